From an optimization exercise on the open Yosys and OpenROAD flow, aimed at small area, a short achievable clock period and few clock cycles; shortcuts taken in it are not production practice. RTL that was checked went through simulation tests only; none was proved equivalent to the original. The runs stand in the order in which they began. Some may have run side by side, so a run need not build on the results above it, and the first need not be the original design. The series may have gaps, and a smaller design here may also do less where the tests do not look. No functional check of the RTL was part of runs 2 to 6 and 14. Power figures rest on the tool's default switching activity, not on a simulated workload.

$ cat config.mk
export PLATFORM = sky130hd
export DESIGN_NAME = fft_stage_top
export DESIGN_NICKNAME = fft_stage_top
export VERILOG_FILES = /design/flow/design.v
export SDC_FILE = /design/flow/constraint.sdc
export NUM_CORES = 4
export LEC_CHECK = 0
export CAP_MARGIN = 20
export CORE_MARGIN = 2
export CORE_UTILIZATION = 30
export SLEW_MARGIN = 20
$ cat constraint.sdc
create_clock -name core_clock -period 8.5 [get_ports {clk}]
set_input_delay 1.7000 -clock core_clock [delete_from_list [all_inputs] [get_ports {clk}]]
set_output_delay 1.7000 -clock core_clock [all_outputs]
set_load 0.01 [all_outputs]
$ cat design.v
package fft_pkg;
	localparam int N_POINTS = 16;
	localparam int ADDR_W = 4;
	localparam int PAIR_W = 3;
	localparam int LEVEL_W = 2;
	localparam int DATA_W = 16;
	localparam int TW_FRAC = 14;
	typedef logic signed [DATA_W-1:0] sample_t;
	typedef logic [ADDR_W-1:0] addr_t;
	typedef logic [PAIR_W-1:0] pair_t;
	typedef logic [LEVEL_W-1:0] level_t;
	typedef enum logic [1:0]
	{
		seq_idle = 2'd0,
		seq_run = 2'd1,
		seq_drain = 2'd2
	} seq_state_e;
endpackage
`timescale 1ns/1ps
module pair_sequencer
(
	input logic clk,
	input logic reset,
	input logic start,
	input fft_pkg::level_t level,
	input logic done,
	output logic busy,
	output logic issue,
	output fft_pkg::addr_t rd_even_addr,
	output fft_pkg::addr_t rd_odd_addr,
	output fft_pkg::pair_t tw_index,
	output fft_pkg::addr_t issue_even_addr,
	output fft_pkg::addr_t issue_odd_addr,
	output logic issue_last
);
	fft_pkg::seq_state_e state, state_d;
	fft_pkg::pair_t pair_cnt, pair_cnt_d;
	fft_pkg::pair_t series_mask, series_mask_d;
	fft_pkg::addr_t span, span_d;
	fft_pkg::addr_t even_addr;
	fft_pkg::addr_t odd_addr;
	assign even_addr = {1'b0, pair_cnt & series_mask} | ({1'b0, pair_cnt & ~series_mask} << 1);
	assign odd_addr = even_addr + span;
	assign issue = (state == fft_pkg::seq_run);
	assign busy = (state != fft_pkg::seq_idle);
	assign rd_even_addr = even_addr;
	assign rd_odd_addr = odd_addr;
	assign issue_even_addr = even_addr;
	assign issue_odd_addr = odd_addr;
	assign tw_index = pair_cnt & ~series_mask;
	assign issue_last = issue && (pair_cnt == fft_pkg::pair_t'('1));
	always_comb
	begin
		state_d = state;
		pair_cnt_d = pair_cnt;
		series_mask_d = series_mask;
		span_d = span;
		case (state)
			fft_pkg::seq_idle:
			begin
				if (start)
				begin
					series_mask_d = fft_pkg::pair_t'('1) >> level;
					span_d = fft_pkg::addr_t'(fft_pkg::N_POINTS / 2) >> level;
					pair_cnt_d = '0;
					state_d = fft_pkg::seq_run;
				end
			end
			fft_pkg::seq_run:
			begin
				if (pair_cnt == fft_pkg::pair_t'('1))
				begin
					state_d = fft_pkg::seq_drain;
				end
				else
				begin
					pair_cnt_d = pair_cnt + 1'b1;
				end
			end
			fft_pkg::seq_drain:
			begin
				if (done)
				begin
					state_d = fft_pkg::seq_idle;
				end
			end
			default:
			begin
				state_d = fft_pkg::seq_idle;
			end
		endcase
	end
	always_ff @(posedge clk)
	begin
		if (reset)
		begin
			state <= fft_pkg::seq_idle;
			pair_cnt <= '0;
			series_mask <= '0;
			span <= '0;
		end
		else
		begin
			state <= state_d;
			pair_cnt <= pair_cnt_d;
			series_mask <= series_mask_d;
			span <= span_d;
		end
	end
endmodule
`timescale 1ns/1ps
module sample_buffer
(
	input logic clk,
	input logic reset,
	input logic issue,
	input fft_pkg::addr_t rd_even_addr,
	input fft_pkg::addr_t rd_odd_addr,
	input logic res_valid,
	input logic res_last,
	input fft_pkg::addr_t res_even_addr,
	input fft_pkg::addr_t res_odd_addr,
	input fft_pkg::sample_t res_even_real,
	input fft_pkg::sample_t res_even_imag,
	input fft_pkg::sample_t res_odd_real,
	input fft_pkg::sample_t res_odd_imag,
	input logic load_en,
	input fft_pkg::addr_t load_addr,
	input fft_pkg::sample_t load_real,
	input fft_pkg::sample_t load_imag,
	input fft_pkg::addr_t rd_addr,
	output fft_pkg::sample_t even_real,
	output fft_pkg::sample_t even_imag,
	output fft_pkg::sample_t odd_real,
	output fft_pkg::sample_t odd_imag,
	output fft_pkg::sample_t rd_real,
	output fft_pkg::sample_t rd_imag,
	output logic done
);
	fft_pkg::sample_t bank_real [0:1][0:fft_pkg::N_POINTS-1];
	fft_pkg::sample_t bank_imag [0:1][0:fft_pkg::N_POINTS-1];
	logic src_bank;
	logic dst_bank;
	assign dst_bank = ~src_bank;
	always_ff @(posedge clk)
	begin
		if (reset)
		begin
			src_bank <= 1'b0;
			done <= 1'b0;
		end
		else
		begin
			if (res_valid && res_last)
			begin
				src_bank <= ~src_bank;
			end
			done <= res_valid && res_last;
		end
	end
	always_ff @(posedge clk)
	begin
		if (issue)
		begin
			even_real <= bank_real[src_bank][rd_even_addr];
			even_imag <= bank_imag[src_bank][rd_even_addr];
			odd_real <= bank_real[src_bank][rd_odd_addr];
			odd_imag <= bank_imag[src_bank][rd_odd_addr];
		end
	end
	always_ff @(posedge clk)
	begin
		rd_real <= bank_real[src_bank][rd_addr];
		rd_imag <= bank_imag[src_bank][rd_addr];
	end
	always_ff @(posedge clk)
	begin
		if (load_en)
		begin
			bank_real[src_bank][load_addr] <= load_real;
			bank_imag[src_bank][load_addr] <= load_imag;
		end
		if (res_valid)
		begin
			bank_real[dst_bank][res_even_addr] <= res_even_real;
			bank_imag[dst_bank][res_even_addr] <= res_even_imag;
			bank_real[dst_bank][res_odd_addr] <= res_odd_real;
			bank_imag[dst_bank][res_odd_addr] <= res_odd_imag;
		end
	end
endmodule
`timescale 1ns/1ps
module butterfly
(
	input logic clk,
	input logic reset,
	input logic issue,
	input fft_pkg::pair_t tw_index,
	input fft_pkg::addr_t issue_even_addr,
	input fft_pkg::addr_t issue_odd_addr,
	input logic issue_last,
	input fft_pkg::sample_t even_real,
	input fft_pkg::sample_t even_imag,
	input fft_pkg::sample_t odd_real,
	input fft_pkg::sample_t odd_imag,
	output logic res_valid,
	output logic res_last,
	output fft_pkg::addr_t res_even_addr,
	output fft_pkg::addr_t res_odd_addr,
	output fft_pkg::sample_t res_even_real,
	output fft_pkg::sample_t res_even_imag,
	output fft_pkg::sample_t res_odd_real,
	output fft_pkg::sample_t res_odd_imag
);
	logic [2*fft_pkg::DATA_W-1:0] tw_rom [0:fft_pkg::N_POINTS/2-1];
	initial
	begin
		$readmemh("twiddle.hex", tw_rom);
	end
	logic [2:0] valid_sr;
	logic [2:0] last_sr;
	fft_pkg::sample_t tw_real_s0, tw_imag_s0;
	fft_pkg::addr_t even_addr_s0, odd_addr_s0;
	fft_pkg::addr_t even_addr_s1, odd_addr_s1;
	fft_pkg::sample_t even_real_s1, even_imag_s1;
	fft_pkg::sample_t prod_real_s1, prod_imag_s1;
	logic signed [2*fft_pkg::DATA_W-1:0] pp_rr, pp_ii, pp_ri, pp_ir;
	logic signed [2*fft_pkg::DATA_W:0] prod_real_full, prod_imag_full;
	logic signed [2*fft_pkg::DATA_W:0] prod_real_sh, prod_imag_sh;
	assign pp_rr = odd_real * tw_real_s0;
	assign pp_ii = odd_imag * tw_imag_s0;
	assign pp_ri = odd_real * tw_imag_s0;
	assign pp_ir = odd_imag * tw_real_s0;
	assign prod_real_full = pp_rr - pp_ii;
	assign prod_imag_full = pp_ri + pp_ir;
	assign prod_real_sh = prod_real_full >>> fft_pkg::TW_FRAC;
	assign prod_imag_sh = prod_imag_full >>> fft_pkg::TW_FRAC;
	always_ff @(posedge clk)
	begin
		if (reset)
		begin
			valid_sr <= '0;
			last_sr <= '0;
		end
		else
		begin
			valid_sr <= {valid_sr[1:0], issue};
			last_sr <= {last_sr[1:0], issue && issue_last};
		end
	end
	assign res_valid = valid_sr[2];
	assign res_last = last_sr[2];
	always_ff @(posedge clk)
	begin
		tw_real_s0 <= tw_rom[tw_index][2*fft_pkg::DATA_W-1:fft_pkg::DATA_W];
		tw_imag_s0 <= tw_rom[tw_index][fft_pkg::DATA_W-1:0];
		even_addr_s0 <= issue_even_addr;
		odd_addr_s0 <= issue_odd_addr;
		prod_real_s1 <= prod_real_sh[fft_pkg::DATA_W-1:0];
		prod_imag_s1 <= prod_imag_sh[fft_pkg::DATA_W-1:0];
		even_real_s1 <= even_real;
		even_imag_s1 <= even_imag;
		even_addr_s1 <= even_addr_s0;
		odd_addr_s1 <= odd_addr_s0;
		res_even_real <= even_real_s1 + prod_real_s1;
		res_even_imag <= even_imag_s1 + prod_imag_s1;
		res_odd_real <= even_real_s1 - prod_real_s1;
		res_odd_imag <= even_imag_s1 - prod_imag_s1;
		res_even_addr <= even_addr_s1;
		res_odd_addr <= odd_addr_s1;
	end
endmodule
`timescale 1ns/1ps
module fft_stage_top
(
	input logic clk,
	input logic reset,
	input logic start,
	input fft_pkg::level_t level,
	input logic load_en,
	input fft_pkg::addr_t load_addr,
	input fft_pkg::sample_t load_real,
	input fft_pkg::sample_t load_imag,
	input fft_pkg::addr_t rd_addr,
	output logic busy,
	output logic done,
	output fft_pkg::sample_t rd_real,
	output fft_pkg::sample_t rd_imag
);
	logic issue;
	logic issue_last;
	fft_pkg::addr_t rd_even_addr, rd_odd_addr;
	fft_pkg::addr_t issue_even_addr, issue_odd_addr;
	fft_pkg::pair_t tw_index;
	fft_pkg::sample_t even_real, even_imag, odd_real, odd_imag;
	logic res_valid;
	logic res_last;
	fft_pkg::addr_t res_even_addr, res_odd_addr;
	fft_pkg::sample_t res_even_real, res_even_imag, res_odd_real, res_odd_imag;
	pair_sequencer u_seq
	(
		.clk(clk), .reset(reset), .start(start), .level(level), .done(done),
		.busy(busy), .issue(issue), .rd_even_addr(rd_even_addr),
		.rd_odd_addr(rd_odd_addr), .tw_index(tw_index),
		.issue_even_addr(issue_even_addr), .issue_odd_addr(issue_odd_addr),
		.issue_last(issue_last)
	);
	sample_buffer u_buf
	(
		.clk(clk), .reset(reset), .issue(issue),
		.rd_even_addr(rd_even_addr), .rd_odd_addr(rd_odd_addr),
		.res_valid(res_valid), .res_last(res_last),
		.res_even_addr(res_even_addr), .res_odd_addr(res_odd_addr),
		.res_even_real(res_even_real), .res_even_imag(res_even_imag),
		.res_odd_real(res_odd_real), .res_odd_imag(res_odd_imag),
		.load_en(load_en), .load_addr(load_addr),
		.load_real(load_real), .load_imag(load_imag), .rd_addr(rd_addr),
		.even_real(even_real), .even_imag(even_imag),
		.odd_real(odd_real), .odd_imag(odd_imag),
		.rd_real(rd_real), .rd_imag(rd_imag), .done(done)
	);
	butterfly u_bfly
	(
		.clk(clk), .reset(reset), .issue(issue), .tw_index(tw_index),
		.issue_even_addr(issue_even_addr), .issue_odd_addr(issue_odd_addr),
		.issue_last(issue_last),
		.even_real(even_real), .even_imag(even_imag),
		.odd_real(odd_real), .odd_imag(odd_imag),
		.res_valid(res_valid), .res_last(res_last),
		.res_even_addr(res_even_addr), .res_odd_addr(res_odd_addr),
		.res_even_real(res_even_real), .res_even_imag(res_even_imag),
		.res_odd_real(res_odd_real), .res_odd_imag(res_odd_imag)
	);
endmodule
$ cat twiddle.hex
// twiddle k = exp(-j*2*pi*k/16) for k = 0 to 7, one word per k
// upper half is the real part, lower half the imaginary part, both Q2.14
40000000
3B21E782
2D41D2BF
187EC4DF
0000C000
E782C4DF
D2BFD2BF
C4DFE782

$ cat run.sh
#!/bin/bash
# synth_recipe.tcl (not shown) runs the flow's synth.tcl, then flattens the netlist and writes it again
# the make line also repeats each setting of config.mk as NAME=value (left out here)
make -C /OpenROAD-flow-scripts/flow DESIGN_CONFIG=/design/flow/config.mk WORK_HOME=/design/flow/orfs CLKGATE_MAP_FILE= SYNTH_SCRIPT=/design/flow/synth_recipe.tcl finish
==> notes.md, run 1 <==
Crit path required time: 9.27 ns
placed instance area: 0.1294 mm2
number of rows created at floorplan: 234
clock buffers created by TritonCTS: 167
number of antenna violations at the first check in global routing: 47
y dimension of the die: 643.9 um
total detailed-routing wirelength: 502900 um
r2r setup slk: 0.60 ns
number of library cell types mapped by synthesis: 62
source-to-sink clock delay at the later pin of the worst-skew pair: 0.91 ns
cell types occupying the most area after synthesis: edfxtp_1 27%, fa_1 17%, mux4_2 12%
endpoint class of the critical path: flip-flop
capture point of the worst reg-to-reg path: u_bfly.prod_imag_s1[15]$_DFF_P_
sequential share of the synthesized area: 30.17%
share of the clock period used by the worst path after layout: 92.91%
setup TNS: 0 ns
routed wl met3: 71420 um
number of cells traversed by the worst register-to-register path: 22
mean instance size in the synthesized netlist: 10.12 um2
classification of the worst setup path: reg -> reg
source of the worst hold timing path: u_bfly.odd_addr_s0[2]$_DFF_P_
data arrival at the endpoint of the critical path: 8.67 ns
DR WL/cell: 29.23 um
top-area cell type share of the netlist area: 26.60%
Post-Route Skew: 0.1199 ns
number of slew-limit violations in the final report: 0
Reg-to-Reg Start: u_buf.odd_real[6]$_DFFE_PP_
unrepaired setup endpoints after global routing: no
CTS HTree Levels: 4
end point of the worst hold path: u_bfly.odd_addr_s1[2]$_DFF_P_
area of the die: 0.4146 mm2
vias post-DR: 98210
share of cells above drive strength 1: 12.59%
top achievable clock speed: 126.6 MHz
vias in the first global route: 95700
number of warnings issued by yosys: 3
first-pass iteration count of the detailed router: 7
Antenna Violating Nets Remaining: 0
weighted congestion reported at the end of routability-driven placement: 0.9383
synthesized flop and latch total: 1307
Worst setup SP type: flip-flop
clock-pin slew on the worst setup and hold paths: 0.06 ns
Root Buffer Master: clkbuf_16
DR WL met2: 216600 um
Max rail drop VDD: 0.7814 mV
top metal layer carrying routed signals: met5
relative max-transition margin: 15.83%
grt ovf: 0
clock period minus worst slack: 7.897 ns
origin of the worst setup path: u_buf.odd_real[6]$_DFFE_PP_
Final Hold Slack: 0.2831 ns
HPWL reported at the end of detailed placement: 314600 um
wire length on met1: 174100 um
first-pass GRT wire length: 711200 um
number of DRC markers after the initial detailed-route iteration: 15130
number of nets at the end of the flow: 13100
max-cap viol count: 0
number of cells on the worst hold path: 0
number of remaining DRC errors: 0
EDFF count, synth: 1088
hold-fix buffers at CTS: 0
area inside the core boundary: 0.4070 mm2
actual transition at the worst max-transition pin: 1.263 ns
via count normalized by instance count: 5.708
clock buffer depth: 4
relative area change from synthesis to final layout: 9.872%
Boundary Pins: 80
ys async rst share: 0%
power per standard cell area: 257.3 mW/mm2
min-delay worst type: reg -> reg
die width: 643.9 um
starting utilization of the core area: 30.18%
cell count after synthesis: 12140
CTS tree: done
number of setup buffers added after CTS: 0
outcome: timing/DRC/antenna clean
static power due to leakage: 55.43 nW
top fanout value on the critical path: 20
endpoints failing hold: 0
number of setup violations in the final report: 0
clock sink count: 1307
Primary FF master, synth: edfxtp_1
Post-Synthesis Cell Area: 0.1228 mm2
final standard cell area without fillers: 0.1350 mm2
total chip power: 34.72 mW
maximum number of pins on one net before global-route repair: 150
Tot GR Track Use: 23.69%
core occupancy in the finished layout: 33.16%
largest area contributor in the synthesized netlist: edfxtp_1
post-synth net total: 13620
buffers added on ports: 79
number of gates resized after cts: 0
Yosys cell counts, drive strengths merged (14+ instances only):
library cell  number
nor2             634
dfxtp            219
nor3              27
nand2           1910
mux4             640
a21o              47
mux2i            960
o21ai            515
a31oi             36
xor2              33
nand3            530
nor2b             15
a211oi            14
xnor2            125
o211ai            36
ha               392
mux2             129
and3              74
buf              221
clkbuf           880
a311oi           160
inv             1429
nand2b            43
edfxtp          1088
a21oi            539
and2             307
fa              1040
registers in the layout, indices dropped and copies added (netlist names), 11 cells and up:
register,flops
u_buf.odd_real,16
u_buf.odd_imag,16
u_bfly.res_odd_real,15
u_buf.even_real,16
u_bfly.tw_real_s0,11
u_bfly.res_even_real,16
u_buf.rd_real,16
u_bfly.res_even_imag,16
u_buf.rd_imag,16
u_bfly.even_imag_s1,16
u_bfly.prod_imag_s1,16
u_buf.even_imag,16
u_bfly.even_real_s1,16
u_bfly.res_odd_imag,15
u_buf.bank_imag,512
u_buf.bank_real,512
u_bfly.prod_real_s1,16
worst max-delay path by stage:
stage                                       to  slack, ns  cells after the start
2_1_floorplan  u_bfly.prod_real_s1[15]$_DFF_P_       0.89                     26
3_5_place_dp   u_bfly.prod_imag_s1[15]$_DFF_P_       0.56                     22
3_3_place_gp   u_bfly.prod_imag_s1[15]$_DFF_P_       0.52                     22
4_1_cts        u_bfly.prod_imag_s1[15]$_DFF_P_       0.64                     22
6_report       u_bfly.prod_imag_s1[15]$_DFF_P_       0.60                     22
5_1_grt        u_bfly.prod_real_s1[10]$_DFF_P_       0.22                     24
kinds of logic (layout without fill, tap and decap cells):
family	count (synthesis)	after routing	share of synthesized area, %
fa+ha+maj	1432	1432	20.94
xor+xnor	158	158	1.127
other cells	0	33	0
mux	1729	1729	20.74
buf+inv	2531	2132	7.848
compound gates	1395	1395	6.602
simple gates	3592	3592	12.58
flops	1307	1307	30.17
cell type report:
| class | instances | area [um2] |
|---|---|---|
| timing repair buffer | 405 | 3412 |
| tap | 5428 | 6792 |
| fill | 40920 | 272000 |
| clock buffer | 226 | 4715 |
| sequential | 1307 | 37080 |
| multi-input combinational | 8306 | 76730 |
| inverter | 1430 | 5398 |
| antenna | 33 | 82.58 |
| clock inverter | 71 | 758.2 |
power by group:
part           switching, mW  internal, mW  total [mW]  leakage [nW]
Combinational           11.2          7.63        18.8          41.1
Clock                   3.11          4.31        7.42          2.69
Sequential             0.938          7.57        8.51          11.7
Total                   15.2          19.5        34.7          55.4
metal layers:
| layer | global-route usage (%) | vias up |
|---|---|---|
| li1 | - | 40270 |
| met1 | 28.48 | 48100 |
| met2 | 35.51 | 7809 |
| met3 | 8.442 | 2004 |
| met4 | 15.98 | 29 |
| met5 | 0.6129 | - |
worst max-delay path, cell delays in order, from the launching register on:
cell and delay [ns]:
edfxtp_1 1.02, nand2_1 0.38, fa_1 0.63, fa_1 0.43, fa_1 0.50, fa_1 0.56, inv_1 0.05, fa_1 0.48
fa_1 0.50, fa_1 0.49, inv_1 0.05, fa_1 0.47, inv_1 0.04, ha_1 0.26, o2111a_1 0.27, a21boi_1 0.13
o21a_1 0.17, a41o_2 0.30, a41oi_4 0.40, o2111ai_4 0.19, o31a_1 0.31, a21oi_2 0.15, xnor2_1 0.07
per-stage QoR:
step	cells	setup slack, ns
floorplan	12140	0.8876
global placement	16880	0.5204
detailed placement	16880	0.5571
CTS	17170	0.6437
global route	17190	0.2193
finish	17210	0.6026
layout by cell type (no fill, tap or decap), types with 129 or more instances in the layout:
cell	netlist	final
buf_4	0	311
a311oi_1	160	160
inv_1	1428	1425
dfxtp_1	219	199
fa_1	1040	1039
mux2i_1	960	960
and2_1	307	307
mux4_2	640	640
o21ai_0	512	511
a21oi_1	538	537
mux2_2	129	129
nor2_1	634	602
ha_1	392	391
nand2_1	1910	1876
nand3_1	530	530
edfxtp_1	1088	1088
clkbuf_16	0	170
Testbench counts, summed over its fixed seeds: cycles 13,192.
==> inputs of run 2 (changes only) <==
==> design.v (replaced) <==
package fft_pkg;
	localparam int N_POINTS = 16;
	localparam int ADDR_W = 4;
	localparam int PAIR_W = 3;
	localparam int LEVEL_W = 2;
	localparam int DATA_W = 16;
	localparam int TW_FRAC = 14;
	typedef logic signed [DATA_W-1:0] sample_t;
	typedef logic [ADDR_W-1:0] addr_t;
	typedef logic [PAIR_W-1:0] pair_t;
	typedef logic [LEVEL_W-1:0] level_t;
endpackage
`timescale 1ns/1ps
module pair_sequencer
(
	input logic clk,
	input logic reset,
	input logic start,
	input fft_pkg::level_t level,
	output logic busy,
	output logic done,
	output logic rd_valid,
	output fft_pkg::addr_t rd_even_addr,
	output fft_pkg::addr_t rd_odd_addr,
	output fft_pkg::pair_t rd_tw
);
	logic run;
	fft_pkg::level_t lvl;
	fft_pkg::pair_t pair_cnt;
	fft_pkg::pair_t mask;
	logic [0:0] last_sr;
	assign mask = fft_pkg::pair_t'(3'b111 >> lvl);
	assign rd_valid = run;
	assign rd_even_addr = {1'b0, pair_cnt & mask} | ({1'b0, pair_cnt & ~mask} << 1);
	assign rd_odd_addr = rd_even_addr | (fft_pkg::addr_t'(8) >> lvl);
	assign rd_tw = pair_cnt & ~mask;
	always_ff @(posedge clk)
	begin
		if (reset)
		begin
			run <= 1'b0;
			busy <= 1'b0;
			done <= 1'b0;
			last_sr <= '0;
			pair_cnt <= '0;
		end
		else
		begin
			if (!busy && start)
			begin
				run <= 1'b1;
				busy <= 1'b1;
				pair_cnt <= '0;
			end
			else if (run)
			begin
				pair_cnt <= pair_cnt + 1'b1;
				if (pair_cnt == 3'd7) run <= 1'b0;
			end
			last_sr[0] <= run && (pair_cnt == 3'd7);
			done <= last_sr[0];
			if (done) busy <= 1'b0;
		end
	end
	always_ff @(posedge clk)
	begin
		if (!busy && start) lvl <= level;
	end
endmodule
`timescale 1ns/1ps
module sample_buffer
(
	input logic clk,
	input fft_pkg::addr_t pr_even_addr,
	input fft_pkg::addr_t pr_odd_addr,
	output logic [31:0] pr_even,
	output logic [31:0] pr_odd,
	input logic we0,
	input logic [2:0] wi0,
	input logic [31:0] wd0,
	input logic we1,
	input logic [2:0] wi1,
	input logic [31:0] wd1,
	input fft_pkg::addr_t rd_addr,
	output fft_pkg::sample_t rd_real,
	output fft_pkg::sample_t rd_imag
);
	logic [31:0] bank0 [0:7];
	logic [31:0] bank1 [0:7];
	logic even_par;
	logic [2:0] ri0, ri1;
	logic [31:0] rd0, rd1;
	assign even_par = ^pr_even_addr;
	assign ri0 = even_par ? pr_odd_addr[2:0] : pr_even_addr[2:0];
	assign ri1 = even_par ? pr_even_addr[2:0] : pr_odd_addr[2:0];
	assign rd0 = bank0[ri0];
	assign rd1 = bank1[ri1];
	assign pr_even = even_par ? rd1 : rd0;
	assign pr_odd = even_par ? rd0 : rd1;
	always_ff @(posedge clk)
	begin
		if (^rd_addr)
			{rd_real, rd_imag} <= bank1[rd_addr[2:0]];
		else
			{rd_real, rd_imag} <= bank0[rd_addr[2:0]];
	end
	always_ff @(posedge clk)
	begin
		if (we0) bank0[wi0] <= wd0;
		if (we1) bank1[wi1] <= wd1;
	end
endmodule
`timescale 1ns/1ps
module butterfly
(
	input logic clk,
	input logic reset,
	input logic rd_valid,
	input fft_pkg::addr_t rd_even_addr,
	input fft_pkg::addr_t rd_odd_addr,
	input fft_pkg::pair_t rd_tw,
	input logic [31:0] pr_even,
	input logic [31:0] pr_odd,
	output logic wr_valid,
	output logic [2:0] wi0,
	output logic [31:0] wd0,
	output logic [2:0] wi1,
	output logic [31:0] wd1
);
	logic m_valid;
	fft_pkg::pair_t m_k;
	fft_pkg::addr_t m_ea, m_oa;
	logic [31:0] m_xe;
	logic signed [16:0] m_xr, m_xi, m_ure, m_uim;
	logic signed [16:0] xr_in, xi_in, ua, ub;
	assign xr_in = {pr_odd[31], pr_odd[31:16]};
	assign xi_in = {pr_odd[15], pr_odd[15:0]};
	assign ua = xr_in + xi_in;
	assign ub = xi_in - xr_in;
	always_ff @(posedge clk)
	begin
		if (reset) m_valid <= 1'b0;
		else m_valid <= rd_valid;
	end
	always_ff @(posedge clk)
	begin
		m_k <= rd_tw;
		m_ea <= rd_even_addr;
		m_oa <= rd_odd_addr;
		m_xe <= pr_even;
		m_xr <= xr_in;
		m_xi <= xi_in;
		m_ure <= rd_tw[2] ? ub : ua;
		m_uim <= rd_tw[2] ? ua : ub;
	end
	logic w2, triv, odd;
	logic [11:0] g;
	logic k017, k345;
	assign odd = m_k[0];
	assign w2 = (m_k[1:0] == 2'b10);
	assign triv = (m_k[1:0] == 2'b00);
	assign k017 = (m_k == 3'd0) || (m_k == 3'd1) || (m_k == 3'd7);
	assign k345 = (m_k == 3'd3) || (m_k == 3'd4) || (m_k == 3'd5);
	always_comb
	begin
		if (odd) g = 12'b0111_1111_1111;
		else if (w2) g = 12'b1010_0011_0101;
		else g = 12'b0000_0010_0000;
	end
	logic [16:0] re_c, re_s, im_c, im_s;
	logic re_nc, re_ns, im_nc, im_ns, im_ne;
	assign re_c = w2 ? m_ure : (k017 ? m_xr : m_xi);
	assign re_s = w2 ? m_ure : ((m_k == 3'd1 || m_k == 3'd7) ? m_xi : m_xr);
	assign re_nc = (m_k == 3'd7);
	assign re_ns = (m_k == 3'd5);
	assign im_c = w2 ? m_uim : (k017 ? m_xi : m_xr);
	assign im_s = w2 ? m_uim : ((m_k == 3'd1 || m_k == 3'd7) ? m_xr : m_xi);
	assign im_nc = (m_k >= 3'd3);
	assign im_ns = (m_k == 3'd1) || (m_k >= 3'd5);
	assign im_ne = (m_k == 3'd6);
	logic [15:0] re_h1, re_h2, im_h1, im_h2;
	logic re_c14, im_c14;
	tw_tree u_re
	(
		.opc(re_c), .ops(re_s), .ope(m_ure), .nc(re_nc), .ns(re_ns), .ne(1'b0),
		.g(g), .h1(re_h1), .h2(re_h2), .c14(re_c14)
	);
	tw_tree u_im
	(
		.opc(im_c), .ops(im_s), .ope(m_uim), .nc(im_nc), .ns(im_ns), .ne(im_ne),
		.g(g), .h1(im_h1), .h2(im_h2), .c14(im_c14)
	);
	fft_pkg::addr_t w_ea, w_oa;
	logic [31:0] w_xe;
	logic [15:0] w_re_h1, w_re_h2, w_im_h1, w_im_h2;
	logic w_re_c14, w_im_c14;
	always_ff @(posedge clk)
	begin
		if (reset) wr_valid <= 1'b0;
		else wr_valid <= m_valid;
	end
	always_ff @(posedge clk)
	begin
		w_ea <= m_ea;
		w_oa <= m_oa;
		w_xe <= m_xe;
		w_re_h1 <= re_h1;
		w_re_h2 <= re_h2;
		w_re_c14 <= re_c14;
		w_im_h1 <= im_h1;
		w_im_h2 <= im_h2;
		w_im_c14 <= im_c14;
	end
	logic [15:0] t_re, t_im;
	logic [15:0] ye_re, ye_im, yo_re, yo_im;
	logic ea_par;
	assign t_re = w_re_h1 + w_re_h2 + {15'd0, w_re_c14};
	assign t_im = w_im_h1 + w_im_h2 + {15'd0, w_im_c14};
	assign ye_re = w_xe[31:16] + t_re;
	assign ye_im = w_xe[15:0] + t_im;
	assign yo_re = w_xe[31:16] - t_re;
	assign yo_im = w_xe[15:0] - t_im;
	assign ea_par = ^w_ea;
	assign wi0 = ea_par ? w_oa[2:0] : w_ea[2:0];
	assign wi1 = ea_par ? w_ea[2:0] : w_oa[2:0];
	assign wd0 = ea_par ? {yo_re, yo_im} : {ye_re, ye_im};
	assign wd1 = ea_par ? {ye_re, ye_im} : {yo_re, yo_im};
endmodule
module tw_tree
(
	input logic [16:0] opc, ops, ope,
	input logic nc, ns, ne,
	input logic [11:0] g,
	output logic [15:0] h1, h2,
	output logic c14
);
	wire r0_n = g[0] & (nc);
	wire [16:0] r0_w = opc ^ {17{nc}};
	wire r0_b0 = g[0] & r0_w[0];
	wire r0_b1 = g[0] & r0_w[1];
	wire r0_b2 = g[0] & r0_w[2];
	wire r0_b3 = g[0] & r0_w[3];
	wire r0_b4 = g[0] & r0_w[4];
	wire r0_b5 = g[0] & r0_w[5];
	wire r0_b6 = g[0] & r0_w[6];
	wire r0_b7 = g[0] & r0_w[7];
	wire r0_b8 = g[0] & r0_w[8];
	wire r0_b9 = g[0] & r0_w[9];
	wire r0_b10 = g[0] & r0_w[10];
	wire r0_b11 = g[0] & r0_w[11];
	wire r0_b12 = g[0] & r0_w[12];
	wire r0_b13 = g[0] & r0_w[13];
	wire r0_b14 = g[0] & r0_w[14];
	wire r0_b15 = g[0] & r0_w[15];
	wire r0_b16 = ~(g[0] & r0_w[16]);
	wire r1_n = g[1] & (nc);
	wire [16:0] r1_w = opc ^ {17{nc}};
	wire r1_b0 = g[1] & r1_w[0];
	wire r1_b1 = g[1] & r1_w[1];
	wire r1_b2 = g[1] & r1_w[2];
	wire r1_b3 = g[1] & r1_w[3];
	wire r1_b4 = g[1] & r1_w[4];
	wire r1_b5 = g[1] & r1_w[5];
	wire r1_b6 = g[1] & r1_w[6];
	wire r1_b7 = g[1] & r1_w[7];
	wire r1_b8 = g[1] & r1_w[8];
	wire r1_b9 = g[1] & r1_w[9];
	wire r1_b10 = g[1] & r1_w[10];
	wire r1_b11 = g[1] & r1_w[11];
	wire r1_b12 = g[1] & r1_w[12];
	wire r1_b13 = g[1] & r1_w[13];
	wire r1_b14 = g[1] & r1_w[14];
	wire r1_b15 = g[1] & r1_w[15];
	wire r1_b16 = ~(g[1] & r1_w[16]);
	wire r2_n = g[2] & (nc);
	wire [16:0] r2_w = opc ^ {17{nc}};
	wire r2_b0 = g[2] & r2_w[0];
	wire r2_b1 = g[2] & r2_w[1];
	wire r2_b2 = g[2] & r2_w[2];
	wire r2_b3 = g[2] & r2_w[3];
	wire r2_b4 = g[2] & r2_w[4];
	wire r2_b5 = g[2] & r2_w[5];
	wire r2_b6 = g[2] & r2_w[6];
	wire r2_b7 = g[2] & r2_w[7];
	wire r2_b8 = g[2] & r2_w[8];
	wire r2_b9 = g[2] & r2_w[9];
	wire r2_b10 = g[2] & r2_w[10];
	wire r2_b11 = g[2] & r2_w[11];
	wire r2_b12 = g[2] & r2_w[12];
	wire r2_b13 = g[2] & r2_w[13];
	wire r2_b14 = g[2] & r2_w[14];
	wire r2_b15 = g[2] & r2_w[15];
	wire r2_b16 = ~(g[2] & r2_w[16]);
	wire r3_n = g[3] & (~nc);
	wire [16:0] r3_w = opc ^ {17{~nc}};
	wire r3_b0 = g[3] & r3_w[0];
	wire r3_b1 = g[3] & r3_w[1];
	wire r3_b2 = g[3] & r3_w[2];
	wire r3_b3 = g[3] & r3_w[3];
	wire r3_b4 = g[3] & r3_w[4];
	wire r3_b5 = g[3] & r3_w[5];
	wire r3_b6 = g[3] & r3_w[6];
	wire r3_b7 = g[3] & r3_w[7];
	wire r3_b8 = g[3] & r3_w[8];
	wire r3_b9 = g[3] & r3_w[9];
	wire r3_b10 = g[3] & r3_w[10];
	wire r3_b11 = g[3] & r3_w[11];
	wire r3_b12 = g[3] & r3_w[12];
	wire r3_b13 = g[3] & r3_w[13];
	wire r3_b14 = g[3] & r3_w[14];
	wire r3_b15 = g[3] & r3_w[15];
	wire r3_b16 = ~(g[3] & r3_w[16]);
	wire r4_n = g[4] & (~nc);
	wire [16:0] r4_w = opc ^ {17{~nc}};
	wire r4_b0 = g[4] & r4_w[0];
	wire r4_b1 = g[4] & r4_w[1];
	wire r4_b2 = g[4] & r4_w[2];
	wire r4_b3 = g[4] & r4_w[3];
	wire r4_b4 = g[4] & r4_w[4];
	wire r4_b5 = g[4] & r4_w[5];
	wire r4_b6 = g[4] & r4_w[6];
	wire r4_b7 = g[4] & r4_w[7];
	wire r4_b8 = g[4] & r4_w[8];
	wire r4_b9 = g[4] & r4_w[9];
	wire r4_b10 = g[4] & r4_w[10];
	wire r4_b11 = g[4] & r4_w[11];
	wire r4_b12 = g[4] & r4_w[12];
	wire r4_b13 = g[4] & r4_w[13];
	wire r4_b14 = g[4] & r4_w[14];
	wire r4_b15 = g[4] & r4_w[15];
	wire r4_b16 = ~(g[4] & r4_w[16]);
	wire r5_n = g[5] & (nc);
	wire [16:0] r5_w = opc ^ {17{nc}};
	wire r5_b0 = g[5] & r5_w[0];
	wire r5_b1 = g[5] & r5_w[1];
	wire r5_b2 = g[5] & r5_w[2];
	wire r5_b3 = g[5] & r5_w[3];
	wire r5_b4 = g[5] & r5_w[4];
	wire r5_b5 = g[5] & r5_w[5];
	wire r5_b6 = g[5] & r5_w[6];
	wire r5_b7 = g[5] & r5_w[7];
	wire r5_b8 = g[5] & r5_w[8];
	wire r5_b9 = g[5] & r5_w[9];
	wire r5_b10 = g[5] & r5_w[10];
	wire r5_b11 = g[5] & r5_w[11];
	wire r5_b12 = g[5] & r5_w[12];
	wire r5_b13 = g[5] & r5_w[13];
	wire r5_b14 = g[5] & r5_w[14];
	wire r5_b15 = g[5] & r5_w[15];
	wire r6_n = g[6] & (~ns);
	wire [16:0] r6_w = ops ^ {17{~ns}};
	wire r6_b0 = g[6] & r6_w[0];
	wire r6_b1 = g[6] & r6_w[1];
	wire r6_b2 = g[6] & r6_w[2];
	wire r6_b3 = g[6] & r6_w[3];
	wire r6_b4 = g[6] & r6_w[4];
	wire r6_b5 = g[6] & r6_w[5];
	wire r6_b6 = g[6] & r6_w[6];
	wire r6_b7 = g[6] & r6_w[7];
	wire r6_b8 = g[6] & r6_w[8];
	wire r6_b9 = g[6] & r6_w[9];
	wire r6_b10 = g[6] & r6_w[10];
	wire r6_b11 = g[6] & r6_w[11];
	wire r6_b12 = g[6] & r6_w[12];
	wire r6_b13 = g[6] & r6_w[13];
	wire r6_b14 = g[6] & r6_w[14];
	wire r6_b15 = g[6] & r6_w[15];
	wire r6_b16 = ~(g[6] & r6_w[16]);
	wire r7_n = g[7] & (ns);
	wire [16:0] r7_w = ops ^ {17{ns}};
	wire r7_b0 = g[7] & r7_w[0];
	wire r7_b1 = g[7] & r7_w[1];
	wire r7_b2 = g[7] & r7_w[2];
	wire r7_b3 = g[7] & r7_w[3];
	wire r7_b4 = g[7] & r7_w[4];
	wire r7_b5 = g[7] & r7_w[5];
	wire r7_b6 = g[7] & r7_w[6];
	wire r7_b7 = g[7] & r7_w[7];
	wire r7_b8 = g[7] & r7_w[8];
	wire r7_b9 = g[7] & r7_w[9];
	wire r7_b10 = g[7] & r7_w[10];
	wire r7_b11 = g[7] & r7_w[11];
	wire r7_b12 = g[7] & r7_w[12];
	wire r7_b13 = g[7] & r7_w[13];
	wire r7_b14 = g[7] & r7_w[14];
	wire r7_b15 = g[7] & r7_w[15];
	wire r7_b16 = ~(g[7] & r7_w[16]);
	wire r8_n = g[8] & (ns);
	wire [16:0] r8_w = ops ^ {17{ns}};
	wire r8_b0 = g[8] & r8_w[0];
	wire r8_b1 = g[8] & r8_w[1];
	wire r8_b2 = g[8] & r8_w[2];
	wire r8_b3 = g[8] & r8_w[3];
	wire r8_b4 = g[8] & r8_w[4];
	wire r8_b5 = g[8] & r8_w[5];
	wire r8_b6 = g[8] & r8_w[6];
	wire r8_b7 = g[8] & r8_w[7];
	wire r8_b8 = g[8] & r8_w[8];
	wire r8_b9 = g[8] & r8_w[9];
	wire r8_b10 = g[8] & r8_w[10];
	wire r8_b11 = g[8] & r8_w[11];
	wire r8_b12 = g[8] & r8_w[12];
	wire r8_b13 = g[8] & r8_w[13];
	wire r8_b14 = g[8] & r8_w[14];
	wire r8_b15 = g[8] & r8_w[15];
	wire r8_b16 = ~(g[8] & r8_w[16]);
	wire r9_n = g[9] & (~ns);
	wire [16:0] r9_w = ops ^ {17{~ns}};
	wire r9_b0 = g[9] & r9_w[0];
	wire r9_b1 = g[9] & r9_w[1];
	wire r9_b2 = g[9] & r9_w[2];
	wire r9_b3 = g[9] & r9_w[3];
	wire r9_b4 = g[9] & r9_w[4];
	wire r9_b5 = g[9] & r9_w[5];
	wire r9_b6 = g[9] & r9_w[6];
	wire r9_b7 = g[9] & r9_w[7];
	wire r9_b8 = g[9] & r9_w[8];
	wire r9_b9 = g[9] & r9_w[9];
	wire r9_b10 = g[9] & r9_w[10];
	wire r9_b11 = g[9] & r9_w[11];
	wire r9_b12 = g[9] & r9_w[12];
	wire r9_b13 = g[9] & r9_w[13];
	wire r9_b14 = g[9] & r9_w[14];
	wire r9_b15 = g[9] & r9_w[15];
	wire r9_b16 = ~(g[9] & r9_w[16]);
	wire r10_n = g[10] & (ns);
	wire [16:0] r10_w = ops ^ {17{ns}};
	wire r10_b0 = g[10] & r10_w[0];
	wire r10_b1 = g[10] & r10_w[1];
	wire r10_b2 = g[10] & r10_w[2];
	wire r10_b3 = g[10] & r10_w[3];
	wire r10_b4 = g[10] & r10_w[4];
	wire r10_b5 = g[10] & r10_w[5];
	wire r10_b6 = g[10] & r10_w[6];
	wire r10_b7 = g[10] & r10_w[7];
	wire r10_b8 = g[10] & r10_w[8];
	wire r10_b9 = g[10] & r10_w[9];
	wire r10_b10 = g[10] & r10_w[10];
	wire r10_b11 = g[10] & r10_w[11];
	wire r10_b12 = g[10] & r10_w[12];
	wire r10_b13 = g[10] & r10_w[13];
	wire r10_b14 = g[10] & r10_w[14];
	wire r10_b15 = g[10] & r10_w[15];
	wire r10_b16 = ~(g[10] & r10_w[16]);
	wire r11_n = g[11] & (ne);
	wire [16:0] r11_w = ope ^ {17{ne}};
	wire r11_b0 = g[11] & r11_w[0];
	wire r11_b1 = g[11] & r11_w[1];
	wire r11_b2 = g[11] & r11_w[2];
	wire r11_b3 = g[11] & r11_w[3];
	wire r11_b4 = g[11] & r11_w[4];
	wire r11_b5 = g[11] & r11_w[5];
	wire r11_b6 = g[11] & r11_w[6];
	wire r11_b7 = g[11] & r11_w[7];
	wire r11_b8 = g[11] & r11_w[8];
	wire r11_b9 = g[11] & r11_w[9];
	wire r11_b10 = g[11] & r11_w[10];
	wire r11_b11 = g[11] & r11_w[11];
	wire r11_b12 = g[11] & r11_w[12];
	wire r11_b13 = g[11] & r11_w[13];
	wire r11_b14 = g[11] & r11_w[14];
	wire r11_b15 = g[11] & r11_w[15];
	wire r11_b16 = ~(g[11] & r11_w[16]);
	wire t1 = r0_b11 ^ r1_b6;
	wire t2 = r0_b11 & r1_b6;
	wire t3 = r0_b12 ^ r1_b7 ^ r2_b4;
	wire t4 = (r0_b12 & r1_b7) | (r0_b12 & r2_b4) | (r1_b7 & r2_b4);
	wire t5 = r3_b3 ^ r4_b2;
	wire t6 = r3_b3 & r4_b2;
	wire t7 = r0_b13 ^ r1_b8 ^ r2_b5;
	wire t8 = (r0_b13 & r1_b8) | (r0_b13 & r2_b5) | (r1_b8 & r2_b5);
	wire t9 = r3_b4 ^ r4_b3 ^ r6_b12;
	wire t10 = (r3_b4 & r4_b3) | (r3_b4 & r6_b12) | (r4_b3 & r6_b12);
	wire t11 = r7_b6 ^ r8_b2;
	wire t12 = r7_b6 & r8_b2;
	wire t13 = r0_b14 ^ r1_b9 ^ r2_b6;
	wire t14 = (r0_b14 & r1_b9) | (r0_b14 & r2_b6) | (r1_b9 & r2_b6);
	wire t15 = r3_b5 ^ r4_b4 ^ r5_b0;
	wire t16 = (r3_b5 & r4_b4) | (r3_b5 & r5_b0) | (r4_b4 & r5_b0);
	wire t17 = r5_n ^ r6_b13 ^ r7_b7;
	wire t18 = (r5_n & r6_b13) | (r5_n & r7_b7) | (r6_b13 & r7_b7);
	wire t19 = r8_b3 ^ r9_b2;
	wire t20 = r8_b3 & r9_b2;
	wire t21 = r0_b15 ^ r1_b10 ^ r2_b7;
	wire t22 = (r0_b15 & r1_b10) | (r0_b15 & r2_b7) | (r1_b10 & r2_b7);
	wire t23 = r3_b6 ^ r4_b5 ^ r5_b1;
	wire t24 = (r3_b6 & r4_b5) | (r3_b6 & r5_b1) | (r4_b5 & r5_b1);
	wire t25 = r6_b14 ^ r7_b8 ^ r8_b4;
	wire t26 = (r6_b14 & r7_b8) | (r6_b14 & r8_b4) | (r7_b8 & r8_b4);
	wire t27 = r9_b3 ^ r10_b2;
	wire t28 = r9_b3 & r10_b2;
	wire t29 = r0_b16 ^ r1_b11 ^ r2_b8;
	wire t30 = (r0_b16 & r1_b11) | (r0_b16 & r2_b8) | (r1_b11 & r2_b8);
	wire t31 = r3_b7 ^ r4_b6 ^ r5_b2;
	wire t32 = (r3_b7 & r4_b6) | (r3_b7 & r5_b2) | (r4_b6 & r5_b2);
	wire t33 = r6_b15 ^ r7_b9 ^ r8_b5;
	wire t34 = (r6_b15 & r7_b9) | (r6_b15 & r8_b5) | (r7_b9 & r8_b5);
	wire t35 = r9_b4 ^ r10_b3 ^ r11_b10;
	wire t36 = (r9_b4 & r10_b3) | (r9_b4 & r11_b10) | (r10_b3 & r11_b10);
	wire t37 = r1_b12 ^ r2_b9 ^ r3_b8;
	wire t38 = (r1_b12 & r2_b9) | (r1_b12 & r3_b8) | (r2_b9 & r3_b8);
	wire t39 = r4_b7 ^ r5_b3 ^ r6_b16;
	wire t40 = (r4_b7 & r5_b3) | (r4_b7 & r6_b16) | (r5_b3 & r6_b16);
	wire t41 = r7_b10 ^ r8_b6 ^ r9_b5;
	wire t42 = (r7_b10 & r8_b6) | (r7_b10 & r9_b5) | (r8_b6 & r9_b5);
	wire t43 = r1_b13 ^ r2_b10 ^ r3_b9;
	wire t44 = (r1_b13 & r2_b10) | (r1_b13 & r3_b9) | (r2_b10 & r3_b9);
	wire t45 = r4_b8 ^ r5_b4 ^ r7_b11;
	wire t46 = (r4_b8 & r5_b4) | (r4_b8 & r7_b11) | (r5_b4 & r7_b11);
	wire t47 = r8_b7 ^ r9_b6;
	wire t48 = r8_b7 & r9_b6;
	wire t49 = r1_b14 ^ r2_b11 ^ r3_b10;
	wire t50 = (r1_b14 & r2_b11) | (r1_b14 & r3_b10) | (r2_b11 & r3_b10);
	wire t51 = r4_b9 ^ r5_b5 ^ r7_b12;
	wire t52 = (r4_b9 & r5_b5) | (r4_b9 & r7_b12) | (r5_b5 & r7_b12);
	wire t53 = r8_b8 ^ r9_b7;
	wire t54 = r8_b8 & r9_b7;
	wire t55 = r1_b15 ^ r2_b12 ^ r3_b11;
	wire t56 = (r1_b15 & r2_b12) | (r1_b15 & r3_b11) | (r2_b12 & r3_b11);
	wire t57 = r4_b10 ^ r5_b6 ^ r7_b13;
	wire t58 = (r4_b10 & r5_b6) | (r4_b10 & r7_b13) | (r5_b6 & r7_b13);
	wire t59 = r8_b9 ^ r9_b8;
	wire t60 = r8_b9 & r9_b8;
	wire t61 = r1_b16 ^ r2_b13 ^ r3_b12;
	wire t62 = (r1_b16 & r2_b13) | (r1_b16 & r3_b12) | (r2_b13 & r3_b12);
	wire t63 = r4_b11 ^ r5_b7 ^ r7_b14;
	wire t64 = (r4_b11 & r5_b7) | (r4_b11 & r7_b14) | (r5_b7 & r7_b14);
	wire t65 = r2_b14 ^ r3_b13 ^ r4_b12;
	wire t66 = (r2_b14 & r3_b13) | (r2_b14 & r4_b12) | (r3_b13 & r4_b12);
	wire t67 = r0_b8 ^ r1_b3;
	wire t68 = r0_b8 & r1_b3;
	wire t69 = r0_b9 ^ r1_b4 ^ r2_b1;
	wire t70 = (r0_b9 & r1_b4) | (r0_b9 & r2_b1) | (r1_b4 & r2_b1);
	wire t71 = r3_b0 ^ r3_n;
	wire t72 = r3_b0 & r3_n;
	wire t73 = r0_b10 ^ r1_b5 ^ r2_b2;
	wire t74 = (r0_b10 & r1_b5) | (r0_b10 & r2_b2) | (r1_b5 & r2_b2);
	wire t75 = r3_b1 ^ r4_b0 ^ r4_n;
	wire t76 = (r3_b1 & r4_b0) | (r3_b1 & r4_n) | (r4_b0 & r4_n);
	wire t77 = r6_b9 ^ r7_b3;
	wire t78 = r6_b9 & r7_b3;
	wire t79 = t1 ^ r2_b3 ^ r3_b2;
	wire t80 = (t1 & r2_b3) | (t1 & r3_b2) | (r2_b3 & r3_b2);
	wire t81 = r4_b1 ^ r6_b10 ^ r7_b4;
	wire t82 = (r4_b1 & r6_b10) | (r4_b1 & r7_b4) | (r6_b10 & r7_b4);
	wire t83 = r8_b0 ^ r8_n ^ r11_b5;
	wire t84 = (r8_b0 & r8_n) | (r8_b0 & r11_b5) | (r8_n & r11_b5);
	wire t85 = t2 ^ t3 ^ t5;
	wire t86 = (t2 & t3) | (t2 & t5) | (t3 & t5);
	wire t87 = r6_b11 ^ r7_b5 ^ r8_b1;
	wire t88 = (r6_b11 & r7_b5) | (r6_b11 & r8_b1) | (r7_b5 & r8_b1);
	wire t89 = r9_b0 ^ r9_n ^ r11_b6;
	wire t90 = (r9_b0 & r9_n) | (r9_b0 & r11_b6) | (r9_n & r11_b6);
	wire t91 = t4 ^ t6 ^ t7;
	wire t92 = (t4 & t6) | (t4 & t7) | (t6 & t7);
	wire t93 = t9 ^ t11 ^ r9_b1;
	wire t94 = (t9 & t11) | (t9 & r9_b1) | (t11 & r9_b1);
	wire t95 = r10_b0 ^ r10_n ^ r11_b7;
	wire t96 = (r10_b0 & r10_n) | (r10_b0 & r11_b7) | (r10_n & r11_b7);
	wire t97 = t8 ^ t10 ^ t12;
	wire t98 = (t8 & t10) | (t8 & t12) | (t10 & t12);
	wire t99 = t13 ^ t15 ^ t17;
	wire t100 = (t13 & t15) | (t13 & t17) | (t15 & t17);
	wire t101 = t19 ^ r10_b1 ^ r11_b8;
	wire t102 = (t19 & r10_b1) | (t19 & r11_b8) | (r10_b1 & r11_b8);
	wire t103 = t14 ^ t16 ^ t18;
	wire t104 = (t14 & t16) | (t14 & t18) | (t16 & t18);
	wire t105 = t20 ^ t21 ^ t23;
	wire t106 = (t20 & t21) | (t20 & t23) | (t21 & t23);
	wire t107 = t25 ^ t27 ^ r11_b9;
	wire t108 = (t25 & t27) | (t25 & r11_b9) | (t27 & r11_b9);
	wire t109 = t22 ^ t24 ^ t26;
	wire t110 = (t22 & t24) | (t22 & t26) | (t24 & t26);
	wire t111 = t28 ^ t29 ^ t31;
	wire t112 = (t28 & t29) | (t28 & t31) | (t29 & t31);
	wire t113 = t33 ^ t35 ^ 1'b1;
	wire t114 = (t33 & t35) | (t33 & 1'b1) | (t35 & 1'b1);
	wire t115 = t30 ^ t32 ^ t34;
	wire t116 = (t30 & t32) | (t30 & t34) | (t32 & t34);
	wire t117 = t36 ^ t37 ^ t39;
	wire t118 = (t36 & t37) | (t36 & t39) | (t37 & t39);
	wire t119 = t41 ^ r10_b4 ^ r11_b11;
	wire t120 = (t41 & r10_b4) | (t41 & r11_b11) | (r10_b4 & r11_b11);
	wire t121 = t38 ^ t40 ^ t42;
	wire t122 = (t38 & t40) | (t38 & t42) | (t40 & t42);
	wire t123 = t43 ^ t45 ^ t47;
	wire t124 = (t43 & t45) | (t43 & t47) | (t45 & t47);
	wire t125 = r10_b5 ^ r11_b12 ^ 1'b1;
	wire t126 = (r10_b5 & r11_b12) | (r10_b5 & 1'b1) | (r11_b12 & 1'b1);
	wire t127 = t44 ^ t46 ^ t48;
	wire t128 = (t44 & t46) | (t44 & t48) | (t46 & t48);
	wire t129 = t49 ^ t51 ^ t53;
	wire t130 = (t49 & t51) | (t49 & t53) | (t51 & t53);
	wire t131 = r10_b6 ^ r11_b13 ^ 1'b1;
	wire t132 = (r10_b6 & r11_b13) | (r10_b6 & 1'b1) | (r11_b13 & 1'b1);
	wire t133 = t50 ^ t52 ^ t54;
	wire t134 = (t50 & t52) | (t50 & t54) | (t52 & t54);
	wire t135 = t55 ^ t57 ^ t59;
	wire t136 = (t55 & t57) | (t55 & t59) | (t57 & t59);
	wire t137 = r10_b7 ^ r11_b14 ^ 1'b1;
	wire t138 = (r10_b7 & r11_b14) | (r10_b7 & 1'b1) | (r11_b14 & 1'b1);
	wire t139 = t56 ^ t58 ^ t60;
	wire t140 = (t56 & t58) | (t56 & t60) | (t58 & t60);
	wire t141 = t61 ^ t63 ^ r8_b10;
	wire t142 = (t61 & t63) | (t61 & r8_b10) | (t63 & r8_b10);
	wire t143 = r9_b9 ^ r10_b8 ^ r11_b15;
	wire t144 = (r9_b9 & r10_b8) | (r9_b9 & r11_b15) | (r10_b8 & r11_b15);
	wire t145 = t62 ^ t64 ^ t65;
	wire t146 = (t62 & t64) | (t62 & t65) | (t64 & t65);
	wire t147 = r5_b8 ^ r7_b15 ^ r8_b11;
	wire t148 = (r5_b8 & r7_b15) | (r5_b8 & r8_b11) | (r7_b15 & r8_b11);
	wire t149 = r9_b10 ^ r10_b9 ^ r11_b16;
	wire t150 = (r9_b10 & r10_b9) | (r9_b10 & r11_b16) | (r10_b9 & r11_b16);
	wire t151 = t66 ^ r2_b15 ^ r3_b14;
	wire t152 = (t66 & r2_b15) | (t66 & r3_b14) | (r2_b15 & r3_b14);
	wire t153 = r4_b13 ^ r5_b9 ^ r7_b16;
	wire t154 = (r4_b13 & r5_b9) | (r4_b13 & r7_b16) | (r5_b9 & r7_b16);
	wire t155 = r8_b12 ^ r9_b11 ^ r10_b10;
	wire t156 = (r8_b12 & r9_b11) | (r8_b12 & r10_b10) | (r9_b11 & r10_b10);
	wire t157 = r2_b16 ^ r3_b15 ^ r4_b14;
	wire t158 = (r2_b16 & r3_b15) | (r2_b16 & r4_b14) | (r3_b15 & r4_b14);
	wire t159 = r5_b10 ^ r8_b13 ^ r9_b12;
	wire t160 = (r5_b10 & r8_b13) | (r5_b10 & r9_b12) | (r8_b13 & r9_b12);
	wire t161 = r3_b16 ^ r4_b15 ^ r5_b11;
	wire t162 = (r3_b16 & r4_b15) | (r3_b16 & r5_b11) | (r4_b15 & r5_b11);
	wire t163 = r0_b6 ^ r1_b1;
	wire t164 = r0_b6 & r1_b1;
	wire t165 = r0_b7 ^ r1_b2 ^ r6_b6;
	wire t166 = (r0_b7 & r1_b2) | (r0_b7 & r6_b6) | (r1_b2 & r6_b6);
	wire t167 = r7_b0 ^ r7_n;
	wire t168 = r7_b0 & r7_n;
	wire t169 = t67 ^ r2_b0 ^ r2_n;
	wire t170 = (t67 & r2_b0) | (t67 & r2_n) | (r2_b0 & r2_n);
	wire t171 = r6_b7 ^ r7_b1 ^ r11_b2;
	wire t172 = (r6_b7 & r7_b1) | (r6_b7 & r11_b2) | (r7_b1 & r11_b2);
	wire t173 = t68 ^ t69 ^ t71;
	wire t174 = (t68 & t69) | (t68 & t71) | (t69 & t71);
	wire t175 = r6_b8 ^ r7_b2 ^ r11_b3;
	wire t176 = (r6_b8 & r7_b2) | (r6_b8 & r11_b3) | (r7_b2 & r11_b3);
	wire t177 = t70 ^ t72 ^ t73;
	wire t178 = (t70 & t72) | (t70 & t73) | (t72 & t73);
	wire t179 = t75 ^ t77 ^ r11_b4;
	wire t180 = (t75 & t77) | (t75 & r11_b4) | (t77 & r11_b4);
	wire t181 = t74 ^ t76 ^ t78;
	wire t182 = (t74 & t76) | (t74 & t78) | (t76 & t78);
	wire t183 = t79 ^ t81 ^ t83;
	wire t184 = (t79 & t81) | (t79 & t83) | (t81 & t83);
	wire t185 = t80 ^ t82 ^ t84;
	wire t186 = (t80 & t82) | (t80 & t84) | (t82 & t84);
	wire t187 = t85 ^ t87 ^ t89;
	wire t188 = (t85 & t87) | (t85 & t89) | (t87 & t89);
	wire t189 = t86 ^ t88 ^ t90;
	wire t190 = (t86 & t88) | (t86 & t90) | (t88 & t90);
	wire t191 = t91 ^ t93 ^ t95;
	wire t192 = (t91 & t93) | (t91 & t95) | (t93 & t95);
	wire t193 = t92 ^ t94 ^ t96;
	wire t194 = (t92 & t94) | (t92 & t96) | (t94 & t96);
	wire t195 = t97 ^ t99 ^ t101;
	wire t196 = (t97 & t99) | (t97 & t101) | (t99 & t101);
	wire t197 = t98 ^ t100 ^ t102;
	wire t198 = (t98 & t100) | (t98 & t102) | (t100 & t102);
	wire t199 = t103 ^ t105 ^ t107;
	wire t200 = (t103 & t105) | (t103 & t107) | (t105 & t107);
	wire t201 = t104 ^ t106 ^ t108;
	wire t202 = (t104 & t106) | (t104 & t108) | (t106 & t108);
	wire t203 = t109 ^ t111 ^ t113;
	wire t204 = (t109 & t111) | (t109 & t113) | (t111 & t113);
	wire t205 = t110 ^ t112 ^ t114;
	wire t206 = (t110 & t112) | (t110 & t114) | (t112 & t114);
	wire t207 = t115 ^ t117 ^ t119;
	wire t208 = (t115 & t117) | (t115 & t119) | (t117 & t119);
	wire t209 = t116 ^ t118 ^ t120;
	wire t210 = (t116 & t118) | (t116 & t120) | (t118 & t120);
	wire t211 = t121 ^ t123 ^ t125;
	wire t212 = (t121 & t123) | (t121 & t125) | (t123 & t125);
	wire t213 = t122 ^ t124 ^ t126;
	wire t214 = (t122 & t124) | (t122 & t126) | (t124 & t126);
	wire t215 = t127 ^ t129 ^ t131;
	wire t216 = (t127 & t129) | (t127 & t131) | (t129 & t131);
	wire t217 = t128 ^ t130 ^ t132;
	wire t218 = (t128 & t130) | (t128 & t132) | (t130 & t132);
	wire t219 = t133 ^ t135 ^ t137;
	wire t220 = (t133 & t135) | (t133 & t137) | (t135 & t137);
	wire t221 = t134 ^ t136 ^ t138;
	wire t222 = (t134 & t136) | (t134 & t138) | (t136 & t138);
	wire t223 = t139 ^ t141 ^ t143;
	wire t224 = (t139 & t141) | (t139 & t143) | (t141 & t143);
	wire t225 = t140 ^ t142 ^ t144;
	wire t226 = (t140 & t142) | (t140 & t144) | (t142 & t144);
	wire t227 = t145 ^ t147 ^ t149;
	wire t228 = (t145 & t147) | (t145 & t149) | (t147 & t149);
	wire t229 = t146 ^ t148 ^ t150;
	wire t230 = (t146 & t148) | (t146 & t150) | (t148 & t150);
	wire t231 = t151 ^ t153 ^ t155;
	wire t232 = (t151 & t153) | (t151 & t155) | (t153 & t155);
	wire t233 = t152 ^ t154 ^ t156;
	wire t234 = (t152 & t154) | (t152 & t156) | (t154 & t156);
	wire t235 = t157 ^ t159 ^ r10_b11;
	wire t236 = (t157 & t159) | (t157 & r10_b11) | (t159 & r10_b11);
	wire t237 = t158 ^ t160 ^ t161;
	wire t238 = (t158 & t160) | (t158 & t161) | (t160 & t161);
	wire t239 = r8_b14 ^ r9_b13 ^ r10_b12;
	wire t240 = (r8_b14 & r9_b13) | (r8_b14 & r10_b12) | (r9_b13 & r10_b12);
	wire t241 = t162 ^ r4_b16 ^ r5_b12;
	wire t242 = (t162 & r4_b16) | (t162 & r5_b12) | (r4_b16 & r5_b12);
	wire t243 = r8_b15 ^ r9_b14 ^ r10_b13;
	wire t244 = (r8_b15 & r9_b14) | (r8_b15 & r10_b13) | (r9_b14 & r10_b13);
	wire t245 = r5_b13 ^ r8_b16 ^ r9_b15;
	wire t246 = (r5_b13 & r8_b16) | (r5_b13 & r9_b15) | (r8_b16 & r9_b15);
	wire t247 = r0_b5 ^ r1_b0;
	wire t248 = r0_b5 & r1_b0;
	wire t249 = t163 ^ r6_b5 ^ r11_b0;
	wire t250 = (t163 & r6_b5) | (t163 & r11_b0) | (r6_b5 & r11_b0);
	wire t251 = t164 ^ t165 ^ t167;
	wire t252 = (t164 & t165) | (t164 & t167) | (t165 & t167);
	wire t253 = t166 ^ t168 ^ t169;
	wire t254 = (t166 & t168) | (t166 & t169) | (t168 & t169);
	wire t255 = t170 ^ t172 ^ t173;
	wire t256 = (t170 & t172) | (t170 & t173) | (t172 & t173);
	wire t257 = t174 ^ t176 ^ t177;
	wire t258 = (t174 & t176) | (t174 & t177) | (t176 & t177);
	wire t259 = t178 ^ t180 ^ t181;
	wire t260 = (t178 & t180) | (t178 & t181) | (t180 & t181);
	wire t261 = t182 ^ t184 ^ t185;
	wire t262 = (t182 & t184) | (t182 & t185) | (t184 & t185);
	wire t263 = t186 ^ t188 ^ t189;
	wire t264 = (t186 & t188) | (t186 & t189) | (t188 & t189);
	wire t265 = t190 ^ t192 ^ t193;
	wire t266 = (t190 & t192) | (t190 & t193) | (t192 & t193);
	wire t267 = t194 ^ t196 ^ t197;
	wire t268 = (t194 & t196) | (t194 & t197) | (t196 & t197);
	wire t269 = t198 ^ t200 ^ t201;
	wire t270 = (t198 & t200) | (t198 & t201) | (t200 & t201);
	wire t271 = t202 ^ t204 ^ t205;
	wire t272 = (t202 & t204) | (t202 & t205) | (t204 & t205);
	wire t273 = t206 ^ t208 ^ t209;
	wire t274 = (t206 & t208) | (t206 & t209) | (t208 & t209);
	wire t275 = t210 ^ t212 ^ t213;
	wire t276 = (t210 & t212) | (t210 & t213) | (t212 & t213);
	wire t277 = t214 ^ t216 ^ t217;
	wire t278 = (t214 & t216) | (t214 & t217) | (t216 & t217);
	wire t279 = t218 ^ t220 ^ t221;
	wire t280 = (t218 & t220) | (t218 & t221) | (t220 & t221);
	wire t281 = t222 ^ t224 ^ t225;
	wire t282 = (t222 & t224) | (t222 & t225) | (t224 & t225);
	wire t283 = t226 ^ t228 ^ t229;
	wire t284 = (t226 & t228) | (t226 & t229) | (t228 & t229);
	wire t285 = t230 ^ t232 ^ t233;
	wire t286 = (t230 & t232) | (t230 & t233) | (t232 & t233);
	wire t287 = t234 ^ t236 ^ t237;
	wire t288 = (t234 & t236) | (t234 & t237) | (t236 & t237);
	wire t289 = t238 ^ t240 ^ t241;
	wire t290 = (t238 & t240) | (t238 & t241) | (t240 & t241);
	wire t291 = t242 ^ t244 ^ t245;
	wire t292 = (t242 & t244) | (t242 & t245) | (t244 & t245);
	wire t293 = t246 ^ r5_b14 ^ r9_b16;
	wire t294 = (t246 & r5_b14) | (t246 & r9_b16) | (r5_b14 & r9_b16);
	wire t295 = r0_b1 ^ r6_b0;
	wire t296 = r0_b1 & r6_b0;
	wire t297 = r0_b2 ^ r6_b1;
	wire t298 = r0_b2 & r6_b1;
	wire t299 = r0_b3 ^ r6_b2;
	wire t300 = r0_b3 & r6_b2;
	wire t301 = r0_b4 ^ r6_b3;
	wire t302 = r0_b4 & r6_b3;
	wire t303 = t247 ^ r1_n ^ r6_b4;
	wire t304 = (t247 & r1_n) | (t247 & r6_b4) | (r1_n & r6_b4);
	wire t305 = t248 ^ t249 ^ r11_n;
	wire t306 = (t248 & t249) | (t248 & r11_n) | (t249 & r11_n);
	wire t307 = t250 ^ t251 ^ r11_b1;
	wire t308 = (t250 & t251) | (t250 & r11_b1) | (t251 & r11_b1);
	wire t309 = t252 ^ t253 ^ t171;
	wire t310 = (t252 & t253) | (t252 & t171) | (t253 & t171);
	wire t311 = t254 ^ t255 ^ t175;
	wire t312 = (t254 & t255) | (t254 & t175) | (t255 & t175);
	wire t313 = t256 ^ t257 ^ t179;
	wire t314 = (t256 & t257) | (t256 & t179) | (t257 & t179);
	wire t315 = t258 ^ t259 ^ t183;
	wire t316 = (t258 & t259) | (t258 & t183) | (t259 & t183);
	wire t317 = t260 ^ t261 ^ t187;
	wire t318 = (t260 & t261) | (t260 & t187) | (t261 & t187);
	wire t319 = t262 ^ t263 ^ t191;
	wire t320 = (t262 & t263) | (t262 & t191) | (t263 & t191);
	wire t321 = t264 ^ t265 ^ t195;
	wire t322 = (t264 & t265) | (t264 & t195) | (t265 & t195);
	wire t323 = t266 ^ t267 ^ t199;
	wire t324 = (t266 & t267) | (t266 & t199) | (t267 & t199);
	wire t325 = t268 ^ t269 ^ t203;
	wire t326 = (t268 & t269) | (t268 & t203) | (t269 & t203);
	wire t327 = t270 ^ t271 ^ t207;
	wire t328 = (t270 & t271) | (t270 & t207) | (t271 & t207);
	wire t329 = t272 ^ t273 ^ t211;
	wire t330 = (t272 & t273) | (t272 & t211) | (t273 & t211);
	wire t331 = t274 ^ t275 ^ t215;
	wire t332 = (t274 & t275) | (t274 & t215) | (t275 & t215);
	wire t333 = t276 ^ t277 ^ t219;
	wire t334 = (t276 & t277) | (t276 & t219) | (t277 & t219);
	wire t335 = t278 ^ t279 ^ t223;
	wire t336 = (t278 & t279) | (t278 & t223) | (t279 & t223);
	wire t337 = t280 ^ t281 ^ t227;
	wire t338 = (t280 & t281) | (t280 & t227) | (t281 & t227);
	wire t339 = t282 ^ t283 ^ t231;
	wire t340 = (t282 & t283) | (t282 & t231) | (t283 & t231);
	wire t341 = t284 ^ t285 ^ t235;
	wire t342 = (t284 & t285) | (t284 & t235) | (t285 & t235);
	wire t343 = t286 ^ t287 ^ t239;
	wire t344 = (t286 & t287) | (t286 & t239) | (t287 & t239);
	wire t345 = t288 ^ t289 ^ t243;
	wire t346 = (t288 & t289) | (t288 & t243) | (t289 & t243);
	wire t347 = t290 ^ t291 ^ r10_b14;
	wire t348 = (t290 & t291) | (t290 & r10_b14) | (t291 & r10_b14);
	wire t349 = t292 ^ t293 ^ r10_b15;
	wire t350 = (t292 & t293) | (t292 & r10_b15) | (t293 & r10_b15);
	wire t351 = t294 ^ r5_b15 ^ r10_b16;
	wire t352 = (t294 & r5_b15) | (t294 & r10_b16) | (r5_b15 & r10_b16);
	wire [29:0] v1 = {t350, t348, t346, t344, t342, t340, t338, t336, t334, t332, t330, t328, t326, t324, t322, t320, t318, t316, t314, t312, t310, t308, t306, t304, t302, t300, t298, t296, t295, r0_b0};
	wire [29:0] v2 = {t351, t349, t347, t345, t343, t341, t339, t337, t335, t333, t331, t329, t327, t325, t323, t321, t319, t317, t315, t313, t311, t309, t307, t305, t303, t301, t299, t297, r6_n, r0_n};
	wire [14:0] lo = {1'b0, v1[13:0]} + {1'b0, v2[13:0]};
	assign c14 = lo[14];
	assign h1 = v1[29:14];
	assign h2 = v2[29:14];
endmodule
`timescale 1ns/1ps
module fft_stage_top
(
	input logic clk,
	input logic reset,
	input logic start,
	input fft_pkg::level_t level,
	input logic load_en,
	input fft_pkg::addr_t load_addr,
	input fft_pkg::sample_t load_real,
	input fft_pkg::sample_t load_imag,
	input fft_pkg::addr_t rd_addr,
	output logic busy,
	output logic done,
	output fft_pkg::sample_t rd_real,
	output fft_pkg::sample_t rd_imag
);
	logic rd_valid;
	fft_pkg::addr_t rd_even_addr, rd_odd_addr;
	fft_pkg::pair_t rd_tw;
	logic [31:0] pr_even, pr_odd;
	logic bf_we;
	logic [2:0] bf_wi0, bf_wi1;
	logic [31:0] bf_wd0, bf_wd1;
	logic we0, we1;
	logic [2:0] wi0, wi1;
	logic [31:0] wd0, wd1;
	logic load_par;
	pair_sequencer u_seq
	(
		.clk(clk), .reset(reset), .start(start), .level(level),
		.busy(busy), .done(done), .rd_valid(rd_valid),
		.rd_even_addr(rd_even_addr), .rd_odd_addr(rd_odd_addr), .rd_tw(rd_tw)
	);
	butterfly u_bfly
	(
		.clk(clk), .reset(reset), .rd_valid(rd_valid),
		.rd_even_addr(rd_even_addr), .rd_odd_addr(rd_odd_addr), .rd_tw(rd_tw),
		.pr_even(pr_even), .pr_odd(pr_odd),
		.wr_valid(bf_we), .wi0(bf_wi0), .wd0(bf_wd0), .wi1(bf_wi1), .wd1(bf_wd1)
	);
	assign load_par = ^load_addr;
	assign we0 = bf_we || (load_en && !load_par);
	assign we1 = bf_we || (load_en && load_par);
	assign wi0 = bf_we ? bf_wi0 : load_addr[2:0];
	assign wi1 = bf_we ? bf_wi1 : load_addr[2:0];
	assign wd0 = bf_we ? bf_wd0 : {load_real, load_imag};
	assign wd1 = bf_we ? bf_wd1 : {load_real, load_imag};
	sample_buffer u_buf
	(
		.clk(clk),
		.pr_even_addr(rd_even_addr), .pr_odd_addr(rd_odd_addr),
		.pr_even(pr_even), .pr_odd(pr_odd),
		.we0(we0), .wi0(wi0), .wd0(wd0), .we1(we1), .wi1(wi1), .wd1(wd1),
		.rd_addr(rd_addr), .rd_real(rd_real), .rd_imag(rd_imag)
	);
endmodule
removed: twiddle.hex
==> run 2 against run 1 <==
Compared with the run above:
- die area down 60%
- still clean on timing, DRC and antenna
- clock power is 51% lower
- sequential share of layout area grew 9.8 points
- sequential power shrank 44%
- highest routed layer is now met4
- first-iteration DRC count decreased by 77%
- area after synthesis fell by 60%
- fmax increased by 27%
- clock skew shrank 0.078 ns
- largest cell class unchanged
- total power down 54%
==> notes.md, run 2 <==
CTS tree: done
fill count: 15920 (-61%)
share of cells above drive strength 1: 14.16% (+1.6 points)
post-synthesis share of cell area spent on and, or, nand and nor gates: 7.121% (-5.5 points)
Post-Route Skew: 0.04241 ns (-0.07751 ns)
endpoints failing hold: 0 (unchanged)
hold-fix buffers at CTS: 0 (unchanged)
combinational family with the most area after synthesis: adder cells
Tot GR Track Use: 16.69% (-7.0 points)
grt ovf: 0 (unchanged)
CTS HTree Levels: 3 (-1)
ys async rst share: 0% (unchanged)
FF/Latch Area: 0.02049 mm2 (-45%)
source of the worst hold timing path: u_bfly.m_xe[5]$_DFF_P_
crit path max-delay cell type: buf_4
buffers added on ports: 79 (unchanged)
Root Buffer Master: clkbuf_16
unrepaired setup endpoints after global routing: no
synthesized flop and latch total: 766 (-41%)
number of setup buffers added after CTS: 0 (unchanged)
top fanout value on the critical path: 94 (+370%)
data arrival at the endpoint of the critical path: 6.85 ns (-1.82 ns)
placed instance area: 0.05220 mm2 (-60%)
clock sink count: 766 (-41%)
EDFF count, synth: 514 (-53%)
top-area cell type share of the netlist area: 31.53% (+4.9 points)
number of antenna violations at the first check in global routing: 3 (-94%)
classification of the worst setup path: reg -> reg
synthesized-area fraction occupied by xor and xnor cells: 3.042% (+1.9 points)
Post-Place Setup Slack: 2.309 ns (+1.752 ns)
first-pass iteration count of the detailed router: 6 (-1)
clock buffer depth: 3 (-1)
maximum number of pins on one net before global-route repair: 95 (-37%)
share of the clock period used by the worst path after layout: 73.41% (-19 points)
most used cells in the layout excluding fill and tap cells: 514 x edfxtp_1, 446 x inv_1, 307 x fa_1
source-to-sink clock delay at the later pin of the worst-skew pair: 0.68 ns (-0.23 ns)
adder-cell share of the synthesized area: 17.75% (-3.2 points)
post-synth net total: 4481 (-67%)
y dimension of the die: 407.9 um (-37%)
HPWL reported at the end of detailed placement: 102100 um (-68%)
sequential share of the synthesized area: 41.84% (+12 points)
Antenna Violating Nets Remaining: 0 (unchanged)
static power due to leakage: 21.20 nW (-62%)
largest area contributor in the synthesized netlist: edfxtp_1
core occupancy in the finished layout: 33.83% (+0.67 points)
number of cells traversed by the worst register-to-register path: 15 (-32%)
power per standard cell area: 288.9 mW/mm2 (+12%)
min-delay worst type: reg -> reg
mean instance size in the synthesized netlist: 12.47 um2 (+23%)
actual transition at the worst max-transition pin: 1.162 ns (-0.1002 ns)
Crit path required time: 9.11 ns (-0.16 ns)
top achievable clock speed: 160.3 MHz (+27%)
area inside the core boundary: 0.1624 mm2 (-60%)
r2r setup slk: 2.26 ns (+1.66 ns)
final standard cell area without fillers: 0.05494 mm2 (-59%)
number of rows created at floorplan: 148 (-37%)
number of cells on the worst hold path: 0 (unchanged)
Final Hold Slack: 0.3080 ns (+0.02485 ns)
vias in the first global route: 32190 (-66%)
clock period minus worst slack: 6.240 ns (-1.657 ns)
die width: 407.9 um (-37%)
share of synthesized area spent on multiplexers: 17.59% (-3.1 points)
clock buffers created by TritonCTS: 82 (-51%)
area taken by multi-input logic gates: 0.02605 mm2 (-66%)
endpoint class of the critical path: flip-flop
number of nets at the end of the flow: 4502 (-66%)
setup TNS: 0 ns (unchanged)
Compound-Gate Fraction of Synth Area: 7.400% (+0.80 points)
Max rail drop VDD: 0.1969 mV (-75%)
relative max-transition margin: 22.14% (+6.3 points)
Top cell by count, worst path: fa_1
Worst setup SP type: flip-flop
maximum cell stage delay along the critical path: 0.80 ns (-0.22 ns)
non-filler instance count after layout: 6193 (-64%)
top-count cell post-synth: edfxtp_1
cell-by-cell trace of the critical path: buf_4, o21bai_1, a21oi_1, and2_1, fa_1, fa_1, fa_1, inv_1, fa_1, fa_1, inv_1, ha_1, nand4_1, a2111oi_0, or3_1
vias post-DR: 31610 (-68%)
via count normalized by instance count: 5.104 (-11%)
number of setup violations in the final report: 0 (unchanged)
weighted congestion reported at the end of routability-driven placement: 0.9338 (-0.48%)
number of library cell types mapped by synthesis: 82 (+32%)
cell count after synthesis: 3927 (-68%)
first-pass GRT wire length: 209300 um (-71%)
top cells by count, synth: 514 x edfxtp_1, 447 x inv_1, 307 x fa_1
Post-Synthesis Cell Area: 0.04895 mm2 (-60%)
max-cap viol count: 0 (unchanged)
DR WL/cell: 22.70 um (-22%)
relative area change from synthesis to final layout: 12.23%
largest registers ranked by flip-flop count: u_buf.bank0 (256), u_buf.bank1 (256)
Boundary Pins: 80 (unchanged)
Primary FF master, synth: edfxtp_1
setup slack of the critical path after layout: 2.260 ns (+1.657 ns)
area of the die: 0.1664 mm2 (-60%)
instance count after placement with tap cells included: 6039 (-64%)
commonest non-fill, non-tap cell in the layout: edfxtp_1
number of remaining DRC errors: 0 (unchanged)
end point of the worst hold path: u_bfly.w_xe[5]$_DFF_P_
Diodes inserted: 0 (-100%)
starting utilization of the core area: 30.14% (-0.042 points)
number of DRC markers after the initial detailed-route iteration: 3503 (-77%)
total detailed-routing wirelength: 140600 um (-72%)
Reg-to-Reg Start: u_bfly.m_k[0]$_DFF_P_
total chip power: 15.87 mW (-54%)
capture point of the worst reg-to-reg path: u_bfly.w_re_c14$_DFF_P_
number of slew-limit violations in the final report: 0 (unchanged)
cell types occupying the most area after synthesis: edfxtp_1 32%, mux4_2 13%, fa_1 13%
clock-pin slew on the worst setup and hold paths: 0.07 ns (about the same)
number of warnings issued by yosys: 3 (unchanged)
number of gates resized after cts: 0 (unchanged)
outcome: timing/DRC/antenna clean
==> run 2: cell types whose count changed after synthesis, moves of 574 or more <==
cell      previous run  this run
nand2_1           1910       212
inv_1             1428       447
mux2i_1            960       176
clkbuf_1           880       107
fa_1              1040       307
edfxtp_1          1088       514
==> run 2: per-layer routing <==
metal / part of all wire [%] / global-route usage (%)
met5: 0 / 0
met4: 3.1 / 5.396
met3: 7.2 / 2.050
met2: 47 / 27.38
met1: 42 / 22.92
==> run 2: cells by family after synthesis <==
| kind of cell | Yosys count |
|---|---|
| adders and majority gates | 511 |
| DFF | 766 |
| AOI/OAI and AO/OA | 585 |
| xor gates and xnor gates | 164 |
| and+or+nand+nor | 760 |
| buffers and inverters | 647 |
| muxes | 494 |
==> run 2: worst max path at each step <==
stage / startpoint / end
6_report: u_bfly.m_k[0]$_DFF_P_ / u_bfly.w_re_c14$_DFF_P_
3_3_place_gp: u_bfly.m_k[0]$_DFF_P_ / u_bfly.w_re_c14$_DFF_P_
4_1_cts: u_bfly.m_k[2]$_DFF_P_ / u_bfly.w_im_c14$_DFF_P_
3_5_place_dp: u_bfly.m_k[2]$_DFF_P_ / u_bfly.w_im_c14$_DFF_P_
2_1_floorplan: load_addr[2] / u_buf.bank1[2][0]$_DFFE_PP_
5_1_grt: u_bfly.m_k[2]$_DFF_P_ / u_bfly.w_im_c14$_DFF_P_
==> run 2: critical path: cells and delay by family (launching register included) <==
kind            cells  cell delay [ns]
compound gates      3             1.26
fa+ha+maj           6             2.63
buf+inv             3             0.92
flops               1             0.79
simple gates        3             0.49
==> run 2: report_power, final <==
| part | internal, mW | total (mW) | switching (mW) |
|---|---|---|---|
| combinational | 2.89 | 7.48 | 4.59 |
| clock | 2.04 | 3.60 | 1.56 |
| sequential | 4.50 | 4.80 | 0.298 |
==> run 2: layout make-up <==
cell class | count | share of cell area [%]
multi-input combinational | 2514 | 47.41
sequential | 766 | 37.30
tap | 2175 | 4.953
clock buffer | 118 | 4.263
inverter | 449 | 3.068
timing repair buffer | 135 | 2.268
clock inverter | 36 | 0.7333
==> inputs of run 3 (changes only) <==
--- a/config.mk
+++ b/config.mk
@@ -7,5 +7,6 @@
 export LEC_CHECK = 0
 export CAP_MARGIN = 20
 export CORE_MARGIN = 2
-export CORE_UTILIZATION = 30
+export CORE_UTILIZATION = 50
+export SETUP_SLACK_MARGIN = 4.5
 export SLEW_MARGIN = 20
==> run 3 against run 2 <==
Compared with the run above:
- worst hold slack improved by 0.0050 ns
- sequential power about the same
- count of clock-buffer cells in the layout decreased by 5
- via count rose by 8.3%
- critical endpoint is now u_bfly.w_im_c14$_DFF_P_
- combinational power grew 55%
- highest routed layer unchanged
- sequential share of layout area down 4.3 points
- critical path depth grew 2
- still clean
==> notes.md, run 3 <==
Clk network pwr share: 18.1% (-4.6 points)
buffers added on ports: 79 (unchanged)
fill count: 7140 (-55%)
number of cells on the worst hold path: 0 (unchanged)
clock-pin slew on the worst setup and hold paths: 0.07 ns (about the same)
wire length on met1: 60950 um (+2.5%)
relative area change from synthesis to final layout: 26.81%
fraction of power spent switching nets: 41.56% (+0.97 points)
power per standard cell area: 323.8 mW/mm2 (+12%)
endpoint class of the critical path: flip-flop
Antenna Violating Nets Remaining: 0 (unchanged)
Gate power share: 57.9% (+11 points)
clock sink count: 766 (unchanged)
Primary FF master, synth: edfxtp_1
number of antenna violations at the first check in global routing: 2 (-1)
die width: 316.9 um (-22%)
vias post-DR: 34220 (+8.3%)
number of rows created at floorplan: 114 (-23%)
Worst setup SP type: flip-flop
vias in the first global route: 34290 (+6.5%)
Boundary Pins: 80 (unchanged)
top fanout value on the critical path: 7 (-93%)
actual transition at the worst max-transition pin: 1.069 ns (-0.09356 ns)
number of remaining DRC errors: 0 (unchanged)
clock buffers created by TritonCTS: 82 (unchanged)
core occupancy in the finished layout: 64.10% (+30 points)
min-delay worst type: reg -> reg
largest area contributor in the synthesized netlist: edfxtp_1
starting utilization of the core area: 50.54% (+20 points)
Post-Route Skew: 0.04096 ns (-0.001447 ns)
source of the worst hold timing path: u_bfly.m_xe[31]$_DFF_P_
relative max-transition margin: 28.66% (+6.5 points)
via count normalized by instance count: 6.086 (+19%)
routed wl met3: 13260 um (+31%)
number of setup violations in the final report: 0 (unchanged)
maximum number of pins on one net before global-route repair: 90 (-5.3%)
ys async rst share: 0% (unchanged)
DR WL met2: 73620 um (+11%)
number of cells traversed by the worst register-to-register path: 17 (+2)
number of nets at the end of the flow: 4831 (+7.3%)
top metal layer carrying routed signals: met4
capture point of the worst reg-to-reg path: u_bfly.w_im_c14$_DFF_P_
sequential share of the synthesized area: 41.84% (unchanged)
first-pass GRT wire length: 223500 um (+6.8%)
internal power consumption: 11.75 mW (+25%)
area inside the core boundary: 0.09685 mm2 (-40%)
grt ovf: 0 (unchanged)
clock buffer depth: 3 (unchanged)
CTS tree: done
Tot GR Track Use: 30.80% (+14 points)
weighted congestion reported at the end of routability-driven placement: 0.9324 (-0.15%)
outcome: timing/DRC/antenna clean
clock period minus worst slack: 4.827 ns (-1.413 ns)
number of warnings issued by yosys: 3 (unchanged)
share of the clock period used by the worst path after layout: 56.79% (-17 points)
end point of the worst hold path: u_bfly.w_xe[31]$_DFF_P_
top-area cell type share of the netlist area: 31.53% (unchanged)
synthesized flop and latch total: 766 (unchanged)
Root Buffer Master: clkbuf_16
number of DRC markers after the initial detailed-route iteration: 3603 (+2.9%)
cell types occupying the most area after synthesis: edfxtp_1 32%, mux4_2 13%, fa_1 13%
post-synth net total: 4481 (unchanged)
Post-Synthesis Cell Area: 0.04895 mm2 (unchanged)
first-pass iteration count of the detailed router: 6 (unchanged)
top-count cell post-synth: edfxtp_1
mean instance size in the synthesized netlist: 12.47 um2 (unchanged)
switching power: 8.353 mW (+30%)
number of slew-limit violations in the final report: 0 (unchanged)
static power due to leakage: 23.86 nW (+13%)
share of cells above drive strength 1: 35.85% (+22 points)
instance count after placement with tap cells included: 5134 (-15%)
CTS HTree Levels: 3 (unchanged)
Reg power frac: 24.0% (-6.2 points)
classification of the worst setup path: reg -> reg
area of the die: 0.1004 mm2 (-40%)
cell count after synthesis: 3927 (unchanged)
number of library cell types mapped by synthesis: 82 (unchanged)
top achievable clock speed: 207.2 MHz (+29%)
commonest non-fill, non-tap cell in the layout: edfxtp_1
Max rail drop VDD: 0.3565 mV (+81%)
source-to-sink clock delay at the later pin of the worst-skew pair: 0.67 ns (about the same)
DR WL/cell: 27.46 um (+21%)
y dimension of the die: 316.9 um (-22%)
setup TNS: 0 ns (unchanged)
Reg-to-Reg Start: u_bfly.m_k[2]$_DFF_P_
data arrival at the endpoint of the critical path: 5.34 ns (-1.51 ns)
non-filler instance count after layout: 5623 (-9.2%)
largest registers ranked by flip-flop count: u_buf.bank0 (256), u_buf.bank1 (256)
Crit path required time: 9.01 ns (-0.10 ns)
Final Hold Slack: 0.3130 ns (+0.004996 ns)
HPWL reported at the end of detailed placement: 99410 um (-2.6%)
total detailed-routing wirelength: 154400 um (+9.8%)
max-cap viol count: 0 (unchanged)
EDFF count, synth: 514 (unchanged)
r2r setup slk: 3.67 ns (+1.41 ns)
endpoints failing hold: 0 (unchanged)
hold-fix buffers at CTS: 0 (unchanged)
most used cells in the layout excluding fill and tap cells: 514 x edfxtp_1, 383 x inv_1, 282 x mux4_2
unrepaired setup endpoints after global routing: yes
top cells by count, synth: 514 x edfxtp_1, 447 x inv_1, 307 x fa_1
-- run 3: power groups by stage --
stage | clock network, mW | registers (mW) | logic (mW)
2_1_floorplan | 0 | 4.73 | 5.55
3_3_place_gp | 0 | 4.85 | 7.46
4_1_cts | 3.70 | 4.79 | 9.60
3_5_place_dp | 0 | 4.85 | 7.47
6_report | 3.65 | 4.82 | 11.6
5_1_grt | 3.86 | 4.84 | 12.4
-- run 3: critical path, stage by stage, from the launching register on --
cell	delay, ns
dfxtp_4	0.45
buf_6	0.15
buf_16	0.14
mux2_4	0.31
a21o_1	0.18
a21oi_4	0.20
and2_4	0.18
fa_1	0.43
fa_2	0.35
inv_2	0.06
fa_1	0.42
fa_1	0.46
fa_1	0.49
inv_1	0.04
ha_2	0.16
or3_1	0.36
a221oi_2	0.18
a31oi_1	0.12
-- run 3: routing by layer --
metal  vias up  track usage, %
met3       320           4.982
li1      14700               -
met5         -               0
met1     17470           42.18
met2      1726           49.78
met4         0           11.67
-- run 3: final cells by class --
| class | count | area (um2) | share of cell area, % |
|---|---|---|---|
| Multi-Input combinational cell | 2515 | 30360 | 48.90 |
| Sequential cell | 766 | 20510 | 33.04 |
| Timing Repair Buffer | 463 | 5119 | 8.246 |
| Clock buffer | 113 | 2344 | 3.775 |
| Inverter | 449 | 1724 | 2.777 |
| Tap cell | 1276 | 1597 | 2.572 |
| Clock inverter | 40 | 425.4 | 0.6853 |
| Antenna cell | 1 | 2.502 | 0.004031 |
-- run 3: cell families (layout without fill, tap and decap cells) --
| kind of cell | Yosys count | after routing | synth area share [%] |
|---|---|---|---|
| compound gates | 585 | 586 | 7.400 |
| xor+xnor | 164 | 164 | 3.042 |
| fa+ha+maj | 511 | 511 | 17.75 |
| simple gates | 760 | 760 | 7.121 |
| mux | 494 | 494 | 17.59 |
| other cells | 0 | 1 | 0 |
| buf+inv | 647 | 1065 | 5.255 |
| flops | 766 | 766 | 41.84 |
-- run 3: worst max path at each step --
| stage | depth (start not counted) | slack, ns | end | start |
|---|---|---|---|---|
| 2_1_floorplan | 18 | 3.79 | u_bfly.w_im_c14$_DFF_P_ | u_bfly.m_k[2]$_DFF_P_ |
| 3_3_place_gp | 22 | 2.41 | u_bfly.w_re_c14$_DFF_P_ | u_bfly.m_k[0]$_DFF_P_ |
| 3_5_place_dp | 22 | 2.24 | u_bfly.w_re_c14$_DFF_P_ | u_bfly.m_k[0]$_DFF_P_ |
| 4_1_cts | 17 | 3.71 | u_bfly.w_re_c14$_DFF_P_ | u_bfly.m_k[2]$_DFF_P_ |
| 5_1_grt | 23 | 3.50 | u_bfly.w_re_c14$_DFF_P_ | u_bfly.m_k[2]$_DFF_P_ |
| 6_report | 17 | 3.67 | u_bfly.w_im_c14$_DFF_P_ | u_bfly.m_k[2]$_DFF_P_ |
-- run 3: through the flow --
| step | setup slack (ns) | power (mW) | area (um2) |
|---|---|---|---|
| after detailed placement | 2.244 | 12.32 | 51340 |
| after CTS | 3.708 | 18.09 | 59730 |
| after global routing | 3.500 | 21.11 | 62070 |
| final | 3.673 | 20.10 | 62080 |
| after global placement | 2.405 | 12.31 | 51340 |
| after floorplan | 3.789 | 10.28 | 49470 |
-- run 3: what timing repair did --
item,in CTS,in global routing
hold endpoints to repair,0,0
resized for setup,646,387
setup endpoints to repair,776,695
pin swaps,172,231
setup buffers,213,103
cloned,19,0
==> inputs of run 4 (changes only) <==
--- a/design.v
+++ b/design.v
@@ -17,64 +17,88 @@
 	input logic reset,
 	input logic start,
 	input fft_pkg::level_t level,
+	input logic wr_last,
 	output logic busy,
 	output logic done,
-	output logic rd_valid,
-	output fft_pkg::addr_t rd_even_addr,
-	output fft_pkg::addr_t rd_odd_addr,
-	output fft_pkg::pair_t rd_tw
+	output logic rs_start,
+	output logic rs_valid,
+	output logic rs_last,
+	output logic rs_bypass,
+	output logic [2:0] rs_ri0,
+	output logic [2:0] rs_ri1,
+	output logic rs_swap,
+	output fft_pkg::pair_t rs_k,
+	output logic [1:0] rs_start_sel
 );
 	logic run;
-	fft_pkg::level_t lvl;
-	fft_pkg::pair_t pair_cnt;
+	logic start_acc;
+	fft_pkg::level_t lvl, lvl_eff;
+	fft_pkg::pair_t pc, pc_next;
 	fft_pkg::pair_t mask;
-	logic [0:0] last_sr;
-	assign mask = fft_pkg::pair_t'(3'b111 >> lvl);
-	assign rd_valid = run;
-	assign rd_even_addr = {1'b0, pair_cnt & mask} | ({1'b0, pair_cnt & ~mask} << 1);
-	assign rd_odd_addr = rd_even_addr | (fft_pkg::addr_t'(8) >> lvl);
-	assign rd_tw = pair_cnt & ~mask;
+	fft_pkg::addr_t ea, oa;
+	logic [2:0] ri0_q, ri1_q;
+	logic swap_q;
+	fft_pkg::pair_t k_q;
+	assign start_acc = start && !busy && !reset;
+	assign lvl_eff = run ? lvl : level;
+	assign pc_next = run ? pc + 1'b1 : 3'd1;
+	assign mask = fft_pkg::pair_t'(3'b111 >> lvl_eff);
+	assign ea = {1'b0, pc_next & mask} | ({1'b0, pc_next & ~mask} << 1);
+	assign oa = ea | (fft_pkg::addr_t'(8) >> lvl_eff);
+	assign rs_start = start_acc;
+	assign rs_valid = run || start_acc;
+	assign rs_last = run && (pc == 3'd7);
+	assign rs_bypass = run ? !lvl[1] : !level[1];
+	assign rs_ri0 = ri0_q;
+	assign rs_ri1 = ri1_q;
+	assign rs_swap = swap_q;
+	assign rs_k = run ? k_q : 3'd0;
+	assign rs_start_sel = level;
+	assign done = wr_last;
 	always_ff @(posedge clk)
 	begin
 		if (reset)
 		begin
 			run <= 1'b0;
 			busy <= 1'b0;
-			done <= 1'b0;
-			last_sr <= '0;
-			pair_cnt <= '0;
+			pc <= '0;
 		end
 		else
 		begin
-			if (!busy && start)
+			if (start_acc)
 			begin
 				run <= 1'b1;
 				busy <= 1'b1;
-				pair_cnt <= '0;
+				pc <= 3'd1;
 			end
 			else if (run)
 			begin
-				pair_cnt <= pair_cnt + 1'b1;
-				if (pair_cnt == 3'd7) run <= 1'b0;
+				pc <= pc + 1'b1;
+				if (pc == 3'd7) run <= 1'b0;
 			end
-			last_sr[0] <= run && (pair_cnt == 3'd7);
-			done <= last_sr[0];
-			if (done) busy <= 1'b0;
+			if (wr_last) busy <= 1'b0;
 		end
 	end
 	always_ff @(posedge clk)
 	begin
-		if (!busy && start) lvl <= level;
+		if (start_acc) lvl <= level;
+		swap_q <= ^ea;
+		ri0_q <= (^ea) ? oa[2:0] : ea[2:0];
+		ri1_q <= (^ea) ? ea[2:0] : oa[2:0];
+		k_q <= pc_next & ~mask;
 	end
 endmodule
 `timescale 1ns/1ps
 module sample_buffer
 (
 	input logic clk,
-	input fft_pkg::addr_t pr_even_addr,
-	input fft_pkg::addr_t pr_odd_addr,
-	output logic [31:0] pr_even,
-	output logic [31:0] pr_odd,
+	input logic [2:0] ri0,
+	input logic [2:0] ri1,
+	input logic [1:0] start_sel,
+	output logic [31:0] rd0,
+	output logic [31:0] rd1,
+	output logic [31:0] x0_start,
+	output logic [31:0] xs_start,
 	input logic we0,
 	input logic [2:0] wi0,
 	input logic [31:0] wd0,
@@ -87,16 +111,18 @@
 );
 	logic [31:0] bank0 [0:7];
 	logic [31:0] bank1 [0:7];
-	logic even_par;
-	logic [2:0] ri0, ri1;
-	logic [31:0] rd0, rd1;
-	assign even_par = ^pr_even_addr;
-	assign ri0 = even_par ? pr_odd_addr[2:0] : pr_even_addr[2:0];
-	assign ri1 = even_par ? pr_even_addr[2:0] : pr_odd_addr[2:0];
 	assign rd0 = bank0[ri0];
 	assign rd1 = bank1[ri1];
-	assign pr_even = even_par ? rd1 : rd0;
-	assign pr_odd = even_par ? rd0 : rd1;
+	assign x0_start = bank0[0];
+	always_comb
+	begin
+		case (start_sel)
+			2'd0: xs_start = bank1[0];
+			2'd1: xs_start = bank1[4];
+			2'd2: xs_start = bank1[2];
+			default: xs_start = bank1[1];
+		endcase
+	end
 	always_ff @(posedge clk)
 	begin
 		if (^rd_addr)
@@ -115,116 +141,187 @@
 (
 	input logic clk,
 	input logic reset,
-	input logic rd_valid,
-	input fft_pkg::addr_t rd_even_addr,
-	input fft_pkg::addr_t rd_odd_addr,
-	input fft_pkg::pair_t rd_tw,
-	input logic [31:0] pr_even,
-	input logic [31:0] pr_odd,
+	input logic rs_start,
+	input logic rs_valid,
+	input logic rs_last,
+	input logic rs_bypass,
+	input logic [2:0] rs_ri0,
+	input logic [2:0] rs_ri1,
+	input logic rs_swap,
+	input fft_pkg::pair_t rs_k,
+	input fft_pkg::level_t rs_level,
+	input logic [31:0] rd0,
+	input logic [31:0] rd1,
+	input logic [31:0] x0_start,
+	input logic [31:0] xs_start,
 	output logic wr_valid,
+	output logic wr_last,
 	output logic [2:0] wi0,
 	output logic [31:0] wd0,
 	output logic [2:0] wi1,
 	output logic [31:0] wd1
 );
-	logic m_valid;
-	fft_pkg::pair_t m_k;
-	fft_pkg::addr_t m_ea, m_oa;
-	logic [31:0] m_xe;
-	logic signed [16:0] m_xr, m_xi, m_ure, m_uim;
-	logic signed [16:0] xr_in, xi_in, ua, ub;
-	assign xr_in = {pr_odd[31], pr_odd[31:16]};
-	assign xi_in = {pr_odd[15], pr_odd[15:0]};
-	assign ua = xr_in + xi_in;
-	assign ub = xi_in - xr_in;
-	always_ff @(posedge clk)
+	logic [31:0] xe_n, xo_n, xe_r, xo_r;
+	logic signed [16:0] xr_n, xi_n, ua, ub;
+	logic [2:0] r_wi0, r_wi1;
+	logic r_swap;
+	assign xe_n = rs_swap ? rd1 : rd0;
+	assign xo_n = rs_swap ? rd0 : rd1;
+	assign xe_r = rs_start ? x0_start : xe_n;
+	assign xo_r = rs_start ? xs_start : xo_n;
+	assign xr_n = {xo_n[31], xo_n[31:16]};
+	assign xi_n = {xo_n[15], xo_n[15:0]};
+	assign ua = xr_n + xi_n;
+	assign ub = xi_n - xr_n;
+	assign r_wi0 = rs_start ? 3'd0 : rs_ri0;
+	assign r_wi1 = rs_start ? {rs_level == 2'd1, rs_level == 2'd2, rs_level == 2'd3} : rs_ri1;
+	assign r_swap = rs_start ? 1'b0 : rs_swap;
+	logic [11:0] r_g;
+	logic r_w2, r_sa, r_sb, r_ta;
+	fft_pkg::pair_t k;
+	assign k = rs_k;
+	assign r_w2 = (k[1:0] == 2'b10);
+	assign r_sa = (k == 3'd0) || (k == 3'd1) || (k == 3'd7);
+	assign r_sb = (k == 3'd3) || (k == 3'd4) || (k == 3'd5);
+	assign r_ta = (k == 3'd1) || (k == 3'd7);
+	always_comb
 	begin
-		if (reset) m_valid <= 1'b0;
-		else m_valid <= rd_valid;
+		if (k[0]) r_g = 12'b0111_1111_1111;
+		else if (r_w2) r_g = 12'b1010_0011_0101;
+		else r_g = 12'b0000_0010_0000;
 	end
+	logic m_valid, m_last;
+	logic [2:0] m_wi0, m_wi1;
+	logic m_swap;
+	logic [31:0] m_xe;
+	logic [15:0] m_xr, m_xi;
+	logic [16:0] m_ure, m_uim;
+	logic [11:0] m_g;
+	logic m_w2, m_sa, m_sb, m_ta, m_tb;
+	logic m_re_nc, m_re_ns, m_im_nc, m_im_ns, m_im_ne;
 	always_ff @(posedge clk)
 	begin
-		m_k <= rd_tw;
-		m_ea <= rd_even_addr;
-		m_oa <= rd_odd_addr;
-		m_xe <= pr_even;
-		m_xr <= xr_in;
-		m_xi <= xi_in;
-		m_ure <= rd_tw[2] ? ub : ua;
-		m_uim <= rd_tw[2] ? ua : ub;
+		if (reset)
+		begin
+			m_valid <= 1'b0;
+			m_last <= 1'b0;
+		end
+		else
+		begin
+			m_valid <= rs_valid && !rs_bypass;
+			m_last <= rs_valid && !rs_bypass && rs_last;
+		end
 	end
-	logic w2, triv, odd;
-	logic [11:0] g;
-	logic k017, k345;
-	assign odd = m_k[0];
-	assign w2 = (m_k[1:0] == 2'b10);
-	assign triv = (m_k[1:0] == 2'b00);
-	assign k017 = (m_k == 3'd0) || (m_k == 3'd1) || (m_k == 3'd7);
-	assign k345 = (m_k == 3'd3) || (m_k == 3'd4) || (m_k == 3'd5);
-	always_comb
+	always_ff @(posedge clk)
 	begin
-		if (odd) g = 12'b0111_1111_1111;
-		else if (w2) g = 12'b1010_0011_0101;
-		else g = 12'b0000_0010_0000;
+		m_wi0 <= r_wi0;
+		m_wi1 <= r_wi1;
+		m_swap <= r_swap;
+		m_xe <= xe_r;
+		m_xr <= xo_r[31:16];
+		m_xi <= xo_r[15:0];
+		m_ure <= k[2] ? ub : ua;
+		m_uim <= k[2] ? ua : ub;
+		m_g <= r_g;
+		m_w2 <= r_w2;
+		m_sa <= r_sa;
+		m_sb <= r_sb;
+		m_ta <= r_ta;
+		m_tb <= !r_ta && !r_w2;
+		m_re_nc <= (k == 3'd7);
+		m_re_ns <= (k == 3'd5);
+		m_im_nc <= (k >= 3'd3);
+		m_im_ns <= (k == 3'd1) || (k >= 3'd5);
+		m_im_ne <= (k == 3'd6);
 	end
+	logic [16:0] xr17, xi17;
 	logic [16:0] re_c, re_s, im_c, im_s;
-	logic re_nc, re_ns, im_nc, im_ns, im_ne;
-	assign re_c = w2 ? m_ure : (k017 ? m_xr : m_xi);
-	assign re_s = w2 ? m_ure : ((m_k == 3'd1 || m_k == 3'd7) ? m_xi : m_xr);
-	assign re_nc = (m_k == 3'd7);
-	assign re_ns = (m_k == 3'd5);
-	assign im_c = w2 ? m_uim : (k017 ? m_xi : m_xr);
-	assign im_s = w2 ? m_uim : ((m_k == 3'd1 || m_k == 3'd7) ? m_xr : m_xi);
-	assign im_nc = (m_k >= 3'd3);
-	assign im_ns = (m_k == 3'd1) || (m_k >= 3'd5);
-	assign im_ne = (m_k == 3'd6);
+	assign xr17 = {m_xr[15], m_xr};
+	assign xi17 = {m_xi[15], m_xi};
+	assign re_c = ({17{m_sa}} & xr17) | ({17{m_sb}} & xi17) | ({17{m_w2}} & m_ure);
+	assign re_s = ({17{m_ta}} & xi17) | ({17{m_tb}} & xr17) | ({17{m_w2}} & m_ure);
+	assign im_c = ({17{m_sa}} & xi17) | ({17{m_sb}} & xr17) | ({17{m_w2}} & m_uim);
+	assign im_s = ({17{m_ta}} & xr17) | ({17{m_tb}} & xi17) | ({17{m_w2}} & m_uim);
 	logic [15:0] re_h1, re_h2, im_h1, im_h2;
-	logic re_c14, im_c14;
+	logic [13:0] re_l1, re_l2, im_l1, im_l2;
 	tw_tree u_re
 	(
-		.opc(re_c), .ops(re_s), .ope(m_ure), .nc(re_nc), .ns(re_ns), .ne(1'b0),
-		.g(g), .h1(re_h1), .h2(re_h2), .c14(re_c14)
+		.opc(re_c), .ops(re_s), .ope(m_ure), .nc(m_re_nc), .ns(m_re_ns), .ne(1'b0),
+		.g(m_g), .h1(re_h1), .h2(re_h2), .l1(re_l1), .l2(re_l2)
 	);
 	tw_tree u_im
 	(
-		.opc(im_c), .ops(im_s), .ope(m_uim), .nc(im_nc), .ns(im_ns), .ne(im_ne),
-		.g(g), .h1(im_h1), .h2(im_h2), .c14(im_c14)
+		.opc(im_c), .ops(im_s), .ope(m_uim), .nc(m_im_nc), .ns(m_im_ns), .ne(m_im_ne),
+		.g(m_g), .h1(im_h1), .h2(im_h2), .l1(im_l1), .l2(im_l2)
 	);
-	fft_pkg::addr_t w_ea, w_oa;
+	logic [2:0] w_wi0, w_wi1;
+	logic w_swap, w_byp, w_cx;
 	logic [31:0] w_xe;
 	logic [15:0] w_re_h1, w_re_h2, w_im_h1, w_im_h2;
-	logic w_re_c14, w_im_c14;
+	logic [13:0] w_re_l1, w_re_l2, w_im_l1, w_im_l2;
+	logic bp_k4;
+	assign bp_k4 = k[2];
 	always_ff @(posedge clk)
 	begin
-		if (reset) wr_valid <= 1'b0;
-		else wr_valid <= m_valid;
+		if (reset)
+		begin
+			wr_valid <= 1'b0;
+			wr_last <= 1'b0;
+		end
+		else
+		begin
+			wr_valid <= m_valid || (rs_valid && rs_bypass);
+			wr_last <= m_last || (rs_valid && rs_bypass && rs_last);
+		end
 	end
 	always_ff @(posedge clk)
 	begin
-		w_ea <= m_ea;
-		w_oa <= m_oa;
-		w_xe <= m_xe;
-		w_re_h1 <= re_h1;
-		w_re_h2 <= re_h2;
-		w_re_c14 <= re_c14;
-		w_im_h1 <= im_h1;
-		w_im_h2 <= im_h2;
-		w_im_c14 <= im_c14;
+		if (m_valid)
+		begin
+			w_byp <= 1'b0;
+			w_cx <= 1'b0;
+			w_wi0 <= m_wi0;
+			w_wi1 <= m_wi1;
+			w_swap <= m_swap;
+			w_xe <= m_xe;
+			w_re_h1 <= re_h1;
+			w_re_h2 <= re_h2;
+			w_im_h1 <= im_h1;
+			w_im_h2 <= im_h2;
+		end
+		else
+		begin
+			w_byp <= 1'b1;
+			w_cx <= bp_k4;
+			w_wi0 <= r_wi0;
+			w_wi1 <= r_wi1;
+			w_swap <= r_swap;
+			w_xe <= xe_r;
+			w_re_h1 <= bp_k4 ? xo_r[15:0] : xo_r[31:16];
+			w_re_h2 <= '0;
+			w_im_h1 <= bp_k4 ? ~xo_r[31:16] : xo_r[15:0];
+			w_im_h2 <= '0;
+		end
+		w_re_l1 <= re_l1;
+		w_re_l2 <= re_l2;
+		w_im_l1 <= im_l1;
+		w_im_l2 <= im_l2;
 	end
-	logic [15:0] t_re, t_im;
+	logic [14:0] re_lo, im_lo;
+	logic re_c14, im_c14;
 	logic [15:0] ye_re, ye_im, yo_re, yo_im;
-	logic ea_par;
-	assign t_re = w_re_h1 + w_re_h2 + {15'd0, w_re_c14};
-	assign t_im = w_im_h1 + w_im_h2 + {15'd0, w_im_c14};
-	assign ye_re = w_xe[31:16] + t_re;
-	assign ye_im = w_xe[15:0] + t_im;
-	assign yo_re = w_xe[31:16] - t_re;
-	assign yo_im = w_xe[15:0] - t_im;
-	assign ea_par = ^w_ea;
-	assign wi0 = ea_par ? w_oa[2:0] : w_ea[2:0];
-	assign wi1 = ea_par ? w_ea[2:0] : w_oa[2:0];
-	assign wd0 = ea_par ? {yo_re, yo_im} : {ye_re, ye_im};
-	assign wd1 = ea_par ? {ye_re, ye_im} : {yo_re, yo_im};
+	assign re_lo = {1'b0, w_re_l1} + {1'b0, w_re_l2};
+	assign im_lo = {1'b0, w_im_l1} + {1'b0, w_im_l2};
+	assign re_c14 = w_byp ? 1'b0 : re_lo[14];
+	assign im_c14 = w_byp ? w_cx : im_lo[14];
+	assign ye_re = w_xe[31:16] + w_re_h1 + w_re_h2 + {15'd0, re_c14};
+	assign ye_im = w_xe[15:0] + w_im_h1 + w_im_h2 + {15'd0, im_c14};
+	assign yo_re = w_xe[31:16] - w_re_h1 - w_re_h2 - {15'd0, re_c14};
+	assign yo_im = w_xe[15:0] - w_im_h1 - w_im_h2 - {15'd0, im_c14};
+	assign wi0 = w_wi0;
+	assign wi1 = w_wi1;
+	assign wd0 = w_swap ? {yo_re, yo_im} : {ye_re, ye_im};
+	assign wd1 = w_swap ? {ye_re, ye_im} : {yo_re, yo_im};
 endmodule
 module tw_tree
 (
@@ -232,7 +329,7 @@
 	input logic nc, ns, ne,
 	input logic [11:0] g,
 	output logic [15:0] h1, h2,
-	output logic c14
+	output logic [13:0] l1, l2
 );
 	wire r0_n = g[0] & (nc);
 	wire [16:0] r0_w = opc ^ {17{nc}};
@@ -815,10 +912,10 @@
 	wire t352 = (t294 & r5_b15) | (t294 & r10_b16) | (r5_b15 & r10_b16);
 	wire [29:0] v1 = {t350, t348, t346, t344, t342, t340, t338, t336, t334, t332, t330, t328, t326, t324, t322, t320, t318, t316, t314, t312, t310, t308, t306, t304, t302, t300, t298, t296, t295, r0_b0};
 	wire [29:0] v2 = {t351, t349, t347, t345, t343, t341, t339, t337, t335, t333, t331, t329, t327, t325, t323, t321, t319, t317, t315, t313, t311, t309, t307, t305, t303, t301, t299, t297, r6_n, r0_n};
-	wire [14:0] lo = {1'b0, v1[13:0]} + {1'b0, v2[13:0]};
-	assign c14 = lo[14];
 	assign h1 = v1[29:14];
 	assign h2 = v2[29:14];
+	assign l1 = v1[13:0];
+	assign l2 = v2[13:0];
 endmodule
 `timescale 1ns/1ps
 module fft_stage_top
@@ -837,11 +934,12 @@
 	output fft_pkg::sample_t rd_real,
 	output fft_pkg::sample_t rd_imag
 );
-	logic rd_valid;
-	fft_pkg::addr_t rd_even_addr, rd_odd_addr;
-	fft_pkg::pair_t rd_tw;
-	logic [31:0] pr_even, pr_odd;
-	logic bf_we;
+	logic rs_start, rs_valid, rs_last, rs_bypass, rs_swap;
+	logic [2:0] rs_ri0, rs_ri1;
+	fft_pkg::pair_t rs_k;
+	logic [1:0] rs_start_sel;
+	logic [31:0] rd0, rd1, x0_start, xs_start;
+	logic bf_we, bf_last;
 	logic [2:0] bf_wi0, bf_wi1;
 	logic [31:0] bf_wd0, bf_wd1;
 	logic we0, we1;
@@ -850,16 +948,19 @@
 	logic load_par;
 	pair_sequencer u_seq
 	(
-		.clk(clk), .reset(reset), .start(start), .level(level),
-		.busy(busy), .done(done), .rd_valid(rd_valid),
-		.rd_even_addr(rd_even_addr), .rd_odd_addr(rd_odd_addr), .rd_tw(rd_tw)
+		.clk(clk), .reset(reset), .start(start), .level(level), .wr_last(bf_last),
+		.busy(busy), .done(done), .rs_start(rs_start), .rs_valid(rs_valid),
+		.rs_last(rs_last), .rs_bypass(rs_bypass), .rs_ri0(rs_ri0), .rs_ri1(rs_ri1),
+		.rs_swap(rs_swap), .rs_k(rs_k), .rs_start_sel(rs_start_sel)
 	);
 	butterfly u_bfly
 	(
-		.clk(clk), .reset(reset), .rd_valid(rd_valid),
-		.rd_even_addr(rd_even_addr), .rd_odd_addr(rd_odd_addr), .rd_tw(rd_tw),
-		.pr_even(pr_even), .pr_odd(pr_odd),
-		.wr_valid(bf_we), .wi0(bf_wi0), .wd0(bf_wd0), .wi1(bf_wi1), .wd1(bf_wd1)
+		.clk(clk), .reset(reset), .rs_start(rs_start), .rs_valid(rs_valid),
+		.rs_last(rs_last), .rs_bypass(rs_bypass), .rs_ri0(rs_ri0), .rs_ri1(rs_ri1),
+		.rs_swap(rs_swap), .rs_k(rs_k), .rs_level(rs_start_sel),
+		.rd0(rd0), .rd1(rd1), .x0_start(x0_start), .xs_start(xs_start),
+		.wr_valid(bf_we), .wr_last(bf_last),
+		.wi0(bf_wi0), .wd0(bf_wd0), .wi1(bf_wi1), .wd1(bf_wd1)
 	);
 	assign load_par = ^load_addr;
 	assign we0 = bf_we || (load_en && !load_par);
@@ -870,9 +971,8 @@
 	assign wd1 = bf_we ? bf_wd1 : {load_real, load_imag};
 	sample_buffer u_buf
 	(
-		.clk(clk),
-		.pr_even_addr(rd_even_addr), .pr_odd_addr(rd_odd_addr),
-		.pr_even(pr_even), .pr_odd(pr_odd),
+		.clk(clk), .ri0(rs_ri0), .ri1(rs_ri1), .start_sel(rs_start_sel),
+		.rd0(rd0), .rd1(rd1), .x0_start(x0_start), .xs_start(xs_start),
 		.we0(we0), .wi0(wi0), .wd0(wd0), .we1(we1), .wi1(wi1), .wd1(wd1),
 		.rd_addr(rd_addr), .rd_real(rd_real), .rd_imag(rd_imag)
 	);
==> run 4 against run 3 <==
Compared with the run above:
- largest power group unchanged
- register-to-register slack better by 0.31 ns
- synthesized cell count up 11%
- sequential power grew 22%
- count of clock-buffer cells in the layout up 24
- global-route usage is 1.9 points higher
- sequential share of layout area grew 0.74 points
- still clean on timing, DRC and antenna
- core utilization fell by 3.1 points
- total power increased by 16%
- first-iteration DRC count rose by 29%
- critical path type unchanged
- fmax grew 6.9%
- clock skew increased by 0.013 ns
==> notes.md, run 4 <==
commonest non-fill, non-tap cell in the layout: edfxtp_1
Reg power frac: 25.2% (+1.2 points)
Root Buffer Master: clkbuf_16
number of setup violations in the final report: 0 (unchanged)
CP bufs+invs: 6 (+2)
Antenna Violating Nets Remaining: 0 (unchanged)
instance count after placement with tap cells included: 5716 (+11%)
Post-Route Skew: 0.05349 ns (+0.01253 ns)
DR WL/cell: 29.57 um (+7.7%)
ys async rst share: 0% (unchanged)
min-delay worst type: reg -> reg
HPWL reported at the end of detailed placement: 127000 um (+28%)
clock buffer depth: 3 (unchanged)
total detailed-routing wirelength: 181900 um (+18%)
placed instance area: 0.05658 mm2 (+10%)
Worst setup SP type: flip-flop
Gate power share: 56.8% (-1.1 points)
number of library cell types mapped by synthesis: 77 (-6.1%)
number of remaining DRC errors: 0 (unchanged)
cell types occupying the most area after synthesis: edfxtp_1 29%, fa_1 14%, mux4_2 13%
clock buffers created by TritonCTS: 94 (+15%)
static power due to leakage: 25.50 nW (+6.9%)
share of the clock period used by the worst path after layout: 53.12% (-3.7 points)
buffers added on ports: 79 (unchanged)
mean instance size in the synthesized netlist: 12.35 um2 (-0.89%)
number of warnings issued by yosys: 3 (unchanged)
relative area change from synthesis to final layout: 20.94%
internal power consumption: 13.14 mW (+12%)
largest area contributor in the synthesized netlist: edfxtp_1
first-pass GRT wire length: 262200 um (+17%)
Post-Synthesis Cell Area: 0.05401 mm2 (+10%)
total chip power: 23.28 mW (+16%)
weighted congestion reported at the end of routability-driven placement: 1.006 (+7.9%)
fill count: 8389 (+17%)
endpoints failing hold: 0 (unchanged)
clock period minus worst slack: 4.516 ns (-0.3114 ns)
fraction of power spent switching nets: 43.55% (+2.0 points)
number of nets at the end of the flow: 5303 (+9.8%)
maximum cell stage delay along the critical path: 0.59 ns (+0.10 ns)
relative max-transition margin: 30.89% (+2.2 points)
area inside the core boundary: 0.1071 mm2 (+11%)
starting utilization of the core area: 50.45% (-0.089 points)
CTS HTree Levels: 3 (unchanged)
EDFF count, synth: 514 (unchanged)
number of slew-limit violations in the final report: 0 (unchanged)
top-count cell post-synth: edfxtp_1
source-to-sink clock delay at the later pin of the worst-skew pair: 0.72 ns (+0.05 ns)
classification of the worst setup path: reg -> reg
Max rail drop VDD: 0.2985 mV (-16%)
share of cells above drive strength 1: 32.38% (-3.5 points)
hold-fix buffers at CTS: 0 (unchanged)
top-area cell type share of the netlist area: 28.58% (-3.0 points)
y dimension of the die: 332.7 um (+5.0%)
final standard cell area without fillers: 0.06532 mm2 (+5.2%)
cell-by-cell trace of the critical path: buf_12, buf_16, a222oi_1, xnor2_1, buf_4, buf_6, nor2_2, fa_2, inv_2, fa_2, fa_2, fa_2, inv_2, fa_2, mux2_2
number of rows created at floorplan: 120 (+5.3%)
vias post-DR: 38220 (+12%)
switching power: 10.14 mW (+21%)
number of DRC markers after the initial detailed-route iteration: 4652 (+29%)
clock sink count: 843 (+10%)
Top cell by count, worst path: fa_2
sequential share of the synthesized area: 40.77% (-1.1 points)
actual transition at the worst max-transition pin: 1.026 ns (-0.04312 ns)
first-pass iteration count of the detailed router: 6 (unchanged)
unrepaired setup endpoints after global routing: yes
Boundary Pins: 80 (unchanged)
setup TNS: 0 ns (unchanged)
non-filler instance count after layout: 6149 (+9.4%)
synthesized flop and latch total: 843 (+10%)
post-synth net total: 5012 (+12%)
power per standard cell area: 356.4 mW/mm2 (+10%)
Crit path required time: 9.06 ns (+0.05 ns)
Primary FF master, synth: edfxtp_1
crit path max-delay cell type: fa_2
cell count after synthesis: 4372 (+11%)
Tot GR Track Use: 32.73% (+1.9 points)
data arrival at the endpoint of the critical path: 5.07 ns (-0.27 ns)
top achievable clock speed: 221.5 MHz (+6.9%)
endpoint class of the critical path: flip-flop
die width: 332.7 um (+5.0%)
top cells by count, synth: 514 x edfxtp_1, 487 x inv_1, 371 x fa_1
outcome: timing/DRC/antenna clean
CP delay by family, top: adder cells
top fanout value on the critical path: 8 (+1)
CTS tree: done
Clk network pwr share: 18.0% (about the same)
area of the die: 0.1107 mm2 (+10%)
via count normalized by instance count: 6.215 (+2.1%)
clock-pin slew on the worst setup and hold paths: 0.06 ns (about the same)
number of antenna violations at the first check in global routing: 6 (+4)
vias in the first global route: 38370 (+12%)
maximum number of pins on one net before global-route repair: 84 (-6.7%)
grt ovf: 0 (unchanged)
max-cap viol count: 0 (unchanged)
largest registers ranked by flip-flop count: u_buf.bank0 (256), u_buf.bank1 (256)
most used cells in the layout excluding fill and tap cells: 514 x edfxtp_1, 395 x inv_1, 320 x nand2_1
run 4: path summary, 6_finish.rpt:
kind,startpoint,endpoint,slack (ns),depth (start not counted)
worst max-delay path,u_bfly.m_sb$_DFF_P_,u_bfly.w_im_h1[3]$_DFF_P_,3.98,15
worst min-delay path,u_bfly.m_last$_SDFF_PP0_,u_bfly.wr_last$_SDFF_PP0_,0.45,2
worst max register to register,u_bfly.m_sb$_DFF_P_,u_bfly.w_im_h1[3]$_DFF_P_,3.98,15
worst min register to register,u_bfly.m_last$_SDFF_PP0_,u_bfly.wr_last$_SDFF_PP0_,0.45,2
run 4: layout make-up:
class	count	area [um2]	area share, %
clock inverters	39	484.2	0.7413
repair inverters	1	5.005	0.007662
well taps	1403	1755	2.687
multi-input cells	2799	31930	48.88
diodes	3	7.507	0.01149
inverters	492	1877	2.873
clock buffers	137	2713	4.153
flip-flops and latches	843	22070	33.78
repair buffers	432	4479	6.857
run 4: per-stage QoR:
| step | hold WS, ns | setup WS, ns | utilization [%] |
|---|---|---|---|
| after floorplan | 0.4056 | 4.261 | - |
| after global placement | 0.4234 | 3.004 | 52.85 |
| after detailed placement | 0.4297 | 2.977 | 52.85 |
| after CTS | 0.4444 | 3.891 | 59.42 |
| after global routing | 0.4704 | 3.826 | 61.01 |
| final | 0.4467 | 3.984 | 61.02 |
run 4: cells by family (layout without fill, tap and decap cells):
| group | after synthesis | in the layout | synth area share [%] |
|---|---|---|---|
| flops | 843 | 843 | 40.77 |
| buf+inv | 730 | 1101 | 5.282 |
| mux | 509 | 509 | 17.08 |
| other cells | 0 | 3 | 0 |
| simple gates | 872 | 872 | 7.218 |
| xor+xnor | 176 | 176 | 2.907 |
| fa+ha+maj | 594 | 594 | 18.92 |
| compound gates | 648 | 648 | 7.825 |
run 4: what timing repair did:
item	in CTS	in global routing
setup buffers	162	78
cloned	9	3
resized for setup	555	243
pin swaps	271	194
endpoints found under the setup margin	655	571
run 4: layer usage:
layer | track usage [%] | routed length [um] | vias up
met1 | 44.99 | 70420 | 19540
li1 | - | - | 16140
met2 | 51.04 | 83790 | 2048
met3 | 6.163 | 18310 | 488
met5 | 0 | 21 | -
met4 | 14.31 | 9308 | 4
run 4: power by group through the flow:
stage               sequential (mW)  combinational, mW  clock [mW]
global placement               5.96               9.99           0
CTS                            5.84               12.0        4.24
global route                   5.91               14.2        4.39
floorplan                      5.65               6.95           0
finish                         5.87               13.2        4.18
detailed placement             5.96               10.0           0
run 4: worst reg2reg max path, delay by kind of cell, from the launching register on:
family,cells,cell delay (ns)
muxes,1,0.28
AOI/OAI and AO/OA,1,0.48
DFF,1,0.37
and+or+nand+nor,1,0.04
adders and majority gates,5,2.34
xor gates and xnor gates,1,0.27
buffers and inverters,6,0.63
==> inputs of run 5 (changes only) <==
--- a/config.mk
+++ b/config.mk
@@ -5,8 +5,9 @@
 export SDC_FILE = /design/flow/constraint.sdc
 export NUM_CORES = 4
 export LEC_CHECK = 0
+export ABC_CLOCK_PERIOD_IN_PS = 3500
 export CAP_MARGIN = 20
 export CORE_MARGIN = 2
 export CORE_UTILIZATION = 50
-export SETUP_SLACK_MARGIN = 4.5
+export SETUP_SLACK_MARGIN = 5
 export SLEW_MARGIN = 20
==> run 5 against run 4 <==
Compared with the run above:
- sequential power grew 1%
- count of clock-buffer cells in the layout fell by 1
- non-clock buffer count increased by 84
- critical path type unchanged
==> notes.md, run 5 <==
maximum cell stage delay along the critical path: 0.46 ns (-0.13 ns)
share of cells above drive strength 1: 37.77% (+5.4 points)
number of DRC markers after the initial detailed-route iteration: 4974 (+6.9%)
combinational family with the most area after synthesis: adder cells
first-pass iteration count of the detailed router: 12 (+6)
Boundary Pins: 80 (unchanged)
sequential share of the synthesized area: 40.77% (unchanged)
CTS HTree Levels: 3 (unchanged)
post-synth net total: 5012 (unchanged)
total detailed-routing wirelength: 191800 um (+5.5%)
starting utilization of the core area: 50.45% (unchanged)
commonest non-fill, non-tap cell in the layout: edfxtp_1
top-area cell type share of the netlist area: 28.58% (unchanged)
unrepaired setup endpoints after global routing: yes
vias in the first global route: 39160 (+2.0%)
CP bufs+invs: 3 (-3)
largest registers ranked by flip-flop count: u_buf.bank0 (256), u_buf.bank1 (256)
area taken by multi-input logic gates: 0.03325 mm2 (+4.1%)
setup slack of the critical path after layout: 3.929 ns (-0.05517 ns)
actual transition at the worst max-transition pin: 1.039 ns (+0.01359 ns)
clock-pin slew on the worst setup and hold paths: 0.06 ns (about the same)
top achievable clock speed: 218.8 MHz (-1.2%)
static power due to leakage: 26.28 nW (+3.1%)
clock buffer depth: 3 (unchanged)
fill count: 8089 (-3.6%)
clock buffers created by TritonCTS: 94 (unchanged)
synthesized-area fraction occupied by xor and xnor cells: 2.907% (unchanged)
setup TNS: 0 ns (unchanged)
Crit path required time: 8.94 ns (-0.12 ns)
buffers added on ports: 79 (unchanged)
Post-Synthesis Cell Area: 0.05401 mm2 (unchanged)
vias post-DR: 39080 (+2.2%)
Compound-Gate Fraction of Synth Area: 7.825% (unchanged)
cell-by-cell trace of the critical path: ha_4, a31o_2, a21o_1, a211o_1, a21oi_2, o21ai_4, a221o_1, fa_1, fa_2, inv_2, fa_2, a211oi_4, o21ai_2, buf_4, nand2_2, a21oi_4, mux2i_1, o211ai_1, buf_4
CP delay by family, top: compound AO/OA/AOI/OAI gates
classification of the worst setup path: reg -> reg
outcome: timing/DRC/antenna clean
number of slew-limit violations in the final report: 0 (unchanged)
Primary FF master, synth: edfxtp_1
Post-Route Skew: 0.04350 ns (-0.009992 ns)
power per standard cell area: 373.8 mW/mm2 (+4.9%)
Post-Place Setup Slack: 2.915 ns (-0.06216 ns)
first-pass GRT wire length: 274100 um (+4.6%)
hold-fix buffers at CTS: 0 (unchanged)
data arrival at the endpoint of the critical path: 5.01 ns (-0.06 ns)
share of the clock period used by the worst path after layout: 53.77% (+0.65 points)
endpoints failing hold: 0 (unchanged)
number of rows created at floorplan: 120 (unchanged)
number of library cell types mapped by synthesis: 77 (unchanged)
maximum number of pins on one net before global-route repair: 65 (-23%)
clock period minus worst slack: 4.571 ns (+0.05517 ns)
top cells by count, synth: 514 x edfxtp_1, 487 x inv_1, 371 x fa_1
top-count cell post-synth: edfxtp_1
grt ovf: 0 (unchanged)
FF/Latch Area: 0.02207 mm2 (about the same)
max-cap viol count: 0 (unchanged)
clock sink count: 843 (unchanged)
adder-cell share of the synthesized area: 18.92% (unchanged)
top fanout value on the critical path: 8 (unchanged)
Max rail drop VDD: 0.3365 mV (+13%)
number of antenna violations at the first check in global routing: 9 (+3)
largest area contributor in the synthesized netlist: edfxtp_1
relative max-transition margin: 30.71% (-0.18 points)
Antenna Violating Nets Remaining: 0 (unchanged)
mean instance size in the synthesized netlist: 12.35 um2 (unchanged)
number of warnings issued by yosys: 3 (unchanged)
min-delay worst type: reg -> reg
synthesized flop and latch total: 843 (unchanged)
area of the die: 0.1107 mm2 (unchanged)
Tot GR Track Use: 34.55% (+1.8 points)
DR WL/cell: 30.77 um (+4.1%)
via count normalized by instance count: 6.270 (+0.88%)
ys async rst share: 0% (unchanged)
area inside the core boundary: 0.1071 mm2 (unchanged)
most used cells in the layout excluding fill and tap cells: 514 x edfxtp_1, 358 x inv_1, 319 x mux4_2
die width: 332.7 um (unchanged)
HPWL reported at the end of detailed placement: 129900 um (+2.2%)
EDFF count, synth: 514 (unchanged)
cell types occupying the most area after synthesis: edfxtp_1 29%, fa_1 14%, mux4_2 13%
number of setup violations in the final report: 0 (unchanged)
endpoint class of the critical path: flip-flop
Worst setup SP type: flip-flop
source-to-sink clock delay at the later pin of the worst-skew pair: 0.71 ns (about the same)
Root Buffer Master: clkbuf_16
number of nets at the end of the flow: 5386 (+1.6%)
number of remaining DRC errors: 0 (unchanged)
weighted congestion reported at the end of routability-driven placement: 0.9450 (-6.0%)
y dimension of the die: 332.7 um (unchanged)
share of synthesized area spent on multiplexers: 17.08% (unchanged)
CTS tree: done
crit path max-delay cell type: fa_1
relative area change from synthesis to final layout: 25.42%
cell count after synthesis: 4372 (unchanged)
post-synthesis share of cell area spent on and, or, nand and nor gates: 7.218% (unchanged)
-- run 5: worst paths after layout --
kind	slack, ns	endpoint	from	cells past startpoint
setup / recovery	3.93	u_buf.bank0[0][14]$_DFFE_PP_	u_bfly.w_im_l1[1]$_DFF_P_	19
hold / removal	0.46	u_bfly.w_swap$_DFF_P_	u_bfly.m_swap$_DFF_P_	2
setup reg to reg	3.93	u_buf.bank0[0][14]$_DFFE_PP_	u_bfly.w_im_l1[1]$_DFF_P_	19
hold reg to reg	0.46	u_bfly.w_swap$_DFF_P_	u_bfly.m_swap$_DFF_P_	2
-- run 5: layout make-up --
class | count | share of cell area, %
clock buffer | 136 | 4.004
inverter | 492 | 2.780
sequential | 843 | 32.59
tap | 1403 | 2.591
timing repair buffer | 516 | 8.273
antenna | 2 | 0.007388
clock inverter | 41 | 0.6686
multi-input combinational | 2799 | 49.09
-- run 5: per-stage QoR --
step	utilization, %	power, mW	cells	area (um2)	hold slack [ns]
final	63.28	25.32	6232	67740	0.4555
after global routing	63.27	26.50	6230	67740	0.4659
after CTS	61.45	23.69	6140	65780	0.4500
after detailed placement	53.45	16.41	5723	57220	0.4375
after global placement	53.43	16.40	5722	57200	0.4385
after floorplan	-	12.95	4372	54920	0.4056
-- run 5: per-layer routing --
layer / share of wire, % / vias up / global-route usage (%)
met5: 0.035 / - / 0
met4: 5.3 / 10 / 15.35
met3: 11 / 435 / 7.871
met2: 45 / 2095 / 53.09
met1: 39 / 20210 / 47.12
li1: - / 16330 / -
-- run 5: worst reg2reg max path, cell delays in order, from the launching register on --
cell and delay, ns:
dfxtp_2 0.32, ha_4 0.22, a31o_2 0.19, a21o_1 0.15, a211o_1 0.26, a21oi_2 0.19, o21ai_4 0.12, a221o_1 0.36
fa_1 0.46, fa_2 0.39, inv_2 0.08, fa_2 0.24, a211oi_4 0.08, o21ai_2 0.22, buf_4 0.15, nand2_2 0.05
a21oi_4 0.19, mux2i_1 0.30, o211ai_1 0.15, buf_4 0.22
-- run 5: cell families (layout without fill, tap and decap cells) --
logic type,count (synthesis),after routing
XOR/XNOR,176,176
multiplexers,509,509
buffers and inverters,730,1185
other,0,2
AO/OA/AOI/OAI,648,648
adder cells (fa/ha/maj),594,594
AND/OR/NAND/NOR,872,872
flip-flops,843,843
-- run 5: power breakdown --
group / internal [mW] / total, mW / leakage (nW) / switching (mW)
registers: 5.27 / 5.95 / 7.41 / 0.676
clock network: 2.39 / 4.16 / 1.54 / 1.77
logic: 6.50 / 15.2 / 17.3 / 8.71
total: 14.2 / 25.3 / 26.3 / 11.2
-- run 5: what timing repair did --
item | 4_1_cts | 5_1_grt
setup buffers | 231 | 86
endpoints found under the setup margin | 1214 | 1105
gates resized for setup | 709 | 291
gates cloned | 9 | 4
pin swaps | 274 | 228
==> inputs of run 6 (changes only) <==
--- a/design.v
+++ b/design.v
@@ -20,6 +20,7 @@
 	input logic wr_last,
 	output logic busy,
 	output logic done,
+	output logic rs_run,
 	output logic rs_start,
 	output logic rs_valid,
 	output logic rs_last,
@@ -45,6 +46,7 @@
 	assign mask = fft_pkg::pair_t'(3'b111 >> lvl_eff);
 	assign ea = {1'b0, pc_next & mask} | ({1'b0, pc_next & ~mask} << 1);
 	assign oa = ea | (fft_pkg::addr_t'(8) >> lvl_eff);
+	assign rs_run = run;
 	assign rs_start = start_acc;
 	assign rs_valid = run || start_acc;
 	assign rs_last = run && (pc == 3'd7);
@@ -92,6 +94,7 @@
 module sample_buffer
 (
 	input logic clk,
+	input logic run,
 	input logic [2:0] ri0,
 	input logic [2:0] ri1,
 	input logic [1:0] start_sel,
@@ -111,8 +114,11 @@
 );
 	logic [31:0] bank0 [0:7];
 	logic [31:0] bank1 [0:7];
-	assign rd0 = bank0[ri0];
-	assign rd1 = bank1[ri1];
+	logic [2:0] ri0_eff, ri1_eff;
+	assign ri0_eff = run ? ri0 : rd_addr[2:0];
+	assign ri1_eff = run ? ri1 : rd_addr[2:0];
+	assign rd0 = bank0[ri0_eff];
+	assign rd1 = bank1[ri1_eff];
 	assign x0_start = bank0[0];
 	always_comb
 	begin
@@ -125,10 +131,7 @@
 	end
 	always_ff @(posedge clk)
 	begin
-		if (^rd_addr)
-			{rd_real, rd_imag} <= bank1[rd_addr[2:0]];
-		else
-			{rd_real, rd_imag} <= bank0[rd_addr[2:0]];
+		{rd_real, rd_imag} <= (^rd_addr) ? rd1 : rd0;
 	end
 	always_ff @(posedge clk)
 	begin
@@ -934,7 +937,7 @@
 	output fft_pkg::sample_t rd_real,
 	output fft_pkg::sample_t rd_imag
 );
-	logic rs_start, rs_valid, rs_last, rs_bypass, rs_swap;
+	logic rs_run, rs_start, rs_valid, rs_last, rs_bypass, rs_swap;
 	logic [2:0] rs_ri0, rs_ri1;
 	fft_pkg::pair_t rs_k;
 	logic [1:0] rs_start_sel;
@@ -949,7 +952,7 @@
 	pair_sequencer u_seq
 	(
 		.clk(clk), .reset(reset), .start(start), .level(level), .wr_last(bf_last),
-		.busy(busy), .done(done), .rs_start(rs_start), .rs_valid(rs_valid),
+		.busy(busy), .done(done), .rs_run(rs_run), .rs_start(rs_start), .rs_valid(rs_valid),
 		.rs_last(rs_last), .rs_bypass(rs_bypass), .rs_ri0(rs_ri0), .rs_ri1(rs_ri1),
 		.rs_swap(rs_swap), .rs_k(rs_k), .rs_start_sel(rs_start_sel)
 	);
@@ -971,7 +974,7 @@
 	assign wd1 = bf_we ? bf_wd1 : {load_real, load_imag};
 	sample_buffer u_buf
 	(
-		.clk(clk), .ri0(rs_ri0), .ri1(rs_ri1), .start_sel(rs_start_sel),
+		.clk(clk), .run(rs_run), .ri0(rs_ri0), .ri1(rs_ri1), .start_sel(rs_start_sel),
 		.rd0(rd0), .rd1(rd1), .x0_start(x0_start), .xs_start(xs_start),
 		.we0(we0), .wi0(wi0), .wd0(wd0), .we1(we1), .wi1(wi1), .wd1(wd1),
 		.rd_addr(rd_addr), .rd_real(rd_real), .rd_imag(rd_imag)
--- a/config.mk
+++ b/config.mk
@@ -5,9 +5,8 @@
 export SDC_FILE = /design/flow/constraint.sdc
 export NUM_CORES = 4
 export LEC_CHECK = 0
-export ABC_CLOCK_PERIOD_IN_PS = 3500
 export CAP_MARGIN = 20
 export CORE_MARGIN = 2
 export CORE_UTILIZATION = 50
-export SETUP_SLACK_MARGIN = 5
+export SETUP_SLACK_MARGIN = 4.5
 export SLEW_MARGIN = 20
==> run 6 against run 5 <==
Compared with the run above:
- synthesized cell count up 1.3%
- flip-flop and latch count did not move
- core utilization down 0.26 points
- still clean
- register-to-register slack got worse by 0.58 ns
- critical path depth rose by 5
- combinational power decreased by 26%
- first-iteration DRC count down 13%
- area after synthesis shrank 4.4%
- worst hold slack worse by 0.034 ns
- design area down 5.1%
- sequential share of layout area increased by 1.7 points
==> notes.md, run 6 <==
clock period minus worst slack: 5.147 ns (+0.5767 ns)
CTS tree: done
endpoint class of the critical path: flip-flop
number of remaining DRC errors: 0 (unchanged)
HPWL reported at the end of detailed placement: 120400 um (-7.3%)
vias in the first global route: 36680 (-6.3%)
number of setup violations in the final report: 0 (unchanged)
buffers added on ports: 79 (unchanged)
number of nets at the end of the flow: 5387 (+0.019%)
clock-pin slew on the worst setup and hold paths: 0.06 ns (about the same)
first-pass iteration count of the detailed router: 12 (unchanged)
weighted congestion reported at the end of routability-driven placement: 0.9393 (-0.60%)
most used cells in the layout excluding fill and tap cells: 514 x edfxtp_1, 475 x inv_1, 314 x dfxtp_1
post-synth net total: 5069 (+1.1%)
data arrival at the endpoint of the critical path: 5.52 ns (+0.51 ns)
die width: 325.3 um (-2.2%)
instance count after placement with tap cells included: 5720 (-0.052%)
endpoints failing hold: 0 (unchanged)
top-count cell post-synth: inv_1
hold-fix buffers at CTS: 0 (unchanged)
vias post-DR: 36860 (-5.7%)
maximum number of pins on one net before global-route repair: 72 (+11%)
actual transition at the worst max-transition pin: 1.073 ns (+0.03388 ns)
Post-Route Skew: 0.05899 ns (+0.01549 ns)
number of rows created at floorplan: 117 (-2.5%)
top cells by count, synth: 580 x inv_1, 514 x edfxtp_1, 371 x fa_1
power per standard cell area: 323.6 mW/mm2 (-13%)
core occupancy in the finished layout: 63.01% (-0.26 points)
Primary FF master, synth: edfxtp_1
top fanout value on the critical path: 8 (unchanged)
non-filler instance count after layout: 6192 (-0.64%)
Post-Place Setup Slack: 1.873 ns (-1.041 ns)
area of the die: 0.1058 mm2 (-4.4%)
share of the clock period used by the worst path after layout: 60.56% (+6.8 points)
source-to-sink clock delay at the later pin of the worst-skew pair: 0.70 ns (about the same)
area inside the core boundary: 0.1020 mm2 (-4.7%)
ys async rst share: 0% (unchanged)
number of warnings issued by yosys: 3 (unchanged)
commonest non-fill, non-tap cell in the layout: edfxtp_1
sequential share of the synthesized area: 42.67% (+1.9 points)
FF/Latch Area: 0.02206 mm2 (about the same)
Final Hold Slack: 0.4212 ns (-0.03429 ns)
Boundary Pins: 80 (unchanged)
y dimension of the die: 325.3 um (-2.2%)
top-area cell type share of the netlist area: 29.90% (+1.3 points)
Worst setup SP type: flip-flop
Root Buffer Master: clkbuf_16
top achievable clock speed: 194.3 MHz (-11%)
CTS HTree Levels: 3 (unchanged)
largest area contributor in the synthesized netlist: edfxtp_1
clock buffers created by TritonCTS: 90 (-4.3%)
clock sink count: 843 (unchanged)
fill count: 7901 (-2.3%)
Crit path required time: 8.87 ns (-0.07 ns)
total detailed-routing wirelength: 170400 um (-11%)
starting utilization of the core area: 50.58% (+0.13 points)
final standard cell area without fillers: 0.06430 mm2 (-5.1%)
cell count after synthesis: 4429 (+1.3%)
cell types occupying the most area after synthesis: edfxtp_1 30%, fa_1 14%, dfxtp_1 13%
relative area change from synthesis to final layout: 24.57%
mean instance size in the synthesized netlist: 11.65 um2 (-5.7%)
EDFF count, synth: 514 (unchanged)
total chip power: 20.80 mW (-18%)
number of antenna violations at the first check in global routing: 8 (-1)
first-pass GRT wire length: 246200 um (-10%)
Post-Synthesis Cell Area: 0.05161 mm2 (-4.4%)
outcome: timing/DRC/antenna clean
share of cells above drive strength 1: 31.87% (-5.9 points)
clock buffer depth: 3 (unchanged)
DR WL/cell: 27.52 um (-11%)
area taken by multi-input logic gates: 0.03035 mm2 (-8.7%)
unrepaired setup endpoints after global routing: yes
relative max-transition margin: 27.69% (-3.0 points)
via count normalized by instance count: 5.953 (-5.1%)
Antenna Violating Nets Remaining: 0 (unchanged)
setup TNS: 0 ns (unchanged)
Tot GR Track Use: 31.84% (-2.7 points)
max-cap viol count: 0 (unchanged)
setup slack of the critical path after layout: 3.353 ns (-0.5767 ns)
Max rail drop VDD: 0.2393 mV (-29%)
placed instance area: 0.05427 mm2 (-5.2%)
largest registers ranked by flip-flop count: u_buf.bank0 (256), u_buf.bank1 (256)
number of library cell types mapped by synthesis: 82 (+6.5%)
min-delay worst type: reg -> reg
synthesized flop and latch total: 843 (unchanged)
classification of the worst setup path: reg -> reg
grt ovf: 0 (unchanged)
number of DRC markers after the initial detailed-route iteration: 4345 (-13%)
number of slew-limit violations in the final report: 0 (unchanged)
static power due to leakage: 25.29 nW (-3.7%)
[run 6: cells by family (layout without fill, tap and decap cells)]
family                   Yosys count  after routing  share of synthesized area [%]
AO/OA/AOI/OAI                    818            819                          10.74
XOR/XNOR                         187            187                          3.173
adder cells (fa/ha/maj)          594            594                          19.80
buffers and inverters            822           1215                          6.349
flip-flops                       843            843                          42.67
multiplexers                     338            338                          10.15
other                              0              1                              0
AND/OR/NAND/NOR                  827            827                          7.117
[run 6: final cells by class]
| cell class | count | area share (%) |
|---|---|---|
| inverters | 587 | 3.472 |
| repair inverters | 1 | 0.007784 |
| clock buffers | 130 | 4.102 |
| flip-flops and latches | 843 | 34.32 |
| clock inverters | 38 | 0.5527 |
| well taps | 1368 | 2.662 |
| multi-input cells | 2765 | 47.20 |
| repair buffers | 459 | 7.683 |
| diodes | 1 | 0.003892 |
[run 6: worst paths after layout]
path / start / to / slack, ns / cells past startpoint
max: u_bfly.w_im_l1[1]$_DFF_P_ / u_buf.bank1[2][10]$_DFFE_PP_ / 3.35 / 24
min: u_bfly.wr_last$_SDFF_PP0_ / u_seq.busy$_SDFFE_PP0P_ / 0.42 / 1
max reg2reg: u_bfly.w_im_l1[1]$_DFF_P_ / u_buf.bank1[2][10]$_DFFE_PP_ / 3.35 / 24
min reg2reg: u_bfly.wr_last$_SDFF_PP0_ / u_seq.busy$_SDFFE_PP0P_ / 0.42 / 1
[run 6: repair_timing]
action	4_1_cts	5_1_grt
cloned	12	1
setup buffers	224	65
gates resized for setup	691	284
pin swaps	328	218
hold endpoints to repair	0	0
setup endpoints to repair	707	1032
[run 6: per-layer routing]
| metal | up-vias | share of wire [%] | GRT usage, % |
|---|---|---|---|
| li1 | 16120 | - | - |
| met1 | 18580 | 40 | 43.81 |
| met2 | 1754 | 46 | 49.28 |
| met3 | 405 | 9.0 | 5.177 |
| met4 | 4 | 5.8 | 15.56 |
| met5 | - | 0.014 | 0 |
[run 6: worst max-delay path: stages, from the launching register on]
cell	delay (ns)
dfxtp_2	0.33
ha_4	0.23
a31o_4	0.20
a21o_1	0.15
a21o_1	0.16
a21o_1	0.16
a21oi_2	0.14
o221a_2	0.24
o21bai_4	0.07
a21oi_4	0.22
o21ai_4	0.11
fa_1	0.52
fa_2	0.25
inv_2	0.05
fa_2	0.39
a211oi_2	0.19
o21bai_1	0.12
a31oi_2	0.30
buf_4	0.16
o21ai_1	0.05
nor2_1	0.13
xor2_1	0.27
nor2_1	0.10
a21oi_2	0.18
a21oi_4	0.13
[run 6: where the power goes]
group,leakage [nW],internal [mW],switching (mW)
registers,7.40,5.13,0.491
clock network,1.46,2.24,1.71
logic,16.4,4.79,6.45
total,25.3,12.2,8.65
==> inputs of run 7 (changes only) <==
--- a/design.v
+++ b/design.v
@@ -164,28 +164,19 @@
 	output logic [2:0] wi1,
 	output logic [31:0] wd1
 );
-	logic [31:0] xe_n, xo_n, xe_r, xo_r;
-	logic signed [16:0] xr_n, xi_n, ua, ub;
+	logic [31:0] xe_r, xo_r;
 	logic [2:0] r_wi0, r_wi1;
 	logic r_swap;
-	assign xe_n = rs_swap ? rd1 : rd0;
-	assign xo_n = rs_swap ? rd0 : rd1;
-	assign xe_r = rs_start ? x0_start : xe_n;
-	assign xo_r = rs_start ? xs_start : xo_n;
-	assign xr_n = {xo_n[31], xo_n[31:16]};
-	assign xi_n = {xo_n[15], xo_n[15:0]};
-	assign ua = xr_n + xi_n;
-	assign ub = xi_n - xr_n;
+	assign xe_r = rs_start ? x0_start : (rs_swap ? rd1 : rd0);
+	assign xo_r = rs_start ? xs_start : (rs_swap ? rd0 : rd1);
 	assign r_wi0 = rs_start ? 3'd0 : rs_ri0;
 	assign r_wi1 = rs_start ? {rs_level == 2'd1, rs_level == 2'd2, rs_level == 2'd3} : rs_ri1;
 	assign r_swap = rs_start ? 1'b0 : rs_swap;
-	logic [11:0] r_g;
-	logic r_w2, r_sa, r_sb, r_ta;
 	fft_pkg::pair_t k;
+	logic [11:0] r_g;
+	logic r_w2, r_ta;
 	assign k = rs_k;
 	assign r_w2 = (k[1:0] == 2'b10);
-	assign r_sa = (k == 3'd0) || (k == 3'd1) || (k == 3'd7);
-	assign r_sb = (k == 3'd3) || (k == 3'd4) || (k == 3'd5);
 	assign r_ta = (k == 3'd1) || (k == 3'd7);
 	always_comb
 	begin
@@ -193,69 +184,108 @@
 		else if (r_w2) r_g = 12'b1010_0011_0101;
 		else r_g = 12'b0000_0010_0000;
 	end
-	logic m_valid, m_last;
-	logic [2:0] m_wi0, m_wi1;
-	logic m_swap;
-	logic [31:0] m_xe;
-	logic [15:0] m_xr, m_xi;
-	logic [16:0] m_ure, m_uim;
-	logic [11:0] m_g;
-	logic m_w2, m_sa, m_sb, m_ta, m_tb;
-	logic m_re_nc, m_re_ns, m_im_nc, m_im_ns, m_im_ne;
+	logic a_valid, a_last;
+	logic [2:0] a_wi0, a_wi1;
+	logic a_swap, a_k2;
+	logic [31:0] a_xe, a_xo;
+	logic [11:0] a_g;
+	logic a_w2, a_sa, a_sb, a_ta, a_tb;
+	logic a_re_nc, a_re_ns, a_im_nc, a_im_ns, a_im_ne;
 	always_ff @(posedge clk)
 	begin
 		if (reset)
 		begin
-			m_valid <= 1'b0;
-			m_last <= 1'b0;
+			a_valid <= 1'b0;
+			a_last <= 1'b0;
 		end
 		else
 		begin
-			m_valid <= rs_valid && !rs_bypass;
-			m_last <= rs_valid && !rs_bypass && rs_last;
+			a_valid <= rs_valid && !rs_bypass;
+			a_last <= rs_valid && !rs_bypass && rs_last;
 		end
 	end
 	always_ff @(posedge clk)
 	begin
-		m_wi0 <= r_wi0;
-		m_wi1 <= r_wi1;
-		m_swap <= r_swap;
-		m_xe <= xe_r;
-		m_xr <= xo_r[31:16];
-		m_xi <= xo_r[15:0];
-		m_ure <= k[2] ? ub : ua;
-		m_uim <= k[2] ? ua : ub;
-		m_g <= r_g;
-		m_w2 <= r_w2;
-		m_sa <= r_sa;
-		m_sb <= r_sb;
-		m_ta <= r_ta;
-		m_tb <= !r_ta && !r_w2;
-		m_re_nc <= (k == 3'd7);
-		m_re_ns <= (k == 3'd5);
-		m_im_nc <= (k >= 3'd3);
-		m_im_ns <= (k == 3'd1) || (k >= 3'd5);
-		m_im_ne <= (k == 3'd6);
+		a_wi0 <= r_wi0;
+		a_wi1 <= r_wi1;
+		a_swap <= r_swap;
+		a_xe <= xe_r;
+		a_xo <= xo_r;
+		a_g <= r_g;
+		a_k2 <= !k[2];
+		a_w2 <= r_w2;
+		a_sa <= (k == 3'd0) || (k == 3'd1) || (k == 3'd7);
+		a_sb <= (k == 3'd3) || (k == 3'd4) || (k == 3'd5);
+		a_ta <= r_ta;
+		a_tb <= !r_ta && !r_w2;
+		a_re_nc <= (k == 3'd7);
+		a_re_ns <= (k == 3'd5);
+		a_im_nc <= (k >= 3'd3);
+		a_im_ns <= (k == 3'd1) || (k >= 3'd5);
+		a_im_ne <= (k == 3'd6);
 	end
-	logic [16:0] xr17, xi17;
+	logic [16:0] xr17, xi17, ua, ub, ure, uim;
 	logic [16:0] re_c, re_s, im_c, im_s;
-	assign xr17 = {m_xr[15], m_xr};
-	assign xi17 = {m_xi[15], m_xi};
-	assign re_c = ({17{m_sa}} & xr17) | ({17{m_sb}} & xi17) | ({17{m_w2}} & m_ure);
-	assign re_s = ({17{m_ta}} & xi17) | ({17{m_tb}} & xr17) | ({17{m_w2}} & m_ure);
-	assign im_c = ({17{m_sa}} & xi17) | ({17{m_sb}} & xr17) | ({17{m_w2}} & m_uim);
-	assign im_s = ({17{m_ta}} & xr17) | ({17{m_tb}} & xi17) | ({17{m_w2}} & m_uim);
+	assign xr17 = {a_xo[31], a_xo[31:16]};
+	assign xi17 = {a_xo[15], a_xo[15:0]};
+	assign ua = xr17 + xi17;
+	assign ub = xi17 - xr17;
+	assign ure = a_k2 ? ua : ub;
+	assign uim = a_k2 ? ub : ua;
+	assign re_c = ({17{a_sa}} & xr17) | ({17{a_sb}} & xi17) | ({17{a_w2}} & ure);
+	assign re_s = ({17{a_ta}} & xi17) | ({17{a_tb}} & xr17) | ({17{a_w2}} & ure);
+	assign im_c = ({17{a_sa}} & xi17) | ({17{a_sb}} & xr17) | ({17{a_w2}} & uim);
+	assign im_s = ({17{a_ta}} & xr17) | ({17{a_tb}} & xi17) | ({17{a_w2}} & uim);
+	logic b_valid, b_last;
+	logic [2:0] b_wi0, b_wi1;
+	logic b_swap;
+	logic [31:0] b_xe;
+	logic [11:0] b_g;
+	logic [16:0] b_re_c, b_re_s, b_re_e, b_im_c, b_im_s, b_im_e;
+	logic b_re_nc, b_re_ns, b_im_nc, b_im_ns, b_im_ne;
+	always_ff @(posedge clk)
+	begin
+		if (reset)
+		begin
+			b_valid <= 1'b0;
+			b_last <= 1'b0;
+		end
+		else
+		begin
+			b_valid <= a_valid;
+			b_last <= a_last;
+		end
+	end
+	always_ff @(posedge clk)
+	begin
+		b_wi0 <= a_wi0;
+		b_wi1 <= a_wi1;
+		b_swap <= a_swap;
+		b_xe <= a_xe;
+		b_g <= a_g;
+		b_re_c <= re_c ^ {17{a_re_nc}};
+		b_re_s <= re_s ^ {17{a_re_ns}};
+		b_re_e <= ure;
+		b_im_c <= im_c ^ {17{a_im_nc}};
+		b_im_s <= im_s ^ {17{a_im_ns}};
+		b_im_e <= uim ^ {17{a_im_ne}};
+		b_re_nc <= a_re_nc;
+		b_re_ns <= a_re_ns;
+		b_im_nc <= a_im_nc;
+		b_im_ns <= a_im_ns;
+		b_im_ne <= a_im_ne;
+	end
 	logic [15:0] re_h1, re_h2, im_h1, im_h2;
 	logic [13:0] re_l1, re_l2, im_l1, im_l2;
 	tw_tree u_re
 	(
-		.opc(re_c), .ops(re_s), .ope(m_ure), .nc(m_re_nc), .ns(m_re_ns), .ne(1'b0),
-		.g(m_g), .h1(re_h1), .h2(re_h2), .l1(re_l1), .l2(re_l2)
+		.wc(b_re_c), .ws(b_re_s), .we(b_re_e), .nc(b_re_nc), .ns(b_re_ns), .ne(1'b0),
+		.g(b_g), .h1(re_h1), .h2(re_h2), .l1(re_l1), .l2(re_l2)
 	);
 	tw_tree u_im
 	(
-		.opc(im_c), .ops(im_s), .ope(m_uim), .nc(m_im_nc), .ns(m_im_ns), .ne(m_im_ne),
-		.g(m_g), .h1(im_h1), .h2(im_h2), .l1(im_l1), .l2(im_l2)
+		.wc(b_im_c), .ws(b_im_s), .we(b_im_e), .nc(b_im_nc), .ns(b_im_ns), .ne(b_im_ne),
+		.g(b_g), .h1(im_h1), .h2(im_h2), .l1(im_l1), .l2(im_l2)
 	);
 	logic [2:0] w_wi0, w_wi1;
 	logic w_swap, w_byp, w_cx;
@@ -273,20 +303,20 @@
 		end
 		else
 		begin
-			wr_valid <= m_valid || (rs_valid && rs_bypass);
-			wr_last <= m_last || (rs_valid && rs_bypass && rs_last);
+			wr_valid <= b_valid || (rs_valid && rs_bypass);
+			wr_last <= b_last || (rs_valid && rs_bypass && rs_last);
 		end
 	end
 	always_ff @(posedge clk)
 	begin
-		if (m_valid)
+		if (b_valid)
 		begin
 			w_byp <= 1'b0;
 			w_cx <= 1'b0;
-			w_wi0 <= m_wi0;
-			w_wi1 <= m_wi1;
-			w_swap <= m_swap;
-			w_xe <= m_xe;
+			w_wi0 <= b_wi0;
+			w_wi1 <= b_wi1;
+			w_swap <= b_swap;
+			w_xe <= b_xe;
 			w_re_h1 <= re_h1;
 			w_re_h2 <= re_h2;
 			w_im_h1 <= im_h1;
@@ -315,12 +345,30 @@
 	logic [15:0] ye_re, ye_im, yo_re, yo_im;
 	assign re_lo = {1'b0, w_re_l1} + {1'b0, w_re_l2};
 	assign im_lo = {1'b0, w_im_l1} + {1'b0, w_im_l2};
-	assign re_c14 = w_byp ? 1'b0 : re_lo[14];
+	assign re_c14 = !w_byp && re_lo[14];
 	assign im_c14 = w_byp ? w_cx : im_lo[14];
-	assign ye_re = w_xe[31:16] + w_re_h1 + w_re_h2 + {15'd0, re_c14};
-	assign ye_im = w_xe[15:0] + w_im_h1 + w_im_h2 + {15'd0, im_c14};
-	assign yo_re = w_xe[31:16] - w_re_h1 - w_re_h2 - {15'd0, re_c14};
-	assign yo_im = w_xe[15:0] - w_im_h1 - w_im_h2 - {15'd0, im_c14};
+	function automatic logic [15:0] add3(input logic [15:0] a, input logic [15:0] b,
+		input logic [15:0] c, input logic cin);
+		logic [15:0] s, cy;
+		s = a ^ b ^ c;
+		cy = (a & b) | (a & c) | (b & c);
+		add3 = s + {cy[14:0], cin};
+	endfunction
+	assign ye_re = add3(w_xe[31:16], w_re_h1, w_re_h2, re_c14);
+	assign ye_im = add3(w_xe[15:0], w_im_h1, w_im_h2, im_c14);
+	function automatic logic [15:0] sub3(input logic [15:0] a, input logic [15:0] b,
+		input logic [15:0] c, input logic cin);
+		logic [15:0] s, cy, nb, nc;
+		logic [16:0] r;
+		nb = ~b;
+		nc = ~c;
+		s = a ^ nb ^ nc;
+		cy = (a & nb) | (a & nc) | (nb & nc);
+		r = {s, 1'b1} + {cy[14:0], 1'b1, !cin};
+		sub3 = r[16:1];
+	endfunction
+	assign yo_re = sub3(w_xe[31:16], w_re_h1, w_re_h2, re_c14);
+	assign yo_im = sub3(w_xe[15:0], w_im_h1, w_im_h2, im_c14);
 	assign wi0 = w_wi0;
 	assign wi1 = w_wi1;
 	assign wd0 = w_swap ? {yo_re, yo_im} : {ye_re, ye_im};
@@ -328,14 +376,14 @@
 endmodule
 module tw_tree
 (
-	input logic [16:0] opc, ops, ope,
+	input logic [16:0] wc, ws, we,
 	input logic nc, ns, ne,
 	input logic [11:0] g,
 	output logic [15:0] h1, h2,
 	output logic [13:0] l1, l2
 );
 	wire r0_n = g[0] & (nc);
-	wire [16:0] r0_w = opc ^ {17{nc}};
+	wire [16:0] r0_w = wc;
 	wire r0_b0 = g[0] & r0_w[0];
 	wire r0_b1 = g[0] & r0_w[1];
 	wire r0_b2 = g[0] & r0_w[2];
@@ -354,7 +402,7 @@
 	wire r0_b15 = g[0] & r0_w[15];
 	wire r0_b16 = ~(g[0] & r0_w[16]);
 	wire r1_n = g[1] & (nc);
-	wire [16:0] r1_w = opc ^ {17{nc}};
+	wire [16:0] r1_w = wc;
 	wire r1_b0 = g[1] & r1_w[0];
 	wire r1_b1 = g[1] & r1_w[1];
 	wire r1_b2 = g[1] & r1_w[2];
@@ -373,7 +421,7 @@
 	wire r1_b15 = g[1] & r1_w[15];
 	wire r1_b16 = ~(g[1] & r1_w[16]);
 	wire r2_n = g[2] & (nc);
-	wire [16:0] r2_w = opc ^ {17{nc}};
+	wire [16:0] r2_w = wc;
 	wire r2_b0 = g[2] & r2_w[0];
 	wire r2_b1 = g[2] & r2_w[1];
 	wire r2_b2 = g[2] & r2_w[2];
@@ -392,7 +440,7 @@
 	wire r2_b15 = g[2] & r2_w[15];
 	wire r2_b16 = ~(g[2] & r2_w[16]);
 	wire r3_n = g[3] & (~nc);
-	wire [16:0] r3_w = opc ^ {17{~nc}};
+	wire [16:0] r3_w = ~wc;
 	wire r3_b0 = g[3] & r3_w[0];
 	wire r3_b1 = g[3] & r3_w[1];
 	wire r3_b2 = g[3] & r3_w[2];
@@ -411,7 +459,7 @@
 	wire r3_b15 = g[3] & r3_w[15];
 	wire r3_b16 = ~(g[3] & r3_w[16]);
 	wire r4_n = g[4] & (~nc);
-	wire [16:0] r4_w = opc ^ {17{~nc}};
+	wire [16:0] r4_w = ~wc;
 	wire r4_b0 = g[4] & r4_w[0];
 	wire r4_b1 = g[4] & r4_w[1];
 	wire r4_b2 = g[4] & r4_w[2];
@@ -430,7 +478,7 @@
 	wire r4_b15 = g[4] & r4_w[15];
 	wire r4_b16 = ~(g[4] & r4_w[16]);
 	wire r5_n = g[5] & (nc);
-	wire [16:0] r5_w = opc ^ {17{nc}};
+	wire [16:0] r5_w = wc;
 	wire r5_b0 = g[5] & r5_w[0];
 	wire r5_b1 = g[5] & r5_w[1];
 	wire r5_b2 = g[5] & r5_w[2];
@@ -448,7 +496,7 @@
 	wire r5_b14 = g[5] & r5_w[14];
 	wire r5_b15 = g[5] & r5_w[15];
 	wire r6_n = g[6] & (~ns);
-	wire [16:0] r6_w = ops ^ {17{~ns}};
+	wire [16:0] r6_w = ~ws;
 	wire r6_b0 = g[6] & r6_w[0];
 	wire r6_b1 = g[6] & r6_w[1];
 	wire r6_b2 = g[6] & r6_w[2];
@@ -467,7 +515,7 @@
 	wire r6_b15 = g[6] & r6_w[15];
 	wire r6_b16 = ~(g[6] & r6_w[16]);
 	wire r7_n = g[7] & (ns);
-	wire [16:0] r7_w = ops ^ {17{ns}};
+	wire [16:0] r7_w = ws;
 	wire r7_b0 = g[7] & r7_w[0];
 	wire r7_b1 = g[7] & r7_w[1];
 	wire r7_b2 = g[7] & r7_w[2];
@@ -486,7 +534,7 @@
 	wire r7_b15 = g[7] & r7_w[15];
 	wire r7_b16 = ~(g[7] & r7_w[16]);
 	wire r8_n = g[8] & (ns);
-	wire [16:0] r8_w = ops ^ {17{ns}};
+	wire [16:0] r8_w = ws;
 	wire r8_b0 = g[8] & r8_w[0];
 	wire r8_b1 = g[8] & r8_w[1];
 	wire r8_b2 = g[8] & r8_w[2];
@@ -505,7 +553,7 @@
 	wire r8_b15 = g[8] & r8_w[15];
 	wire r8_b16 = ~(g[8] & r8_w[16]);
 	wire r9_n = g[9] & (~ns);
-	wire [16:0] r9_w = ops ^ {17{~ns}};
+	wire [16:0] r9_w = ~ws;
 	wire r9_b0 = g[9] & r9_w[0];
 	wire r9_b1 = g[9] & r9_w[1];
 	wire r9_b2 = g[9] & r9_w[2];
@@ -524,7 +572,7 @@
 	wire r9_b15 = g[9] & r9_w[15];
 	wire r9_b16 = ~(g[9] & r9_w[16]);
 	wire r10_n = g[10] & (ns);
-	wire [16:0] r10_w = ops ^ {17{ns}};
+	wire [16:0] r10_w = ws;
 	wire r10_b0 = g[10] & r10_w[0];
 	wire r10_b1 = g[10] & r10_w[1];
 	wire r10_b2 = g[10] & r10_w[2];
@@ -543,7 +591,7 @@
 	wire r10_b15 = g[10] & r10_w[15];
 	wire r10_b16 = ~(g[10] & r10_w[16]);
 	wire r11_n = g[11] & (ne);
-	wire [16:0] r11_w = ope ^ {17{ne}};
+	wire [16:0] r11_w = we;
 	wire r11_b0 = g[11] & r11_w[0];
 	wire r11_b1 = g[11] & r11_w[1];
 	wire r11_b2 = g[11] & r11_w[2];
--- a/config.mk
+++ b/config.mk
@@ -8,5 +8,5 @@
 export CAP_MARGIN = 20
 export CORE_MARGIN = 2
 export CORE_UTILIZATION = 50
-export SETUP_SLACK_MARGIN = 4.5
+export SETUP_SLACK_MARGIN = 5
 export SLEW_MARGIN = 20
==> run 7 against run 6 <==
Compared with the run above:
- largest power group unchanged
- via count shrank 4.8%
- wire length down 1.1%
- still clean on timing, DRC and antenna
- design area up 0.35%
- critical path type unchanged
- critical endpoint is now u_buf.bank1[3][14]$_DFFE_PP_
==> notes.md, run 7 <==
outcome: timing/DRC/antenna clean
min-delay worst type: reg -> reg
area of the die: 0.1078 mm2 (+1.9%)
vias in the first global route: 34950 (-4.7%)
power per standard cell area: 325.6 mW/mm2 (+0.65%)
Gate power share: 46.9% (-7.1 points)
setup TNS: 0 ns (unchanged)
largest area contributor in the synthesized netlist: edfxtp_1
share of cells above drive strength 1: 30.81% (-1.1 points)
classification of the worst setup path: reg -> reg
clock buffers created by TritonCTS: 100 (+11%)
die width: 328.4 um (+0.95%)
Top cell by count, worst path: a21oi_2
relative area change from synthesis to final layout: 22.63%
top fanout value on the critical path: 8 (unchanged)
CP bufs+invs: 1 (-1)
Post-Place Setup Slack: 3.196 ns (+1.323 ns)
Boundary Pins: 80 (unchanged)
ys async rst share: 0% (unchanged)
number of cells traversed by the worst register-to-register path: 17 (-29%)
end point of the worst hold path: u_bfly.b_xe[7]$_DFF_P_
total detailed-routing wirelength: 168500 um (-1.1%)
clock sink count: 962 (+14%)
DR WL/cell: 28.44 um (+3.3%)
source of the worst hold timing path: u_bfly.a_xe[7]$_DFF_P_
via count normalized by instance count: 5.922 (-0.53%)
top achievable clock speed: 245.4 MHz (+26%)
CTS tree: done
fill count: 8065 (+2.1%)
cell-by-cell trace of the critical path: ha_4, a211oi_2, a211oi_2, o311a_4, o22a_1, ha_2, fa_2, a21o_1, a21oi_2, nor2b_2, o41ai_4, o21ai_2, a21oi_2, a21oi_2, xnor2_2, a2111oi_4, buf_6
post-synth net total: 4788 (-5.5%)
commonest non-fill, non-tap cell in the layout: edfxtp_1
number of nets at the end of the flow: 5040 (-6.4%)
number of antenna violations at the first check in global routing: 4 (-4)
most used cells in the layout excluding fill and tap cells: 514 x edfxtp_1, 418 x dfxtp_1, 392 x inv_1
max-cap viol count: 0 (unchanged)
number of warnings issued by yosys: 3 (unchanged)
cell count after synthesis: 4208 (-5.0%)
Reg power frac: 31.7% (+4.7 points)
source-to-sink clock delay at the later pin of the worst-skew pair: 0.72 ns (+0.02 ns)
CP delay by family, top: compound AO/OA/AOI/OAI gates
maximum number of pins on one net before global-route repair: 85 (+18%)
endpoint class of the critical path: flip-flop
actual transition at the worst max-transition pin: 1.145 ns (+0.07172 ns)
buffers added on ports: 79 (unchanged)
Primary FF master, synth: edfxtp_1
clock-pin slew on the worst setup and hold paths: 0.06 ns (about the same)
Tot GR Track Use: 31.36% (-0.49 points)
number of remaining DRC errors: 0 (unchanged)
number of DRC markers after the initial detailed-route iteration: 3525 (-19%)
first-pass GRT wire length: 241700 um (-1.8%)
Crit path required time: 9.07 ns (+0.20 ns)
starting utilization of the core area: 50.62% (about the same)
Post-Route Skew: 0.05975 ns (+0.0007582 ns)
top-count cell post-synth: edfxtp_1
vias post-DR: 35100 (-4.8%)
first-pass iteration count of the detailed router: 12 (unchanged)
weighted congestion reported at the end of routability-driven placement: 0.9251 (-1.5%)
y dimension of the die: 328.4 um (+0.95%)
Clk network pwr share: 21.3% (+2.3 points)
EDFF count, synth: 514 (unchanged)
number of setup violations in the final report: 0 (unchanged)
number of library cell types mapped by synthesis: 92 (+12%)
HPWL reported at the end of detailed placement: 108900 um (-9.6%)
Root Buffer Master: clkbuf_16
placed instance area: 0.05550 mm2 (+2.3%)
share of the clock period used by the worst path after layout: 47.95% (-13 points)
mean instance size in the synthesized netlist: 12.50 um2 (+7.3%)
cell types occupying the most area after synthesis: edfxtp_1 29%, dfxtp_1 17%, fa_1 14%
largest registers ranked by flip-flop count: u_buf.bank0 (256), u_buf.bank1 (256)
static power due to leakage: 25.54 nW (+0.96%)
Max rail drop VDD: 0.2062 mV (-14%)
top cells by count, synth: 514 x edfxtp_1, 500 x inv_1, 448 x dfxtp_1
crit path max-delay cell type: o41ai_4
core occupancy in the finished layout: 62.08% (-0.94 points)
grt ovf: 0 (unchanged)
Post-Synthesis Cell Area: 0.05262 mm2 (+1.9%)
r2r setup slk: 4.42 ns (+1.07 ns)
clock period minus worst slack: 4.075 ns (-1.072 ns)
Reg-to-Reg Start: u_bfly.w_im_l2[2]$_DFF_P_
number of cells on the worst hold path: 0 (-1)
setup slack of the critical path after layout: 4.425 ns (+1.072 ns)
hold-fix buffers at CTS: 0 (unchanged)
number of slew-limit violations in the final report: 0 (unchanged)
CTS HTree Levels: 3 (unchanged)
internal power consumption: 12.57 mW (+3.4%)
fraction of power spent switching nets: 40.18% (-1.4 points)
Diodes inserted: 0 (-1)
Antenna Violating Nets Remaining: 0 (unchanged)
switching power: 8.443 mW (-2.4%)
instance count after placement with tap cells included: 5525 (-3.4%)
area inside the core boundary: 0.1039 mm2 (+1.9%)
Worst setup SP type: flip-flop
sequential share of the synthesized area: 46.38% (+3.7 points)
maximum cell stage delay along the critical path: 0.40 ns (-0.12 ns)
synthesized flop and latch total: 962 (+14%)
relative max-transition margin: 23.67% (-4.0 points)
number of rows created at floorplan: 118 (+0.85%)
data arrival at the endpoint of the critical path: 4.65 ns (-0.87 ns)
clock buffer depth: 3 (unchanged)
endpoints failing hold: 0 (unchanged)
top-area cell type share of the netlist area: 29.33% (-0.57 points)
final standard cell area without fillers: 0.06452 mm2 (+0.35%)
capture point of the worst reg-to-reg path: u_buf.bank1[3][14]$_DFFE_PP_
non-filler instance count after layout: 5927 (-4.3%)
unrepaired setup endpoints after global routing: yes
-- run 7: changes by cell type after synthesis, sizes merged, moves of 33 or more --
cell,change
a41oi,-34
o21ai,-107
dfxtp,+119
mux4,+34
ha,-58
nor2,-126
nor2b,+106
inv,-82
buf,-33
a211oi,-119
nand2,-53
-- run 7: worst max path at each step --
| stage | startpoint | endpoint | slack [ns] | depth (start not counted) |
|---|---|---|---|---|
| floorplan | u_bfly.w_im_l1[2]$_DFF_P_ | u_buf.bank0[0][14]$_DFFE_PP_ | 4.76 | 16 |
| global placement | rd_addr[0] | u_bfly.w_im_h1[8]$_DFF_P_ | 3.22 | 12 |
| detailed placement | rd_addr[0] | u_bfly.w_im_h1[8]$_DFF_P_ | 3.20 | 12 |
| CTS | u_bfly.w_im_l2[2]$_DFF_P_ | u_buf.bank1[3][14]$_DFFE_PP_ | 4.44 | 17 |
| global route | u_bfly.w_re_l1[8]$_DFF_P_ | u_buf.bank0[2][30]$_DFFE_PP_ | 4.31 | 20 |
| finish | u_bfly.w_im_l2[2]$_DFF_P_ | u_buf.bank1[3][14]$_DFFE_PP_ | 4.42 | 17 |
-- run 7: cell type report --
cell class / instances / area [um2] / area share [%]
clock buffers: 149 / 2949 / 4.571
clock inverters: 40 / 455.4 / 0.7059
inverters: 505 / 1918 / 2.973
multi-input cells: 2544 / 28530 / 44.22
flip-flops and latches: 962 / 24450 / 37.90
well taps: 1380 / 1727 / 2.676
repair buffers: 347 / 4489 / 6.958
-- run 7: cell families (layout without fill, tap and decap cells) --
logic type,Yosys count,in the layout,share of synthesized area [%]
buffers and inverters,704,1041,5.412
AO/OA/AOI/OAI,554,554,7.158
flip-flops,962,962,46.38
XOR/XNOR,171,171,2.873
adder cells (fa/ha/maj),534,534,17.96
multiplexers,413,413,11.89
AND/OR/NAND/NOR,870,872,8.330
-- run 7: what timing repair did --
action	in CTS	in global routing
pin swaps	218	161
resized for setup	660	218
setup buffers	130	53
setup endpoints to repair	1142	644
gates cloned	25	5
-- run 7: metal layers --
layer	track usage, %	part of all wire (%)	up-vias
li1	-	-	15100
met4	12.37	4.9	4
met3	5.379	8.2	362
met5	0	0.018	-
met2	49.44	46	1544
met1	43.47	41	18090
-- run 7: power by group through the flow --
stage | Sequential [mW] | Combinational [mW] | Clock [mW]
6_report | 6.67 | 9.86 | 4.48
5_1_grt | 6.70 | 10.6 | 4.71
4_1_cts | 6.62 | 9.15 | 4.54
3_5_place_dp | 6.68 | 7.68 | 0
3_3_place_gp | 6.68 | 7.65 | 0
2_1_floorplan | 6.24 | 5.50 | 0
-- run 7: per-stage QoR --
stage               hold slack, ns  power (mW)
finish                      0.3108       21.01
global route                0.3259       22.05
CTS                         0.3224       20.30
detailed placement          0.3121       14.37
global placement            0.3097       14.33
floorplan                   0.3096       11.74
Testbench counts for the RTL of run 7, summed over its fixed seeds: cycles 10,888.
==> inputs of run 8 (changes only) <==
--- a/design.v
+++ b/design.v
@@ -240,7 +240,7 @@
 	logic [2:0] b_wi0, b_wi1;
 	logic b_swap;
 	logic [31:0] b_xe;
-	logic [11:0] b_g;
+	logic [11:0] b_g_re, b_g_im;
 	logic [16:0] b_re_c, b_re_s, b_re_e, b_im_c, b_im_s, b_im_e;
 	logic b_re_nc, b_re_ns, b_im_nc, b_im_ns, b_im_ne;
 	always_ff @(posedge clk)
@@ -262,7 +262,8 @@
 		b_wi1 <= a_wi1;
 		b_swap <= a_swap;
 		b_xe <= a_xe;
-		b_g <= a_g;
+		b_g_re <= a_g;
+		b_g_im <= a_g;
 		b_re_c <= re_c ^ {17{a_re_nc}};
 		b_re_s <= re_s ^ {17{a_re_ns}};
 		b_re_e <= ure;
@@ -280,12 +281,12 @@
 	tw_tree u_re
 	(
 		.wc(b_re_c), .ws(b_re_s), .we(b_re_e), .nc(b_re_nc), .ns(b_re_ns), .ne(1'b0),
-		.g(b_g), .h1(re_h1), .h2(re_h2), .l1(re_l1), .l2(re_l2)
+		.g(b_g_re), .h1(re_h1), .h2(re_h2), .l1(re_l1), .l2(re_l2)
 	);
 	tw_tree u_im
 	(
 		.wc(b_im_c), .ws(b_im_s), .we(b_im_e), .nc(b_im_nc), .ns(b_im_ns), .ne(b_im_ne),
-		.g(b_g), .h1(im_h1), .h2(im_h2), .l1(im_l1), .l2(im_l2)
+		.g(b_g_im), .h1(im_h1), .h2(im_h2), .l1(im_l1), .l2(im_l2)
 	);
 	logic [2:0] w_wi0, w_wi1;
 	logic w_swap, w_byp, w_cx;
@@ -340,35 +341,64 @@
 		w_im_l1 <= im_l1;
 		w_im_l2 <= im_l2;
 	end
-	logic [14:0] re_lo, im_lo;
-	logic re_c14, im_c14;
-	logic [15:0] ye_re, ye_im, yo_re, yo_im;
-	assign re_lo = {1'b0, w_re_l1} + {1'b0, w_re_l2};
-	assign im_lo = {1'b0, w_im_l1} + {1'b0, w_im_l2};
-	assign re_c14 = !w_byp && re_lo[14];
-	assign im_c14 = w_byp ? w_cx : im_lo[14];
-	function automatic logic [15:0] add3(input logic [15:0] a, input logic [15:0] b,
-		input logic [15:0] c, input logic cin);
-		logic [15:0] s, cy;
-		s = a ^ b ^ c;
-		cy = (a & b) | (a & c) | (b & c);
-		add3 = s + {cy[14:0], cin};
+	function automatic logic [15:0] add_late(input logic [15:0] a, input logic [15:0] b,
+		input logic cin);
+		logic [15:0] p, g, gg, pp, gn, pn;
+		p = a ^ b;
+		g = a & b;
+		gg = g;
+		pp = p;
+		for (int d = 1; d < 16; d = d * 2)
+		begin
+			gn = gg;
+			pn = pp;
+			for (int i = d; i < 16; i++)
+			begin
+				gn[i] = gg[i] | (pp[i] & gg[i - d]);
+				pn[i] = pp[i] & pp[i - d];
+			end
+			gg = gn;
+			pp = pn;
+		end
+		add_late[0] = p[0] ^ cin;
+		for (int i = 1; i < 16; i++)
+			add_late[i] = p[i] ^ (gg[i - 1] | (pp[i - 1] & cin));
 	endfunction
-	assign ye_re = add3(w_xe[31:16], w_re_h1, w_re_h2, re_c14);
-	assign ye_im = add3(w_xe[15:0], w_im_h1, w_im_h2, im_c14);
-	function automatic logic [15:0] sub3(input logic [15:0] a, input logic [15:0] b,
-		input logic [15:0] c, input logic cin);
-		logic [15:0] s, cy, nb, nc;
-		logic [16:0] r;
-		nb = ~b;
-		nc = ~c;
-		s = a ^ nb ^ nc;
-		cy = (a & nb) | (a & nc) | (nb & nc);
-		r = {s, 1'b1} + {cy[14:0], 1'b1, !cin};
-		sub3 = r[16:1];
+	function automatic logic carry14(input logic [13:0] a, input logic [13:0] b);
+		logic [13:0] gg, pp, gn, pn;
+		gg = a & b;
+		pp = a ^ b;
+		for (int d = 1; d < 14; d = d * 2)
+		begin
+			gn = gg;
+			pn = pp;
+			for (int i = d; i < 14; i++)
+			begin
+				gn[i] = gg[i] | (pp[i] & gg[i - d]);
+				pn[i] = pp[i] & pp[i - d];
+			end
+			gg = gn;
+			pp = pn;
+		end
+		carry14 = gg[13];
 	endfunction
-	assign yo_re = sub3(w_xe[31:16], w_re_h1, w_re_h2, re_c14);
-	assign yo_im = sub3(w_xe[15:0], w_im_h1, w_im_h2, im_c14);
+	logic re_c14, im_c14;
+	logic [15:0] ye_re, ye_im, yo_re, yo_im;
+	logic [15:0] se_re, ce_re, se_im, ce_im, so_re, co_re, so_im, co_im;
+	assign re_c14 = !w_byp && carry14(w_re_l1, w_re_l2);
+	assign im_c14 = w_byp ? w_cx : carry14(w_im_l1, w_im_l2);
+	assign se_re = w_xe[31:16] ^ w_re_h1 ^ w_re_h2;
+	assign ce_re = {(w_xe[30:16] & w_re_h1[14:0]) | (w_xe[30:16] & w_re_h2[14:0]) | (w_re_h1[14:0] & w_re_h2[14:0]), 1'b0};
+	assign se_im = w_xe[15:0] ^ w_im_h1 ^ w_im_h2;
+	assign ce_im = {(w_xe[14:0] & w_im_h1[14:0]) | (w_xe[14:0] & w_im_h2[14:0]) | (w_im_h1[14:0] & w_im_h2[14:0]), 1'b0};
+	assign so_re = w_xe[31:16] ^ ~w_re_h1 ^ ~w_re_h2;
+	assign co_re = {(w_xe[30:16] & ~w_re_h1[14:0]) | (w_xe[30:16] & ~w_re_h2[14:0]) | (~w_re_h1[14:0] & ~w_re_h2[14:0]), 1'b1};
+	assign so_im = w_xe[15:0] ^ ~w_im_h1 ^ ~w_im_h2;
+	assign co_im = {(w_xe[14:0] & ~w_im_h1[14:0]) | (w_xe[14:0] & ~w_im_h2[14:0]) | (~w_im_h1[14:0] & ~w_im_h2[14:0]), 1'b1};
+	assign ye_re = add_late(se_re, ce_re, re_c14);
+	assign ye_im = add_late(se_im, ce_im, im_c14);
+	assign yo_re = add_late(so_re, co_re, !re_c14);
+	assign yo_im = add_late(so_im, co_im, !im_c14);
 	assign wi0 = w_wi0;
 	assign wi1 = w_wi1;
 	assign wd0 = w_swap ? {yo_re, yo_im} : {ye_re, ye_im};
==> run 8 against run 7 <==
Compared with the run above:
- sequential power decreased by 3.7%
- critical endpoint is now u_bfly.w_im_h2[0]$_SDFF_PN0_
- highest routed layer unchanged
- largest cell class unchanged
- global-route usage up 0.76 points
- flip-flop and latch count unchanged
==> notes.md, run 8 <==
source of the worst hold timing path: u_bfly.a_xe[27]$_DFF_P_
Boundary Pins: 80 (unchanged)
area inside the core boundary: 0.1066 mm2 (+2.6%)
Post-Synthesis Cell Area: 0.05356 mm2 (+1.8%)
share of the clock period used by the worst path after layout: 43.59% (-4.4 points)
clock buffers created by TritonCTS: 100 (unchanged)
clock-pin slew on the worst setup and hold paths: 0.06 ns (about the same)
number of warnings issued by yosys: 3 (unchanged)
number of remaining DRC errors: 0 (unchanged)
power per standard cell area: 292.8 mW/mm2 (-10%)
weighted congestion reported at the end of routability-driven placement: 0.9032 (-2.4%)
Worst setup SP type: flip-flop
top achievable clock speed: 269.9 MHz (+10%)
top-count cell post-synth: edfxtp_1
cell count after synthesis: 4670 (+11%)
via count normalized by instance count: 6.013 (+1.5%)
cell types occupying the most area after synthesis: edfxtp_1 29%, dfxtp_1 17%, fa_1 11%
Root Buffer Master: clkbuf_16
grt ovf: 0 (unchanged)
number of nets at the end of the flow: 5375 (+6.6%)
CTS tree: done
die width: 331.3 um (+0.88%)
area taken by multi-input logic gates: 0.02928 mm2 (+2.6%)
FF/Latch Area: 0.02451 mm2 (+0.22%)
number of cells traversed by the worst register-to-register path: 13 (-4)
area of the die: 0.1097 mm2 (+1.8%)
outcome: timing/DRC/antenna clean
first-pass iteration count of the detailed router: 9 (-3)
top cells by count, synth: 514 x edfxtp_1, 470 x inv_1, 448 x dfxtp_1
relative area change from synthesis to final layout: 21.42%
Crit path required time: 9.16 ns (+0.09 ns)
min-delay worst type: reg -> reg
number of slew-limit violations in the final report: 0 (unchanged)
starting utilization of the core area: 50.24% (-0.38 points)
total detailed-routing wirelength: 178900 um (+6.2%)
source-to-sink clock delay at the later pin of the worst-skew pair: 0.73 ns (about the same)
endpoint class of the critical path: flip-flop
relative max-transition margin: 29.39% (+5.7 points)
largest registers ranked by flip-flop count: u_buf.bank0 (256), u_buf.bank1 (256)
y dimension of the die: 331.3 um (+0.88%)
largest area contributor in the synthesized netlist: edfxtp_1
maximum number of pins on one net before global-route repair: 66 (-22%)
vias in the first global route: 37600 (+7.6%)
clock sink count: 962 (unchanged)
Antenna Violating Nets Remaining: 0 (unchanged)
data arrival at the endpoint of the critical path: 4.36 ns (-0.29 ns)
number of library cell types mapped by synthesis: 89 (-3.3%)
first-pass GRT wire length: 255600 um (+5.7%)
clock buffer depth: 3 (unchanged)
classification of the worst setup path: reg -> reg
hold-fix buffers at CTS: 0 (unchanged)
end point of the worst hold path: u_bfly.b_xe[27]$_DFF_P_
global routing met2 resource utilization: 51.22% (+1.8 points)
instance count after placement with tap cells included: 5966 (+8.0%)
actual transition at the worst max-transition pin: 1.059 ns (-0.08582 ns)
static power due to leakage: 25.04 nW (-1.9%)
Most Crowded Layer GR: met2
number of setup violations in the final report: 0 (unchanged)
met1 Usage GRT: 42.32% (-1.2 points)
fill count: 8432 (+4.6%)
top fanout value on the critical path: 6 (-2)
capture point of the worst reg-to-reg path: u_bfly.w_im_h2[0]$_SDFF_PN0_
number of antenna violations at the first check in global routing: 10 (+6)
Post-Route Skew: 0.06101 ns (+0.001260 ns)
unrepaired setup endpoints after global routing: yes
Max rail drop VDD: 0.1939 mV (-6.0%)
commonest non-fill, non-tap cell in the layout: edfxtp_1
buffers added on ports: 79 (unchanged)
Tot GR Track Use: 32.11% (+0.76 points)
Reg-to-Reg Start: u_bfly.b_g_re[9]$_DFF_P_
HPWL reported at the end of detailed placement: 117300 um (+7.7%)
most used cells in the layout excluding fill and tap cells: 514 x edfxtp_1, 419 x inv_1, 389 x dfxtp_1
non-filler instance count after layout: 6330 (+6.8%)
met3 Resource Use GR: 6.016% (+0.64 points)
endpoints failing hold: 0 (unchanged)
clock period minus worst slack: 3.705 ns (-0.3707 ns)
top-area cell type share of the netlist area: 28.82% (-0.51 points)
share of cells above drive strength 1: 25.58% (-5.2 points)
r2r setup slk: 4.80 ns (+0.37 ns)
CTS HTree Levels: 3 (unchanged)
ys async rst share: 0% (unchanged)
setup TNS: 0 ns (unchanged)
EDFF count, synth: 514 (unchanged)
number of cells on the worst hold path: 0 (unchanged)
synthesized flop and latch total: 962 (unchanged)
mean instance size in the synthesized netlist: 11.47 um2 (-8.3%)
sequential share of the synthesized area: 45.57% (-0.81 points)
number of rows created at floorplan: 120 (+1.7%)
core occupancy in the finished layout: 61.00% (-1.1 points)
post-synth net total: 5210 (+8.8%)
DR WL/cell: 28.27 um (-0.60%)
number of DRC markers after the initial detailed-route iteration: 4152 (+18%)
vias post-DR: 38060 (+8.4%)
Primary FF master, synth: edfxtp_1
max-cap viol count: 0 (unchanged)
==> run 8: cell type report <==
cell class,count,share of cell area (%)
multi-input cells,2986,45.03
flip-flops and latches,962,37.69
repair buffers,310,6.155
clock buffers,125,4.196
inverters,473,2.775
well taps,1403,2.699
clock inverters,63,1.412
repair inverters,2,0.02694
diodes,6,0.02309
==> run 8: logic make-up after synthesis <==
group                      count (synthesis)  synth area share (%)
buffers and inverters                    722                 5.399
DFF                                      962                 45.57
adders and majority gates                510                 16.03
and+or+nand+nor                         1118                 9.670
AOI/OAI and AO/OA                        784                 9.670
muxes                                    299                 9.167
xor gates and xnor gates                 275                 4.497
==> run 8: power by group <==
part	internal (mW)	total [mW]	leakage [nW]	switching, mW
Clock	2.87	4.82	1.76	1.94
Combinational	3.22	7.80	14.9	4.58
Sequential	5.67	6.42	8.39	0.755
==> run 8: per-stage QoR <==
stage / total power [mW] / instance area (um2) / hold WS, ns / setup slack (ns)
CTS: 18.21 / 63000 / 0.3249 / 4.803
global route: 19.91 / 65020 / 0.3301 / 4.713
global placement: 12.69 / 55890 / 0.3103 / 3.214
detailed placement: 12.71 / 55890 / 0.3121 / 3.180
floorplan: 10.49 / 54160 / 0.3095 / 4.659
finish: 19.04 / 65030 / 0.3238 / 4.795
==> run 8: critical path: stages (launching register included) <==
cell and delay (ns):
dfxtp_4 0.41, buf_12 0.15, buf_6 0.12, buf_16 0.12, nand2_4 0.04, fa_1 0.50
inv_2 0.05, fa_2 0.52, inv_2 0.04, fa_2 0.38, fa_2 0.55, inv_2 0.05
fa_2 0.59, and2_4 0.15
==> run 8: worst max path at each step <==
stage,from,end,slack (ns),cells after the start
after global routing,u_bfly.b_g_re[9]$_DFF_P_,u_bfly.w_im_h2[0]$_SDFF_PN0_,4.71,13
after detailed placement,rd_addr[0],u_bfly.w_re_h1[15]$_DFF_P_,3.18,11
after CTS,u_bfly.w_re_h1[1]$_DFF_P_,u_buf.bank0[6][28]$_DFFE_PP_,4.80,11
after global placement,rd_addr[0],u_bfly.w_re_h1[15]$_DFF_P_,3.21,11
final,u_bfly.b_g_re[9]$_DFF_P_,u_bfly.w_im_h2[0]$_SDFF_PN0_,4.80,13
after floorplan,rd_addr[0],u_bfly.w_re_h1[10]$_DFF_P_,4.66,11
==> run 8: what timing repair did <==
action / in CTS / in global routing
setup endpoints to repair: 1119 / 643
hold endpoints to repair: 0 / 0
gates cloned: 28 / 6
setup buffers: 91 / 45
gates resized for setup: 447 / 358
pin swaps: 125 / 104
==> run 8: layer usage <==
metal / vias up / share of wire, %
met1: 19270 / 39
met3: 412 / 8.6
met4: 2 / 5.7
met5: - / 0.0084
met2: 1803 / 47
li1: 16570 / -
Testbench counts for the RTL of run 8, summed over its fixed seeds: cycles 10,888.
==> inputs of run 9 (changes only) <==
--- a/config.mk
+++ b/config.mk
@@ -10,3 +10,4 @@
 export CORE_UTILIZATION = 50
 export SETUP_SLACK_MARGIN = 5
 export SLEW_MARGIN = 20
+export TNS_END_PERCENT = 20
==> run 9 against run 8 <==
Compared with the run above:
- worst setup slack improved by 0.0065 ns
- sequential power barely moved
- register-to-register slack about the same
- global-route usage increased by 0.088 points
- first-iteration DRC count shrank 4.8%
- critical endpoint is now u_bfly.w_re_h2[0]$_SDFF_PN0_
- largest power group unchanged
- highest routed layer unchanged
==> notes.md, run 9 <==
top achievable clock speed: 270.4 MHz (+0.18%)
post-synth net total: 5210 (unchanged)
data arrival at the endpoint of the critical path: 4.34 ns (-0.02 ns)
min-delay worst type: reg -> reg
origin of the worst setup path: u_bfly.b_g_re[10]$_DFF_P_
unrepaired setup endpoints after global routing: yes
internal power consumption: 11.65 mW (-0.92%)
endpoints failing hold: 0 (unchanged)
CTS HTree Levels: 3 (unchanged)
EDFF count, synth: 514 (unchanged)
most used cells in the layout excluding fill and tap cells: 514 x edfxtp_1, 433 x inv_1, 393 x dfxtp_1
sequential share of the synthesized area: 45.57% (unchanged)
clock buffer depth: 3 (unchanged)
number of library cell types mapped by synthesis: 89 (unchanged)
Max rail drop VDD: 0.1981 mV (+2.2%)
hold-fix buffers at CTS: 0 (unchanged)
number of slew-limit violations in the final report: 0 (unchanged)
Boundary Pins: 80 (unchanged)
instance count on the critical path: 11 (-2)
grt ovf: 0 (unchanged)
die width: 331.3 um (unchanged)
number of cells traversed by the worst register-to-register path: 11 (-2)
vias post-DR: 37840 (-0.58%)
Root Buffer Master: clkbuf_16
buffers added on ports: 79 (unchanged)
Reg power frac: 33.7% (about the same)
first-pass iteration count of the detailed router: 8 (-1)
Primary FF master, synth: edfxtp_1
termination of the worst setup path: u_bfly.w_re_h2[0]$_SDFF_PN0_
commonest non-fill, non-tap cell in the layout: edfxtp_1
setup TNS: 0 ns (unchanged)
max-cap viol count: 0 (unchanged)
number of DRC markers after the initial detailed-route iteration: 3952 (-4.8%)
clock period minus worst slack: 3.698 ns (-0.006500 ns)
top cells by count, synth: 514 x edfxtp_1, 470 x inv_1, 448 x dfxtp_1
Gate power share: 41.0% (about the same)
first-pass GRT wire length: 256800 um (+0.48%)
crit path max-delay cell type: fa_2
outcome: timing/DRC/antenna clean
top fanout value on the critical path: 8 (+2)
Top cell by count, worst path: fa_2
number of antenna violations at the first check in global routing: 6 (-4)
relative max-transition margin: 25.41% (-4.0 points)
r2r setup slk: 4.80 ns (about the same)
switching power: 7.311 mW (+0.43%)
share of cells above drive strength 1: 24.33% (-1.3 points)
clock-pin slew on the worst setup and hold paths: 0.06 ns (about the same)
top-count cell post-synth: edfxtp_1
power per standard cell area: 293.9 mW/mm2 (+0.39%)
number of remaining DRC errors: 0 (unchanged)
source-to-sink clock delay at the later pin of the worst-skew pair: 0.73 ns (about the same)
relative area change from synthesis to final layout: 20.47%
total chip power: 18.96 mW (-0.40%)
clock sink count: 962 (unchanged)
cell count after synthesis: 4670 (unchanged)
CP delay by family, top: adder cells
mean instance size in the synthesized netlist: 11.47 um2 (unchanged)
CTS tree: done
cell types occupying the most area after synthesis: edfxtp_1 29%, dfxtp_1 17%, fa_1 11%
endpoint class of the critical path: flip-flop
Crit path required time: 9.14 ns (-0.02 ns)
cell-by-cell trace of the critical path: buf_6, buf_16, and2_1, ha_4, xnor2_4, fa_2, fa_2, fa_1, inv_2, fa_2, and2_4
maximum number of pins on one net before global-route repair: 77 (+17%)
Clk network pwr share: 25.3% (about the same)
area of the die: 0.1097 mm2 (unchanged)
number of setup violations in the final report: 0 (unchanged)
via count normalized by instance count: 5.976 (-0.61%)
maximum cell stage delay along the critical path: 0.60 ns (about the same)
area inside the core boundary: 0.1066 mm2 (unchanged)
HPWL reported at the end of detailed placement: 119000 um (+1.5%)
actual transition at the worst max-transition pin: 1.119 ns (+0.05973 ns)
classification of the worst setup path: reg -> reg
Post-Synthesis Cell Area: 0.05356 mm2 (unchanged)
Tot GR Track Use: 32.20% (+0.088 points)
number of rows created at floorplan: 120 (unchanged)
Worst setup SP type: flip-flop
Post-Route Skew: 0.05407 ns (-0.006945 ns)
total detailed-routing wirelength: 179500 um (+0.30%)
top-area cell type share of the netlist area: 28.82% (unchanged)
clock buffers created by TritonCTS: 101 (+1.0%)
vias in the first global route: 37420 (-0.46%)
number of nets at the end of the flow: 5380 (+0.093%)
static power due to leakage: 24.84 nW (-0.82%)
Antenna Violating Nets Remaining: 0 (unchanged)
CP bufs+invs: 3 (-3)
DR WL/cell: 28.34 um (+0.26%)
y dimension of the die: 331.3 um (unchanged)
largest area contributor in the synthesized netlist: edfxtp_1
Reg-to-Reg Start: u_bfly.b_g_re[10]$_DFF_P_
fraction of power spent switching nets: 38.56% (+0.32 points)
share of the clock period used by the worst path after layout: 43.51% (-0.076 points)
starting utilization of the core area: 50.24% (unchanged)
weighted congestion reported at the end of routability-driven placement: 0.9502 (+5.2%)
number of warnings issued by yosys: 3 (unchanged)
capture point of the worst reg-to-reg path: u_bfly.w_re_h2[0]$_SDFF_PN0_
ys async rst share: 0% (unchanged)
synthesized flop and latch total: 962 (unchanged)
largest registers ranked by flip-flop count: u_buf.bank0 (256), u_buf.bank1 (256)
==> run 9: cell counts after synthesis <==
Identical to the previous run, type by type.
==> run 9: area by class of cell <==
cell class,count,area (um2)
flip-flops and latches,962,24510
clock buffers,126,2856
fillers,8564,42090
repair inverters,2,17.52
clock inverters,65,819.5
diodes,1,2.502
repair buffers,312,3757
well taps,1403,1755
inverters,473,1812
multi-input cells,2988,28980
==> run 9: logic make-up (layout without fill, tap and decap cells) <==
family | after synthesis | after routing | share of synthesized area (%)
and+or+nand+nor | 1118 | 1120 | 9.670
DFF | 962 | 962 | 45.57
AOI/OAI and AO/OA | 784 | 784 | 9.670
buffers and inverters | 722 | 978 | 5.399
adders and majority gates | 510 | 510 | 16.03
muxes | 299 | 299 | 9.167
xor gates and xnor gates | 275 | 275 | 4.497
other | 0 | 1 | 0
==> run 9: routing by layer <==
metal	vias to the layer above	global-route usage, %	wire (um)
li1	16580	-	-
met4	6	14.69	10410
met2	1741	52.55	84350
met5	-	0	25
met3	402	6.226	15590
met1	19110	41.75	69090
==> run 9: through the flow <==
stage | area (um2) | util (%) | hold slack, ns | instances | worst slack [ns]
3_5_place_dp | 55730 | 52.28 | 0.3118 | 5975 | 3.118
5_1_grt | 64510 | 60.52 | 0.3246 | 6331 | 4.730
2_1_floorplan | 53730 | - | 0.3095 | 4670 | 4.656
6_report | 64520 | 60.52 | 0.3213 | 6332 | 4.802
4_1_cts | 62490 | 58.62 | 0.3221 | 6270 | 4.811
3_3_place_gp | 55730 | 52.28 | 0.3101 | 5975 | 3.093
==> run 9: worst min path at each step <==
stage,slack [ns],from,to,depth (start not counted)
finish,0.32,u_bfly.a_xe[8]$_DFF_P_,u_bfly.b_xe[8]$_DFF_P_,0
global route,0.32,u_bfly.a_xe[7]$_DFF_P_,u_bfly.b_xe[7]$_DFF_P_,0
CTS,0.32,u_bfly.a_g[9]$_SDFF_PP1_,u_bfly.b_g_re[9]$_DFF_P_,0
detailed placement,0.31,u_bfly.a_g[9]$_SDFF_PP1_,u_bfly.b_g_re[9]$_DFF_P_,0
global placement,0.31,u_bfly.a_xe[10]$_DFF_P_,u_bfly.b_xe[10]$_DFF_P_,0
floorplan,0.31,u_bfly.a_g[9]$_SDFF_PP1_,u_bfly.b_g_re[9]$_DFF_P_,0
==> run 9: what timing repair did <==
item	4_1_cts	5_1_grt
setup endpoints to repair	1167	1072
gates cloned	22	6
setup buffers	82	55
pin swaps	68	116
hold endpoints to repair	0	0
resized for setup	444	341
==> run 9: power groups by stage <==
stage               clock (mW)  combinational (mW)  sequential, mW
floorplan                    0                4.41            6.02
global placement             0                6.28            6.42
detailed placement           0                6.31            6.42
CTS                       4.85                7.13            6.34
global route              5.03                8.36            6.43
finish                    4.80                7.77            6.40
==> inputs of run 10 (changes only) <==
--- a/config.mk
+++ b/config.mk
@@ -8,6 +8,7 @@
 export CAP_MARGIN = 20
 export CORE_MARGIN = 2
 export CORE_UTILIZATION = 50
+export CTS_BUF_LIST = sky130_fd_sc_hd__clkbuf_8
+export CTS_CLUSTER_SIZE = 20
 export SETUP_SLACK_MARGIN = 5
 export SLEW_MARGIN = 20
-export TNS_END_PERCENT = 20
==> run 10 against run 9 <==
Compared with the run above:
- still clean on timing, DRC and antenna
- count of clock-buffer cells in the layout is 67 higher
- combinational power is 1% lower
- total power is 2.3% lower
- design area hardly changed
- clock skew is 0.015 ns higher
- via count is 1.2% higher
- flip-flop and latch count stayed put
- worst hold slack worse by 0.0046 ns
- final cell count is 1.9% higher
- register-to-register slack hardly changed
- die area stayed put
- largest cell class unchanged
- largest power group unchanged
- highest routed layer unchanged
==> notes.md, run 10 <==
outcome: timing/DRC/antenna clean
vias post-DR: 38280 (+1.2%)
Antenna Violating Nets Remaining: 0 (unchanged)
CTS HTree Levels: 4 (+1)
met3 Resource Use GR: 5.741% (-0.49 points)
most used cells in the layout excluding fill and tap cells: 514 x edfxtp_1, 471 x inv_1, 390 x dfxtp_1
number of rows created at floorplan: 120 (unchanged)
Worst setup SP type: flip-flop
relative area change from synthesis to final layout: 20.50% (about the same)
via count normalized by instance count: 5.934 (-0.70%)
maximum cell stage delay along the critical path: 0.58 ns (-0.02 ns)
unrepaired setup endpoints after global routing: yes
non-filler instance count after layout: 6450 (+1.9%)
clock period minus worst slack: 3.705 ns (+0.006520 ns)
post-synth net total: 5210 (unchanged)
Reg-to-Reg Start: u_bfly.b_g_re[9]$_DFF_P_
number of nets at the end of the flow: 5445 (+1.2%)
Post-Route Skew: 0.06937 ns (+0.01530 ns)
area of the die: 0.1097 mm2 (unchanged)
top-area cell type share of the netlist area: 28.82% (unchanged)
classification of the worst setup path: reg -> reg
source-to-sink clock delay at the later pin of the worst-skew pair: 0.87 ns (+0.14 ns)
total detailed-routing wirelength: 178300 um (-0.62%)
number of cells traversed by the worst register-to-register path: 13 (+2)
Root Buffer Master: clkbuf_8
setup TNS: 0 ns (unchanged)
source of the worst hold timing path: u_bfly.a_xe[0]$_DFF_P_
Post-Synthesis Cell Area: 0.05356 mm2 (unchanged)
clock-pin slew on the worst setup and hold paths: 0.07 ns (about the same)
cell types occupying the most area after synthesis: edfxtp_1 29%, dfxtp_1 17%, fa_1 11%
Top cell by count, worst path: fa_2
area taken by multi-input logic gates: 0.02908 mm2 (+0.35%)
mean instance size in the synthesized netlist: 11.47 um2 (unchanged)
top achievable clock speed: 269.9 MHz (-0.18%)
number of warnings issued by yosys: 3 (unchanged)
Boundary Pins: 80 (unchanged)
Tot GR Track Use: 31.92% (-0.28 points)
crit path max-delay cell type: fa_2
first-pass iteration count of the detailed router: 9 (+1)
endpoints failing hold: 0 (unchanged)
number of slew-limit violations in the final report: 0 (unchanged)
global routing met2 resource utilization: 51.25% (-1.3 points)
actual transition at the worst max-transition pin: 1.034 ns (-0.08533 ns)
power per standard cell area: 287.2 mW/mm2 (-2.3%)
Most Crowded Layer GR: met2
first-pass GRT wire length: 253700 um (-1.2%)
static power due to leakage: 25.19 nW (+1.4%)
ys async rst share: 0% (unchanged)
max-cap viol count: 0 (unchanged)
met1 Usage GRT: 42.39% (+0.63 points)
largest registers ranked by flip-flop count: u_buf.bank0 (256), u_buf.bank1 (256)
clock buffers created by TritonCTS: 160 (+58%)
synthesized flop and latch total: 962 (unchanged)
EDFF count, synth: 514 (unchanged)
HPWL reported at the end of detailed placement: 117300 um (-1.5%)
Crit path required time: 9.29 ns (+0.15 ns)
top cells by count, synth: 514 x edfxtp_1, 470 x inv_1, 448 x dfxtp_1
Max rail drop VDD: 0.1585 mV (-20%)
number of remaining DRC errors: 0 (unchanged)
number of antenna violations at the first check in global routing: 9 (+3)
instance count after placement with tap cells included: 5966 (-0.15%)
weighted congestion reported at the end of routability-driven placement: 0.9032 (-4.9%)
maximum number of pins on one net before global-route repair: 66 (-14%)
top fanout value on the critical path: 6 (-2)
cell-by-cell trace of the critical path: buf_12, buf_12, buf_16, and2_1, ha_1, xnor2_1, fa_2, inv_1, fa_2, fa_1, inv_1, fa_2, and2_4
starting utilization of the core area: 50.24% (unchanged)
sequential share of the synthesized area: 45.57% (unchanged)
number of setup violations in the final report: 0 (unchanged)
min-delay worst type: reg -> reg
fill count: 8562 (-0.023%)
cell count after synthesis: 4670 (unchanged)
top-count cell post-synth: edfxtp_1
number of library cell types mapped by synthesis: 89 (unchanged)
die width: 331.3 um (unchanged)
number of cells on the worst hold path: 0 (unchanged)
r2r setup slk: 4.80 ns (about the same)
Primary FF master, synth: edfxtp_1
share of the clock period used by the worst path after layout: 43.59% (+0.077 points)
DR WL/cell: 27.65 um (-2.4%)
area inside the core boundary: 0.1066 mm2 (unchanged)
grt ovf: 0 (unchanged)
total chip power: 18.53 mW (-2.3%)
buffers added on ports: 79 (unchanged)
capture point of the worst reg-to-reg path: u_bfly.w_im_h2[1]$_SDFF_PN0_
endpoint class of the critical path: flip-flop
largest area contributor in the synthesized netlist: edfxtp_1
FF/Latch Area: 0.02452 mm2 (about the same)
CTS tree: done
y dimension of the die: 331.3 um (unchanged)
clock sink count: 962 (unchanged)
end point of the worst hold path: u_bfly.b_xe[0]$_DFF_P_
share of cells above drive strength 1: 26.16% (+1.8 points)
number of DRC markers after the initial detailed-route iteration: 4135 (+4.6%)
vias in the first global route: 37390 (-0.088%)
clock buffer depth: 3 (unchanged)
relative max-transition margin: 31.10% (+5.7 points)
commonest non-fill, non-tap cell in the layout: edfxtp_1
data arrival at the endpoint of the critical path: 4.49 ns (+0.15 ns)
-- run 10: cell types whose count changed in the layout (fill, tap and decap cells not counted), moves of 20 or more --
cell and delta:
fa_1 -20, clkbuf_8 +179, inv_1 +38, clkbuf_16 -105, fa_2 +20
-- run 10: layer usage --
| metal | part of all wire [%] | wire (um) |
|---|---|---|
| met4 | 5.1 | 9129 |
| met3 | 8.3 | 14760 |
| met5 | 0.0073 | 13 |
| met2 | 47 | 83540 |
| met1 | 40 | 70900 |
-- run 10: critical path: cells and delay by family, from the launching register on --
family                   cells  cell delay, ns
flip-flops                   1            0.38
XOR/XNOR                     1            0.16
buffers and inverters        5            0.54
adder cells (fa/ha/maj)      5            2.28
AND/OR/NAND/NOR              2            0.28
-- run 10: worst max-delay path by stage --
stage / start / endpoint / cells after the start / slack, ns
after floorplan: rd_addr[0] / u_bfly.w_re_h1[10]$_DFF_P_ / 11 / 4.66
after global placement: rd_addr[0] / u_bfly.w_re_h1[15]$_DFF_P_ / 11 / 3.21
after detailed placement: rd_addr[0] / u_bfly.w_re_h1[15]$_DFF_P_ / 11 / 3.18
after CTS: u_bfly.b_g_re[10]$_DFF_P_ / u_bfly.w_im_h2[0]$_SDFF_PN0_ / 13 / 4.75
after global routing: u_bfly.b_g_re[9]$_DFF_P_ / u_bfly.w_im_h2[1]$_SDFF_PN0_ / 13 / 4.74
final: u_bfly.b_g_re[9]$_DFF_P_ / u_bfly.w_im_h2[1]$_SDFF_PN0_ / 13 / 4.80
-- run 10: layout make-up --
class	instances	share of cell area, %
Clock buffer	193	4.116
Tap cell	1403	2.720
Multi-Input combinational cell	2986	45.07
Clock inverter	106	1.307
Inverter	473	2.807
Antenna cell	5	0.01939
Timing Repair inverter	2	0.03490
Timing Repair Buffer	320	5.931
Sequential cell	962	38.00
-- run 10: per-stage QoR --
stage          setup slack [ns]  hold WS, ns  utilization (%)  cell area [um2]
6_report                  4.795       0.3166            60.54            64540
3_3_place_gp              3.214       0.3103            52.43            55890
4_1_cts                   4.747       0.3129            58.14            61980
5_1_grt                   4.741       0.3223            60.54            64530
3_5_place_dp              3.180       0.3121            52.43            55890
2_1_floorplan             4.659       0.3095                -            54160
-- run 10: logic make-up (layout without fill, tap and decap cells) --
group / count (synthesis) / count (layout) / share of synthesized area [%]
buffers and inverters: 722 / 1094 / 5.399
adder cells (fa/ha/maj): 510 / 510 / 16.03
other: 0 / 5 / 0
multiplexers: 299 / 299 / 9.167
XOR/XNOR: 275 / 275 / 4.497
AND/OR/NAND/NOR: 1118 / 1118 / 9.670
flip-flops: 962 / 962 / 45.57
AO/OA/AOI/OAI: 784 / 784 / 9.670
-- run 10: repair_timing --
action,CTS,global route
pin swaps,72,121
setup endpoints to repair,813,756
cloned,21,8
setup buffers,54,97
endpoints found under the hold margin,0,0
resized for setup,385,390
hold buffers,0,0
-- run 10: report_power, final --
part           switching [mW]  internal, mW  leakage, nW
logic                    4.52          3.15         14.8
registers               0.760          5.67         8.40
clock network            2.00          2.43         2.00
==> inputs of run 11 (changes only) <==
--- a/config.mk
+++ b/config.mk
@@ -12,3 +12,4 @@
 export CTS_CLUSTER_SIZE = 20
 export SETUP_SLACK_MARGIN = 5
 export SLEW_MARGIN = 20
+export TNS_END_PERCENT = 20
==> run 11 against run 10 <==
Compared with the run above:
- global-route usage is essentially flat
- worst hold slack got worse by 0.014 ns
- core utilization is 1.5 points lower
- critical path type unchanged
- largest power group unchanged
==> notes.md, run 11 <==
Boundary Pins: 80 (unchanged)
synthesized flop and latch total: 962 (unchanged)
Post-Synthesis Cell Area: 0.05356 mm2 (unchanged)
weighted congestion reported at the end of routability-driven placement: 0.9502 (+5.2%)
power per standard cell area: 292.9 mW/mm2 (+2.0%)
number of nets at the end of the flow: 5393 (-0.96%)
relative max-transition margin: 27.04% (-4.1 points)
Final Hold Slack: 0.3023 ns (-0.01436 ns)
top-count cell post-synth: edfxtp_1
CTS tree: done
termination of the worst setup path: u_bfly.w_im_h2[1]$_SDFF_PN0_
post-synth net total: 5210 (unchanged)
data arrival at the endpoint of the critical path: 4.61 ns (+0.12 ns)
Reg power frac: 34.6% (about the same)
first-pass iteration count of the detailed router: 7 (-2)
clock-pin slew on the worst setup and hold paths: 0.07 ns (about the same)
number of slew-limit violations in the final report: 0 (unchanged)
origin of the worst setup path: u_bfly.b_g_re[10]$_DFF_P_
Antenna Violating Nets Remaining: 0 (unchanged)
setup TNS: 0 ns (unchanged)
capture point of the worst reg-to-reg path: u_bfly.w_im_h2[1]$_SDFF_PN0_
starting utilization of the core area: 50.24% (unchanged)
synthesized-area fraction occupied by xor and xnor cells: 4.497% (unchanged)
Primary FF master, synth: edfxtp_1
Reg-to-Reg Start: u_bfly.b_g_re[10]$_DFF_P_
hold-fix buffers at CTS: 0 (unchanged)
number of antenna violations at the first check in global routing: 12 (+3)
largest area contributor in the synthesized netlist: edfxtp_1
HPWL reported at the end of detailed placement: 119000 um (+1.5%)
unrepaired setup endpoints after global routing: yes
clock period minus worst slack: 3.824 ns (+0.1192 ns)
Clk network pwr share: 24.5% (+0.6 points)
y dimension of the die: 331.3 um (unchanged)
Root Buffer Master: clkbuf_8
share of synthesized area spent on multiplexers: 9.167% (unchanged)
switching power: 7.225 mW (-0.81%)
Post-Route Skew: 0.06215 ns (-0.007219 ns)
number of library cell types mapped by synthesis: 89 (unchanged)
Compound-Gate Fraction of Synth Area: 9.670% (unchanged)
top achievable clock speed: 261.5 MHz (-3.1%)
Worst setup SP type: flip-flop
number of warnings issued by yosys: 3 (unchanged)
Gate power share: 40.9% (-0.5 points)
EDFF count, synth: 514 (unchanged)
number of setup violations in the final report: 0 (unchanged)
number of DRC markers after the initial detailed-route iteration: 3808 (-7.9%)
die width: 331.3 um (unchanged)
area inside the core boundary: 0.1066 mm2 (unchanged)
top cells by count, synth: 514 x edfxtp_1, 470 x inv_1, 448 x dfxtp_1
total detailed-routing wirelength: 174600 um (-2.1%)
adder-cell share of the synthesized area: 16.03% (unchanged)
CTS HTree Levels: 4 (unchanged)
clock buffers created by TritonCTS: 162 (+1.3%)
max-cap viol count: 0 (unchanged)
maximum number of pins on one net before global-route repair: 77 (+17%)
vias post-DR: 37800 (-1.3%)
fill count: 8828 (+3.1%)
area of the die: 0.1097 mm2 (unchanged)
combinational family with the most area after synthesis: adder cells
mean instance size in the synthesized netlist: 11.47 um2 (unchanged)
internal power consumption: 11.21 mW (-0.34%)
DR WL/cell: 27.28 um (-1.3%)
source-to-sink clock delay at the later pin of the worst-skew pair: 0.89 ns (+0.02 ns)
min-delay worst type: reg -> reg
actual transition at the worst max-transition pin: 1.094 ns (+0.06080 ns)
share of cells above drive strength 1: 22.32% (-3.8 points)
largest registers ranked by flip-flop count: u_buf.bank0 (256), u_buf.bank1 (256)
endpoints failing hold: 0 (unchanged)
ys async rst share: 0% (unchanged)
top fanout value on the critical path: 4 (-2)
via count normalized by instance count: 5.905 (-0.50%)
commonest non-fill, non-tap cell in the layout: edfxtp_1
classification of the worst setup path: reg -> reg
Tot GR Track Use: 31.90% (about the same)
post-synthesis share of cell area spent on and, or, nand and nor gates: 9.670% (unchanged)
top-area cell type share of the netlist area: 28.82% (unchanged)
r2r setup slk: 4.68 ns (-0.12 ns)
grt ovf: 0 (unchanged)
number of remaining DRC errors: 0 (unchanged)
Crit path required time: 9.28 ns (about the same)
buffers added on ports: 79 (unchanged)
core occupancy in the finished layout: 59.05% (-1.5 points)
outcome: timing/DRC/antenna clean
number of cells traversed by the worst register-to-register path: 15 (+2)
endpoint class of the critical path: flip-flop
fraction of power spent switching nets: 39.19% (-0.11 points)
most used cells in the layout excluding fill and tap cells: 514 x edfxtp_1, 471 x inv_1, 398 x dfxtp_1
static power due to leakage: 24.50 nW (-2.7%)
vias in the first global route: 38050 (+1.8%)
Max rail drop VDD: 0.1914 mV (+21%)
sequential share of the synthesized area: 45.57% (unchanged)
cell types occupying the most area after synthesis: edfxtp_1 29%, dfxtp_1 17%, fa_1 11%
cell count after synthesis: 4670 (unchanged)
relative area change from synthesis to final layout: 17.54%
first-pass GRT wire length: 254300 um (+0.25%)
share of the clock period used by the worst path after layout: 44.99% (+1.4 points)
number of rows created at floorplan: 120 (unchanged)
clock sink count: 962 (unchanged)
clock buffer depth: 3 (unchanged)
[run 11: cell counts after synthesis]
Identical to the previous run, type by type.
[run 11: layout make-up]
cell class                      instances  area (um2)  share of cell area, %
Antenna cell                            8       20.02                0.03180
Sequential cell                       962       24500                  38.91
Timing Repair inverter                  2       17.52                0.02783
Inverter                              473        1807                  2.870
Tap cell                             1403        1755                  2.789
Clock buffer                          186        2560                  4.067
Clock inverter                        115       996.0                  1.582
Timing Repair Buffer                  265        2978                  4.731
Multi-Input combinational cell       2987       28320                  44.99
[run 11: worst min path at each step]
stage | startpoint | end | cells past startpoint
2_1_floorplan | u_bfly.a_g[9]$_SDFF_PP1_ | u_bfly.b_g_re[9]$_DFF_P_ | 0
3_3_place_gp | u_bfly.a_xe[10]$_DFF_P_ | u_bfly.b_xe[10]$_DFF_P_ | 0
3_5_place_dp | u_bfly.a_g[9]$_SDFF_PP1_ | u_bfly.b_g_re[9]$_DFF_P_ | 0
4_1_cts | u_bfly.a_g[9]$_SDFF_PP1_ | u_bfly.b_g_re[9]$_DFF_P_ | 0
5_1_grt | u_bfly.a_xe[26]$_DFF_P_ | u_bfly.b_xe[26]$_DFF_P_ | 0
6_report | u_bfly.a_xe[26]$_DFF_P_ | u_bfly.b_xe[26]$_DFF_P_ | 0
[run 11: routing by layer]
metal	up-vias	part of all wire [%]	track usage (%)
li1	16630	-	-
met3	388	8.3	6.554
met2	1707	47	51.62
met1	19070	40	41.19
met4	8	5.2	15.30
met5	-	0.031	0
[run 11: cells by family after synthesis]
group / Yosys count
simple gates: 1118
flops: 962
compound gates: 784
buf+inv: 722
fa+ha+maj: 510
mux: 299
xor+xnor: 275
[run 11: worst max-delay path, stage by stage, from the launching register on]
cell,delay (ns)
dfxtp_4,0.37
buf_12,0.12
buf_16,0.12
buf_6,0.10
buf_12,0.12
buf_6,0.11
nand2b_4,0.05
fa_2,0.54
inv_2,0.04
fa_2,0.53
inv_2,0.04
fa_2,0.33
fa_2,0.54
inv_2,0.04
fa_2,0.54
and2_4,0.14
[run 11: power by group through the flow]
stage               Combinational (mW)  Sequential [mW]  Clock (mW)
floorplan                         4.41             6.02           0
global placement                  6.28             6.42           0
detailed placement                6.31             6.42           0
CTS                               7.05             6.35        4.57
global route                      8.13             6.41        4.79
finish                            7.53             6.38        4.52
[run 11: through the flow]
stage | setup WS [ns] | power [mW] | cells | instance area (um2)
2_1_floorplan | 4.656 | 10.43 | 4670 | 53730
3_3_place_gp | 3.093 | 12.70 | 5975 | 55730
3_5_place_dp | 3.118 | 12.73 | 5975 | 55730
4_1_cts | 4.693 | 17.97 | 6373 | 62270
5_1_grt | 4.637 | 19.32 | 6399 | 62940
6_report | 4.676 | 18.44 | 6401 | 62950
[run 11: timing repair]
item | 4_1_cts | 5_1_grt
pin swaps | 121 | 50
resized for setup | 476 | 111
cloned | 16 | 0
endpoints found under the setup margin | 1031 | 835
setup buffers | 81 | 20
==> inputs of run 12 (changes only) <==
--- a/config.mk
+++ b/config.mk
@@ -7,9 +7,9 @@
 export LEC_CHECK = 0
 export CAP_MARGIN = 20
 export CORE_MARGIN = 2
-export CORE_UTILIZATION = 50
+export CORE_UTILIZATION = 65
 export CTS_BUF_LIST = sky130_fd_sc_hd__clkbuf_8
 export CTS_CLUSTER_SIZE = 20
 export SETUP_SLACK_MARGIN = 5
 export SLEW_MARGIN = 20
-export TNS_END_PERCENT = 20
+export TNS_END_PERCENT = 5
==> run 12 against run 11 <==
Compared with the run above:
- sequential share of layout area up 1.1 points
- flip-flop and latch count unchanged
- register-to-register slack better by 0.08 ns
==> notes.md, run 12 <==
sequential share of the synthesized area: 45.57% (unchanged)
classification of the worst setup path: reg -> reg
clock-pin slew on the worst setup and hold paths: 0.06 ns (about the same)
Antenna Violating Nets Remaining: 0 (unchanged)
Crit path required time: 9.13 ns (-0.15 ns)
top-area cell type share of the netlist area: 28.82% (unchanged)
most used cells in the layout excluding fill and tap cells: 514 x edfxtp_1, 510 x inv_1, 417 x dfxtp_1
Post-Route Skew: 0.05947 ns (-0.002682 ns)
number of remaining DRC errors: 0 (unchanged)
area of the die: 0.08471 mm2 (-23%)
setup TNS: 0 ns (unchanged)
maximum number of pins on one net before global-route repair: 71 (-7.8%)
largest registers ranked by flip-flop count: u_buf.bank0 (256), u_buf.bank1 (256)
Worst setup SP type: flip-flop
HPWL reported at the end of detailed placement: 115200 um (-3.2%)
Tot GR Track Use: 41.58% (+9.7 points)
top cells by count, synth: 514 x edfxtp_1, 470 x inv_1, 448 x dfxtp_1
mean instance size in the synthesized netlist: 11.47 um2 (unchanged)
relative area change from synthesis to final layout: 14.15%
relative max-transition margin: 28.84% (+1.8 points)
share of cells above drive strength 1: 18.09% (-4.2 points)
top achievable clock speed: 266.9 MHz (+2.1%)
number of cells traversed by the worst register-to-register path: 11 (-4)
weighted congestion reported at the end of routability-driven placement: 0.9649 (+1.5%)
origin of the worst setup path: u_bfly.w_im_h1[7]$_DFF_P_
termination of the worst setup path: u_buf.bank1[3][15]$_DFFE_PP_
vias in the first global route: 38070 (+0.047%)
top-count cell post-synth: edfxtp_1
r2r setup slk: 4.75 ns (+0.08 ns)
largest area contributor in the synthesized netlist: edfxtp_1
source-to-sink clock delay at the later pin of the worst-skew pair: 0.89 ns (about the same)
endpoint class of the critical path: flip-flop
clock sink count: 962 (unchanged)
number of antenna violations at the first check in global routing: 8 (-4)
Max rail drop VDD: 0.2207 mV (+15%)
number of warnings issued by yosys: 3 (unchanged)
area taken by multi-input logic gates: 0.02748 mm2 (-3.0%)
CTS HTree Levels: 4 (unchanged)
first-pass iteration count of the detailed router: 14 (+7)
total detailed-routing wirelength: 174100 um (-0.29%)
clock period minus worst slack: 3.747 ns (-0.07693 ns)
ys async rst share: 0% (unchanged)
power per standard cell area: 289.7 mW/mm2 (-1.1%)
starting utilization of the core area: 65.43% (+15 points)
data arrival at the endpoint of the critical path: 4.37 ns (-0.24 ns)
total chip power: 17.71 mW (-3.9%)
number of library cell types mapped by synthesis: 89 (unchanged)
area inside the core boundary: 0.08185 mm2 (-23%)
number of slew-limit violations in the final report: 0 (unchanged)
number of rows created at floorplan: 105 (-13%)
DR WL/cell: 28.89 um (+5.9%)
CTS tree: done
Root Buffer Master: clkbuf_8
number of nets at the end of the flow: 5362 (-0.57%)
cell types occupying the most area after synthesis: edfxtp_1 29%, dfxtp_1 17%, fa_1 11%
capture point of the worst reg-to-reg path: u_buf.bank1[3][15]$_DFFE_PP_
die width: 291.0 um (-12%)
post-synth net total: 5210 (unchanged)
clock buffer depth: 3 (unchanged)
outcome: timing/DRC/antenna clean
fill count: 5579 (-37%)
number of setup violations in the final report: 0 (unchanged)
Post-Synthesis Cell Area: 0.05356 mm2 (unchanged)
endpoints failing hold: 0 (unchanged)
Primary FF master, synth: edfxtp_1
unrepaired setup endpoints after global routing: yes
max-cap viol count: 0 (unchanged)
EDFF count, synth: 514 (unchanged)
FF/Latch Area: 0.02447 mm2 (-0.12%)
min-delay worst type: reg -> reg
commonest non-fill, non-tap cell in the layout: edfxtp_1
cell count after synthesis: 4670 (unchanged)
Final Hold Slack: 0.2816 ns (-0.02064 ns)
static power due to leakage: 24.04 nW (-1.9%)
top fanout value on the critical path: 8 (+4)
number of DRC markers after the initial detailed-route iteration: 4803 (+26%)
buffers added on ports: 79 (unchanged)
via count normalized by instance count: 6.398 (+8.3%)
Boundary Pins: 80 (unchanged)
synthesized flop and latch total: 962 (unchanged)
first-pass GRT wire length: 252700 um (-0.61%)
y dimension of the die: 291.0 um (-12%)
share of the clock period used by the worst path after layout: 44.08% (-0.91 points)
vias post-DR: 38550 (+2.0%)
Reg-to-Reg Start: u_bfly.w_im_h1[7]$_DFF_P_
actual transition at the worst max-transition pin: 1.064 ns (-0.03080 ns)
clock buffers created by TritonCTS: 156 (-3.7%)
grt ovf: 0 (unchanged)
-- run 12: cell counts after synthesis --
Identical to the previous run, type by type.
-- run 12: through the flow --
stage,instances,area [um2],setup WS [ns],utilization [%]
2_1_floorplan,4670,53730,4.656,-
3_3_place_gp,5637,55280,3.062,67.54
3_5_place_dp,5639,55290,3.005,67.55
4_1_cts,6011,60620,4.793,74.06
5_1_grt,6026,61130,4.687,74.69
6_report,6026,61130,4.753,74.69
-- run 12: area by class of cell --
cell class,instances,area share [%]
Sequential cell,962,40.02
Multi-Input combinational cell,2989,44.95
Tap cell,1070,2.190
Antenna cell,2,0.008187
Inverter,473,2.933
Timing Repair Buffer,240,4.439
Clock buffer,200,4.503
Clock inverter,90,0.9558
-- run 12: critical path, cell delays in order (launching register included) --
cell	delay [ns]
dfxtp_2	0.43
fa_1	0.48
ha_1	0.38
a21oi_1	0.18
nand2_1	0.16
o311ai_4	0.35
nand2_2	0.14
a221o_1	0.42
a31oi_4	0.23
o21bai_1	0.14
xnor2_2	0.18
o221ai_2	0.39
-- run 12: metal layers --
metal	global-route usage [%]	share of wire, %	up-vias
li1	-	-	16540
met1	53.00	36	18920
met2	65.38	46	2500
met3	9.720	11	593
met4	24.63	6.9	2
met5	0	0.0075	-
-- run 12: kinds of logic (layout without fill, tap and decap cells) --
| logic type | count (synthesis) | count (layout) | share of synthesized area, % |
|---|---|---|---|
| other | 0 | 2 | 0 |
| DFF | 962 | 962 | 45.57 |
| adders and majority gates | 510 | 510 | 16.03 |
| buffers and inverters | 722 | 1003 | 5.399 |
| xor gates and xnor gates | 275 | 275 | 4.497 |
| AOI/OAI and AO/OA | 784 | 785 | 9.670 |
| muxes | 299 | 299 | 9.167 |
| and+or+nand+nor | 1118 | 1120 | 9.670 |
-- run 12: worst min path at each step --
stage,startpoint,end,slack [ns],cells past startpoint
final,u_bfly.a_xe[9]$_DFF_P_,u_bfly.b_xe[9]$_DFF_P_,0.28,0
after detailed placement,u_bfly.a_g[11]$_SDFF_PP0_,u_bfly.b_g_re[11]$_DFF_P_,0.31,0
after global routing,u_bfly.a_xe[9]$_DFF_P_,u_bfly.b_xe[9]$_DFF_P_,0.29,0
after floorplan,u_bfly.a_g[9]$_SDFF_PP1_,u_bfly.b_g_re[9]$_DFF_P_,0.31,0
after CTS,u_bfly.a_xe[9]$_DFF_P_,u_bfly.b_xe[9]$_DFF_P_,0.29,0
after global placement,u_bfly.a_xe[29]$_DFF_P_,u_bfly.b_xe[29]$_DFF_P_,0.31,0
-- run 12: power breakdown --
part	internal (mW)	leakage [nW]	switching, mW
clock network	2.24	1.88	1.99
logic	2.81	13.8	4.27
registers	5.66	8.39	0.745
total	10.7	24.0	7.00
-- run 12: repair_timing --
action | in CTS | in global routing
hold buffers | 0 | 0
resized for setup | 228 | 85
setup buffers | 63 | 12
cloned | 19 | 1
pin swaps | 25 | 15
endpoints found under the setup margin | 741 | 943
==> inputs of run 13 (changes only) <==
--- a/config.mk
+++ b/config.mk
@@ -5,6 +5,7 @@
 export SDC_FILE = /design/flow/constraint.sdc
 export NUM_CORES = 4
 export LEC_CHECK = 0
+export ABC_AREA = 1
 export CAP_MARGIN = 20
 export CORE_MARGIN = 2
 export CORE_UTILIZATION = 65
==> run 13 against run 12 <==
Compared with the run above:
- still clean on timing, DRC and antenna
- critical path depth increased by 1
- wire length increased by 9.9%
- total power increased by 12%
==> notes.md, run 13 <==
cell types occupying the most area after synthesis: edfxtp_1 28%, dfxtp_1 16%, nand2_1 12%
top fanout value on the critical path: 4 (-4)
largest registers ranked by flip-flop count: u_buf.bank0 (256), u_buf.bank1 (256)
data arrival at the endpoint of the critical path: 4.58 ns (+0.21 ns)
mean instance size in the synthesized netlist: 8.531 um2 (-26%)
unrepaired setup endpoints after global routing: yes
top achievable clock speed: 261.3 MHz (-2.1%)
Tot GR Track Use: 42.68% (+1.1 points)
outcome: timing/DRC/antenna clean
number of nets at the end of the flow: 7175 (+34%)
crit path max-delay cell type: dfxtp_1
Worst setup SP type: flip-flop
HPWL reported at the end of detailed placement: 135100 um (+17%)
share of cells above drive strength 1: 7.705% (-10 points)
commonest non-fill, non-tap cell in the layout: nand2_1
vias post-DR: 47480 (+23%)
first-pass iteration count of the detailed router: 6 (-8)
starting utilization of the core area: 65.69% (+0.26 points)
sequential share of the synthesized area: 43.56% (-2.0 points)
CTS HTree Levels: 4 (unchanged)
y dimension of the die: 297.6 um (+2.2%)
min-delay worst type: reg -> reg
CTS tree: done
via count normalized by instance count: 6.005 (-6.1%)
clock buffer depth: 3 (unchanged)
Post-Synthesis Cell Area: 0.05602 mm2 (+4.6%)
most used cells in the layout excluding fill and tap cells: 1722 x nand2_1, 1104 x inv_1, 575 x nand3_1
number of DRC markers after the initial detailed-route iteration: 6625 (+38%)
Top cell by count, worst path: fa_1
top-count cell post-synth: nand2_1
actual transition at the worst max-transition pin: 1.139 ns (+0.07574 ns)
relative max-transition margin: 23.96% (-4.9 points)
first-pass GRT wire length: 279800 um (+11%)
setup TNS: 0 ns (unchanged)
Post-Route Skew: 0.05983 ns (+0.0003682 ns)
Boundary Pins: 80 (unchanged)
CP delay by family, top: adder cells
clock period minus worst slack: 3.827 ns (+0.07955 ns)
die width: 297.6 um (+2.2%)
classification of the worst setup path: reg -> reg
number of warnings issued by yosys: 3 (unchanged)
grt ovf: 0 (unchanged)
total chip power: 19.78 mW (+12%)
clock buffers created by TritonCTS: 152 (-2.6%)
Root Buffer Master: clkbuf_8
area inside the core boundary: 0.08528 mm2 (+4.2%)
hold-fix buffers at CTS: 0 (unchanged)
largest area contributor in the synthesized netlist: edfxtp_1
top cells by count, synth: 1756 x nand2_1, 1058 x inv_1, 578 x nand3_1
number of antenna violations at the first check in global routing: 5 (-3)
core occupancy in the finished layout: 72.86% (-1.8 points)
area of the die: 0.08855 mm2 (+4.5%)
share of the clock period used by the worst path after layout: 45.02% (+0.94 points)
Crit path required time: 9.26 ns (+0.13 ns)
buffers added on ports: 79 (unchanged)
maximum number of pins on one net before global-route repair: 104 (+46%)
Antenna Violating Nets Remaining: 0 (unchanged)
Primary FF master, synth: edfxtp_1
weighted congestion reported at the end of routability-driven placement: 1.018 (+5.5%)
cell-by-cell trace of the critical path: inv_1, o21ai_0, o21ai_0, xor2_1, fa_1, inv_1, fa_1, fa_1, inv_1, fa_1, nand2_2, nand3_1
CP bufs+invs: 3 (+3)
top-area cell type share of the netlist area: 27.55% (-1.3 points)
DR WL/cell: 24.19 um (-16%)
EDFF count, synth: 514 (unchanged)
number of rows created at floorplan: 107 (+1.9%)
placed instance area: 0.05767 mm2 (+4.3%)
total detailed-routing wirelength: 191300 um (+9.9%)
synthesized flop and latch total: 962 (unchanged)
fill count: 6471 (+16%)
clock sink count: 962 (unchanged)
maximum cell stage delay along the critical path: 0.56 ns (+0.08 ns)
static power due to leakage: 28.88 nW (+20%)
final standard cell area without fillers: 0.06214 mm2 (+1.6%)
endpoints failing hold: 0 (unchanged)
max-cap viol count: 0 (unchanged)
vias in the first global route: 45400 (+19%)
number of remaining DRC errors: 0 (unchanged)
number of slew-limit violations in the final report: 0 (unchanged)
number of library cell types mapped by synthesis: 54 (-39%)
power per standard cell area: 318.3 mW/mm2 (+9.9%)
post-synth net total: 7107 (+36%)
ys async rst share: 0% (unchanged)
cell count after synthesis: 6567 (+41%)
Max rail drop VDD: 0.2022 mV (-8.4%)
source-to-sink clock delay at the later pin of the worst-skew pair: 0.88 ns (about the same)
endpoint class of the critical path: flip-flop
number of setup violations in the final report: 0 (unchanged)
clock-pin slew on the worst setup and hold paths: 0.06 ns (about the same)
relative area change from synthesis to final layout: 10.92%
-- run 13: changes by cell type after synthesis, sizes merged, moves of 43 or more --
| cell | before | now |
|---|---|---|
| nor2b | 75 | 1 |
| a21oi | 244 | 158 |
| a211oi | 72 | 12 |
| mux2i | 103 | 2 |
| inv | 472 | 1076 |
| mux4 | 144 | 0 |
| and2 | 94 | 33 |
| o211ai | 18 | 279 |
| nand2b | 50 | 0 |
| buf | 89 | 132 |
| nand2 | 374 | 1761 |
| xnor2 | 217 | 48 |
| mux2 | 52 | 0 |
| nand3 | 32 | 584 |
-- run 13: cells by family (layout without fill, tap and decap cells) --
kind of cell | after synthesis | after routing | synth area share, %
AND/OR/NAND/NOR | 2828 | 2836 | 20.80
buffers and inverters | 1352 | 1539 | 9.425
flip-flops | 962 | 962 | 43.56
AO/OA/AOI/OAI | 783 | 783 | 8.862
adder cells (fa/ha/maj) | 494 | 494 | 15.04
XOR/XNOR | 146 | 146 | 2.282
multiplexers | 2 | 2 | 0.03573
other | 0 | 1 | 0
-- run 13: worst paths after layout --
check                           cells after the start  slack [ns]                 startpoint                         to
worst max register to register                     12        4.67   u_bfly.b_re_c[7]$_DFF_P_  u_bfly.w_re_h1[0]$_DFF_P_
worst min register to register                      0        0.30  u_bfly.a_g[11]$_SDFF_PP0_  u_bfly.b_g_re[11]$_DFF_P_
worst min-delay path                                0        0.30  u_bfly.a_g[11]$_SDFF_PP0_  u_bfly.b_g_re[11]$_DFF_P_
worst max-delay path                               12        4.67   u_bfly.b_re_c[7]$_DFF_P_  u_bfly.w_re_h1[0]$_DFF_P_
-- run 13: repair_timing --
action	in CTS	in global routing
endpoints found under the setup margin	424	502
gates resized for setup	127	94
cloned	17	7
hold endpoints to repair	0	0
setup buffers	16	8
pin swaps	24	21
-- run 13: through the flow --
| stage | setup WS, ns | std cells | hold WS [ns] |
|---|---|---|---|
| finish | 4.673 | 7907 | 0.3045 |
| CTS | 4.777 | 7890 | 0.2977 |
| global placement | 3.323 | 7576 | 0.3101 |
| detailed placement | 3.246 | 7576 | 0.3128 |
| floorplan | 4.554 | 6567 | 0.3096 |
| global route | 4.691 | 7907 | 0.3100 |
-- run 13: power breakdown --
group / switching [mW] / total [mW] / internal, mW
clock network: 1.94 / 3.99 / 2.05
registers: 0.728 / 6.49 / 5.77
logic: 6.30 / 9.29 / 2.99
-- run 13: layout make-up --
class / instances / area, um2 / area share [%]
multi-input combinational: 4261 / 27050 / 43.53
clock buffer: 176 / 2422 / 3.898
clock inverter: 105 / 673.1 / 1.083
timing repair buffer: 172 / 1991 / 3.204
antenna: 1 / 2.502 / 0.004027
timing repair inverter: 3 / 26.28 / 0.04228
tap: 1144 / 1431 / 2.303
sequential: 962 / 24420 / 39.30
inverter: 1083 / 4124 / 6.637
-- run 13: per-layer routing --
metal  track usage (%)  wire, um  vias up
met4             23.44     13010        8
met5                 0        95        -
met2             65.92     84750     3225
met3             10.60     23970      735
li1                  -         -    21280
met1             55.48     69420    22230
==> inputs of run 14 (changes only) <==
--- a/design.v
+++ b/design.v
@@ -94,7 +94,6 @@
 module sample_buffer
 (
 	input logic clk,
-	input logic run,
 	input logic [2:0] ri0,
 	input logic [2:0] ri1,
 	input logic [1:0] start_sel,
@@ -114,11 +113,8 @@
 );
 	logic [31:0] bank0 [0:7];
 	logic [31:0] bank1 [0:7];
-	logic [2:0] ri0_eff, ri1_eff;
-	assign ri0_eff = run ? ri0 : rd_addr[2:0];
-	assign ri1_eff = run ? ri1 : rd_addr[2:0];
-	assign rd0 = bank0[ri0_eff];
-	assign rd1 = bank1[ri1_eff];
+	assign rd0 = bank0[ri0];
+	assign rd1 = bank1[ri1];
 	assign x0_start = bank0[0];
 	always_comb
 	begin
@@ -131,7 +127,10 @@
 	end
 	always_ff @(posedge clk)
 	begin
-		{rd_real, rd_imag} <= (^rd_addr) ? rd1 : rd0;
+		if (^rd_addr)
+			{rd_real, rd_imag} <= bank1[rd_addr[2:0]];
+		else
+			{rd_real, rd_imag} <= bank0[rd_addr[2:0]];
 	end
 	always_ff @(posedge clk)
 	begin
@@ -167,8 +166,10 @@
 	logic [31:0] xe_r, xo_r;
 	logic [2:0] r_wi0, r_wi1;
 	logic r_swap;
+	logic [31:0] xo_n;
+	assign xo_n = rs_swap ? rd0 : rd1;
 	assign xe_r = rs_start ? x0_start : (rs_swap ? rd1 : rd0);
-	assign xo_r = rs_start ? xs_start : (rs_swap ? rd0 : rd1);
+	assign xo_r = rs_start ? xs_start : xo_n;
 	assign r_wi0 = rs_start ? 3'd0 : rs_ri0;
 	assign r_wi1 = rs_start ? {rs_level == 2'd1, rs_level == 2'd2, rs_level == 2'd3} : rs_ri1;
 	assign r_swap = rs_start ? 1'b0 : rs_swap;
@@ -191,45 +192,33 @@
 	logic [11:0] a_g;
 	logic a_w2, a_sa, a_sb, a_ta, a_tb;
 	logic a_re_nc, a_re_ns, a_im_nc, a_im_ns, a_im_ne;
-	always_ff @(posedge clk)
-	begin
-		if (reset)
-		begin
-			a_valid <= 1'b0;
-			a_last <= 1'b0;
-		end
-		else
-		begin
-			a_valid <= rs_valid && !rs_bypass;
-			a_last <= rs_valid && !rs_bypass && rs_last;
-		end
-	end
-	always_ff @(posedge clk)
-	begin
-		a_wi0 <= r_wi0;
-		a_wi1 <= r_wi1;
-		a_swap <= r_swap;
-		a_xe <= xe_r;
-		a_xo <= xo_r;
-		a_g <= r_g;
-		a_k2 <= !k[2];
-		a_w2 <= r_w2;
-		a_sa <= (k == 3'd0) || (k == 3'd1) || (k == 3'd7);
-		a_sb <= (k == 3'd3) || (k == 3'd4) || (k == 3'd5);
-		a_ta <= r_ta;
-		a_tb <= !r_ta && !r_w2;
-		a_re_nc <= (k == 3'd7);
-		a_re_ns <= (k == 3'd5);
-		a_im_nc <= (k >= 3'd3);
-		a_im_ns <= (k == 3'd1) || (k >= 3'd5);
-		a_im_ne <= (k == 3'd6);
-	end
-	logic [16:0] xr17, xi17, ua, ub, ure, uim;
+	assign a_valid = rs_valid && !rs_bypass;
+	assign a_last = rs_valid && !rs_bypass && rs_last;
+	assign a_wi0 = r_wi0;
+	assign a_wi1 = r_wi1;
+	assign a_swap = r_swap;
+	assign a_xe = xe_r;
+	assign a_xo = xo_r;
+	assign a_g = r_g;
+	assign a_k2 = !k[2];
+	assign a_w2 = r_w2;
+	assign a_sa = (k == 3'd0) || (k == 3'd1) || (k == 3'd7);
+	assign a_sb = (k == 3'd3) || (k == 3'd4) || (k == 3'd5);
+	assign a_ta = r_ta;
+	assign a_tb = !r_ta && !r_w2;
+	assign a_re_nc = (k == 3'd7);
+	assign a_re_ns = (k == 3'd5);
+	assign a_im_nc = (k >= 3'd3);
+	assign a_im_ns = (k == 3'd1) || (k >= 3'd5);
+	assign a_im_ne = (k == 3'd6);
+	logic [16:0] xr17, xi17, xr17_n, xi17_n, ua, ub, ure, uim;
 	logic [16:0] re_c, re_s, im_c, im_s;
 	assign xr17 = {a_xo[31], a_xo[31:16]};
 	assign xi17 = {a_xo[15], a_xo[15:0]};
-	assign ua = xr17 + xi17;
-	assign ub = xi17 - xr17;
+	assign xr17_n = {xo_n[31], xo_n[31:16]};
+	assign xi17_n = {xo_n[15], xo_n[15:0]};
+	assign ua = xr17_n + xi17_n;
+	assign ub = xi17_n - xr17_n;
 	assign ure = a_k2 ? ua : ub;
 	assign uim = a_k2 ? ub : ua;
 	assign re_c = ({17{a_sa}} & xr17) | ({17{a_sb}} & xi17) | ({17{a_w2}} & ure);
@@ -1052,7 +1041,7 @@
 	assign wd1 = bf_we ? bf_wd1 : {load_real, load_imag};
 	sample_buffer u_buf
 	(
-		.clk(clk), .run(rs_run), .ri0(rs_ri0), .ri1(rs_ri1), .start_sel(rs_start_sel),
+		.clk(clk), .ri0(rs_ri0), .ri1(rs_ri1), .start_sel(rs_start_sel),
 		.rd0(rd0), .rd1(rd1), .x0_start(x0_start), .xs_start(xs_start),
 		.we0(we0), .wi0(wi0), .wd0(wd0), .we1(we1), .wi1(wi1), .wd1(wd1),
 		.rd_addr(rd_addr), .rd_real(rd_real), .rd_imag(rd_imag)
--- a/config.mk
+++ b/config.mk
@@ -5,7 +5,6 @@
 export SDC_FILE = /design/flow/constraint.sdc
 export NUM_CORES = 4
 export LEC_CHECK = 0
-export ABC_AREA = 1
 export CAP_MARGIN = 20
 export CORE_MARGIN = 2
 export CORE_UTILIZATION = 65
==> run 14 against run 13 <==
Compared with the run above:
- area after synthesis down 3.7%
- non-clock buffer count up 95
- die area down 3.6%
- worst hold slack better by 0.11 ns
- global-route usage down 2.5 points
- wire length down 12%
- total power up 5.6%
==> notes.md, run 14 <==
outcome: timing/DRC/antenna clean
total detailed-routing wirelength: 168500 um (-12%)
clock-pin slew on the worst setup and hold paths: 0.07 ns (about the same)
Post-Synthesis Cell Area: 0.05396 mm2 (-3.7%)
Gate power share: 51.7% (+4.7 points)
core occupancy in the finished layout: 75.54% (+2.7 points)
Final Hold Slack: 0.4137 ns (+0.1092 ns)
maximum number of pins on one net before global-route repair: 85 (-18%)
top-area cell type share of the netlist area: 28.61% (+1.1 points)
Boundary Pins: 80 (unchanged)
number of remaining DRC errors: 0 (unchanged)
Post-Place Setup Slack: 3.093 ns (-0.1532 ns)
first-pass GRT wire length: 245600 um (-12%)
area inside the core boundary: 0.08211 mm2 (-3.7%)
number of library cell types mapped by synthesis: 91 (+69%)
Reg power frac: 28.7% (-4.1 points)
Clk network pwr share: 19.6% (-0.6 points)
maximum cell stage delay along the critical path: 0.51 ns (-0.05 ns)
y dimension of the die: 292.1 um (-1.8%)
number of cells traversed by the worst register-to-register path: 19 (+7)
cell types occupying the most area after synthesis: edfxtp_1 29%, dfxtp_1 13%, mux4_2 13%
cell count after synthesis: 4398 (-33%)
instance count on the critical path: 19 (+7)
largest area contributor in the synthesized netlist: edfxtp_1
Worst setup SP type: flip-flop
die width: 292.1 um (-1.8%)
Antenna Violating Nets Remaining: 0 (unchanged)
weighted congestion reported at the end of routability-driven placement: 0.9962 (-2.1%)
instance count after placement with tap cells included: 5358 (-29%)
Post-Route Skew: 0.05384 ns (-0.005995 ns)
switching power: 8.839 mW (-1.5%)
number of slew-limit violations in the final report: 0 (unchanged)
setup slack of the critical path after layout: 4.250 ns (-0.4234 ns)
DR WL/cell: 29.21 um (+21%)
mean instance size in the synthesized netlist: 12.27 um2 (+44%)
power per standard cell area: 336.7 mW/mm2 (+5.8%)
r2r setup slk: 4.25 ns (-0.42 ns)
number of warnings issued by yosys: 3 (unchanged)
ys async rst share: 0% (unchanged)
source-to-sink clock delay at the later pin of the worst-skew pair: 0.87 ns (about the same)
data arrival at the endpoint of the critical path: 4.98 ns (+0.40 ns)
CP bufs+invs: 6 (+3)
number of DRC markers after the initial detailed-route iteration: 4906 (-26%)
top fanout value on the critical path: 6 (+2)
top-count cell post-synth: edfxtp_1
clock buffers created by TritonCTS: 146 (-3.9%)
termination of the worst setup path: u_bfly.b_re_c[9]$_DFF_P_
sequential share of the synthesized area: 42.00% (-1.6 points)
Reg-to-Reg Start: u_seq.ri1_q[1]$_DFF_P_
starting utilization of the core area: 65.71% (about the same)
synthesized flop and latch total: 875 (-9.0%)
internal power consumption: 12.05 mW (+11%)
unrepaired setup endpoints after global routing: yes
total chip power: 20.89 mW (+5.6%)
vias post-DR: 37690 (-21%)
fraction of power spent switching nets: 42.32% (-3.0 points)
grt ovf: 0 (unchanged)
min-delay worst type: reg -> reg
origin of the worst setup path: u_seq.ri1_q[1]$_DFF_P_
number of antenna violations at the first check in global routing: 14 (+9)
CTS HTree Levels: 4 (unchanged)
Tot GR Track Use: 40.23% (-2.5 points)
final standard cell area without fillers: 0.06203 mm2 (-0.18%)
number of setup violations in the final report: 0 (unchanged)
Crit path required time: 9.23 ns (-0.03 ns)
post-synth net total: 4964 (-30%)
commonest non-fill, non-tap cell in the layout: edfxtp_1
capture point of the worst reg-to-reg path: u_bfly.b_re_c[9]$_DFF_P_
via count normalized by instance count: 6.533 (+8.8%)
relative area change from synthesis to final layout: 14.96%
endpoints failing hold: 0 (unchanged)
max-cap viol count: 0 (unchanged)
vias in the first global route: 37180 (-18%)
CTS tree: done
area of the die: 0.08533 mm2 (-3.6%)
number of nets at the end of the flow: 5141 (-28%)
clock period minus worst slack: 4.250 ns (+0.4234 ns)
largest registers ranked by flip-flop count: u_buf.bank0 (256), u_buf.bank1 (256)
Root Buffer Master: clkbuf_8
crit path max-delay cell type: mux4_2
Max rail drop VDD: 0.2142 mV (+5.9%)
top cells by count, synth: 514 x edfxtp_1, 469 x inv_1, 361 x dfxtp_1
actual transition at the worst max-transition pin: 1.154 ns (+0.01451 ns)
placed instance area: 0.05568 mm2 (-3.4%)
most used cells in the layout excluding fill and tap cells: 514 x edfxtp_1, 492 x inv_1, 331 x fa_1, 331 x dfxtp_1, 320 x mux4_2
clock buffer depth: 3 (unchanged)
share of cells above drive strength 1: 24.53% (+17 points)
cell-by-cell trace of the critical path: buf_12, buf_12, buf_4, mux4_2, mux2_4, o21ai_4, inv_2, ha_4, o2111ai_4, nand4_1, buf_4, buf_6, a31oi_2, o21bai_2, nand2_1, o21ai_2, xnor2_2, a222oi_1, xnor2_1
Primary FF master, synth: edfxtp_1
relative max-transition margin: 22.27% (-1.7 points)
clock sink count: 875 (-9.0%)
share of the clock period used by the worst path after layout: 50.00% (+5.0 points)
CP delay by family, top: compound AO/OA/AOI/OAI gates
top achievable clock speed: 235.3 MHz (-10%)
static power due to leakage: 24.08 nW (-17%)
endpoint class of the critical path: flip-flop
non-filler instance count after layout: 5769 (-27%)
EDFF count, synth: 514 (unchanged)
number of rows created at floorplan: 105 (-1.9%)
first-pass iteration count of the detailed router: 7 (+1)
HPWL reported at the end of detailed placement: 112700 um (-17%)
setup TNS: 0 ns (unchanged)
buffers added on ports: 79 (unchanged)
classification of the worst setup path: reg -> reg
## run 14: changes by cell type after synthesis, moves of 101 or more
cell / change
and2_1: +129
xnor2_1: +101
nand3_1: -554
mux4_2: +320
o211ai_1: -265
inv_1: -589
nand2_1: -1434
## run 14: worst min-delay path by stage
stage                               from  cells past startpoint                         to  slack, ns
2_1_floorplan     u_bfly.b_im_ns$_DFF_P_                      1  u_bfly.w_im_l2[1]$_DFF_P_       0.39
3_3_place_gp      u_bfly.b_re_ns$_DFF_P_                      1  u_bfly.w_re_l2[1]$_DFF_P_       0.40
3_5_place_dp      u_bfly.b_re_ns$_DFF_P_                      1  u_bfly.w_re_l2[1]$_DFF_P_       0.41
6_report          u_bfly.b_re_ns$_DFF_P_                      1  u_bfly.w_re_l2[1]$_DFF_P_       0.41
4_1_cts           u_bfly.b_re_ns$_DFF_P_                      1  u_bfly.w_re_l2[1]$_DFF_P_       0.42
5_1_grt        u_bfly.wr_last$_SDFF_PP0_                      1    u_seq.busy$_SDFFE_PP0P_       0.46
## run 14: layout make-up
cell class	count	area (um2)
inverter	480	1826
multi-input combinational	2805	30110
timing repair buffer	267	2803
sequential	875	22730
clock inverter	93	787.0
antenna	3	7.507
tap	1070	1339
fill	5385	20080
clock buffer	176	2422
## run 14: power by group through the flow
stage          clock network [mW]  registers (mW)  logic, mW
3_3_place_gp                    0            6.07       8.73
2_1_floorplan                   0            5.71       6.27
4_1_cts                      4.12            5.94       9.83
3_5_place_dp                    0            6.08       8.79
6_report                     4.10            5.98       10.8
5_1_grt                      4.31            6.02       11.6
## run 14: per-layer routing
layer  vias to the layer above  global-route usage [%]  part of all wire (%)  wire length, um
met4                         6                   19.27                   5.7             9591
met2                      2405                   61.91                    46            77030
met1                     18970                   55.22                    37            61760
met3                       481                   8.563                    12            20070
met5                         -                       0                 0.026               43
li1                      15830                       -                     -                -
## run 14: cell families (layout without fill, tap and decap cells)
logic type | count (synthesis) | after routing | synth area share [%]
AO/OA/AOI/OAI | 630 | 630 | 7.789
other | 0 | 3 | 0
adder cells (fa/ha/maj) | 524 | 524 | 16.91
XOR/XNOR | 199 | 199 | 3.230
flip-flops | 875 | 875 | 42.00
multiplexers | 468 | 468 | 16.30
AND/OR/NAND/NOR | 984 | 984 | 8.555
buffers and inverters | 718 | 1016 | 5.215
## run 14: repair_timing
action | CTS | global route
gates resized for setup | 211 | 149
pin swaps | 74 | 64
cloned | 4 | 0
endpoints found under the setup margin | 781 | 1066
setup buffers | 91 | 42
hold buffers | 0 | 0
endpoints found under the hold margin | 0 | 0
==> inputs of run 15 (changes only) <==
==> design.v: back to that of run 8 <==
--- a/config.mk
+++ b/config.mk
@@ -9,7 +9,7 @@
 export CORE_MARGIN = 2
 export CORE_UTILIZATION = 65
 export CTS_BUF_LIST = sky130_fd_sc_hd__clkbuf_8
-export CTS_CLUSTER_SIZE = 20
-export SETUP_SLACK_MARGIN = 5
+export CTS_CLUSTER_SIZE = 30
+export SETUP_SLACK_MARGIN = 4.9
 export SLEW_MARGIN = 20
 export TNS_END_PERCENT = 5
==> run 15 against run 14 <==
Compared with the run above:
- die area decreased by 0.73%
- critical path type unchanged
- fmax increased by 12%
- area after synthesis decreased by 0.74%
- clock power increased by 5.4%
- wire length increased by 0.53%
- via count increased by 0.71%
- still clean on timing, DRC and antenna
- non-clock buffer count decreased by 73
- largest cell class unchanged
- combinational power decreased by 37%
- worst setup slack improved by 0.46 ns
==> notes.md, run 15 <==
number of nets at the end of the flow: 5317 (+3.4%)
ys async rst share: 0% (unchanged)
area inside the core boundary: 0.08185 mm2 (-0.32%)
max-cap viol count: 0 (unchanged)
grt ovf: 0 (unchanged)
clock-pin slew on the worst setup and hold paths: 0.07 ns (about the same)
number of library cell types mapped by synthesis: 89 (-2.2%)
clock period minus worst slack: 3.793 ns (-0.4568 ns)
number of warnings issued by yosys: 3 (unchanged)
adder-cell share of the synthesized area: 16.03% (-0.87 points)
source-to-sink clock delay at the later pin of the worst-skew pair: 0.86 ns (about the same)
die width: 291.0 um (-0.36%)
HPWL reported at the end of detailed placement: 113500 um (+0.67%)
power per standard cell area: 288.9 mW/mm2 (-14%)
setup TNS: 0 ns (unchanged)
final standard cell area without fillers: 0.06054 mm2 (-2.4%)
capture point of the worst reg-to-reg path: u_buf.bank0[5][25]$_DFFE_PP_
r2r setup slk: 4.71 ns (+0.46 ns)
Reg-to-Reg Start: u_bfly.w_byp$_DFF_P_
data arrival at the endpoint of the critical path: 4.34 ns (-0.64 ns)
Final Hold Slack: 0.2972 ns (-0.1165 ns)
number of cells traversed by the worst register-to-register path: 9 (-10)
crit path max-delay cell type: dfxtp_1
maximum cell stage delay along the critical path: 0.67 ns (+0.16 ns)
source of the worst hold timing path: u_bfly.a_xe[28]$_DFF_P_
Max rail drop VDD: 0.2212 mV (+3.3%)
Primary FF master, synth: edfxtp_1
Post-Synthesis Cell Area: 0.05356 mm2 (-0.74%)
top fanout value on the critical path: 8 (+2)
Compound-Gate Fraction of Synth Area: 9.670% (+1.9 points)
first-pass GRT wire length: 246300 um (+0.29%)
relative area change from synthesis to final layout: 13.04%
Root Buffer Master: clkbuf_8
placed instance area: 0.05524 mm2 (-0.80%)
DR WL/cell: 28.29 um (-3.2%)
post-synthesis share of cell area spent on and, or, nand and nor gates: 9.670% (+1.1 points)
EDFF count, synth: 514 (unchanged)
unrepaired setup endpoints after global routing: yes
cell count after synthesis: 4670 (+6.2%)
Crit path required time: 9.05 ns (-0.18 ns)
number of remaining DRC errors: 0 (unchanged)
number of slew-limit violations in the final report: 0 (unchanged)
largest area contributor in the synthesized netlist: edfxtp_1
cell types occupying the most area after synthesis: edfxtp_1 29%, dfxtp_1 17%, fa_1 11%
clock buffer depth: 3 (unchanged)
combinational family with the most area after synthesis: adder cells
mean instance size in the synthesized netlist: 11.47 um2 (-6.5%)
synthesized-area fraction occupied by xor and xnor cells: 4.497% (+1.3 points)
endpoint class of the critical path: flip-flop
maximum number of pins on one net before global-route repair: 75 (-12%)
endpoints failing hold: 0 (unchanged)
largest registers ranked by flip-flop count: u_buf.bank0 (256), u_buf.bank1 (256)
Worst setup SP type: flip-flop
CTS tree: done
vias in the first global route: 37460 (+0.76%)
CTS HTree Levels: 4 (unchanged)
total detailed-routing wirelength: 169400 um (+0.53%)
origin of the worst setup path: u_bfly.w_byp$_DFF_P_
top achievable clock speed: 263.6 MHz (+12%)
hold-fix buffers at CTS: 0 (unchanged)
y dimension of the die: 291.0 um (-0.36%)
cell-by-cell trace of the critical path: nand3b_1, o221ai_2, nor4_4, o2111ai_2, a21bo_2, a211oi_2, nor2_1, xor2_1, a221oi_2
number of DRC markers after the initial detailed-route iteration: 4527 (-7.7%)
Antenna Violating Nets Remaining: 0 (unchanged)
Post-Place Setup Slack: 3.095 ns (+0.001920 ns)
buffers added on ports: 79 (unchanged)
synthesized flop and latch total: 962 (+9.9%)
commonest non-fill, non-tap cell in the layout: edfxtp_1
Post-Route Skew: 0.05513 ns (+0.001292 ns)
share of the clock period used by the worst path after layout: 44.63% (-5.4 points)
sequential share of the synthesized area: 45.57% (+3.6 points)
vias post-DR: 37960 (+0.71%)
Tot GR Track Use: 40.34% (+0.12 points)
share of cells above drive strength 1: 17.18% (-7.4 points)
weighted congestion reported at the end of routability-driven placement: 0.9428 (-5.4%)
clock buffers created by TritonCTS: 157 (+7.5%)
top cells by count, synth: 514 x edfxtp_1, 470 x inv_1, 448 x dfxtp_1
most used cells in the layout excluding fill and tap cells: 514 x edfxtp_1, 506 x inv_1, 413 x dfxtp_1
termination of the worst setup path: u_buf.bank0[5][25]$_DFFE_PP_
top-count cell post-synth: edfxtp_1
min-delay worst type: reg -> reg
outcome: timing/DRC/antenna clean
area of the die: 0.08471 mm2 (-0.73%)
relative max-transition margin: 24.08% (+1.8 points)
static power due to leakage: 23.80 nW (-1.2%)
number of setup violations in the final report: 0 (unchanged)
clock sink count: 962 (+9.9%)
top-area cell type share of the netlist area: 28.82% (+0.21 points)
actual transition at the worst max-transition pin: 1.139 ns (-0.01501 ns)
Boundary Pins: 80 (unchanged)
number of rows created at floorplan: 105 (unchanged)
starting utilization of the core area: 65.43% (-0.28 points)
number of antenna violations at the first check in global routing: 11 (-3)
share of synthesized area spent on multiplexers: 9.167% (-7.1 points)
first-pass iteration count of the detailed router: 9 (+2)
via count normalized by instance count: 6.339 (-3.0%)
post-synth net total: 5210 (+5.0%)
classification of the worst setup path: reg -> reg
setup slack of the critical path after layout: 4.707 ns (+0.4568 ns)
-- run 15: cell types whose count changed in the layout (fill, tap and decap cells not counted), moves of 30 or more --
cell	previous run	this run
mux4_2	320	144
dfxtp_1	331	413
xnor2_1	131	207
and2_1	159	89
fa_1	331	270
a211oi_1	8	68
buf_4	129	71
a21oi_1	145	199
nor2_1	262	315
o21ai_1	23	58
ha_1	150	184
nand2_1	317	350
mux2i_1	61	91
-- run 15: power by group --
part | leakage, nW | switching [mW] | total, mW | internal [mW]
logic | 13.5 | 4.09 | 6.80 | 2.71
registers | 8.39 | 0.713 | 6.37 | 5.66
clock network | 1.90 | 1.99 | 4.32 | 2.33
total | 23.8 | 6.79 | 17.5 | 10.7
-- run 15: cells by family after synthesis --
| group | after synthesis |
|---|---|
| buf+inv | 722 |
| flops | 962 |
| xor+xnor | 275 |
| mux | 299 |
| simple gates | 1118 |
| compound gates | 784 |
| fa+ha+maj | 510 |
-- run 15: cell type report --
type	instances	area, um2
sequential	962	24460
inverter	473	1805
tap	1070	1339
timing repair inverter	2	17.52
timing repair buffer	194	2206
fill	5591	21310
clock buffer	190	2615
antenna	4	10.01
clock inverter	106	784.5
multi-input combinational	2987	27310
-- run 15: per-stage QoR --
stage                     total power [mW]  instances  utilization, %
after global placement               12.48       5635           67.48
after floorplan                      10.43       4670               -
after detailed placement             12.54       5637           67.49
final                                17.49       5988           73.97
after global routing                 18.31       5987           73.97
after CTS                            17.06       5976           73.22
-- run 15: per-layer routing --
layer  routed length, um  up-vias  part of all wire, %  track usage [%]
li1                    -    16480                    -                -
met1               61090    18670                   36            51.18
met2               79710     2252                   47            64.75
met3               18000      538                   11            8.956
met4               10490       14                  6.2            22.39
met5                  97        -                0.057                0
-- run 15: worst min path at each step --
| stage | endpoint | depth (start not counted) |
|---|---|---|
| 4_1_cts | u_bfly.b_xe[28]$_DFF_P_ | 0 |
| 2_1_floorplan | u_bfly.b_g_re[9]$_DFF_P_ | 0 |
| 6_report | u_bfly.b_xe[28]$_DFF_P_ | 0 |
| 3_3_place_gp | u_bfly.b_wi0[0]$_DFF_P_ | 0 |
| 3_5_place_dp | u_bfly.b_wi1[0]$_DFF_P_ | 0 |
| 5_1_grt | u_bfly.b_xe[6]$_DFF_P_ | 0 |
-- run 15: what timing repair did --
item                       CTS  global route
setup buffers               31             6
resized for setup          162           123
gates cloned                12             1
pin swaps                   17            28
setup endpoints to repair  679           864
-- run 15: worst max-delay path, delay by kind of cell, from the launching register on --
family | cells | cell delay [ns]
compound gates | 5 | 1.68
simple gates | 3 | 0.95
flops | 1 | 0.67
xor+xnor | 1 | 0.20
Testbench counts for the RTL of run 15, summed over its fixed seeds: cycles 10,888.
==> inputs of run 16 (changes only) <==
--- a/config.mk
+++ b/config.mk
@@ -7,9 +7,9 @@
 export LEC_CHECK = 0
 export CAP_MARGIN = 20
 export CORE_MARGIN = 2
-export CORE_UTILIZATION = 65
+export CORE_UTILIZATION = 60
 export CTS_BUF_LIST = sky130_fd_sc_hd__clkbuf_8
-export CTS_CLUSTER_SIZE = 30
-export SETUP_SLACK_MARGIN = 4.9
+export CTS_CLUSTER_SIZE = 20
+export SETUP_SLACK_MARGIN = 5
 export SLEW_MARGIN = 20
 export TNS_END_PERCENT = 5
==> run 16 against run 15 <==
Compared with the run above:
- synthesized cell count unchanged
- largest power group unchanged
- highest routed layer unchanged
- flip-flop and latch count unchanged
- critical endpoint is now u_bfly.w_im_h2[3]$_SDFF_PN0_
- clock skew is 0.017 ns higher
- clock power is 2% lower
- sequential power about the same
- combinational power up 8.8%
- worst hold slack better by 0.017 ns
==> notes.md, run 16 <==
outcome: timing/DRC/antenna clean
classification of the worst setup path: reg -> reg
synthesized flop and latch total: 962 (unchanged)
cell count after synthesis: 4670 (unchanged)
top-count cell post-synth: edfxtp_1
number of nets at the end of the flow: 5391 (+1.4%)
relative area change from synthesis to final layout: 16.34%
mean instance size in the synthesized netlist: 11.47 um2 (unchanged)
Tot GR Track Use: 39.13% (-1.2 points)
HPWL reported at the end of detailed placement: 116600 um (+2.7%)
CTS HTree Levels: 4 (unchanged)
synthesized-area fraction occupied by xor and xnor cells: 4.497% (unchanged)
clock buffer depth: 3 (unchanged)
grt ovf: 0 (unchanged)
number of slew-limit violations in the final report: 0 (unchanged)
top fanout value on the critical path: 5 (-3)
area inside the core boundary: 0.08837 mm2 (+8.0%)
Compound-Gate Fraction of Synth Area: 9.670% (unchanged)
weighted congestion reported at the end of routability-driven placement: 0.9581 (+1.6%)
Final Hold Slack: 0.3138 ns (+0.01663 ns)
commonest non-fill, non-tap cell in the layout: edfxtp_1
endpoint class of the critical path: flip-flop
number of antenna violations at the first check in global routing: 9 (-2)
fill count: 6397 (+14%)
max-cap viol count: 0 (unchanged)
hold-fix buffers at CTS: 0 (unchanged)
met1 Usage GRT: 50.27% (-0.91 points)
Most Crowded Layer GR: met2
ys async rst share: 0% (unchanged)
number of warnings issued by yosys: 3 (unchanged)
Primary FF master, synth: edfxtp_1
DR WL/cell: 28.89 um (+2.1%)
Worst setup SP type: flip-flop
area of the die: 0.09167 mm2 (+8.2%)
vias in the first global route: 37760 (+0.80%)
Boundary Pins: 80 (unchanged)
EDFF count, synth: 514 (unchanged)
total detailed-routing wirelength: 177800 um (+5.0%)
endpoints failing hold: 0 (unchanged)
maximum number of pins on one net before global-route repair: 75 (unchanged)
met3 Resource Use GR: 8.264% (-0.69 points)
clock buffers created by TritonCTS: 160 (+1.9%)
top achievable clock speed: 274.6 MHz (+4.1%)
share of the clock period used by the worst path after layout: 42.85% (-1.8 points)
cell types occupying the most area after synthesis: edfxtp_1 29%, dfxtp_1 17%, fa_1 11%
area taken by multi-input logic gates: 0.02813 mm2 (+3.0%)
clock period minus worst slack: 3.642 ns (-0.1510 ns)
adder-cell share of the synthesized area: 16.03% (unchanged)
y dimension of the die: 302.8 um (+4.0%)
unrepaired setup endpoints after global routing: yes
sequential share of the synthesized area: 45.57% (unchanged)
number of setup violations in the final report: 0 (unchanged)
Antenna Violating Nets Remaining: 0 (unchanged)
non-filler instance count after layout: 6155 (+2.8%)
setup TNS: 0 ns (unchanged)
instance count after placement with tap cells included: 5740 (+1.8%)
static power due to leakage: 24.39 nW (+2.5%)
vias post-DR: 38530 (+1.5%)
clock sink count: 962 (unchanged)
share of cells above drive strength 1: 20.78% (+3.6 points)
top-area cell type share of the netlist area: 28.82% (unchanged)
actual transition at the worst max-transition pin: 1.113 ns (-0.02622 ns)
largest registers ranked by flip-flop count: u_buf.bank0 (256), u_buf.bank1 (256)
FF/Latch Area: 0.02447 mm2 (about the same)
Post-Route Skew: 0.07204 ns (+0.01691 ns)
largest area contributor in the synthesized netlist: edfxtp_1
share of synthesized area spent on multiplexers: 9.167% (unchanged)
number of DRC markers after the initial detailed-route iteration: 4609 (+1.8%)
min-delay worst type: reg -> reg
CTS tree: done
power per standard cell area: 289.3 mW/mm2 (+0.13%)
source-to-sink clock delay at the later pin of the worst-skew pair: 0.93 ns (+0.07 ns)
number of remaining DRC errors: 0 (unchanged)
via count normalized by instance count: 6.260 (-1.2%)
Crit path required time: 9.32 ns (+0.27 ns)
clock-pin slew on the worst setup and hold paths: 0.06 ns (about the same)
data arrival at the endpoint of the critical path: 4.46 ns (+0.12 ns)
Root Buffer Master: clkbuf_8
post-synth net total: 5210 (unchanged)
first-pass iteration count of the detailed router: 7 (-2)
number of rows created at floorplan: 109 (+3.8%)
buffers added on ports: 79 (unchanged)
combinational family with the most area after synthesis: adder cells
Post-Synthesis Cell Area: 0.05356 mm2 (unchanged)
first-pass GRT wire length: 253600 um (+3.0%)
top cells by count, synth: 514 x edfxtp_1, 470 x inv_1, 448 x dfxtp_1
number of library cell types mapped by synthesis: 89 (unchanged)
relative max-transition margin: 25.83% (+1.7 points)
starting utilization of the core area: 60.60% (-4.8 points)
Max rail drop VDD: 0.2086 mV (-5.7%)
post-synthesis share of cell area spent on and, or, nand and nor gates: 9.670% (unchanged)
most used cells in the layout excluding fill and tap cells: 514 x edfxtp_1, 508 x inv_1, 408 x dfxtp_1
die width: 302.8 um (+4.0%)
global routing met2 resource utilization: 62.46% (-2.3 points)
[run 16: cell counts after synthesis]
No cell type changed its count.
[run 16: power by group]
| part | switching [mW] | total [mW] | internal (mW) |
|---|---|---|---|
| sequential | 0.729 | 6.39 | 5.66 |
| combinational | 4.43 | 7.40 | 2.97 |
| clock | 2.03 | 4.23 | 2.20 |
[run 16: kinds of logic (layout without fill, tap and decap cells)]
kind of cell	Yosys count	count (layout)
flops	962	962
compound gates	784	784
simple gates	1118	1119
mux	299	299
other cells	0	4
xor+xnor	275	275
buf+inv	722	1037
fa+ha+maj	510	510
[run 16: path summary, 6_finish.rpt]
check / startpoint / endpoint / slack [ns] / depth (start not counted)
hold / removal: u_bfly.a_xe[11]$_DFF_P_ / u_bfly.b_xe[11]$_DFF_P_ / 0.31 / 0
hold reg to reg: u_bfly.a_xe[11]$_DFF_P_ / u_bfly.b_xe[11]$_DFF_P_ / 0.31 / 0
setup reg to reg: u_bfly.b_g_re[10]$_DFF_P_ / u_bfly.w_im_h2[3]$_SDFF_PN0_ / 4.86 / 12
setup / recovery: u_bfly.b_g_re[10]$_DFF_P_ / u_bfly.w_im_h2[3]$_SDFF_PN0_ / 4.86 / 12
[run 16: layout make-up]
cell class / instances / area share [%]
clock inverter: 112 / 1.191
timing repair buffer: 267 / 5.048
tap: 1165 / 2.339
sequential: 962 / 39.27
inverter: 473 / 2.898
multi-input combinational: 2987 / 45.15
clock buffer: 185 / 4.086
antenna: 4 / 0.01606
[run 16: timing repair]
| action | CTS | global route |
|---|---|---|
| setup endpoints to repair | 851 | 875 |
| pin swaps | 43 | 60 |
| gates resized for setup | 312 | 173 |
| setup buffers | 68 | 21 |
| gates cloned | 21 | 4 |
[run 16: critical path: stages, from the launching register on]
cell     delay (ns)
dfxtp_4        0.41
buf_12         0.18
buf_4          0.18
and2_1         0.17
ha_1           0.24
xor2_1         0.18
fa_1           0.52
inv_1          0.06
fa_2           0.36
fa_1           0.55
inv_1          0.07
fa_2           0.52
and2_1         0.11
[run 16: through the flow]
| stage | power, mW | util, % | setup slack (ns) | instance area (um2) |
|---|---|---|---|---|
| after CTS | 17.60 | 69.32 | 4.854 | 61260 |
| after detailed placement | 12.70 | 62.72 | 3.309 | 55430 |
| after global placement | 12.67 | 62.71 | 3.334 | 55420 |
| after floorplan | 10.43 | - | 4.656 | 53730 |
| after global routing | 18.83 | 70.50 | 4.759 | 62300 |
| final | 18.02 | 70.51 | 4.858 | 62310 |
[run 16: layer usage]
metal  vias up  share of wire [%]
li1      16590                  -
met2      2198                 47
met1     19250                 37
met5         -              0.015
met4         4                6.1
met3       489                 10
==> inputs of run 17 (changes only) <==
--- a/config.mk
+++ b/config.mk
@@ -9,7 +9,7 @@
 export CORE_MARGIN = 2
 export CORE_UTILIZATION = 60
 export CTS_BUF_LIST = sky130_fd_sc_hd__clkbuf_8
-export CTS_CLUSTER_SIZE = 20
+export CTS_CLUSTER_SIZE = 30
 export SETUP_SLACK_MARGIN = 5
 export SLEW_MARGIN = 20
 export TNS_END_PERCENT = 5
==> run 17 against run 16 <==
Compared with the run above:
- still clean
- combinational power about the same
- count of clock-buffer cells in the layout stayed put
- via count unchanged
- flip-flop and latch count did not move
- design area did not move
- clock skew did not move
- fmax is the same
- global-route usage is the same
- sequential share of layout area did not move
- worst setup slack is the same
- critical path type unchanged
- critical endpoint unchanged
==> notes.md, run 17 <==
Primary FF master, synth: edfxtp_1
non-filler instance count after layout: 6155 (unchanged)
power per standard cell area: 289.3 mW/mm2 (unchanged)
source of the worst hold timing path: u_bfly.a_xe[11]$_DFF_P_
top achievable clock speed: 274.6 MHz (unchanged)
number of library cell types mapped by synthesis: 89 (unchanged)
top-area cell type share of the netlist area: 28.82% (unchanged)
top cells by count, synth: 514 x edfxtp_1, 470 x inv_1, 448 x dfxtp_1
number of rows created at floorplan: 109 (unchanged)
placed instance area: 0.05543 mm2 (unchanged)
unrepaired setup endpoints after global routing: yes
instance count after placement with tap cells included: 5740 (unchanged)
end point of the worst hold path: u_bfly.b_xe[11]$_DFF_P_
total detailed-routing wirelength: 177800 um (unchanged)
largest registers ranked by flip-flop count: u_buf.bank0 (256), u_buf.bank1 (256)
Antenna Violating Nets Remaining: 0 (unchanged)
CTS tree: done
relative area change from synthesis to final layout: 16.34% (unchanged)
starting utilization of the core area: 60.60% (unchanged)
area inside the core boundary: 0.08837 mm2 (unchanged)
hold-fix buffers at CTS: 0 (unchanged)
final standard cell area without fillers: 0.06231 mm2 (unchanged)
DR WL/cell: 28.89 um (unchanged)
first-pass GRT wire length: 253600 um (unchanged)
clock-pin slew on the worst setup and hold paths: 0.06 ns (about the same)
relative max-transition margin: 25.83% (unchanged)
capture point of the worst reg-to-reg path: u_bfly.w_im_h2[3]$_SDFF_PN0_
number of cells traversed by the worst register-to-register path: 12 (unchanged)
vias in the first global route: 37760 (unchanged)
clock period minus worst slack: 3.642 ns (unchanged)
CTS HTree Levels: 4 (unchanged)
buffers added on ports: 79 (unchanged)
Final Hold Slack: 0.3138 ns (unchanged)
most used cells in the layout excluding fill and tap cells: 514 x edfxtp_1, 508 x inv_1, 408 x dfxtp_1
classification of the worst setup path: reg -> reg
number of antenna violations at the first check in global routing: 9 (unchanged)
Post-Place Setup Slack: 3.309 ns (unchanged)
data arrival at the endpoint of the critical path: 4.46 ns (about the same)
min-delay worst type: reg -> reg
Post-Synthesis Cell Area: 0.05356 mm2 (unchanged)
top fanout value on the critical path: 5 (unchanged)
r2r setup slk: 4.86 ns (about the same)
die width: 302.8 um (unchanged)
actual transition at the worst max-transition pin: 1.113 ns (unchanged)
weighted congestion reported at the end of routability-driven placement: 0.9581 (unchanged)
setup TNS: 0 ns (unchanged)
fill count: 6397 (unchanged)
Reg-to-Reg Start: u_bfly.b_g_re[10]$_DFF_P_
source-to-sink clock delay at the later pin of the worst-skew pair: 0.93 ns (about the same)
area of the die: 0.09167 mm2 (unchanged)
share of the clock period used by the worst path after layout: 42.85% (unchanged)
clock buffer depth: 3 (unchanged)
Root Buffer Master: clkbuf_8
clock sink count: 962 (unchanged)
first-pass iteration count of the detailed router: 7 (unchanged)
endpoint class of the critical path: flip-flop
post-synth net total: 5210 (unchanged)
max-cap viol count: 0 (unchanged)
y dimension of the die: 302.8 um (unchanged)
number of cells on the worst hold path: 0 (unchanged)
number of DRC markers after the initial detailed-route iteration: 4609 (unchanged)
vias post-DR: 38530 (unchanged)
maximum number of pins on one net before global-route repair: 75 (unchanged)
commonest non-fill, non-tap cell in the layout: edfxtp_1
outcome: timing/DRC/antenna clean
number of nets at the end of the flow: 5391 (unchanged)
number of warnings issued by yosys: 3 (unchanged)
synthesized flop and latch total: 962 (unchanged)
Crit path required time: 9.32 ns (about the same)
Max rail drop VDD: 0.2086 mV (unchanged)
largest area contributor in the synthesized netlist: edfxtp_1
cell count after synthesis: 4670 (unchanged)
via count normalized by instance count: 6.260 (unchanged)
number of remaining DRC errors: 0 (unchanged)
share of cells above drive strength 1: 20.78% (unchanged)
Boundary Pins: 80 (unchanged)
setup slack of the critical path after layout: 4.858 ns (unchanged)
mean instance size in the synthesized netlist: 11.47 um2 (unchanged)
EDFF count, synth: 514 (unchanged)
top-count cell post-synth: edfxtp_1
static power due to leakage: 24.39 nW (unchanged)
cell types occupying the most area after synthesis: edfxtp_1 29%, dfxtp_1 17%, fa_1 11%
sequential share of the synthesized area: 45.57% (unchanged)
ys async rst share: 0% (unchanged)
Post-Route Skew: 0.07204 ns (unchanged)
clock buffers created by TritonCTS: 160 (unchanged)
number of slew-limit violations in the final report: 0 (unchanged)
grt ovf: 0 (unchanged)
Tot GR Track Use: 39.13% (unchanged)
number of setup violations in the final report: 0 (unchanged)
HPWL reported at the end of detailed placement: 116600 um (unchanged)
Worst setup SP type: flip-flop
endpoints failing hold: 0 (unchanged)
run 17: cell counts after synthesis:
No cell type changed its count.
run 17: power breakdown:
part           internal [mW]  switching [mW]  leakage [nW]
sequential              5.66           0.729          8.39
combinational           2.97            4.43          14.1
clock                   2.20            2.03          1.88
run 17: area by class of cell:
cell class / instances / area (um2) / share of cell area [%]
clock inverter: 112 / 742.0 / 1.191
multi-input combinational: 2987 / 28130 / 45.15
clock buffer: 185 / 2546 / 4.086
timing repair buffer: 267 / 3146 / 5.048
inverter: 473 / 1805 / 2.898
sequential: 962 / 24470 / 39.27
tap: 1165 / 1458 / 2.339
antenna: 4 / 10.01 / 0.01606
run 17: worst max path at each step:
stage / from / endpoint / slack, ns / cells after the start
4_1_cts: u_bfly.b_g_re[9]$_DFF_P_ / u_bfly.w_im_h1[1]$_DFF_P_ / 4.85 / 12
6_report: u_bfly.b_g_re[10]$_DFF_P_ / u_bfly.w_im_h2[3]$_SDFF_PN0_ / 4.86 / 12
3_3_place_gp: rd_addr[0] / u_bfly.w_im_h1[0]$_DFF_P_ / 3.33 / 11
3_5_place_dp: rd_addr[0] / u_bfly.w_im_h1[0]$_DFF_P_ / 3.31 / 11
5_1_grt: u_bfly.b_g_re[10]$_DFF_P_ / u_bfly.w_re_h2[3]$_SDFF_PN0_ / 4.76 / 12
2_1_floorplan: rd_addr[0] / u_bfly.w_re_h1[10]$_DFF_P_ / 4.66 / 11
run 17: cell families after synthesis:
family	after synthesis	share of synthesized area [%]
AOI/OAI and AO/OA	784	9.670
adders and majority gates	510	16.03
muxes	299	9.167
buffers and inverters	722	5.399
DFF	962	45.57
xor gates and xnor gates	275	4.497
and+or+nand+nor	1118	9.670
run 17: per-layer routing:
layer / routed length (um) / share of wire [%] / up-vias / track usage (%)
met3: 18020 / 10 / 489 / 8.264
met2: 83140 / 47 / 2198 / 62.46
li1: - / - / 16590 / -
met5: 27 / 0.015 / - / 0
met4: 10820 / 6.1 / 4 / 21.46
met1: 65800 / 37 / 19250 / 50.27
run 17: per-stage QoR:
step                total power, mW  util (%)
global placement              12.67     62.71
detailed placement            12.70     62.72
finish                        18.02     70.51
global route                  18.83     70.50
CTS                           17.60     69.32
floorplan                     10.43         -
run 17: repair_timing:
item / CTS / global route
hold endpoints to repair: 0 / 0
pin swaps: 43 / 60
setup endpoints to repair: 851 / 875
gates resized for setup: 312 / 173
cloned: 21 / 4
setup buffers: 68 / 21
run 17: critical path, stage by stage, from the launching register on:
cell,delay (ns)
dfxtp_4,0.41
buf_12,0.18
buf_4,0.18
and2_1,0.17
ha_1,0.24
xor2_1,0.18
fa_1,0.52
inv_1,0.06
fa_2,0.36
fa_1,0.55
inv_1,0.07
fa_2,0.52
and2_1,0.11
==> inputs of run 18 (changes only) <==
--- a/config.mk
+++ b/config.mk
@@ -7,9 +7,9 @@
 export LEC_CHECK = 0
 export CAP_MARGIN = 20
 export CORE_MARGIN = 2
-export CORE_UTILIZATION = 60
+export CORE_UTILIZATION = 55
 export CTS_BUF_LIST = sky130_fd_sc_hd__clkbuf_8
-export CTS_CLUSTER_SIZE = 30
+export CTS_CLUSTER_SIZE = 20
 export SETUP_SLACK_MARGIN = 5
 export SLEW_MARGIN = 20
 export TNS_END_PERCENT = 5
==> run 18 against run 17 <==
Compared with the run above:
- global-route usage fell by 3.4 points
- register-to-register slack got worse by 0.04 ns
- first-iteration DRC count fell by 13%
- critical endpoint is now u_buf.bank1[4][26]$_DFFE_PP_
- largest power group unchanged
==> notes.md, run 18 <==
share of the clock period used by the worst path after layout: 43.31% (+0.46 points)
clock buffers created by TritonCTS: 161 (+0.63%)
Antenna Violating Nets Remaining: 0 (unchanged)
number of DRC markers after the initial detailed-route iteration: 3994 (-13%)
Boundary Pins: 80 (unchanged)
source of the worst hold timing path: u_bfly.a_g[11]$_SDFF_PP0_
setup TNS: 0 ns (unchanged)
relative area change from synthesis to final layout: 15.90%
die width: 316.1 um (+4.4%)
y dimension of the die: 316.1 um (+4.4%)
Crit path required time: 9.08 ns (-0.24 ns)
top-count cell post-synth: edfxtp_1
Tot GR Track Use: 35.71% (-3.4 points)
top-area cell type share of the netlist area: 28.82% (unchanged)
area inside the core boundary: 0.09657 mm2 (+9.3%)
largest area contributor in the synthesized netlist: edfxtp_1
Root Buffer Master: clkbuf_8
number of setup violations in the final report: 0 (unchanged)
number of rows created at floorplan: 114 (+4.6%)
clock period minus worst slack: 3.681 ns (+0.03904 ns)
actual transition at the worst max-transition pin: 1.009 ns (-0.1032 ns)
CP delay by family, top: compound AO/OA/AOI/OAI gates
clock sink count: 962 (unchanged)
CTS HTree Levels: 4 (unchanged)
r2r setup slk: 4.82 ns (-0.04 ns)
buffers added on ports: 79 (unchanged)
first-pass GRT wire length: 253500 um (about the same)
EDFF count, synth: 514 (unchanged)
top cells by count, synth: 514 x edfxtp_1, 470 x inv_1, 448 x dfxtp_1
clock-pin slew on the worst setup and hold paths: 0.07 ns (about the same)
commonest non-fill, non-tap cell in the layout: inv_1
share of cells above drive strength 1: 19.34% (-1.4 points)
maximum cell stage delay along the critical path: 0.52 ns (-0.03 ns)
unrepaired setup endpoints after global routing: yes
total chip power: 18.01 mW (about the same)
total detailed-routing wirelength: 177100 um (-0.41%)
starting utilization of the core area: 55.46% (-5.1 points)
ys async rst share: 0% (unchanged)
outcome: timing/DRC/antenna clean
Gate power share: 41.3% (+0.2 points)
switching power: 7.134 mW (-0.79%)
cell types occupying the most area after synthesis: edfxtp_1 29%, dfxtp_1 17%, fa_1 11%
vias post-DR: 38010 (-1.4%)
CP bufs+invs: 1 (-3)
fraction of power spent switching nets: 39.61% (-0.29 points)
maximum number of pins on one net before global-route repair: 61 (-19%)
HPWL reported at the end of detailed placement: 118400 um (+1.6%)
Post-Route Skew: 0.05705 ns (-0.01499 ns)
Max rail drop VDD: 0.1864 mV (-11%)
number of warnings issued by yosys: 3 (unchanged)
number of cells on the worst hold path: 0 (unchanged)
via count normalized by instance count: 6.091 (-2.7%)
capture point of the worst reg-to-reg path: u_buf.bank1[4][26]$_DFFE_PP_
mean instance size in the synthesized netlist: 11.47 um2 (unchanged)
number of antenna violations at the first check in global routing: 4 (-5)
Post-Synthesis Cell Area: 0.05356 mm2 (unchanged)
internal power consumption: 10.88 mW (+0.41%)
weighted congestion reported at the end of routability-driven placement: 0.9364 (-2.3%)
max-cap viol count: 0 (unchanged)
number of remaining DRC errors: 0 (unchanged)
cell count after synthesis: 4670 (unchanged)
top fanout value on the critical path: 8 (+3)
power per standard cell area: 290.2 mW/mm2 (+0.32%)
most used cells in the layout excluding fill and tap cells: 534 x inv_1, 514 x edfxtp_1, 408 x dfxtp_1
grt ovf: 0 (unchanged)
relative max-transition margin: 32.71% (+6.9 points)
largest registers ranked by flip-flop count: u_buf.bank0 (256), u_buf.bank1 (256)
post-synth net total: 5210 (unchanged)
CTS tree: done
cell-by-cell trace of the critical path: fa_2, ha_4, nand4_1, nor4_4, buf_4, a22oi_2, a21oi_4, a211oi_4, xnor2_1, mux2i_1, a21oi_2
number of nets at the end of the flow: 5368 (-0.43%)
area of the die: 0.09989 mm2 (+9.0%)
vias in the first global route: 37060 (-1.9%)
DR WL/cell: 28.38 um (-1.8%)
data arrival at the endpoint of the critical path: 4.26 ns (-0.20 ns)
sequential share of the synthesized area: 45.57% (unchanged)
source-to-sink clock delay at the later pin of the worst-skew pair: 0.89 ns (-0.04 ns)
first-pass iteration count of the detailed router: 9 (+2)
Reg power frac: 35.3% (-0.2 points)
top achievable clock speed: 271.6 MHz (-1.1%)
synthesized flop and latch total: 962 (unchanged)
end point of the worst hold path: u_bfly.b_g_re[11]$_DFF_P_
min-delay worst type: reg -> reg
clock buffer depth: 3 (unchanged)
number of cells traversed by the worst register-to-register path: 11 (-1)
classification of the worst setup path: reg -> reg
static power due to leakage: 24.35 nW (-0.16%)
Clk network pwr share: 23.4% (about the same)
Reg-to-Reg Start: u_bfly.w_re_h2[2]$_SDFF_PN0_
Primary FF master, synth: edfxtp_1
crit path max-delay cell type: a21oi_2
Worst setup SP type: flip-flop
number of library cell types mapped by synthesis: 89 (unchanged)
endpoints failing hold: 0 (unchanged)
number of slew-limit violations in the final report: 0 (unchanged)
endpoint class of the critical path: flip-flop
-- run 18: kinds of logic (layout without fill, tap and decap cells) --
kind of cell	count (synthesis)	count (layout)	share of synthesized area, %
AOI/OAI and AO/OA	784	784	9.670
and+or+nand+nor	1118	1120	9.670
buffers and inverters	722	1013	5.399
adders and majority gates	510	510	16.03
DFF	962	962	45.57
muxes	299	299	9.167
xor gates and xnor gates	275	275	4.497
other	0	1	0
-- run 18: stage by stage --
| stage | hold WS (ns) | utilization [%] | worst slack, ns | cells | area [um2] |
|---|---|---|---|---|---|
| floorplan | 0.3095 | - | 4.656 | 4670 | 53730 |
| global placement | 0.3096 | 57.56 | 3.132 | 5846 | 55580 |
| detailed placement | 0.3121 | 57.56 | 3.096 | 5846 | 55580 |
| CTS | 0.3179 | 63.67 | 4.843 | 6223 | 61480 |
| global route | 0.3191 | 64.28 | 4.739 | 6240 | 62070 |
| finish | 0.3148 | 64.28 | 4.819 | 6240 | 62070 |
-- run 18: cell type report --
class / instances / area, um2
diodes: 1 / 2.502
clock buffers: 191 / 2629
clock inverters: 107 / 695.7
fillers: 7685 / 34490
inverters: 473 / 1813
multi-input cells: 2988 / 27920
flip-flops and latches: 962 / 24490
well taps: 1276 / 1597
repair buffers: 242 / 2927
-- run 18: worst max path at each step --
stage / from / to / slack, ns / cells past startpoint
floorplan: rd_addr[0] / u_bfly.w_re_h1[10]$_DFF_P_ / 4.66 / 11
global placement: rd_addr[1] / u_bfly.w_im_h1[8]$_DFF_P_ / 3.13 / 10
detailed placement: rd_addr[1] / u_bfly.w_im_h1[8]$_DFF_P_ / 3.10 / 10
CTS: u_bfly.a_xo[16]$_DFF_P_ / u_bfly.b_im_c[14]$_DFF_P_ / 4.84 / 12
global route: u_bfly.a_xo[18]$_DFF_P_ / u_bfly.b_re_s[13]$_DFF_P_ / 4.74 / 11
finish: u_bfly.w_re_h2[2]$_SDFF_PN0_ / u_buf.bank1[4][26]$_DFFE_PP_ / 4.82 / 11
-- run 18: power by group through the flow --
stage | clock network, mW | logic [mW] | registers, mW
after floorplan | 0 | 4.41 | 6.02
after global placement | 0 | 6.33 | 6.41
after detailed placement | 0 | 6.35 | 6.41
after CTS | 4.28 | 7.12 | 6.32
after global routing | 4.48 | 7.99 | 6.39
final | 4.22 | 7.43 | 6.36
-- run 18: worst reg2reg max path, cell delays in order (launching register included) --
cell and delay (ns):
dfxtp_2 0.40, fa_2 0.50, ha_4 0.32, nand4_1 0.25, nor4_4 0.31, buf_4 0.15
a22oi_2 0.08, a21oi_4 0.30, a211oi_4 0.09, xnor2_1 0.26, mux2i_1 0.20, a21oi_2 0.52
-- run 18: timing repair --
item,4_1_cts,5_1_grt
hold buffers,0,0
cloned,20,4
setup endpoints to repair,779,878
gates resized for setup,316,106
setup buffers,59,12
pin swaps,63,29
hold endpoints to repair,0,0
-- run 18: layer usage --
layer	track usage (%)	part of all wire, %	vias up
li1	-	-	16550
met1	47.51	40	19220
met2	57.69	47	1837
met3	6.560	8.7	396
met4	15.49	4.8	2
met5	0	0.0073	-

## what the ideal ports hide
The results above use ideal ports. As a check the final layouts listed here were re-extracted and re-timed, cells and wires unchanged. Step 1 sets driving cells, clkbuf_16 on the clock port and buf_2 on the other inputs (assumed; they add their load-dependent delay and slew). Step 2, shift: input delay + t, output delay - t, t = (earliest + latest rising clock arrival at the registers) / 2. This alone moves slack from input paths to output paths. Three values: ideal ports, drivers, drivers and shift; two values: the first two.
run	t (ns)	setup slack, ns	hold slack, ns
run 1	0.948	0.603 / 0.603 / 0.603	0.283 / 0.283 / 0.283
run 2	0.734	2.260 / 2.260 / 2.260	0.308 / 0.308 / 0.308
run 3	0.720	3.673 / 3.673 / 3.673	0.313 / 0.313 / 0.313
run 4	0.759	3.984 / 3.984 / 3.758	0.447 / 0.447 / 0.447
run 5	0.763	3.929 / 3.929 / 3.929	0.456 / 0.456 / 0.456
run 6	0.744	3.353 / 3.353 / 2.777	0.421 / 0.421 / 0.421
run 7	0.769	4.425 / 4.425 / 4.120	0.311 / 0.311 / 0.311
run 8	0.774	4.795 / 4.795 / 4.200	0.324 / 0.324 / 0.324
run 9	0.772	4.802 / 4.802 / 4.177	0.321 / 0.321 / 0.321
run 10	0.910	4.795 / 4.795 / 4.087	0.317 / 0.317 / 0.317
run 11	0.932	4.676 / 4.676 / 3.839	0.302 / 0.302 / 0.302
run 12	0.934	4.753 / 4.707 / 3.937	0.282 / 0.282 / 0.282
run 13	0.923	4.673 / 4.673 / 3.902	0.304 / 0.304 / 0.304
run 14	0.907	4.250 / 4.250 / 3.433	0.414 / 0.414 / 0.414
run 15	0.901	4.707 / 4.707 / 3.919	0.297 / 0.297 / 0.297
run 16	0.964	4.858 / 4.858 / 3.979	0.314 / 0.314 / 0.314
run 17	0.964	4.858 / 4.858 / 3.979	0.314 / 0.314 / 0.314
run 18	0.942	4.819 / 4.819 / 3.969	0.315 / 0.315 / 0.315
After both steps setup and hold are still met in every run listed.
